Context: an optimization exercise on an open-source flow, tuned for small area, a short achievable clock period and few clock cycles per item. The choices shown serve that exercise and are no tape-out recipe.
In this exercise RTL edits were held to simulation tests only and were not proved equivalent to the original.
Runs are listed by start time; runs that overlapped did not see each other's results, and the first one shown may already differ from the original design.
Not every run is shown, and edits may drop behaviour that the tests do not exercise.
No activity file was given, so power comes from the tool's default toggle rates.

[flow/design.v]
`timescale 1ns / 1ps
package kst_pkg;
    localparam int MAX_PLAYERS = 16;
    localparam int IDX_W       = $clog2(MAX_PLAYERS);
    localparam int CNT_W       = $clog2(MAX_PLAYERS + 1);
    localparam int SUM_W       = 32 + CNT_W;
    typedef enum logic [2:0] {
        OP_CLEAR  = 3'd0,
        OP_ADD    = 3'd1,
        OP_UPDATE = 3'd2,
        OP_MAX    = 3'd3,
        OP_REMOVE = 3'd4,
        OP_SORT   = 3'd5,
        OP_AVG    = 3'd6,
        OP_NONE   = 3'd7
    } op_t;
    typedef enum logic [1:0] {
        ST_OK       = 2'd0,
        ST_EMPTY    = 2'd1,
        ST_NOTFOUND = 2'd2,
        ST_FULL     = 2'd3
    } status_t;
    typedef enum logic [3:0] {
        S_IDLE,
        S_SCAN,
        S_SHIFT_UP,
        S_SHIFT_DOWN,
        S_SORT_RD,
        S_SORT_CMP,
        S_DIV,
        S_LIST,
        S_RESP
    } state_t;
    typedef struct packed {
        logic [2:0]         op;
        logic signed [31:0] player_id;
        logic signed [31:0] score_value;
    } in_item_t;
    typedef struct packed {
        logic [1:0]         status;
        logic signed [31:0] result_id;
        logic signed [31:0] result_score;
        logic               last_of_run;
    } out_item_t;
    typedef struct packed {
        logic               start;
        logic signed [SUM_W-1:0] dividend;
        logic [CNT_W-1:0]   divisor;
    } div_req_t;
    typedef struct packed {
        logic               done;
        logic signed [31:0] quotient;
    } div_rsp_t;
endpackage
`timescale 1ns / 1ps
import kst_pkg::*;
module kst_divider
(
    input  logic     clk,
    input  logic     rst_n,
    input  kst_pkg::div_req_t req,
    output kst_pkg::div_rsp_t rsp
);
    localparam int STEP_W = $clog2(SUM_W + 1);
    logic             busy_reg, busy_next;
    logic [STEP_W-1:0] step_reg, step_next;
    logic             neg_reg, neg_next;
    logic [SUM_W-1:0] quo_reg, quo_next;
    logic [CNT_W:0]   rem_reg, rem_next;
    logic [CNT_W-1:0] den_reg, den_next;
    logic             done_reg, done_next;
    logic [CNT_W:0]   trial;
    logic [SUM_W-1:0] mag;
    logic [SUM_W-1:0] qs;
    always_comb
    begin
        busy_next = busy_reg;
        step_next = step_reg;
        neg_next  = neg_reg;
        quo_next  = quo_reg;
        rem_next  = rem_reg;
        den_next  = den_reg;
        done_next = 1'b0;
        mag       = req.dividend[SUM_W-1] ? SUM_W'(-req.dividend) : SUM_W'(req.dividend);
        trial     = {rem_reg[CNT_W-1:0], quo_reg[SUM_W-1]};
        if (req.start)
        begin
            busy_next = 1'b1;
            step_next = STEP_W'(SUM_W);
            neg_next  = req.dividend[SUM_W-1];
            quo_next  = mag;
            rem_next  = '0;
            den_next  = req.divisor;
        end
        else if (busy_reg)
        begin
            if (trial >= {1'b0, den_reg})
            begin
                rem_next = trial - {1'b0, den_reg};
                quo_next = {quo_reg[SUM_W-2:0], 1'b1};
            end
            else
            begin
                rem_next = trial;
                quo_next = {quo_reg[SUM_W-2:0], 1'b0};
            end
            step_next = step_reg - 1'b1;
            if (step_reg == STEP_W'(1))
            begin
                busy_next = 1'b0;
                done_next = 1'b1;
            end
        end
    end
    always_ff @(posedge clk or negedge rst_n)
    begin
        if (!rst_n)
        begin
            busy_reg <= 1'b0;
            done_reg <= 1'b0;
            step_reg <= '0;
        end
        else
        begin
            busy_reg <= busy_next;
            done_reg <= done_next;
            step_reg <= step_next;
        end
    end
    always_ff @(posedge clk)
    begin
        neg_reg <= neg_next;
        quo_reg <= quo_next;
        rem_reg <= rem_next;
        den_reg <= den_next;
    end
    assign qs           = neg_reg ? SUM_W'(-quo_reg) : quo_reg;
    assign rsp.done     = done_reg;
    assign rsp.quotient = qs[31:0];
endmodule
`timescale 1ns / 1ps
import kst_pkg::*;
module keyed_score_table_core
(
    input  logic      clk,
    input  logic      rst_n,
    input  logic      in_valid,
    output logic      in_ready,
    input  kst_pkg::in_item_t  in_data,
    output logic      out_valid,
    input  logic      out_ready,
    output kst_pkg::out_item_t out_data
);
    logic [31:0] ids_mem    [MAX_PLAYERS];
    logic [31:0] scores_mem [MAX_PLAYERS];
    kst_pkg::state_t           state_reg, state_next;
    logic [CNT_W-1:0] count_reg, count_next;
    logic [IDX_W-1:0] idx_reg, idx_next;
    logic [IDX_W-1:0] sidx_reg, sidx_next;
    logic [IDX_W-1:0] best_reg, best_next;
    logic [2:0]       op_reg, op_next;
    logic [31:0]      key_reg, key_next;
    logic [31:0]      val_reg, val_next;
    logic signed [31:0] bsc_reg, bsc_next;
    logic [31:0]      bid_reg, bid_next;
    logic signed [SUM_W-1:0] sum_reg, sum_next;
    logic             ov_reg, ov_next;
    kst_pkg::out_item_t        od_reg, od_next;
    logic             we;
    logic [IDX_W-1:0] wa;
    logic [31:0]      wid, wsc;
    logic [31:0]      rid, rsc;
    logic             cmp_gt;
    logic [IDX_W-1:0] last_idx;
    kst_pkg::div_req_t         dreq;
    kst_pkg::div_rsp_t         drsp;
    kst_divider u_div (.clk(clk), .rst_n(rst_n), .req(dreq), .rsp(drsp));
    assign rid      = ids_mem[idx_reg];
    assign rsc      = scores_mem[idx_reg];
    assign last_idx = IDX_W'(count_reg - 1'b1);
    assign cmp_gt   = $signed(op_reg == OP_SORT ? rsc : bsc_reg)
                    > $signed(op_reg == OP_SORT ? val_reg : rsc);
    function automatic kst_pkg::out_item_t mk(kst_pkg::status_t s, logic [31:0] i, logic [31:0] c, logic l);
        kst_pkg::out_item_t o;
        o.status       = s;
        o.result_id    = i;
        o.result_score = c;
        o.last_of_run  = l;
        mk = o;
    endfunction
    always_comb
    begin
        state_next = state_reg;
        count_next = count_reg;
        idx_next   = idx_reg;
        sidx_next  = sidx_reg;
        best_next  = best_reg;
        op_next    = op_reg;
        key_next   = key_reg;
        val_next   = val_reg;
        bsc_next   = bsc_reg;
        bid_next   = bid_reg;
        sum_next   = sum_reg;
        ov_next    = ov_reg;
        od_next    = od_reg;
        we         = 1'b0;
        wa         = idx_reg;
        wid        = rid;
        wsc        = rsc;
        dreq.start    = 1'b0;
        dreq.dividend = sum_reg;
        dreq.divisor  = count_reg;
        if (ov_reg && out_ready)
            ov_next = 1'b0;
        unique case (state_reg)
            S_IDLE:
            begin
                if (in_valid && !ov_reg)
                begin
                    op_next  = in_data.op;
                    key_next = in_data.player_id;
                    val_next = in_data.score_value;
                    idx_next = '0;
                    sum_next = '0;
                    bsc_next = 32'sh8000_0000;
                    od_next  = mk(ST_OK, '0, '0, 1'b1);
                    state_next = S_RESP;
                    case (in_data.op)
                        OP_CLEAR: count_next = '0;
                        OP_ADD:
                        begin
                            if (count_reg == CNT_W'(MAX_PLAYERS))
                                od_next = mk(ST_FULL, '0, '0, 1'b1);
                            else if (count_reg == '0)
                            begin
                                we = 1'b1; wa = '0;
                                wid = in_data.player_id; wsc = in_data.score_value;
                                count_next = count_reg + 1'b1;
                            end
                            else
                            begin
                                idx_next   = last_idx;
                                state_next = S_SHIFT_UP;
                            end
                        end
                        OP_UPDATE, OP_MAX, OP_REMOVE, OP_AVG, OP_SORT:
                        begin
                            if (count_reg == '0)
                                od_next = mk(ST_EMPTY, '0, '0, 1'b1);
                            else if (in_data.op == OP_SORT)
                            begin
                                if (count_reg == CNT_W'(1))
                                    state_next = S_LIST;
                                else
                                begin
                                    sidx_next  = IDX_W'(1);
                                    idx_next   = IDX_W'(1);
                                    state_next = S_SORT_RD;
                                end
                            end
                            else
                                state_next = S_SCAN;
                        end
                        OP_NONE: state_next = S_IDLE;
                        default: state_next = S_IDLE;
                    endcase
                end
            end
            S_SCAN:
            begin
                state_next = S_RESP;
                if (op_reg == OP_MAX)
                begin
                    if (idx_reg == '0 || cmp_gt == 1'b0 && $signed(rsc) > bsc_reg)
                    begin
                        bsc_next = rsc;
                        bid_next = rid;
                    end
                    if (idx_reg != last_idx) begin idx_next = idx_reg + 1'b1; state_next = S_SCAN; end
                    else if (idx_reg == '0 || $signed(rsc) > bsc_reg)
                        od_next = mk(ST_OK, rid, rsc, 1'b1);
                    else
                        od_next = mk(ST_OK, bid_reg, bsc_reg, 1'b1);
                end
                else if (op_reg == OP_AVG)
                begin
                    sum_next = sum_reg + SUM_W'($signed(rsc));
                    if (idx_reg != last_idx) begin idx_next = idx_reg + 1'b1; state_next = S_SCAN; end
                    else state_next = S_DIV;
                end
                else if (rid == key_reg)
                begin
                    if (op_reg == OP_UPDATE)
                    begin
                        we = 1'b1; wsc = val_reg;
                    end
                    else if (idx_reg == last_idx)
                        count_next = count_reg - 1'b1;
                    else
                    begin
                        idx_next   = idx_reg + 1'b1;
                        state_next = S_SHIFT_DOWN;
                    end
                end
                else if (idx_reg == last_idx)
                    od_next = mk(ST_NOTFOUND, '0, '0, 1'b1);
                else
                begin
                    idx_next   = idx_reg + 1'b1;
                    state_next = S_SCAN;
                end
            end
            S_SHIFT_UP:
            begin
                we = 1'b1; wa = idx_reg + 1'b1;
                if (idx_reg == '0)
                begin
                    state_next = S_SORT_CMP;
                    op_next    = OP_ADD;
                end
                else
                    idx_next = idx_reg - 1'b1;
            end
            S_SHIFT_DOWN:
            begin
                we = 1'b1; wa = idx_reg - 1'b1;
                if (idx_reg == last_idx)
                begin
                    count_next = count_reg - 1'b1;
                    state_next = S_RESP;
                end
                else
                    idx_next = idx_reg + 1'b1;
            end
            S_SORT_RD:
            begin
                key_next  = rid;
                val_next  = rsc;
                idx_next  = idx_reg - 1'b1;
                state_next = S_SORT_CMP;
            end
            S_SORT_CMP:
            begin
                if (op_reg == OP_ADD)
                begin
                    we = 1'b1; wa = '0; wid = key_reg; wsc = val_reg;
                    count_next = count_reg + 1'b1;
                    state_next = S_RESP;
                end
                else if (cmp_gt)
                begin
                    we = 1'b1; wa = idx_reg + 1'b1;
                    if (idx_reg == '0)
                    begin
                        we = 1'b1;
                        state_next = S_SORT_CMP;
                        op_next = OP_NONE;
                    end
                    else
                        idx_next = idx_reg - 1'b1;
                end
                else
                begin
                    we = 1'b1; wa = idx_reg + 1'b1; wid = key_reg; wsc = val_reg;
                    state_next = S_SORT_RD;
                    if (sidx_reg == last_idx) begin idx_next = '0; state_next = S_LIST; end
                    else begin sidx_next = sidx_reg + 1'b1; idx_next = sidx_reg + 1'b1; end
                end
                if (op_reg == OP_NONE)
                begin
                    we = 1'b1; wa = '0; wid = key_reg; wsc = val_reg;
                    op_next = OP_SORT;
                    state_next = S_SORT_RD;
                    if (sidx_reg == last_idx) begin idx_next = '0; state_next = S_LIST; end
                    else begin sidx_next = sidx_reg + 1'b1; idx_next = sidx_reg + 1'b1; end
                end
            end
            S_DIV:
            begin
                if (op_reg == OP_AVG)
                begin
                    dreq.start = 1'b1;
                    op_next    = OP_CLEAR;
                end
                else if (drsp.done)
                begin
                    od_next    = mk(ST_OK, '0, drsp.quotient, 1'b1);
                    state_next = S_RESP;
                end
            end
            S_LIST:
            begin
                if (!ov_reg || out_ready)
                begin
                    ov_next = 1'b1;
                    od_next = mk(ST_OK, rid, rsc, idx_reg == last_idx);
                    if (idx_reg == last_idx) state_next = S_IDLE;
                    else idx_next = idx_reg + 1'b1;
                end
            end
            S_RESP:
            begin
                if (!ov_reg || out_ready)
                begin
                    ov_next    = 1'b1;
                    state_next = S_IDLE;
                end
            end
            default: state_next = S_IDLE;
        endcase
    end
    always_ff @(posedge clk or negedge rst_n)
    begin
        if (!rst_n)
        begin
            state_reg <= S_IDLE;
            count_reg <= '0;
            ov_reg    <= 1'b0;
        end
        else
        begin
            state_reg <= state_next;
            count_reg <= count_next;
            ov_reg    <= ov_next;
        end
    end
    always_ff @(posedge clk)
    begin
        idx_reg  <= idx_next;
        sidx_reg <= sidx_next;
        best_reg <= best_next;
        op_reg   <= op_next;
        key_reg  <= key_next;
        val_reg  <= val_next;
        bsc_reg  <= bsc_next;
        bid_reg  <= bid_next;
        sum_reg  <= sum_next;
        od_reg   <= od_next;
        if (we)
        begin
            ids_mem[wa]    <= wid;
            scores_mem[wa] <= wsc;
        end
    end
    assign in_ready  = (state_reg == S_IDLE) && !ov_reg;
    assign out_valid = ov_reg;
    assign out_data  = od_reg;
endmodule
`timescale 1ns / 1ps
module keyed_score_table (
    input  logic        clk,
    input  logic        rst_n,
    input  logic        in_valid,
    output logic        in_ready,
    input  logic [2:0]  in_op,
    input  logic [31:0] in_player_id,
    input  logic [31:0] in_score,
    output logic        out_valid,
    input  logic        out_ready,
    output logic [1:0]  out_status,
    output logic [31:0] out_id,
    output logic [31:0] out_score,
    output logic        out_last
);
    kst_pkg::in_item_t  in_data;
    kst_pkg::out_item_t out_data;
    assign in_data.op          = in_op;
    assign in_data.player_id   = in_player_id;
    assign in_data.score_value = in_score;
    keyed_score_table_core u_core (
        .clk(clk), .rst_n(rst_n),
        .in_valid(in_valid), .in_ready(in_ready), .in_data(in_data),
        .out_valid(out_valid), .out_ready(out_ready), .out_data(out_data)
    );
    assign out_status = out_data.status;
    assign out_id     = out_data.result_id;
    assign out_score  = out_data.result_score;
    assign out_last   = out_data.last_of_run;
endmodule
[flow/run.sh]
#!/bin/bash
# synth_recipe.tcl (not shown) runs the flow's synth.tcl, then flattens the netlist and writes it again
# the make line also repeats each setting of config.mk as NAME=value (left out here)
make -C /OpenROAD-flow-scripts/flow DESIGN_CONFIG=/design/flow/config.mk WORK_HOME=/design/flow/orfs CLKGATE_MAP_FILE= SYNTH_SCRIPT=/design/flow/synth_recipe.tcl finish
[flow/config.mk]
export PLATFORM = sky130hd
export DESIGN_NAME = keyed_score_table
export DESIGN_NICKNAME = keyed_score_table
export VERILOG_FILES = /design/flow/design.v
export SDC_FILE = /design/flow/constraint.sdc
export NUM_CORES = 4
export LEC_CHECK = 0
export CAP_MARGIN = 20
export CORE_MARGIN = 2
export CORE_UTILIZATION = 40
export SLEW_MARGIN = 20
[flow/constraint.sdc]
create_clock -name core_clock -period 10.0 [get_ports {clk}]
set_input_delay 2.0000 -clock core_clock [delete_from_list [all_inputs] [get_ports {clk}]]
set_output_delay 2.0000 -clock core_clock [all_outputs]
set_load 0.01 [all_outputs]
==> metrics.cfg, run 1 <==
[run_status]
status = finished clean

[placement]
place_area_sq_um = 64700
gp_congestion = 0.872
port_buffers = 139
hpwl_um = 96000

[min_path]
hold_path.class = flop to flop

[die]
core-area_sq_um = 150000
die_h_um = 393
start_util_pct = 40.4
die_w_um = 393
num_rows = 142
dieArea_sq_um = 155000
io_pins = 140

[sta]
min_period_ns = 7.89
post-route-period-util_pct = 78.9
rsz0062_at_grt = no
setup-tns-final_ns = 0
tightestPinTransition_ns = 1.16
drv_slew = 0
hold_slack_ns = 0.506
finalSetupViolCount = 0
finClkSkew_ns = 0.0516
hold_viol = 0
relSlewSlack_pct = 22.7
timing.fmax_ghz = 0.127

[grt]
grt_antenna_before_repair = 0
grt_max_degree = 113
track_usage_pct = 21.2
gr-total-overflow = 0
grt_pass1_wl_um = 238000
grt_pass1_vias = 34600

[detailed_routing]
totalWireLength_um = 165000
dr.pass1.iters = 6
drt-initial-drc-count = 4137
viasPerCell = 5.77
drt-wirelength-per-cell_um = 27.0
drc = 0
postRouteAntennaNets = 0
vias = 35200

[clock_tree]
hold_buffers = 0
clockBufferDepth = 3
cts_max_level = 4
clockRootBuffer = clkbuf_16
clkTransAtPathRegs_ns = 0.06
clk_latency_ns = 0.79
post-cts-setup-buffer-count = 0
clock-sinks = 1337
cts_tree = built
cts_made_buffers = 140
cts_resized = 0

[synth]
syn-num-nets = 4003
postSynth.topFlopCell = edfxtp_1
ys_seq_area_share_pct = 65.9
yosys_warnings = 2
async_flop_share_pct = 1.35
syn_avg_cell_area_sq_um = 15.9
synthesis.area_sq_um = 60600
synth.distinct_cells = 89
synth_cells = 3814
synth-edff-count = 1310
ys_ff_latch = 1337

[worst_setup_path]
crit_path_cell_trace = buf_12 > mux4_2 > mux4_2 > mux2_2 > ha_1 > nand4_1 > or4_1 > nor4_1 > a21oi_1 > mux2i_2 > and2_2 > buf_4 > nor2_1 > or2_1 > buf_4 > a221o_1
cp_data_required_time_ns = 10.41
crit_fanout = 44
cp-end-kind = flop
max_stage_delay_ns = 0.92
crit_path_start_kind = flop
worst-setup-path-type = flop to flop
slowest_stage = dfxtp_4
worstPathArrival_ns = 8.30

[layout]
syn_to_final_growth_pct = 14.1
final_area_sq_um = 69100
diodes = 0
layout.nets = 4171
mostFrequentLayoutCells = edfxtp_1 (1310), nand2_1 (321), mux4_2 (256), nor2_1 (163), clkbuf_16 (145)
postLayoutCoreUtil_pct = 46.1
drive_gt1_share_pct = 16.9
mostFrequentLayoutCell = edfxtp_1

[job]
cap_violations = 0

## layer usage
layer,GRT usage (%),vias up,part of all wire (%)
met3,3.85,204,7.8
li1,-,15500,-
met1,30.9,18200,44
met2,32.6,1364,46
met4,6.04,0,2.2
met5,0,-,0
## cell type report
class	count	area, sq um
flip-flops and latches	1337	40000
clock buffers	171	3730
multi-input cells	2190	19600
repair buffers	237	2270
clock inverters	75	703
inverters	76	288
well taps	2016	2520
fillers	12900	81000
## logic make-up (layout without fill, tap and decap cells)
group,after synthesis,after routing,synth area share (%)
muxes,479,479,13.5
buffers and inverters,287,559,2.14
and+or+nand+nor,807,807,6.36
DFF,1337,1337,65.9
AOI/OAI and AO/OA,619,619,7.16
xor gates and xnor gates,167,167,2.43
adders and majority gates,118,118,2.46
## critical path: cells and delay by family, from the launching register on
| kind | cells | cell delay (ns) |
|---|---|---|
| compound gates | 2 | 0.79 |
| fa+ha+maj | 1 | 0.31 |
| buf+inv | 3 | 1.23 |
| flops | 1 | 0.92 |
| mux | 4 | 2.10 |
| simple gates | 6 | 2.04 |
## Yosys cell counts (all sizes together) (10+ instances only)
master  number  area [sq um]
a211oi      15           113
a21o        47           353
a21oi      104           524
a221o       75           751
a22o        38           333
a22oi       31           233
a31oi       14          87.6
and2        66           413
and3        10          62.6
buf         83           529
clkbuf     128           480
dfrtp       18           450
edfxtp    1310         39300
ha         116          1450
inv         76           285
mux2        72           815
mux2i      145          1460
mux4       262          5920
nand2      323          1210
nand2b      33           206
nand3       33           165
nand4       26           178
nor2       174           653
nor2b       31           194
nor3        33           165
nor4        16           136
o211ai      11          87.6
o21ai      157           790
o221ai      12           105
o22ai       15          93.8
o31ai       23           186
o41ai       11          96.3
or2         11          68.8
or3         11          68.8
or4         16           120
xnor2       52           463
xor2       115          1010
## path summary, 6_finish.rpt
| check | startpoint | to | slack (ns) | cells after the start |
|---|---|---|---|---|
| min in group asynchronous | rst_n | u_core.state_reg[2] | 1.72 | 1 |
| min | u_core.u_div.rem_reg[3] | u_core.u_div.rem_reg[3] | 0.51 | 2 |
| max | flop | u_core.scores_mem[5][29] | 2.11 | 16 |
| max reg2reg | flop | u_core.scores_mem[5][29] | 2.11 | 16 |
| min reg2reg | u_core.u_div.rem_reg[3] | u_core.u_div.rem_reg[3] | 0.51 | 2 |
| max in group asynchronous | rst_n | u_core.u_div.step_reg[2] | 7.72 | 1 |
## through the flow
stage	setup WS (ns)	instances
floorplan	-1.17	3814
global placement	2.09	5854
detailed placement	2.03	5854
CTS	1.99	6100
global route	1.73	6102
finish	2.11	6102
Testbench counts, summed over its fixed seeds: cycles 46,787, items 3,200.
Power of run 1 is not shown: the default activity estimate is doubtful for this run.
==> inputs of run 2 (changes only) <==
==> flow/design.v (replaced) <==
`timescale 1ns / 1ps
package kst_pkg;
    localparam int MAX_PLAYERS = 16;
    localparam int IDX_W       = $clog2(MAX_PLAYERS);
    localparam int CNT_W       = $clog2(MAX_PLAYERS + 1);
    localparam int SUM_W       = 32 + CNT_W;
    localparam logic [2:0] OP_CLEAR  = 3'd0;
    localparam logic [2:0] OP_ADD    = 3'd1;
    localparam logic [2:0] OP_UPDATE = 3'd2;
    localparam logic [2:0] OP_MAX    = 3'd3;
    localparam logic [2:0] OP_REMOVE = 3'd4;
    localparam logic [2:0] OP_SORT   = 3'd5;
    localparam logic [2:0] OP_AVG    = 3'd6;
    localparam logic [2:0] OP_NONE   = 3'd7;
    localparam logic [1:0] ST_OK       = 2'd0;
    localparam logic [1:0] ST_EMPTY    = 2'd1;
    localparam logic [1:0] ST_NOTFOUND = 2'd2;
    localparam logic [1:0] ST_FULL     = 2'd3;
endpackage
`timescale 1ns / 1ps
module kst_divider #(
    parameter int STEPS = 6
) (
    input  logic               clk,
    input  logic               rst_n,
    input  logic               load,
    input  logic signed [36:0] dividend,
    input  logic [4:0]         divisor,
    output logic               done,
    output logic [31:0]        quotient
);
    localparam int CYC = (36 + STEPS - 1) / STEPS;
    localparam int DW  = CYC * STEPS;
    logic [DW-1:0] dq_reg;    
    logic [3:0]    r_reg;     
    logic [4:0]    n_reg;
    logic          neg_reg;
    logic [$clog2(CYC+1)-1:0] cyc_reg;
    logic          busy_reg;
    logic [DW-1:0] dq_out;
    logic [3:0]    r_out;
    logic [4:0]    t;
    always_comb
    begin
        r_out  = r_reg;
        dq_out = dq_reg;
        for (int s = 0; s < STEPS; s++)
        begin
            t = {r_out, dq_out[DW-1]};
            if (t >= n_reg)
            begin
                r_out  = 4'(t - n_reg);
                dq_out = {dq_out[DW-2:0], 1'b1};
            end
            else
            begin
                r_out  = t[3:0];
                dq_out = {dq_out[DW-2:0], 1'b0};
            end
        end
    end
    always_ff @(posedge clk or negedge rst_n)
    begin
        if (!rst_n)
        begin
            busy_reg <= 1'b0;
            done     <= 1'b0;
            cyc_reg  <= '0;
        end
        else if (load)
        begin
            busy_reg <= 1'b1;
            done     <= 1'b0;
            cyc_reg  <= '0;
        end
        else if (busy_reg)
        begin
            cyc_reg <= cyc_reg + 1'b1;
            if (cyc_reg == CYC - 1)
            begin
                busy_reg <= 1'b0;
                done     <= 1'b1;
            end
        end
    end
    always_ff @(posedge clk)
    begin
        if (load)
        begin
            r_reg   <= dividend[36] ? 4'(divisor - 5'd1) : 4'd0;
            dq_reg  <= DW'(dividend);
            n_reg   <= divisor;
            neg_reg <= dividend[36];
        end
        else if (busy_reg)
        begin
            dq_reg <= dq_out;
            r_reg  <= r_out;
        end
    end
    assign quotient = dq_reg[31:0] + {31'd0, neg_reg && (r_reg != 4'd0)};
endmodule
`timescale 1ns / 1ps
import kst_pkg::*;
module keyed_score_table_core #(
    parameter int DIV_STEPS = 3
) (
    input  logic        clk,
    input  logic        rst_n,
    input  logic        in_valid,
    output logic        in_ready,
    input  logic [2:0]  in_op,
    input  logic [31:0] in_player_id,
    input  logic [31:0] in_score,
    output logic        out_valid,
    input  logic        out_ready,
    output logic [1:0]  out_status,
    output logic [31:0] out_id,
    output logic [31:0] out_score,
    output logic        out_last
);
    localparam int N = MAX_PLAYERS;
    logic              a_v;
    logic [2:0]        a_op;
    logic [31:0]       a_id;
    logic [31:0]       a_sc;
    logic              b_v;
    logic [2:0]        b_op;
    logic [31:0]       b_id;
    logic [31:0]       b_sc;
    logic [N-1:0]      b_m;       
    logic [N-1:0]      b_xlt;     
    logic [N-1:0]      b_xgt;     
    logic [N-1:0][31:0] ids;
    logic [N-1:0][31:0] scs;
    logic [N-1:0]       valid;
    logic [4:0]         cnt;
    logic [N-1:0][N-1:0] lt;
    logic [N-1:0][N-1:0] bu;
    logic              s_act;
    logic [3:0]        s_k;
    logic [N-1:0]      rem;
    logic signed [36:0] sum, sum_next;
    logic [31:0]       addv, subv;
    logic              zero_f, chg1;
    logic [1:0]        q_cnt;
    logic [66:0]       q_head, q_tail;
    logic              div_done;
    logic [31:0]       div_q;
    logic [N-1:0][N-1:0] bf;     
    logic [N-1:0][N-1:0] eqm;    
    logic [N-1:0][N-1:0] rs;     
    logic [N-1:0][N-1:0] bx;     
    always_comb
    begin
        for (int j = 0; j < N; j++)
            for (int i = 0; i < N; i++)
            begin
                if (j == i)
                begin
                    bf[j][i]  = 1'b0;
                    eqm[j][i] = 1'b0;
                    rs[j][i]  = 1'b0;
                    bx[j][i]  = 1'b0;
                end
                else
                begin
                    bf[j][i]  = (j < i) ? bu[j][i] : !bu[i][j];
                    eqm[j][i] = !lt[j][i] && !lt[i][j];
                    rs[j][i]  = lt[j][i] || (eqm[j][i] && bf[j][i]);
                    bx[j][i]  = lt[i][j] || (eqm[j][i] && bf[j][i]);
                end
            end
    end
    logic [N-1:0] m, sel, maxsel, minsel, fre, rem_eff;
    logic         found;
    logic         oa, ob, oc;
    always_comb
    begin
        m       = b_m & valid;
        rem_eff = s_act ? rem : valid;
        for (int i = 0; i < N; i++)
        begin
            oa = 1'b0; ob = 1'b0; oc = 1'b0;
            for (int j = 0; j < N; j++)
            begin
                oa = oa | (m[j] & bf[j][i]);
                ob = ob | (valid[j] & bx[j][i]);
                oc = oc | (rem_eff[j] & rs[j][i]);
            end
            sel[i]    = m[i] & !oa;
            maxsel[i] = valid[i] & !ob;
            minsel[i] = rem_eff[i] & !oc;
        end
        found = |m;
        for (int i = 0; i < N; i++)
        begin
            fre[i] = !valid[i];
            for (int j = 0; j < i; j++)
                fre[i] = fre[i] & valid[j];
        end
    end
    logic        room, empty, full, go, last, avg_rdy, done_op, produce;
    logic        add_ok, upd_ok, rem_ok, clr, sort_step, wr;
    logic [N-1:0] rdsel, w;
    logic [31:0] rd_id, rd_sc;
    logic [66:0] res;
    assign room    = (q_cnt != 2'd2);
    assign empty   = (cnt == 5'd0);
    assign full    = cnt[4];
    assign go      = b_v && room;
    assign last    = ({1'b0, s_k} == cnt - 5'd1);
    assign avg_rdy = div_done && !chg1;
    assign add_ok    = go && (b_op == OP_ADD) && !full;
    assign upd_ok    = go && (b_op == OP_UPDATE) && found;
    assign rem_ok    = go && (b_op == OP_REMOVE) && found;
    assign clr       = go && (b_op == OP_CLEAR);
    assign sort_step = go && (b_op == OP_SORT) && !empty;
    assign wr        = add_ok || upd_ok;
    assign w         = add_ok ? fre : sel;
    always_comb
    begin
        case (b_op)
            OP_SORT: rdsel = minsel;
            OP_MAX:  rdsel = maxsel;
            default: rdsel = sel;
        endcase
        rd_id = '0;
        rd_sc = '0;
        for (int i = 0; i < N; i++)
        begin
            rd_id = rd_id | (ids[i] & {32{rdsel[i]}});
            rd_sc = rd_sc | (scs[i] & {32{rdsel[i]}});
        end
    end
    always_comb
    begin
        done_op = 1'b1;
        produce = 1'b1;
        res     = {ST_OK, 32'd0, 32'd0, 1'b1};
        case (b_op)
            OP_ADD:
                if (full) res = {ST_FULL, 32'd0, 32'd0, 1'b1};
            OP_UPDATE, OP_REMOVE:
                if (empty) res = {ST_EMPTY, 32'd0, 32'd0, 1'b1};
                else if (!found) res = {ST_NOTFOUND, 32'd0, 32'd0, 1'b1};
            OP_MAX:
                if (empty) res = {ST_EMPTY, 32'd0, 32'd0, 1'b1};
                else res = {ST_OK, rd_id, rd_sc, 1'b1};
            OP_SORT:
                if (empty) res = {ST_EMPTY, 32'd0, 32'd0, 1'b1};
                else
                begin
                    res     = {ST_OK, rd_id, rd_sc, last};
                    done_op = last;
                end
            OP_AVG:
                if (empty) res = {ST_EMPTY, 32'd0, 32'd0, 1'b1};
                else
                begin
                    res     = {ST_OK, 32'd0, div_q, 1'b1};
                    done_op = avg_rdy;
                    produce = avg_rdy;
                end
            OP_NONE:
                produce = 1'b0;
            default: ;
        endcase
        done_op = done_op && go;
        produce = produce && go;
    end
    logic         b_take, a_take;
    logic [N-1:0] am, axlt, axgt;
    logic         f_eq, f_lt, f_gt;
    assign b_take   = !b_v || done_op;
    assign a_take   = !a_v || b_take;
    assign in_ready = a_take;
    assign f_eq = (a_id == b_id);
    assign f_lt = $signed(a_sc) < $signed(b_sc);
    assign f_gt = $signed(a_sc) > $signed(b_sc);
    always_comb
    begin
        for (int i = 0; i < N; i++)
        begin
            am[i]   = (add_ok && fre[i]) ? f_eq : (ids[i] == a_id);
            axlt[i] = (wr && w[i]) ? f_lt : ($signed(a_sc) < $signed(scs[i]));
            axgt[i] = (wr && w[i]) ? f_gt : ($signed(a_sc) > $signed(scs[i]));
        end
    end
    always_ff @(posedge clk or negedge rst_n)
    begin
        if (!rst_n)
        begin
            a_v   <= 1'b0;
            b_v   <= 1'b0;
            valid <= '0;
            cnt   <= '0;
            s_act <= 1'b0;
            s_k   <= '0;
            chg1  <= 1'b0;
            q_cnt <= '0;
        end
        else
        begin
            if (a_take)
                a_v <= in_valid;
            if (b_take)
                b_v <= a_v;
            if (clr)
            begin
                valid <= '0;
                cnt   <= '0;
            end
            else if (add_ok)
            begin
                valid <= valid | fre;
                cnt   <= cnt + 5'd1;
            end
            else if (rem_ok)
            begin
                valid <= valid & ~sel;
                cnt   <= cnt - 5'd1;
            end
            if (sort_step)
            begin
                s_act <= !last;
                s_k   <= last ? 4'd0 : s_k + 4'd1;
            end
            chg1  <= add_ok || upd_ok || rem_ok;
            q_cnt <= q_cnt + {1'b0, produce} - {1'b0, (q_cnt != 2'd0) && out_ready};
        end
    end
    assign sum_next = (zero_f ? 37'sd0 : sum) + 37'($signed(addv)) - 37'($signed(subv));
    always_ff @(posedge clk)
    begin
        if (a_take)
        begin
            a_op <= in_op;
            a_id <= in_player_id;
            a_sc <= in_score;
        end
        if (b_take)
        begin
            b_op  <= a_op;
            b_id  <= a_id;
            b_sc  <= a_sc;
            b_m   <= am;
            b_xlt <= axlt;
            b_xgt <= axgt;
        end
        for (int i = 0; i < N; i++)
        begin
            if (add_ok && fre[i])
                ids[i] <= b_id;
            if (wr && w[i])
                scs[i] <= b_sc;
        end
        for (int a = 0; a < N; a++)
            for (int b = 0; b < N; b++)
                if (a != b)
                begin
                    if (wr && w[a])
                        lt[a][b] <= b_xlt[b];
                    else if (wr && w[b])
                        lt[a][b] <= b_xgt[a];
                end
        for (int j = 0; j < N; j++)
            for (int i = j + 1; i < N; i++)
            begin
                if (add_ok && fre[j])
                    bu[j][i] <= 1'b1;
                else if (add_ok && fre[i])
                    bu[j][i] <= 1'b0;
                else if (sort_step && !s_act)
                    bu[j][i] <= rs[j][i];
            end
        if (sort_step)
            rem <= rem_eff & ~minsel;
        addv   <= wr ? b_sc : 32'd0;
        subv   <= (upd_ok || rem_ok) ? rd_sc : 32'd0;
        zero_f <= add_ok && empty;
        sum    <= sum_next;
        if (q_cnt == 2'd0 || (q_cnt == 2'd1 && out_ready))
        begin
            if (produce)
                q_head <= res;
        end
        else if (out_ready)
            q_head <= q_tail;
        if (produce)
            q_tail <= res;
    end
    kst_divider #(.STEPS(DIV_STEPS)) u_div (
        .clk(clk), .rst_n(rst_n),
        .load(chg1), .dividend(sum_next), .divisor(cnt),
        .done(div_done), .quotient(div_q)
    );
    assign out_valid  = (q_cnt != 2'd0);
    assign out_status = q_head[66:65];
    assign out_id     = q_head[64:33];
    assign out_score  = q_head[32:1];
    assign out_last   = q_head[0];
endmodule
`timescale 1ns / 1ps
module keyed_score_table (
    input  logic        clk,
    input  logic        rst_n,
    input  logic        in_valid,
    output logic        in_ready,
    input  logic [2:0]  in_op,
    input  logic [31:0] in_player_id,
    input  logic [31:0] in_score,
    output logic        out_valid,
    input  logic        out_ready,
    output logic [1:0]  out_status,
    output logic [31:0] out_id,
    output logic [31:0] out_score,
    output logic        out_last
);
    keyed_score_table_core u_core (
        .clk(clk), .rst_n(rst_n),
        .in_valid(in_valid), .in_ready(in_ready),
        .in_op(in_op), .in_player_id(in_player_id), .in_score(in_score),
        .out_valid(out_valid), .out_ready(out_ready),
        .out_status(out_status), .out_id(out_id), .out_score(out_score),
        .out_last(out_last)
    );
endmodule
--- a/flow/config.mk
+++ b/flow/config.mk
@@ -6,6 +6,8 @@
 export NUM_CORES = 4
 export LEC_CHECK = 0
+export ABC_CLOCK_PERIOD_IN_PS = 3000
 export CAP_MARGIN = 20
 export CORE_MARGIN = 2
-export CORE_UTILIZATION = 40
+export CORE_UTILIZATION = 30
+export SETUP_SLACK_MARGIN = 5
 export SLEW_MARGIN = 20
==> run 2 against run 1 <==
Global-route usage rose by 8.2 points. Clock skew is 0.055 ns higher. Register-to-register slack improved by 2.7 ns. Maximum frequency is 52% higher. Still clean on timing, DRC and antenna.
==> metrics.cfg, run 2 <==
[run_status]
status = finished clean  ; unchanged

[power]
p_int_w = 0.0205
seqPwrFrac_pct = 38.5
power.density_nw_per_um2 = 298
switching_share_pct = 41.9
fin_total_pwr_w = 0.0352
max-vdd-ir-drop_mv = 0.188
pwr-share-comb_pct = 37.2
power_frac_clock_pct = 24.3
p_sw_w = 0.0148
leakage_nw = 45.1

[synth]
synth_cells = 9235  ; was 3814
muxShareOfSynthArea_pct = 1.06  ; was 13.5%
synth_common_cells = edfxtp_1 (1642), inv_1 (775), o21ai_0 (661)  ; was edfxtp_1 (1310), nand2_1 (323), mux4_2 (256)
synth_top_cell_area_share_pct = 48.1  ; was 64.9%
ys_ff_latch = 1901  ; was 1337
yosys_warnings = 2  ; unchanged
synth.distinct_cells = 95  ; was 89
synth-edff-count = 1642  ; was 1310
synth_comb_area_leader = compound AO/OA/AOI/OAI gates  ; was multiplexers
synth-simple-area-share_pct = 11.9  ; was 6.36%
syn-num-nets = 9949  ; was 4003
synthAdderAreaFrac_pct = 8.13  ; was 2.46%
ys_top_cells_by_area = edfxtp_1 (48%), ha_1 (7.4%), dfxtp_1 (4.3%)  ; was edfxtp_1 (65%), mux4_2 (9.5%), ha_1 (2.4%)
postSynth.topFlopCell = edfxtp_1  ; unchanged
synth_xor_area_share_pct = 5.37  ; was 2.43%
async_flop_share_pct = 1.95  ; was 1.35%
synth_compound_area_share_pct = 15.3  ; was 7.16%
synthesis.area_sq_um = 103000  ; was 60600 sq um
synth_top_cell_by_area = edfxtp_1  ; unchanged
synth.most_common_cell = edfxtp_1  ; unchanged
ys_seq_area_share_pct = 53.3  ; was 65.9%
syn_avg_cell_area_sq_um = 11.1  ; was 15.9 sq um

[sta]
min_period_ns = 5.20  ; was 7.89 ns
relSlewSlack_pct = 7.28  ; was 22.7%
setup-tns-final_ns = 0  ; unchanged
timing.fmax_ghz = 0.192  ; was 0.127 GHz
tightestPinTransition_ns = 1.38  ; was 1.16 ns
drv_slew = 0  ; unchanged
finClkSkew_ns = 0.106  ; was 0.0516 ns
post-route-period-util_pct = 52.0  ; was 78.9%
rsz0062_at_grt = yes  ; was no
finalSetupViolCount = 0  ; unchanged
hold_viol = 0  ; unchanged

[clock_tree]
hold_buffers = 0  ; unchanged
clk_latency_ns = 0.97  ; was 0.79 ns
clockRootBuffer = clkbuf_16  ; unchanged
cts_tree = built  ; unchanged
clockBufferDepth = 4  ; was 3
clock-sinks = 1901  ; was 1337
cts_made_buffers = 216  ; was 140
cts_max_level = 4  ; unchanged
clkTransAtPathRegs_ns = 0.06  ; about the same

[worst_setup_path]
crit_path_start_kind = flop  ; unchanged
cp_num_buf_inv = 0  ; was 3
slowest_stage = o21ai_0  ; was dfxtp_4
critPathTopFamily = simple AND/OR/NAND/NOR gates  ; was multiplexers
crit_path_cell_trace = xnor2_1 > nand4_1 > nor4_1 > nand2_1 > o21ai_0  ; was buf_12 > mux4_2 > mux4_2 > mux2_2 > ha_1 > nand4_1 > or4_1 > nor4_1 > a21oi_1 > mux2i_2 > and2_2 > buf_4 > nor2_1 > or2_1 > buf_4 > a221o_1
worstPathArrival_ns = 5.77  ; was 8.30 ns
worst-setup-path-type = flop to flop  ; unchanged
crit_fanout = 18  ; was 44
max_stage_delay_ns = 1.15  ; was 0.92 ns
cp-end-kind = flop  ; unchanged
cp_data_required_time_ns = 10.56  ; was 10.41 ns

[grt]
track_usage_pct = 29.4  ; was 21.2%
gr-total-overflow = 0  ; unchanged
grt_use_met1_pct = 38.2  ; was 30.9%
grt_antenna_before_repair = 64  ; was 0
grt_max_degree = 98  ; was 113
grtUsageMet2_pct = 42.4  ; was 32.6%
grtUsageMet3_pct = 9.16  ; was 3.85%
top_usage_layer = met2  ; unchanged
grt_pass1_vias = 80000  ; was 34600
grt_pass1_wl_um = 704000  ; was 238000 um

[detailed_routing]
vias = 86100  ; was 35200
drc = 0  ; unchanged
dr.pass1.iters = 10  ; was 6
viasPerCell = 6.06  ; was 5.77
drt-wirelength-per-cell_um = 37.3  ; was 27.0 um
postRouteAntennaNets = 0  ; unchanged
totalWireLength_um = 529000  ; was 165000 um
drt-initial-drc-count = 15700  ; was 4137

[placement]
port_buffers = 139  ; unchanged
gp_congestion = 1.06  ; was 0.872
hpwl_um = 370000  ; was 96000 um

[layout]
mostFrequentLayoutCells = edfxtp_1 (1642), inv_1 (755), o21ai_0 (648), ha_1 (602), nand2_1 (558)  ; was edfxtp_1 (1310), nand2_1 (321), mux4_2 (256), nor2_1 (163), clkbuf_16 (145)
fillCellCount = 34000  ; was 12900
mostFrequentLayoutCell = edfxtp_1  ; unchanged
drive_gt1_share_pct = 9.66  ; was 16.9%
layout.nets = 10200  ; was 4171
syn_to_final_growth_pct = 15.3  ; was 14.1%

[die]
io_pins = 140  ; unchanged
num_rows = 214  ; was 142
dieArea_sq_um = 347000  ; was 155000 sq um
start_util_pct = 30.2  ; was 40.4%
core-area_sq_um = 340000  ; was 150000 sq um
die_h_um = 589  ; was 393 um
die_w_um = 589  ; was 393 um

[min_path]
hold_path.class = flop to flop  ; unchanged

[job]
cap_violations = 0  ; unchanged

## run 2: cells by family after synthesis
logic type               after synthesis
adder cells (fa/ha/maj)              643
AND/OR/NAND/NOR                     2392
multiplexers                          94
flip-flops                          1901
AO/OA/AOI/OAI                       2328
XOR/XNOR                             629
buffers and inverters               1248
## run 2: final cells by class
type	count	area [sq um]	area share, %
Inverter	795	3010	2.54
Clock inverter	141	1670	1.41
Clock buffer	261	5730	4.84
Antenna cell	23	57.6	0.0486
Multi-Input combinational cell	6093	43600	36.9
Tap cell	4536	5680	4.80
Sequential cell	1901	54700	46.2
Timing Repair Buffer	450	3900	3.29
## run 2: timing repair
| action | CTS | global route |
|---|---|---|
| endpoints found under the setup margin | 511 | 153 |
| setup buffers | 27 | 22 |
| pin swaps | 18 | 12 |
| gates cloned | 8 | 0 |
| resized for setup | 73 | 45 |
## run 2: power by group through the flow
stage	Sequential [W]	Clock (W)	Combinational, W
finish	0.0136	0.00857	0.0131
global route	0.0136	0.00888	0.0138
CTS	0.0134	0.00860	0.0125
detailed placement	0.0136	0	0.0122
global placement	0.0136	0	0.0122
floorplan	0.0124	0	0.00718
## run 2: final timing paths
path,start,endpoint,slack (ns),cells past startpoint
hold / removal,u_core.a_op[2],u_core.b_op[2],0.43,0
hold reg to reg,u_core.a_op[2],u_core.b_op[2],0.43,0
min in group asynchronous,rst_n,u_core.valid[1],1.25,2
setup reg to reg,u_core.a_id[2],u_core.b_m[8],4.80,5
max in group asynchronous,rst_n,u_core.valid[10],8.12,2
setup / recovery,u_core.a_id[2],u_core.b_m[8],4.80,5
## run 2: stage by stage
stage	worst slack [ns]	instances	hold slack, ns	util (%)	cell area [sq um]
floorplan	3.76	9235	0.400	-	103000
global route	4.85	14200	0.429	34.8	118000
finish	4.80	14200	0.433	34.8	118000
CTS	4.91	14200	0.435	34.7	118000
detailed placement	3.92	13700	0.406	32.3	110000
global placement	3.96	13700	0.402	32.3	110000
## run 2: routing by layer
metal	vias to the layer above	share of wire, %
met5	-	0.033
li1	34800	-
met1	42800	38
met3	1562	13
met4	26	7.7
met2	6841	41
Testbench counts for the RTL of run 2, summed over its fixed seeds: cycles 7,169, items 3,200.
==> inputs of run 3 (changes only) <==
--- a/flow/design.v
+++ b/flow/design.v
@@ -28,7 +28,8 @@
     input  logic [4:0]         divisor,
     output logic               done,
+    output logic               done_nx,      
     output logic [31:0]        quotient
 );
-    localparam int CYC = (36 + STEPS - 1) / STEPS;
+    localparam int CYC = (32 + STEPS - 1) / STEPS;
     localparam int DW  = CYC * STEPS;
     logic [DW-1:0] dq_reg;    
@@ -41,4 +42,6 @@
     logic [3:0]    r_out;
     logic [4:0]    t;
+    logic [4:0]    top;
+    assign top = 5'($signed(dividend[36:DW]));
     always_comb
     begin
@@ -60,4 +63,5 @@
         end
     end
+    assign done_nx = !load && (done || (busy_reg && cyc_reg == CYC - 1));
     always_ff @(posedge clk or negedge rst_n)
     begin
@@ -88,6 +92,6 @@
         if (load)
         begin
-            r_reg   <= dividend[36] ? 4'(divisor - 5'd1) : 4'd0;
-            dq_reg  <= DW'(dividend);
+            r_reg   <= top[4] ? 4'(top + divisor) : top[3:0];
+            dq_reg  <= dividend[DW-1:0];
             n_reg   <= divisor;
             neg_reg <= dividend[36];
@@ -145,6 +149,8 @@
     logic              zero_f, chg1;
     logic [1:0]        q_cnt;
+    logic              ov;        
+    logic              ir;        
     logic [66:0]       q_head, q_tail;
-    logic              div_done;
+    logic              div_done, div_done_nx;
     logic [31:0]       div_q;
     logic [N-1:0][N-1:0] bf;     
@@ -201,4 +207,15 @@
         end
     end
+    function automatic logic done_fn(input logic bv, input logic [2:0] op, input logic [4:0] n,
+                                     input logic [3:0] k, input logic dd, input logic chg,
+                                     input logic [1:0] qc);
+        logic d;
+        case (op)
+            OP_SORT: d = (n == 5'd0) || ({1'b0, k} == n - 5'd1);
+            OP_AVG:  d = (n == 5'd0) || (dd && !chg);
+            default: d = 1'b1;
+        endcase
+        done_fn = bv && (qc != 2'd2) && d;
+    endfunction
     logic        room, empty, full, go, last, avg_rdy, done_op, produce;
     logic        add_ok, upd_ok, rem_ok, clr, sort_step, wr;
@@ -274,6 +291,28 @@
     logic         f_eq, f_lt, f_gt;
     assign b_take   = !b_v || done_op;
-    assign a_take   = !a_v || b_take;
-    assign in_ready = a_take;
+    assign a_take   = ir;
+    assign in_ready = ir;
+    logic        a_v_n, b_v_n, chg1_n;
+    logic [2:0]  b_op_n;
+    logic [4:0]  cnt_n;
+    logic [3:0]  s_k_n;
+    logic [1:0]  q_cnt_n;
+    always_comb
+    begin
+        a_v_n  = a_take ? in_valid : a_v;
+        b_v_n  = b_take ? a_v : b_v;
+        b_op_n = b_take ? a_op : b_op;
+        if (clr)
+            cnt_n = 5'd0;
+        else if (add_ok)
+            cnt_n = cnt + 5'd1;
+        else if (rem_ok)
+            cnt_n = cnt - 5'd1;
+        else
+            cnt_n = cnt;
+        s_k_n   = sort_step ? (last ? 4'd0 : s_k + 4'd1) : s_k;
+        chg1_n  = add_ok || upd_ok || rem_ok;
+        q_cnt_n = q_cnt + {1'b0, produce} - {1'b0, ov && out_ready};
+    end
     assign f_eq = (a_id == b_id);
     assign f_lt = $signed(a_sc) < $signed(b_sc);
@@ -300,33 +339,26 @@
             chg1  <= 1'b0;
             q_cnt <= '0;
+            ov    <= 1'b0;
+            ir    <= 1'b1;
         end
         else
         begin
-            if (a_take)
-                a_v <= in_valid;
-            if (b_take)
-                b_v <= a_v;
+            a_v <= a_v_n;
+            b_v <= b_v_n;
             if (clr)
-            begin
                 valid <= '0;
-                cnt   <= '0;
-            end
             else if (add_ok)
-            begin
                 valid <= valid | fre;
-                cnt   <= cnt + 5'd1;
-            end
             else if (rem_ok)
-            begin
                 valid <= valid & ~sel;
-                cnt   <= cnt - 5'd1;
-            end
+            cnt <= cnt_n;
             if (sort_step)
-            begin
                 s_act <= !last;
-                s_k   <= last ? 4'd0 : s_k + 4'd1;
-            end
-            chg1  <= add_ok || upd_ok || rem_ok;
-            q_cnt <= q_cnt + {1'b0, produce} - {1'b0, (q_cnt != 2'd0) && out_ready};
+            s_k   <= s_k_n;
+            chg1  <= chg1_n;
+            q_cnt <= q_cnt_n;
+            ov    <= (q_cnt_n != 2'd0);
+            ir    <= !a_v_n || !b_v_n
+                     || done_fn(b_v_n, b_op_n, cnt_n, s_k_n, div_done_nx, chg1_n, q_cnt_n);
         end
     end
@@ -342,5 +374,5 @@
         if (b_take)
         begin
-            b_op  <= a_op;
+            b_op  <= b_op_n;
             b_id  <= a_id;
             b_sc  <= a_sc;
@@ -394,7 +426,7 @@
         .clk(clk), .rst_n(rst_n),
         .load(chg1), .dividend(sum_next), .divisor(cnt),
-        .done(div_done), .quotient(div_q)
+        .done(div_done), .done_nx(div_done_nx), .quotient(div_q)
     );
-    assign out_valid  = (q_cnt != 2'd0);
+    assign out_valid  = ov;
     assign out_status = q_head[66:65];
     assign out_id     = q_head[64:33];
==> flow/flow/run.sh (new file) <==
#!/bin/bash
set -euo pipefail
bash standard.sh SETUP_SLACK_MARGIN=6 finish > layout.log 2>&1
==> flow/standard.sh (new file) <==
#!/bin/bash
# synth_recipe.tcl (not shown) runs the flow's synth.tcl, then flattens the netlist and writes it again
# the make line also repeats each setting of config.mk as NAME=value (left out here)
make -C /OpenROAD-flow-scripts/flow DESIGN_CONFIG=/design/flow/config.mk WORK_HOME=/design/flow/orfs CLKGATE_MAP_FILE= SYNTH_SCRIPT=/design/flow/synth_recipe.tcl "${@:-finish}"
removed: flow/run.sh
==> run 3 against run 2 <==
Critical path depth rose by 20. Via count rose by 3.0%. Area after synthesis fell by 0.55%. Highest routed layer unchanged. Combinational power rose by 7%. Wire length rose by 4.8%. Sequential share of layout area fell by 2.8 points. Critical endpoint is now u_core.u_div.dq_reg[0]. Hold slack improved by 0.055 ns. Final area rose by 6.5%.
==> metrics.cfg, run 3 <==
[power]
max-vdd-ir-drop_mv = 0.361  ; was 0.188 mV
power.density_nw_per_um2 = 279  ; was 298 nW/um^2
leakage_nw = 48.4  ; was 45.1 nW

[sta]
relSlewSlack_pct = 13.8  ; was 7.28%
post-route-period-util_pct = 47.7  ; was 52.0%
finClkSkew_ns = 0.175  ; was 0.106 ns
drv_slew = 0  ; unchanged
rsz0062_at_grt = yes  ; unchanged
timing.fmax_ghz = 0.210  ; was 0.192 GHz
finalSetupViolCount = 0  ; unchanged
hold_viol = 0  ; unchanged
setup-tns-final_ns = 0  ; unchanged
tightestPinTransition_ns = 1.28  ; was 1.38 ns
min_period_ns = 4.77  ; was 5.20 ns
timing.final.ws_setup_ns = 5.23  ; was 4.80 ns

[layout]
syn_to_final_growth_pct = 23.5  ; was 15.3%
layout.nets = 10600  ; was 10200
mostFrequentLayoutCells = edfxtp_1 (1639), inv_1 (747), o21ai_0 (723), ha_1 (592), xnor2_1 (559)  ; was edfxtp_1 (1642), inv_1 (755), o21ai_0 (648), ha_1 (602), nand2_1 (558)
seq_area_sq_um = 54700  ; about the same
drive_gt1_share_pct = 16.0  ; was 9.66%
postLayoutCoreUtil_pct = 37.1  ; was 34.8%
fillCellCount = 33100  ; was 34000
mostFrequentLayoutCell = edfxtp_1  ; unchanged
final_cells = 14600  ; was 14200
multiInputGateArea_sq_um = 45200  ; was 43600 sq um
final_area_sq_um = 126000  ; was 118000 sq um

[synth]
synth_top_cell_area_share_pct = 48.2  ; was 48.1%
postSynth.topFlopCell = edfxtp_1  ; unchanged
ys_top_cells_by_area = edfxtp_1 (48%), ha_1 (7.5%), xnor2_1 (4.8%)  ; was edfxtp_1 (48%), ha_1 (7.4%), dfxtp_1 (4.3%)
yosys_warnings = 2  ; unchanged
synth-edff-count = 1639  ; was 1642
synth.distinct_cells = 89  ; was 95
ys_ff_latch = 1900  ; was 1901
synth_top_cell_by_area = edfxtp_1  ; unchanged
ys_seq_area_share_pct = 53.5  ; was 53.3%
synthesis.area_sq_um = 102000  ; was 103000 sq um
async_flop_share_pct = 2.05  ; was 1.95%
synth_cells = 9180  ; was 9235
syn_avg_cell_area_sq_um = 11.1  ; about the same
synth.most_common_cell = edfxtp_1  ; unchanged
syn-num-nets = 9901  ; was 9949
synth_common_cells = edfxtp_1 (1639), o21ai_0 (798), inv_1 (779)  ; was edfxtp_1 (1642), inv_1 (775), o21ai_0 (661)

[clock_tree]
clock-sinks = 1900  ; was 1901
clkTransAtPathRegs_ns = 0.06  ; about the same
cts_made_buffers = 222  ; was 216
clockBufferDepth = 4  ; unchanged
cts_max_level = 4  ; unchanged
hold_buffers = 0  ; unchanged
cts_tree = built  ; unchanged
clockRootBuffer = clkbuf_16  ; unchanged
clk_latency_ns = 1.02  ; was 0.97 ns

[die]
die_w_um = 587  ; was 589 um
start_util_pct = 30.1  ; was 30.2%
io_pins = 140  ; unchanged
core-area_sq_um = 339000  ; was 340000 sq um
dieArea_sq_um = 345000  ; was 347000 sq um
num_rows = 214  ; unchanged
die_h_um = 587  ; was 589 um

[placement]
dp_cells = 13700  ; about the same
port_buffers = 139  ; unchanged
hpwl_um = 367000  ; was 370000 um
gp_congestion = 1.07  ; was 1.06
dp_slack_ns = 4.28  ; was 3.92 ns
place_area_sq_um = 110000  ; about the same

[grt]
grt_max_degree = 150  ; was 98
grt_antenna_before_repair = 44  ; was 64
grt_pass1_vias = 81200  ; was 80000
grt_pass1_wl_um = 725000  ; was 704000 um
track_usage_pct = 30.6  ; was 29.4%
gr-total-overflow = 0  ; unchanged

[detailed_routing]
postRouteAntennaNets = 0  ; unchanged
vias = 88700  ; was 86100
drt-wirelength-per-cell_um = 37.9  ; was 37.3 um
drc = 0  ; unchanged
drt-initial-drc-count = 16500  ; was 15700
dr.pass1.iters = 9  ; was 10
totalWireLength_um = 554000  ; was 529000 um
viasPerCell = 6.07  ; was 6.06

[worst_setup_path]
worst-setup-path-type = flop to flop  ; unchanged
timing.rr.start = u_core.u_div.n_reg[1]  ; was u_core.a_id[2]
crit_start = u_core.u_div.n_reg[1]  ; was u_core.a_id[2]
crit_fanout = 7  ; was 18
crit_path_start_kind = flop  ; unchanged
worstPathArrival_ns = 5.41  ; was 5.77 ns
cp-end-kind = flop  ; unchanged
cp_data_required_time_ns = 10.65  ; was 10.56 ns

[run_status]
status = finished clean  ; unchanged

[min_path]
hold_path.class = flop to flop  ; unchanged
worst_hold_startpoint = u_core.q_tail[55]  ; was u_core.a_op[2]

[job]
cap_violations = 0  ; unchanged

-- run 3: cell count changes after synthesis, moves of 38 or more --
cell,previous run,this run
o21ai_0,661,798
xnor2_1,367,561
and2_1,48,95
xor2_1,262,70
a222oi_1,105,67
nor2_1,496,386
nand4_1,342,380
a22oi_1,307,369
nor4_1,131,92
a21o_1,341,264
-- run 3: final timing paths --
kind | endpoint | slack [ns] | depth (start not counted)
max in group asynchronous | u_core.valid[9] | 8.08 | 1
max | u_core.u_div.dq_reg[0] | 5.23 | 25
max reg2reg | u_core.u_div.dq_reg[0] | 5.23 | 25
min | u_core.q_head[55] | 0.49 | 1
min reg2reg | u_core.q_head[55] | 0.49 | 1
min in group asynchronous | u_core.valid[3] | 1.21 | 1
-- run 3: cell type report --
type | count | share of cell area (%)
diodes | 25 | 0.0497
clock buffers | 282 | 4.73
clock inverters | 126 | 0.979
inverters | 792 | 2.45
multi-input cells | 6065 | 35.9
flip-flops and latches | 1900 | 43.4
well taps | 4536 | 4.50
repair buffers | 884 | 8.03
-- run 3: cells by family after synthesis --
group,count (synthesis),share of synthesized area [%]
mux,94,1.04
buf+inv,1228,4.74
compound gates,2356,15.3
fa+ha+maj,650,8.26
flops,1900,53.5
xor+xnor,631,5.42
simple gates,2321,11.7
-- run 3: what timing repair did --
action	CTS	global route
pin swaps	202	194
setup endpoints to repair	1536	609
setup buffers	331	109
endpoints found under the hold margin	0	0
cloned	45	11
resized for setup	625	328
-- run 3: through the flow --
stage | total power (W) | hold slack, ns
after CTS | 0.0338 | 0.489
after detailed placement | 0.0239 | 0.497
after global routing | 0.0361 | 0.516
after global placement | 0.0239 | 0.479
final | 0.0351 | 0.488
after floorplan | 0.0183 | 0.423
-- run 3: critical path, cell delays in order, from the launching register on --
cell and delay, ns:
edfxtp_1 0.43, inv_4 0.09, ha_4 0.20, nor2b_4 0.12, o21ai_2 0.10, nand2b_1 0.09
a31o_2 0.22, a21o_1 0.17, a21o_4 0.23, mux2i_4 0.21, ha_4 0.23, a21o_1 0.15
a21o_1 0.16, a31o_2 0.22, a21o_1 0.16, a21o_4 0.22, mux2_4 0.32, inv_4 0.06
ha_4 0.19, o21ai_2 0.06, a21boi_2 0.06, o21ai_1 0.13, nand2b_1 0.08, a21o_4 0.25
buf_6 0.13, mux2_4 0.24
-- run 3: power by group --
part           leakage (nW)  internal, W  switching, W
registers              17.5       0.0108       0.00195
clock network          3.48      0.00464       0.00365
logic                  27.4      0.00530       0.00874
-- run 3: layer usage --
metal / global-route usage, % / vias up / wire, um
met5: 0 / - / 160
met4: 20.0 / 24 / 47000
met3: 10.0 / 1757 / 76300
met2: 43.5 / 7457 / 223000
met1: 39.4 / 43800 / 208000
li1: - / 35600 / -
Testbench counts for the RTL of run 3, summed over its fixed seeds: cycles 6,983, items 3,200.
==> inputs of run 4 (changes only) <==
--- a/flow/design.v
+++ b/flow/design.v
@@ -20,5 +20,5 @@
 `timescale 1ns / 1ps
 module kst_divider #(
-    parameter int STEPS = 6
+    parameter int STEPS = 2
 ) (
     input  logic               clk,
@@ -31,17 +31,27 @@
     output logic [31:0]        quotient
 );
-    localparam int CYC = (32 + STEPS - 1) / STEPS;
-    localparam int DW  = CYC * STEPS;
+    localparam int CYC = (16 + STEPS - 1) / STEPS;
+    localparam int DW  = 2 * CYC * STEPS;
     logic [DW-1:0] dq_reg;    
     logic [3:0]    r_reg;     
-    logic [4:0]    n_reg;
     logic          neg_reg;
     logic [$clog2(CYC+1)-1:0] cyc_reg;
     logic          busy_reg;
+    logic [3:0]    qk [1:3];
+    logic [1:0]    rk [1:3];
     logic [DW-1:0] dq_out;
     logic [3:0]    r_out;
-    logic [4:0]    t;
     logic [4:0]    top;
+    logic [5:0]    kn;
     assign top = 5'($signed(dividend[36:DW]));
+    function automatic logic ge4(input logic [3:0] r, input logic [3:0] a);
+        ge4 = (r[3] & ~a[3]) | ((r[3] | ~a[3]) & ((r[2] & ~a[2]) | ((r[2] | ~a[2])
+              & ((r[1] & ~a[1]) | ((r[1] | ~a[1]) & (r[0] | ~a[0]))))));
+    endfunction
+    logic [1:0] be;
+    logic [3:0] ak [1:3];
+    logic [1:0] ek [1:3];
+    logic [1:0] dk [1:3];
+    logic [3:1] ck;
     always_comb
     begin
@@ -50,14 +60,31 @@
         for (int s = 0; s < STEPS; s++)
         begin
-            t = {r_out, dq_out[DW-1]};
-            if (t >= n_reg)
+            be = dq_out[DW-1:DW-2];
+            for (int k = 1; k <= 3; k++)
             begin
-                r_out  = 4'(t - n_reg);
-                dq_out = {dq_out[DW-2:0], 1'b1};
+                ak[k] = qk[k] + {3'd0, rk[k] > be};
+                ek[k] = 2'({rk[k] > be, be} - {1'b0, rk[k]});
+                ck[k] = ge4(r_out, ak[k]);
+                dk[k] = r_out[1:0] - ak[k][1:0];
+            end
+            if (ck[3])
+            begin
+                r_out  = {dk[3], ek[3]};
+                dq_out = {dq_out[DW-3:0], 2'd3};
+            end
+            else if (ck[2])
+            begin
+                r_out  = {dk[2], ek[2]};
+                dq_out = {dq_out[DW-3:0], 2'd2};
+            end
+            else if (ck[1])
+            begin
+                r_out  = {dk[1], ek[1]};
+                dq_out = {dq_out[DW-3:0], 2'd1};
             end
             else
             begin
-                r_out  = t[3:0];
-                dq_out = {dq_out[DW-2:0], 1'b0};
+                r_out  = {r_out[1:0], be};
+                dq_out = {dq_out[DW-3:0], 2'd0};
             end
         end
@@ -94,6 +121,11 @@
             r_reg   <= top[4] ? 4'(top + divisor) : top[3:0];
             dq_reg  <= dividend[DW-1:0];
-            n_reg   <= divisor;
             neg_reg <= dividend[36];
+            for (int k = 1; k <= 3; k++)
+            begin
+                kn    = 6'(k) * {1'b0, divisor};
+                qk[k] <= kn[5:2];
+                rk[k] <= kn[1:0];
+            end
         end
         else if (busy_reg)
@@ -108,5 +140,5 @@
 import kst_pkg::*;
 module keyed_score_table_core #(
-    parameter int DIV_STEPS = 3
+    parameter int DIV_STEPS = 2
 ) (
     input  logic        clk,
==> run 4 against run 3 <==
Still clean on timing, DRC and antenna. Sequential cell count grew 4. Sequential share of layout area shrank 0.47 points. Combinational power grew 12%. Hold slack lost 0.015 ns. Utilization grew 0.49 points. Critical path depth shrank 6. Wire length is essentially flat. Register-to-register slack lost 0.31 ns. Non-clock buffer count grew 35. Setup slack lost 0.31 ns. Die area is essentially flat. Critical path type unchanged. Critical endpoint is now u_core.u_div.r_reg[3]. Largest cell class unchanged.
==> metrics.cfg, run 4 <==
[sta]
finalSetupViolCount = 0  ; unchanged
tightestPinTransition_ns = 1.38  ; was 1.28 ns
rsz0062_at_grt = yes  ; unchanged
drv_slew = 0  ; unchanged
setup-tns-final_ns = 0  ; unchanged
post-route-period-util_pct = 50.7  ; was 47.7%
relSlewSlack_pct = 7.07  ; was 13.8%
hold_slack_ns = 0.473  ; was 0.488 ns
timing.fmax_ghz = 0.197  ; was 0.210 GHz
min_period_ns = 5.07  ; was 4.77 ns
hold_viol = 0  ; unchanged
finClkSkew_ns = 0.104  ; was 0.175 ns

[detailed_routing]
vias = 89300  ; was 88700
drc = 0  ; unchanged
postRouteAntennaNets = 0  ; unchanged
dr.pass1.iters = 10  ; was 9
totalWireLength_um = 555000  ; was 554000 um
drt-wirelength-per-cell_um = 38.2  ; was 37.9 um
viasPerCell = 6.15  ; was 6.07
drt-initial-drc-count = 16900  ; was 16500

[synth]
synth-edff-count = 1643  ; was 1639
postSynth.topFlopCell = edfxtp_1  ; unchanged
synth.distinct_cells = 94  ; was 89
synth_top_cell_by_area = edfxtp_1  ; unchanged
synthesis.area_sq_um = 102000  ; about the same
synth_top_cell_area_share_pct = 48.3  ; was 48.2%
async_flop_share_pct = 2.05  ; about the same
synth-simple-area-share_pct = 11.1  ; was 11.7%
syn-num-nets = 9775  ; was 9901
ys_seq_area_share_pct = 53.6  ; was 53.5%
synth_compound_area_share_pct = 14.7  ; was 15.3%
synth.most_common_cell = edfxtp_1  ; unchanged
synth_xor_area_share_pct = 5.53  ; was 5.42%
ys_ff_latch = 1904  ; was 1900
synth_common_cells = edfxtp_1 (1643), o21ai_0 (868), inv_1 (777)  ; was edfxtp_1 (1639), o21ai_0 (798), inv_1 (779)
muxShareOfSynthArea_pct = 1.64  ; was 1.04%
synthAdderAreaFrac_pct = 8.68  ; was 8.26%
ys_top_cells_by_area = edfxtp_1 (48%), ha_1 (7.6%), xnor2_1 (5.2%)  ; was edfxtp_1 (48%), ha_1 (7.5%), xnor2_1 (4.8%)
syn_avg_cell_area_sq_um = 11.3  ; was 11.1 sq um
synth_comb_area_leader = compound AO/OA/AOI/OAI gates  ; unchanged
yosys_warnings = 7  ; was 2
synth_cells = 9035  ; was 9180

[worst_setup_path]
worstPathArrival_ns = 5.65  ; was 5.41 ns
crit_fanout = 4  ; was 7
cp_data_required_time_ns = 10.57  ; was 10.65 ns
cp-end-kind = flop  ; unchanged
crit_path_cell_trace = ha_4 > fa_2 > ha_4 > ha_4 > fa_2 > inv_2 > maj3_2 > maj3_2 > nor2b_4 > nor2_4 > mux2_4 > ha_4 > fa_2 > maj3_2 > maj3_2 > mux2i_1 > o211a_1 > nor3_2 > a31oi_1
crit_path_start_kind = flop  ; unchanged
max_stage_delay_ns = 0.45  ; was 0.43 ns
slowest_stage = edfxtp_1  ; unchanged
worst-setup-path-type = flop to flop  ; unchanged

[clock_tree]
clk_latency_ns = 0.96  ; was 1.02 ns
cts_max_level = 4  ; unchanged
cts_tree = built  ; unchanged
clockBufferDepth = 4  ; unchanged
clockRootBuffer = clkbuf_16  ; unchanged
cts_made_buffers = 219  ; was 222
clock-sinks = 1904  ; was 1900
clkTransAtPathRegs_ns = 0.06  ; about the same

[die]
core-area_sq_um = 339000  ; unchanged
dieArea_sq_um = 345000  ; about the same
die_h_um = 587  ; about the same
num_rows = 214  ; unchanged
die_w_um = 587  ; about the same
start_util_pct = 30.1  ; about the same
io_pins = 140  ; unchanged

[grt]
grtUsageMet2_pct = 43.2  ; was 43.5%
grt_max_degree = 77  ; was 150
grtUsageMet3_pct = 11.9  ; was 10.0%
grt_pass1_vias = 82100  ; was 81200
track_usage_pct = 30.7  ; was 30.6%
grt_pass1_wl_um = 729000  ; was 725000 um
grt_use_met1_pct = 38.3  ; was 39.4%
gr-total-overflow = 0  ; unchanged
top_usage_layer = met2  ; unchanged
grt_antenna_before_repair = 87  ; was 44

[layout]
drive_gt1_share_pct = 18.2  ; was 16.0%
layout.nets = 10500  ; was 10600
fillCellCount = 32800  ; was 33100
mostFrequentLayoutCell = edfxtp_1  ; unchanged
mostFrequentLayoutCells = edfxtp_1 (1643), o21ai_0 (806), inv_1 (737), xnor2_1 (598), ha_1 (587)  ; was edfxtp_1 (1639), inv_1 (747), o21ai_0 (723), ha_1 (592), xnor2_1 (559)
syn_to_final_growth_pct = 25.1  ; was 23.5%

[placement]
port_buffers = 139  ; unchanged
gp_congestion = 1.06  ; was 1.07
hpwl_um = 362000  ; was 367000 um

[power]
fin_total_pwr_w = 0.0368  ; was 0.0351 W
power_frac_clock_pct = 22.8  ; was 23.6%
leakage_nw = 48.4  ; about the same
max-vdd-ir-drop_mv = 0.227  ; was 0.361 mV
power.density_nw_per_um2 = 288  ; was 279 nW/um^2
switching_share_pct = 41.6  ; was 40.9%
pwr-share-comb_pct = 42.5  ; was 40.0%
seqPwrFrac_pct = 34.7  ; was 36.4%
p_sw_w = 0.0153  ; was 0.0143 W
p_int_w = 0.0215  ; was 0.0208 W

[run_status]
status = finished clean  ; unchanged

[job]
cap_violations = 0  ; unchanged

[min_path]
hold_path.class = flop to flop  ; unchanged

-- run 4: changes by cell type after synthesis, sizes merged, moves of 37 or more --
cell and delta:
o21ai +68, mux2 +44, buf -37, a21oi -64, a22oi -98, xnor2 +44
a222oi +63, nand2 -150, a22o -45, o21a +53, clkbuf +51, a21o -69
-- run 4: final cells by class --
class | count | area (sq um) | share of cell area, %
clock inverter | 125 | 1330 | 1.04
tap | 4536 | 5680 | 4.45
timing repair inverter | 2 | 16.3 | 0.0127
multi-input combinational | 5903 | 46200 | 36.2
inverter | 785 | 3090 | 2.42
antenna | 60 | 150 | 0.118
clock buffer | 274 | 5890 | 4.61
sequential | 1904 | 54800 | 42.9
timing repair buffer | 919 | 10600 | 8.27
-- run 4: cells by family after synthesis --
group	after synthesis
compound gates	2253
simple gates	2169
flops	1904
buf+inv	1235
fa+ha+maj	681
xor+xnor	644
mux	149
-- run 4: power by group through the flow --
| stage | combinational, W | clock (W) | sequential [W] |
|---|---|---|---|
| after global routing | 0.0162 | 0.00865 | 0.0128 |
| after floorplan | 0.00661 | 0 | 0.0120 |
| after CTS | 0.0140 | 0.00838 | 0.0126 |
| after global placement | 0.0118 | 0 | 0.0128 |
| after detailed placement | 0.0118 | 0 | 0.0128 |
| final | 0.0157 | 0.00838 | 0.0128 |
-- run 4: worst paths after layout --
| path | from | endpoint | slack (ns) | cells after the start |
|---|---|---|---|---|
| max | u_core.u_div.rk[1][0] | u_core.u_div.r_reg[3] | 4.93 | 19 |
| min | u_core.q_tail[4] | u_core.q_head[4] | 0.47 | 1 |
| max reg2reg | u_core.u_div.rk[1][0] | u_core.u_div.r_reg[3] | 4.93 | 19 |
| min reg2reg | u_core.q_tail[4] | u_core.q_head[4] | 0.47 | 1 |
| max in group asynchronous | rst_n | u_core.valid[15] | 8.11 | 2 |
| min in group asynchronous | rst_n | u_core.u_div.busy_reg | 1.20 | 2 |
-- run 4: stage by stage --
stage | utilization (%) | setup WS [ns] | instances | area, sq um
CTS | 37.0 | 4.98 | 14300 | 125000
finish | 37.6 | 4.93 | 14500 | 128000
global route | 37.6 | 4.76 | 14500 | 128000
global placement | 32.3 | 4.23 | 13500 | 110000
floorplan | - | 5.25 | 9035 | 102000
detailed placement | 32.3 | 4.22 | 13500 | 110000
-- run 4: routing by layer --
| metal | up-vias | wire [um] |
|---|---|---|
| met4 | 70 | 49600 |
| met3 | 2063 | 81000 |
| met5 | - | 517 |
| li1 | 35300 | - |
| met2 | 7628 | 222000 |
| met1 | 44200 | 201000 |
-- run 4: timing repair --
item	4_1_cts	5_1_grt
pin swaps	227	180
endpoints found under the hold margin	0	0
gates resized for setup	874	280
setup buffers	378	93
hold buffers	0	0
setup endpoints to repair	1641	777
gates cloned	53	5
-- run 4: worst max-delay path, delay by kind of cell (launching register included) --
kind	cells	cell delay (ns)
adders and majority gates	11	3.07
muxes	2	0.50
DFF	1	0.45
and+or+nand+nor	3	0.43
AOI/OAI and AO/OA	2	0.29
buffers and inverters	1	0.03
Testbench counts for the RTL of run 4, summed over its fixed seeds: cycles 6,449, items 3,200.
==> inputs of run 5 (changes only) <==
--- a/flow/design.v
+++ b/flow/design.v
@@ -45,11 +45,37 @@
     logic [5:0]    kn;
     assign top = 5'($signed(dividend[36:DW]));
+    logic        p2;
+    logic [31:0] p2q;
+    logic        p2r;
+    always_comb
+    begin
+        p2  = 1'b1;
+        p2q = dividend[31:0];
+        p2r = 1'b0;
+        case (divisor)
+            5'd1:  begin p2q = dividend[31:0]; p2r = 1'b0;               end
+            5'd2:  begin p2q = dividend[32:1]; p2r = dividend[0];        end
+            5'd4:  begin p2q = dividend[33:2]; p2r = |dividend[1:0];     end
+            5'd8:  begin p2q = dividend[34:3]; p2r = |dividend[2:0];     end
+            5'd16: begin p2q = dividend[35:4]; p2r = |dividend[3:0];     end
+            default: p2 = 1'b0;
+        endcase
+    end
     function automatic logic ge4(input logic [3:0] r, input logic [3:0] a);
         ge4 = (r[3] & ~a[3]) | ((r[3] | ~a[3]) & ((r[2] & ~a[2]) | ((r[2] | ~a[2])
               & ((r[1] & ~a[1]) | ((r[1] | ~a[1]) & (r[0] | ~a[0]))))));
     endfunction
+    function automatic logic gt4(input logic [3:0] r, input logic [3:0] a);
+        gt4 = (r[3] & ~a[3]) | ((r[3] | ~a[3]) & ((r[2] & ~a[2]) | ((r[2] | ~a[2])
+              & ((r[1] & ~a[1]) | ((r[1] | ~a[1]) & (r[0] & ~a[0]))))));
+    endfunction
     logic [1:0] be;
-    logic [3:0] ak [1:3];
+    logic       up [1:3];
     logic [1:0] ek [1:3];
+    logic [STEPS-1:0][3:1]      upr, upn;
+    logic [STEPS-1:0][3:1][1:0] ekr, ekn;
+    logic [1:0] rkn [1:3];
+    logic [5:0] knn;
+    logic [1:0] bn;
     logic [1:0] dk [1:3];
     logic [3:1] ck;
@@ -63,8 +89,8 @@
             for (int k = 1; k <= 3; k++)
             begin
-                ak[k] = qk[k] + {3'd0, rk[k] > be};
-                ek[k] = 2'({rk[k] > be, be} - {1'b0, rk[k]});
-                ck[k] = ge4(r_out, ak[k]);
-                dk[k] = r_out[1:0] - ak[k][1:0];
+                up[k] = upr[s][k];
+                ek[k] = ekr[s][k];
+                ck[k] = up[k] ? gt4(r_out, qk[k]) : ge4(r_out, qk[k]);
+                dk[k] = up[k] ? 2'(r_out[1:0] - qk[k][1:0] - 2'd1) : 2'(r_out[1:0] - qk[k][1:0]);
             end
             if (ck[3])
@@ -90,5 +116,27 @@
         end
     end
-    assign done_nx = !load && (done || (busy_reg && cyc_reg == CYC - 1));
+    always_comb
+    begin
+        for (int k = 1; k <= 3; k++)
+        begin
+            knn    = 6'(k) * {1'b0, divisor};
+            rkn[k] = load ? knn[1:0] : rk[k];
+        end
+        for (int s = 0; s < STEPS; s++)
+        begin
+            if (load)
+                bn = dividend[DW-1-2*s -: 2];
+            else if (DW-1-2*STEPS-2*s >= 1)
+                bn = dq_reg[(DW-1-2*STEPS-2*s >= 1 ? DW-1-2*STEPS-2*s : 1) -: 2];
+            else
+                bn = 2'd0;
+            for (int k = 1; k <= 3; k++)
+            begin
+                upn[s][k] = (rkn[k] > bn);
+                ekn[s][k] = 2'({rkn[k] > bn, bn} - {1'b0, rkn[k]});
+            end
+        end
+    end
+    assign done_nx = load ? p2 : (done || (busy_reg && cyc_reg == CYC - 1));
     always_ff @(posedge clk or negedge rst_n)
     begin
@@ -101,6 +149,6 @@
         else if (load)
         begin
-            busy_reg <= 1'b1;
-            done     <= 1'b0;
+            busy_reg <= !p2;
+            done     <= p2;
             cyc_reg  <= '0;
         end
@@ -119,6 +167,14 @@
         if (load)
         begin
-            r_reg   <= top[4] ? 4'(top + divisor) : top[3:0];
-            dq_reg  <= dividend[DW-1:0];
+            if (p2)
+            begin
+                r_reg  <= {3'd0, p2r};
+                dq_reg <= DW'(p2q);
+            end
+            else
+            begin
+                r_reg  <= top[4] ? 4'(top + divisor) : top[3:0];
+                dq_reg <= dividend[DW-1:0];
+            end
             neg_reg <= dividend[36];
             for (int k = 1; k <= 3; k++)
@@ -134,4 +190,9 @@
             r_reg  <= r_out;
         end
+        if (load || busy_reg)
+        begin
+            upr <= upn;
+            ekr <= ekn;
+        end
     end
     assign quotient = dq_reg[31:0] + {31'd0, neg_reg && (r_reg != 4'd0)};
@@ -217,5 +278,5 @@
     begin
         m       = b_m & valid;
-        rem_eff = s_act ? rem : valid;
+        rem_eff = rem;
         for (int i = 0; i < N; i++)
         begin
@@ -440,5 +501,15 @@
             end
         if (sort_step)
-            rem <= rem_eff & ~minsel;
+            rem <= last ? valid : rem_eff & ~minsel;
+        else if (s_act)
+            rem <= rem;
+        else if (clr)
+            rem <= '0;
+        else if (add_ok)
+            rem <= valid | fre;
+        else if (rem_ok)
+            rem <= valid & ~sel;
+        else
+            rem <= valid;
         addv   <= wr ? b_sc : 32'd0;
         subv   <= (upd_ok || rem_ok) ? rd_sc : 32'd0;
==> run 5 against run 4 <==
Sequential power about the same. Utilization down 1.3 points. Sequential share of layout area up 0.64 points. First-iteration DRC count up 2.7%. Die area up 3.3%. Global-route usage down 0.16 points. Register-to-register slack better by 0.46 ns. Area after synthesis up 3.3%. Highest routed layer unchanged. Clock skew up 0.0047 ns. Critical path type unchanged. Non-clock buffer count down 222.
==> metrics.cfg, run 5 <==
[synth]
syn-num-nets = 10400  ; was 9775
synth_top_cell_area_share_pct = 47.2  ; was 48.3%
async_flop_share_pct = 2.02  ; was 2.05%
ys_top_cells_by_area = edfxtp_1 (47%), ha_1 (7.5%), xnor2_1 (5.0%)  ; was edfxtp_1 (48%), ha_1 (7.6%), xnor2_1 (5.2%)
postSynth.topFlopCell = edfxtp_1  ; unchanged
synth-edff-count = 1659  ; was 1643
syn_avg_cell_area_sq_um = 11.0  ; was 11.3 sq um
ys_seq_area_share_pct = 52.5  ; was 53.6%
synth.distinct_cells = 101  ; was 94
synthesis.area_sq_um = 105000  ; was 102000 sq um
synth_top_cell_by_area = edfxtp_1  ; unchanged
synth_common_cells = edfxtp_1 (1659), o21ai_0 (785), inv_1 (762)  ; was edfxtp_1 (1643), o21ai_0 (868), inv_1 (777)
yosys_warnings = 8  ; was 7
synth.most_common_cell = edfxtp_1  ; unchanged
ys_ff_latch = 1926  ; was 1904
synth_cells = 9602  ; was 9035

[worst_setup_path]
worst-setup-path-type = flop to flop  ; unchanged
cp-end-kind = flop  ; unchanged
crit_start = u_core.zero_f  ; was u_core.u_div.rk[1][0]
crit_path_start_kind = flop  ; unchanged
worstPathArrival_ns = 5.22  ; was 5.65 ns
cp_data_required_time_ns = 10.61  ; was 10.57 ns
path_common_cell = buf_6
crit_fanout = 8  ; was 4
crit_path_cell_trace = buf_12 > nand2b_1 > fa_1 > inv_1 > ha_4 > a21oi_2 > nand2_1 > a311oi_4 > buf_6 > nor4b_4 > a211o_4 > a21boi_4 > xnor2_4 > buf_4 > buf_6 > fa_2 > xnor2_1 > o21ai_0 > o21ai_1 > o22ai_1  ; was ha_4 > fa_2 > ha_4 > ha_4 > fa_2 > inv_2 > maj3_2 > maj3_2 > nor2b_4 > nor2_4 > mux2_4 > ha_4 > fa_2 > maj3_2 > maj3_2 > mux2i_1 > o211a_1 > nor3_2 > a31oi_1
reg2regPathDepth = 20  ; was 19
max_stage_delay_ns = 0.56  ; was 0.45 ns
timing.rr.start = u_core.zero_f  ; was u_core.u_div.rk[1][0]
slowest_stage = fa_1  ; was edfxtp_1

[min_path]
worst_hold_startpoint = u_core.q_tail[19]  ; was u_core.q_tail[4]
worstHoldPathCells = 2  ; was 1
hold_path.class = flop to flop  ; unchanged

[power]
switching_share_pct = 45.2  ; was 41.6%
p_int_w = 0.0233  ; was 0.0215 W
power_frac_clock_pct = 20.5  ; was 22.8%
leakage_nw = 48.6  ; was 48.4 nW
seqPwrFrac_pct = 30.6  ; was 34.7%
power.density_nw_per_um2 = 334  ; was 288 nW/um^2
max-vdd-ir-drop_mv = 0.356  ; was 0.227 mV
pwr-share-comb_pct = 48.8  ; was 42.5%
p_sw_w = 0.0192  ; was 0.0153 W

[clock_tree]
clkTransAtPathRegs_ns = 0.06  ; about the same
clockRootBuffer = clkbuf_16  ; unchanged
cts_max_level = 4  ; unchanged
clockBufferDepth = 4  ; unchanged
cts_made_buffers = 220  ; was 219
cts_tree = built  ; unchanged
clock-sinks = 1926  ; was 1904
clk_latency_ns = 0.96  ; about the same

[sta]
finalSetupViolCount = 0  ; unchanged
post-route-period-util_pct = 46.2  ; was 50.7%
finClkSkew_ns = 0.109  ; was 0.104 ns
drv_slew = 0  ; unchanged
rsz0062_at_grt = yes  ; unchanged
setup-tns-final_ns = 0  ; unchanged
hold_viol = 0  ; unchanged
timing.fmax_ghz = 0.217  ; was 0.197 GHz
tightestPinTransition_ns = 1.30  ; was 1.38 ns
timing.final.ws_setup_ns = 5.38  ; was 4.93 ns
min_period_ns = 4.62  ; was 5.07 ns
relSlewSlack_pct = 12.5  ; was 7.07%

[grt]
top_usage_layer = met2  ; unchanged
grtUsageMet2_pct = 42.9  ; was 43.2%
grt_antenna_before_repair = 75  ; was 87
grt_max_degree = 74  ; was 77
track_usage_pct = 30.6  ; was 30.7%
grt_use_met1_pct = 40.6  ; was 38.3%
grt_pass1_vias = 83500  ; was 82100
grt_pass1_wl_um = 748000  ; was 729000 um
gr-total-overflow = 0  ; unchanged
grtUsageMet3_pct = 10.3  ; was 11.9%

[placement]
dp_slack_ns = 4.12  ; was 4.22 ns
hpwl_um = 391000  ; was 362000 um
gp_congestion = 1.07  ; was 1.06
port_buffers = 139  ; unchanged

[detailed_routing]
vias = 91800  ; was 89300
postRouteAntennaNets = 0  ; unchanged
drt-initial-drc-count = 17300  ; was 16900
drt-wirelength-per-cell_um = 38.6  ; was 38.2 um
drc = 0  ; unchanged
viasPerCell = 6.18  ; was 6.15
dr.pass1.iters = 7  ; was 10
totalWireLength_um = 574000  ; was 555000 um

[die]
die_h_um = 597  ; was 587 um
start_util_pct = 30.1  ; about the same
num_rows = 217  ; was 214
dieArea_sq_um = 356000  ; was 345000 sq um
core-area_sq_um = 350000  ; was 339000 sq um
die_w_um = 597  ; was 587 um
io_pins = 140  ; unchanged

[layout]
drive_gt1_share_pct = 14.2  ; was 18.2%
postLayoutCoreUtil_pct = 36.4  ; was 37.6%
mostFrequentLayoutCells = edfxtp_1 (1659), inv_1 (736), o21ai_0 (691), xnor2_1 (595), ha_1 (593)  ; was edfxtp_1 (1643), o21ai_0 (806), inv_1 (737), xnor2_1 (598), ha_1 (587)
syn_to_final_growth_pct = 20.7  ; was 25.1%
mostFrequentLayoutCell = edfxtp_1  ; unchanged
layout.nets = 10800  ; was 10500

[job]
cap_violations = 0  ; unchanged

[run_status]
status = finished clean  ; unchanged

==> run 5: changes by cell type after synthesis, sizes merged, moves of 45 or more <==
cell,change
a221o,+45
a22oi,+149
o21ai,-71
nand2,+119
a21o,+212
a222oi,-111
mux2,-92
nor2,+110
==> run 5: layer usage <==
layer,up-vias,share of wire (%)
li1,36800,-
met1,45600,38
met2,7749,40
met3,1708,14
met4,48,7.7
met5,-,0.057
==> run 5: cells by family (layout without fill, tap and decap cells) <==
family	after synthesis	in the layout	synth area share [%]
AOI/OAI and AO/OA	2610	2610	16.7
xor gates and xnor gates	651	651	5.41
adders and majority gates	682	682	8.40
buffers and inverters	1260	1887	4.76
DFF	1926	1926	52.5
muxes	43	44	0.437
other	0	39	0
and+or+nand+nor	2430	2431	11.8
==> run 5: final cells by class <==
class / count / area, sq um
Inverter: 778 / 3040
Fill cell: 34500 / 222000
Antenna cell: 39 / 97.6
Clock buffer: 281 / 6060
Sequential cell: 1926 / 55400
Timing Repair Buffer: 697 / 7460
Tap cell: 4599 / 5750
Multi-Input combinational cell: 6418 / 47900
Clock inverter: 131 / 1510
==> run 5: what timing repair did <==
action | in CTS | in global routing
setup endpoints to repair | 1743 | 506
resized for setup | 589 | 263
setup buffers | 145 | 58
hold buffers | 0 | 0
cloned | 18 | 13
pin swaps | 87 | 113
hold endpoints to repair | 0 | 0
==> run 5: stage by stage <==
step / instances / hold WS (ns) / instance area [sq um] / power [W]
final: 14900 / 0.455 / 127000 / 0.0425
after global routing: 14800 / 0.488 / 127000 / 0.0434
after CTS: 14800 / 0.463 / 125000 / 0.0400
after detailed placement: 14200 / 0.451 / 114000 / 0.0292
after global placement: 14200 / 0.438 / 114000 / 0.0291
after floorplan: 9602 / 0.424 / 106000 / 0.0213
==> run 5: critical path: cells and delay by family (launching register included) <==
kind                       cells  cell delay [ns]
AOI/OAI and AO/OA              7             1.41
buffers and inverters          5             0.67
and+or+nand+nor                3             0.36
adders and majority gates      3             1.23
xor gates and xnor gates       2             0.31
DFF                            1             0.36
==> run 5: path summary, 6_finish.rpt <==
kind                                              end  slack [ns]
min in group asynchronous             u_core.valid[2]        1.30
worst max-delay path            u_core.u_div.r_reg[2]        5.38
max in group asynchronous               u_core.cnt[0]        8.00
worst min-delay path                u_core.q_head[19]        0.46
worst min register to register      u_core.q_head[19]        0.46
worst max register to register  u_core.u_div.r_reg[2]        5.38
==> run 5: power by group through the flow <==
stage	Clock, W	Sequential [W]	Combinational, W
CTS	0.00873	0.0129	0.0184
finish	0.00873	0.0130	0.0208
global route	0.00901	0.0130	0.0214
global placement	0	0.0132	0.0159
detailed placement	0	0.0132	0.0160
floorplan	0	0.0122	0.00910
Testbench counts for the RTL of run 5, summed over its fixed seeds: cycles 5,824, items 3,200.
==> inputs of run 6 (changes only) <==
--- a/flow/design.v
+++ b/flow/design.v
@@ -31,5 +31,5 @@
     output logic [31:0]        quotient
 );
-    localparam int CYC = (16 + STEPS - 1) / STEPS;
+    localparam int CYC = (18 + STEPS - 1) / STEPS;
     localparam int DW  = 2 * CYC * STEPS;
     logic [DW-1:0] dq_reg;    
@@ -42,7 +42,7 @@
     logic [DW-1:0] dq_out;
     logic [3:0]    r_out;
-    logic [4:0]    top;
     logic [5:0]    kn;
-    assign top = 5'($signed(dividend[36:DW]));
+    logic [3:0]    nm1;       
+    assign nm1 = 4'(divisor - 5'd1);
     logic        p2;
     logic [31:0] p2q;
@@ -63,19 +63,21 @@
     end
     function automatic logic ge4(input logic [3:0] r, input logic [3:0] a);
-        ge4 = (r[3] & ~a[3]) | ((r[3] | ~a[3]) & ((r[2] & ~a[2]) | ((r[2] | ~a[2])
-              & ((r[1] & ~a[1]) | ((r[1] | ~a[1]) & (r[0] | ~a[0]))))));
+        logic [3:0] g, k;
+        g = r & ~a;
+        k = r | ~a;
+        ge4 = g[3] | (k[3] & g[2]) | (k[3] & k[2] & g[1]) | (k[3] & k[2] & k[1] & k[0]);
     endfunction
     function automatic logic gt4(input logic [3:0] r, input logic [3:0] a);
-        gt4 = (r[3] & ~a[3]) | ((r[3] | ~a[3]) & ((r[2] & ~a[2]) | ((r[2] | ~a[2])
-              & ((r[1] & ~a[1]) | ((r[1] | ~a[1]) & (r[0] & ~a[0]))))));
+        logic [3:0] g, k;
+        g = r & ~a;
+        k = r | ~a;
+        gt4 = g[3] | (k[3] & g[2]) | (k[3] & k[2] & g[1]) | (k[3] & k[2] & k[1] & g[0]);
+    endfunction
+    function automatic logic gt2(input logic [1:0] a, input logic [1:0] b);
+        gt2 = (a[1] & ~b[1]) | ((a[1] | ~b[1]) & a[0] & ~b[0]);
     endfunction
     logic [1:0] be;
     logic       up [1:3];
     logic [1:0] ek [1:3];
-    logic [STEPS-1:0][3:1]      upr, upn;
-    logic [STEPS-1:0][3:1][1:0] ekr, ekn;
-    logic [1:0] rkn [1:3];
-    logic [5:0] knn;
-    logic [1:0] bn;
     logic [1:0] dk [1:3];
     logic [3:1] ck;
@@ -89,6 +91,6 @@
             for (int k = 1; k <= 3; k++)
             begin
-                up[k] = upr[s][k];
-                ek[k] = ekr[s][k];
+                up[k] = gt2(rk[k], be);
+                ek[k] = be - rk[k];
                 ck[k] = up[k] ? gt4(r_out, qk[k]) : ge4(r_out, qk[k]);
                 dk[k] = up[k] ? 2'(r_out[1:0] - qk[k][1:0] - 2'd1) : 2'(r_out[1:0] - qk[k][1:0]);
@@ -116,26 +118,4 @@
         end
     end
-    always_comb
-    begin
-        for (int k = 1; k <= 3; k++)
-        begin
-            knn    = 6'(k) * {1'b0, divisor};
-            rkn[k] = load ? knn[1:0] : rk[k];
-        end
-        for (int s = 0; s < STEPS; s++)
-        begin
-            if (load)
-                bn = dividend[DW-1-2*s -: 2];
-            else if (DW-1-2*STEPS-2*s >= 1)
-                bn = dq_reg[(DW-1-2*STEPS-2*s >= 1 ? DW-1-2*STEPS-2*s : 1) -: 2];
-            else
-                bn = 2'd0;
-            for (int k = 1; k <= 3; k++)
-            begin
-                upn[s][k] = (rkn[k] > bn);
-                ekn[s][k] = 2'({rkn[k] > bn, bn} - {1'b0, rkn[k]});
-            end
-        end
-    end
     assign done_nx = load ? p2 : (done || (busy_reg && cyc_reg == CYC - 1));
     always_ff @(posedge clk or negedge rst_n)
@@ -174,6 +154,6 @@
             else
             begin
-                r_reg  <= top[4] ? 4'(top + divisor) : top[3:0];
-                dq_reg <= dividend[DW-1:0];
+                r_reg  <= dividend[36] ? nm1 : 4'd0;
+                dq_reg <= DW'(dividend);
             end
             neg_reg <= dividend[36];
@@ -190,9 +170,4 @@
             r_reg  <= r_out;
         end
-        if (load || busy_reg)
-        begin
-            upr <= upn;
-            ekr <= ekn;
-        end
     end
     assign quotient = dq_reg[31:0] + {31'd0, neg_reg && (r_reg != 4'd0)};
@@ -224,4 +199,5 @@
     logic              b_v;
     logic [2:0]        b_op;
+    logic              b_sort, b_max;    
     logic [31:0]       b_id;
     logic [31:0]       b_sc;
@@ -331,9 +307,10 @@
     always_comb
     begin
-        case (b_op)
-            OP_SORT: rdsel = minsel;
-            OP_MAX:  rdsel = maxsel;
-            default: rdsel = sel;
-        endcase
+        if (b_sort)
+            rdsel = minsel;
+        else if (b_max)
+            rdsel = maxsel;
+        else
+            rdsel = sel;
         rd_id = '0;
         rd_sc = '0;
@@ -468,4 +445,6 @@
         begin
             b_op  <= b_op_n;
+            b_sort <= (a_op == OP_SORT);
+            b_max  <= (a_op == OP_MAX);
             b_id  <= a_id;
             b_sc  <= a_sc;
==> run 6 against run 5 <==
Clock skew up 0.029 ns. Still clean. Largest cell class unchanged. Sequential share of layout area down 1.1 points. Hold slack better by 0.051 ns. Area after synthesis down 0.12%. Non-clock buffer count up 121. Wire length up 2.5%. Synthesized cell count down 0.14%. Clock power down 2%. Sequential cell count down 16. Final cell count up 0.81%.
==> metrics.cfg, run 6 <==
[detailed_routing]
m1WireLength_um = 223000  ; was 218000 um
drt-initial-drc-count = 16300  ; was 17300
viasPerCell = 6.21  ; was 6.18
postRouteAntennaNets = 0  ; unchanged
dr.pass1.iters = 8  ; was 7
wl_met3_um = 79600  ; was 82700 um
wl_met2_um = 239000  ; was 228000 um
top_layer = met5  ; unchanged
vias = 93100  ; was 91800
totalWireLength_um = 588000  ; was 574000 um
drc = 0  ; unchanged
drt-wirelength-per-cell_um = 39.2  ; was 38.6 um

[synth]
synth_comb_area_leader = compound AO/OA/AOI/OAI gates  ; unchanged
ys_ff_latch = 1910  ; was 1926
synthesis.area_sq_um = 105000  ; about the same
syn_avg_cell_area_sq_um = 11.0  ; about the same
synthAdderAreaFrac_pct = 8.34  ; was 8.40%
ys_top_cells_by_area = edfxtp_1 (47%), ha_1 (7.6%), xnor2_1 (5.1%)  ; was edfxtp_1 (47%), ha_1 (7.5%), xnor2_1 (5.0%)
ys_seq_area_share_pct = 52.2  ; was 52.5%
synth_top_cell_by_area = edfxtp_1  ; unchanged
synth.most_common_cell = edfxtp_1  ; unchanged
synth_compound_area_share_pct = 16.5  ; was 16.7%
synth.distinct_cells = 104  ; was 101
synth_xor_area_share_pct = 5.44  ; was 5.41%
synth_common_cells = edfxtp_1 (1649), inv_1 (825), nand2_1 (654)  ; was edfxtp_1 (1659), o21ai_0 (785), inv_1 (762)
muxShareOfSynthArea_pct = 1.02  ; was 0.437%
synth_cells = 9589  ; was 9602
async_flop_share_pct = 2.04  ; was 2.02%
yosys_warnings = 7  ; was 8
postSynth.topFlopCell = edfxtp_1  ; unchanged
synth_top_cell_area_share_pct = 47.0  ; was 47.2%
syn-num-nets = 10300  ; was 10400
synth-simple-area-share_pct = 11.7  ; was 11.8%
synth-edff-count = 1649  ; was 1659

[sta]
tightestPinTransition_ns = 1.33  ; was 1.30 ns
hold_slack_ns = 0.506  ; was 0.455 ns
relSlewSlack_pct = 11.3  ; was 12.5%
hold_viol = 0  ; unchanged
setup-tns-final_ns = 0  ; unchanged
finalSetupViolCount = 0  ; unchanged
timing.fmax_ghz = 0.224  ; was 0.217 GHz
drv_slew = 0  ; unchanged
finClkSkew_ns = 0.138  ; was 0.109 ns
min_period_ns = 4.47  ; was 4.62 ns
rsz0062_at_grt = yes  ; unchanged
post-route-period-util_pct = 44.7  ; was 46.2%

[clock_tree]
cts_made_buffers = 225  ; was 220
cts_tree = built  ; unchanged
hold_buffers = 0  ; unchanged
clkTransAtPathRegs_ns = 0.06  ; about the same
clockRootBuffer = clkbuf_16  ; unchanged
clock-sinks = 1910  ; was 1926
clk_latency_ns = 1.01  ; was 0.96 ns
clockBufferDepth = 4  ; unchanged
cts_max_level = 4  ; unchanged

[power]
max-vdd-ir-drop_mv = 0.289  ; was 0.356 mV
leakage_nw = 49.3  ; was 48.6 nW
power.density_nw_per_um2 = 347  ; was 334 nW/um^2

[die]
die_h_um = 596  ; was 597 um
num_rows = 217  ; unchanged
start_util_pct = 30.1  ; about the same
die_w_um = 596  ; was 597 um
io_pins = 140  ; unchanged
dieArea_sq_um = 356000  ; about the same
core-area_sq_um = 349000  ; was 350000 sq um

[layout]
mostFrequentLayoutCell = edfxtp_1  ; unchanged
postLayoutCoreUtil_pct = 37.1  ; was 36.4%
syn_to_final_growth_pct = 22.9  ; was 20.7%
drive_gt1_share_pct = 16.7  ; was 14.2%
layout.nets = 10900  ; was 10800
mostFrequentLayoutCells = edfxtp_1 (1649), inv_1 (796), nand2_1 (621), ha_1 (599), xnor2_1 (593)  ; was edfxtp_1 (1659), inv_1 (736), o21ai_0 (691), xnor2_1 (595), ha_1 (593)

[min_path]
worstHoldPathCells = 1  ; was 2
worst_hold_startpoint = u_core.a_v  ; was u_core.q_tail[19]
whs_endpoint = u_core.b_v  ; was u_core.q_head[19]
hold_path.class = flop to flop  ; unchanged

[worst_setup_path]
crit_fanout = 16  ; was 8
slowest_stage = or4_4  ; was fa_1
timing.rr.start = u_core.bu[10]  ; was u_core.zero_f
reg2reg_to = u_core.q_head[11]  ; was u_core.u_div.r_reg[2]
max_stage_delay_ns = 0.63  ; was 0.56 ns
crit_path_cell_trace = o21bai_1 > a22oi_1 > nand4_1 > o221ai_2 > buf_4 > nand2_4 > buf_6 > o32ai_1 > a221o_1 > or4_4 > o2bb2ai_2 > mux2_4  ; was buf_12 > nand2b_1 > fa_1 > inv_1 > ha_4 > a21oi_2 > nand2_1 > a311oi_4 > buf_6 > nor4b_4 > a211o_4 > a21boi_4 > xnor2_4 > buf_4 > buf_6 > fa_2 > xnor2_1 > o21ai_0 > o21ai_1 > o22ai_1
worstPathArrival_ns = 5.12  ; was 5.22 ns
cp_num_buf_inv = 2  ; was 5
cp_num_cells = 12  ; was 20
r2r_slack_ns = 5.53  ; was 5.38 ns
crit_path_start_kind = flop  ; unchanged
critPathTopFamily = compound AO/OA/AOI/OAI gates  ; unchanged
worst-setup-path-type = flop to flop  ; unchanged
cp_data_required_time_ns = 10.65  ; was 10.61 ns
reg2regPathDepth = 12  ; was 20
cp-end-kind = flop  ; unchanged

[placement]
gp_congestion = 1.07  ; about the same
hpwl_um = 410000  ; was 391000 um
port_buffers = 139  ; unchanged

[grt]
grt_antenna_before_repair = 67  ; was 75
grt_pass1_wl_um = 767000  ; was 748000 um
grt_max_degree = 109  ; was 74
track_usage_pct = 31.6  ; was 30.6%
gr-total-overflow = 0  ; unchanged
grt_pass1_vias = 85400  ; was 83500

[run_status]
status = finished clean  ; unchanged

[job]
cap_violations = 0  ; unchanged

==> run 6: cell count changes after synthesis, sizes merged, moves of 53 or more <==
| cell | before | now |
|---|---|---|
| a21o | 407 | 347 |
| a221oi | 77 | 172 |
| o21ai | 816 | 640 |
| a22oi | 420 | 319 |
| nand2 | 562 | 658 |
| buf | 171 | 115 |
| mux2 | 24 | 77 |
| nand4 | 392 | 335 |
| nor2 | 512 | 419 |
| o32ai | 6 | 99 |
| inv | 774 | 833 |
==> run 6: final cells by class <==
class                   instances  area (sq um)
fillers                     34100        220000
flip-flops and latches       1910         55000
multi-input cells            6367         49400
repair buffers                818          8550
clock buffers                 294          6010
well taps                    4599          5750
inverters                     846          3330
clock inverters               118          1330
diodes                         35          87.6
repair inverters                2          16.3
==> run 6: cell families after synthesis <==
logic type,after synthesis
adders and majority gates,681
AOI/OAI and AO/OA,2511
muxes,98
DFF,1910
xor gates and xnor gates,652
and+or+nand+nor,2422
buffers and inverters,1315
==> run 6: worst reg2reg max path: stages, from the launching register on <==
cell and delay (ns):
dfxtp_2 0.44, o21bai_1 0.50, a22oi_1 0.36, nand4_1 0.27, o221ai_2 0.17, buf_4 0.28
nand2_4 0.29, buf_6 0.31, o32ai_1 0.17, a221o_1 0.31, or4_4 0.63, o2bb2ai_2 0.17
mux2_4 0.29
==> run 6: worst max path at each step <==
stage,slack (ns),to,from
finish,5.53,u_core.q_head[11],u_core.bu[10]
global route,5.72,u_core.q_head[29],u_core.lt[99]
CTS,5.70,u_core.q_head[11],u_core.b_m[14]
detailed placement,3.91,u_core.lt[192],u_core.b_op[1]
global placement,4.06,u_core.lt[195],u_core.b_op[1]
floorplan,5.81,u_core.q_head[0],u_core.cnt[2]
==> run 6: layer usage <==
layer  up-vias  global-route usage [%]
met5         -                       0
li1      37000                       -
met4        40                    19.0
met3      1836                    10.0
met1     46500                    41.4
met2      7686                    45.2
==> run 6: per-stage QoR <==
step / area [sq um] / instances / setup slack (ns) / power, W
2_1_floorplan: 105000 / 9589 / 5.81 / 0.0218
3_5_place_dp: 114000 / 14200 / 3.91 / 0.0306
3_3_place_gp: 114000 / 14200 / 4.06 / 0.0306
6_report: 129000 / 15000 / 5.53 / 0.0450
5_1_grt: 129000 / 15000 / 5.72 / 0.0458
4_1_cts: 126000 / 14800 / 5.70 / 0.0418
==> run 6: where the power goes <==
| part | switching, W | internal, W |
|---|---|---|
| logic | 0.0148 | 0.00830 |
| clock network | 0.00367 | 0.00487 |
| registers | 0.00217 | 0.0112 |
| total | 0.0206 | 0.0244 |
==> run 6: timing repair <==
item                                    4_1_cts  5_1_grt
endpoints found under the setup margin     1659      576
gates resized for setup                     690      393
cloned                                       14       14
setup buffers                               221       98
pin swaps                                   138      174
Testbench counts for the RTL of run 6, summed over its fixed seeds: cycles 5,914, items 3,200.
==> inputs of run 7 (changes only) <==
--- a/flow/design.v
+++ b/flow/design.v
@@ -77,43 +77,51 @@
         gt2 = (a[1] & ~b[1]) | ((a[1] | ~b[1]) & a[0] & ~b[0]);
     endfunction
-    logic [1:0] be;
-    logic       up [1:3];
-    logic [1:0] ek [1:3];
-    logic [1:0] dk [1:3];
-    logic [3:1] ck;
+    function automatic logic [21:0] step4(input logic [3:0] r, input logic [1:0] be,
+                                          input logic [3:0] q1, input logic [3:0] q2,
+                                          input logic [3:0] q3, input logic [1:0] r1,
+                                          input logic [1:0] r2, input logic [1:0] r3);
+        logic [3:0] qq [1:3];
+        logic [1:0] rr [1:3];
+        logic [3:0] cand [0:3];
+        logic [3:1] ck;
+        logic       up;
+        logic [1:0] ek, dk;
+        logic [1:0] dig;
+        qq[1] = q1; qq[2] = q2; qq[3] = q3;
+        rr[1] = r1; rr[2] = r2; rr[3] = r3;
+        cand[0] = {r[1:0], be};
+        for (int k = 1; k <= 3; k++)
+        begin
+            up      = gt2(rr[k], be);
+            ek      = be - rr[k];
+            ck[k]   = up ? gt4(r, qq[k]) : ge4(r, qq[k]);
+            dk      = up ? 2'(r[1:0] - qq[k][1:0] - 2'd1) : 2'(r[1:0] - qq[k][1:0]);
+            cand[k] = {dk, ek};
+        end
+        dig = ck[3] ? 2'd3 : ck[2] ? 2'd2 : ck[1] ? 2'd1 : 2'd0;
+        step4 = {dig, cand[3], cand[2], cand[1], cand[0]};
+    endfunction
+    logic [21:0] s1;
+    logic [21:0] s2 [0:3];
+    logic [1:0]  g1, g2;
+    logic [3:0]  c1 [0:3];
+    logic [3:0]  r1n;
     always_comb
     begin
         r_out  = r_reg;
         dq_out = dq_reg;
-        for (int s = 0; s < STEPS; s++)
+        for (int s = 0; s < STEPS; s += 2)
         begin
-            be = dq_out[DW-1:DW-2];
-            for (int k = 1; k <= 3; k++)
-            begin
-                up[k] = gt2(rk[k], be);
-                ek[k] = be - rk[k];
-                ck[k] = up[k] ? gt4(r_out, qk[k]) : ge4(r_out, qk[k]);
-                dk[k] = up[k] ? 2'(r_out[1:0] - qk[k][1:0] - 2'd1) : 2'(r_out[1:0] - qk[k][1:0]);
-            end
-            if (ck[3])
-            begin
-                r_out  = {dk[3], ek[3]};
-                dq_out = {dq_out[DW-3:0], 2'd3};
-            end
-            else if (ck[2])
-            begin
-                r_out  = {dk[2], ek[2]};
-                dq_out = {dq_out[DW-3:0], 2'd2};
-            end
-            else if (ck[1])
-            begin
-                r_out  = {dk[1], ek[1]};
-                dq_out = {dq_out[DW-3:0], 2'd1};
-            end
-            else
-            begin
-                r_out  = {r_out[1:0], be};
-                dq_out = {dq_out[DW-3:0], 2'd0};
-            end
+            s1 = step4(r_out, dq_out[DW-1:DW-2], qk[1], qk[2], qk[3], rk[1], rk[2], rk[3]);
+            g1 = s1[17:16];
+            for (int j = 0; j < 4; j++)
+            begin
+                c1[j] = s1[4*j +: 4];
+                s2[j] = step4(c1[j], dq_out[DW-3:DW-4], qk[1], qk[2], qk[3], rk[1], rk[2], rk[3]);
+            end
+            g2    = s2[g1][17:16];
+            r1n   = s2[g1][4*s2[g1][17:16] +: 4];
+            r_out = r1n;
+            dq_out = {dq_out[DW-5:0], g1, g2};
         end
     end
@@ -199,5 +207,5 @@
     logic              b_v;
     logic [2:0]        b_op;
-    logic              b_sort, b_max;    
+    logic              b_sort;           
     logic [31:0]       b_id;
     logic [31:0]       b_sc;
@@ -290,5 +298,5 @@
     logic        add_ok, upd_ok, rem_ok, clr, sort_step, wr;
     logic [N-1:0] rdsel, w;
-    logic [31:0] rd_id, rd_sc;
+    logic [31:0] rd_id, rd_sc, old_sc;
     logic [66:0] res;
     assign room    = (q_cnt != 2'd2);
@@ -307,16 +315,13 @@
     always_comb
     begin
-        if (b_sort)
-            rdsel = minsel;
-        else if (b_max)
-            rdsel = maxsel;
-        else
-            rdsel = sel;
-        rd_id = '0;
-        rd_sc = '0;
+        rdsel  = b_sort ? minsel : maxsel;
+        rd_id  = '0;
+        rd_sc  = '0;
+        old_sc = '0;
         for (int i = 0; i < N; i++)
         begin
-            rd_id = rd_id | (ids[i] & {32{rdsel[i]}});
-            rd_sc = rd_sc | (scs[i] & {32{rdsel[i]}});
+            rd_id  = rd_id | (ids[i] & {32{rdsel[i]}});
+            rd_sc  = rd_sc | (scs[i] & {32{rdsel[i]}});
+            old_sc = old_sc | (scs[i] & {32{sel[i]}});
         end
     end
@@ -446,5 +451,4 @@
             b_op  <= b_op_n;
             b_sort <= (a_op == OP_SORT);
-            b_max  <= (a_op == OP_MAX);
             b_id  <= a_id;
             b_sc  <= a_sc;
@@ -492,5 +496,5 @@
             rem <= valid;
         addv   <= wr ? b_sc : 32'd0;
-        subv   <= (upd_ok || rem_ok) ? rd_sc : 32'd0;
+        subv   <= (upd_ok || rem_ok) ? old_sc : 32'd0;
         zero_f <= add_ok && empty;
         sum    <= sum_next;
--- a/flow/config.mk
+++ b/flow/config.mk
@@ -9,5 +9,5 @@
 export CAP_MARGIN = 20
 export CORE_MARGIN = 2
-export CORE_UTILIZATION = 30
+export CORE_UTILIZATION = 45
 export SETUP_SLACK_MARGIN = 5
 export SLEW_MARGIN = 20
==> run 7 against run 6 <==
Clock skew decreased by 0.019 ns. Critical endpoint is now u_core.q_head[21]. Critical path type unchanged. Hold slack got worse by 0.013 ns. Global-route usage increased by 17 points. Die area decreased by 32%. Area after synthesis increased by 2.2%. Non-clock buffer count decreased by 128. Combinational power decreased by 25%. Sequential share of layout area increased by 0.58 points. Sequential power about the same.
==> metrics.cfg, run 7 <==
[synth]
async_flop_share_pct = 2.04  ; about the same
synth_top_cell_by_area = edfxtp_1  ; unchanged
synthesis.area_sq_um = 108000  ; was 105000 sq um
yosys_warnings = 21  ; was 7
synth_top_cell_area_share_pct = 46.0  ; was 47.0%
ys_top_cells_by_area = edfxtp_1 (46%), ha_1 (7.7%), xnor2_1 (4.9%)  ; was edfxtp_1 (47%), ha_1 (7.6%), xnor2_1 (5.1%)
synth.most_common_cell = edfxtp_1  ; unchanged
syn-num-nets = 10600  ; was 10300
postSynth.topFlopCell = edfxtp_1  ; unchanged
synth_cells = 9866  ; was 9589
synth.distinct_cells = 109  ; was 104
syn_avg_cell_area_sq_um = 10.9  ; was 11.0 sq um
ys_ff_latch = 1909  ; was 1910
synth_common_cells = edfxtp_1 (1648), o21ai_0 (785), inv_1 (776)  ; was edfxtp_1 (1649), inv_1 (825), nand2_1 (654)
ys_seq_area_share_pct = 51.0  ; was 52.2%
synth-edff-count = 1648  ; was 1649

[sta]
relSlewSlack_pct = 6.54  ; was 11.3%
finClkSkew_ns = 0.119  ; was 0.138 ns
min_period_ns = 4.32  ; was 4.47 ns
drv_slew = 0  ; unchanged
timing.fmax_ghz = 0.232  ; was 0.224 GHz
tightestPinTransition_ns = 1.39  ; was 1.33 ns
hold_slack_ns = 0.493  ; was 0.506 ns
post-route-period-util_pct = 43.2  ; was 44.7%
rsz0062_at_grt = yes  ; unchanged
finalSetupViolCount = 0  ; unchanged
hold_viol = 0  ; unchanged
setup-tns-final_ns = 0  ; unchanged

[worst_setup_path]
cp-end-kind = flop  ; unchanged
worst-setup-path-type = flop to flop  ; unchanged
r2r_slack_ns = 5.68  ; was 5.53 ns
crit_fanout = 29  ; was 16
cp_data_required_time_ns = 10.62  ; was 10.65 ns
crit_path_start_kind = flop  ; unchanged
worstPathArrival_ns = 4.93  ; was 5.12 ns

[run_status]
status = finished clean  ; unchanged

[power]
power.density_nw_per_um2 = 306  ; was 347 nW/um^2
p_sw_w = 0.0170  ; was 0.0206 W
pwr-share-comb_pct = 44.6  ; was 51.3%
leakage_nw = 48.7  ; was 49.3 nW
max-vdd-ir-drop_mv = 0.335  ; was 0.289 mV
switching_share_pct = 43.7  ; was 45.8%
seqPwrFrac_pct = 33.5  ; was 29.7%
p_int_w = 0.0220  ; was 0.0244 W
power_frac_clock_pct = 22.0  ; was 19.0%

[die]
start_util_pct = 45.2  ; was 30.1%
core-area_sq_um = 238000  ; was 349000 sq um
num_rows = 179  ; was 217
io_pins = 140  ; unchanged
die_w_um = 493  ; was 596 um
dieArea_sq_um = 243000  ; was 356000 sq um
die_h_um = 493  ; was 596 um

[detailed_routing]
postRouteAntennaNets = 0  ; unchanged
dr.pass1.iters = 29  ; was 8
viasPerCell = 7.18  ; was 6.21
drt-wirelength-per-cell_um = 44.8  ; was 39.2 um
totalWireLength_um = 613000  ; was 588000 um
drt-initial-drc-count = 19700  ; was 16300
drc = 0  ; unchanged
vias = 98300  ; was 93100

[clock_tree]
cts_made_buffers = 214  ; was 225
hold_buffers = 0  ; unchanged
clk_latency_ns = 0.95  ; was 1.01 ns
clockBufferDepth = 3  ; was 4
cts_tree = built  ; unchanged
clockRootBuffer = clkbuf_16  ; unchanged
cts_max_level = 4  ; unchanged
clock-sinks = 1909  ; was 1910
clkTransAtPathRegs_ns = 0.07  ; was 0.06 ns

[grt]
grt_pass1_vias = 89800  ; was 85400
gr-total-overflow = 0  ; unchanged
grt_antenna_before_repair = 78  ; was 67
grt_max_degree = 134  ; was 109
grt_pass1_wl_um = 799000  ; was 767000 um
track_usage_pct = 48.3  ; was 31.6%

[placement]
port_buffers = 139  ; unchanged
dp_cells = 13000  ; was 14200
hpwl_um = 410000  ; about the same
gp_congestion = 1.08  ; was 1.07

[layout]
drive_gt1_share_pct = 14.5  ; was 16.7%
layout.nets = 11000  ; was 10900
mostFrequentLayoutCell = edfxtp_1  ; unchanged
postLayoutCoreUtil_pct = 53.7  ; was 37.1%
mostFrequentLayoutCells = edfxtp_1 (1648), inv_1 (738), ha_1 (634), nand2_1 (629), o21ai_0 (622)  ; was edfxtp_1 (1649), inv_1 (796), nand2_1 (621), ha_1 (599), xnor2_1 (593)
syn_to_final_growth_pct = 18.6  ; was 22.9%
final_cells = 13700  ; was 15000

[job]
cap_violations = 0  ; unchanged

[min_path]
hold_path.class = flop to flop  ; unchanged

==> run 7: worst paths after layout <==
| path | from | end | cells after the start |
|---|---|---|---|
| setup / recovery | u_core.rem[3] | u_core.q_head[21] | 11 |
| hold / removal | u_core.a_id[13] | u_core.b_id[13] | 0 |
| setup reg to reg | u_core.rem[3] | u_core.q_head[21] | 11 |
| hold reg to reg | u_core.a_id[13] | u_core.b_id[13] | 0 |
| max in group asynchronous | rst_n | u_core.valid[4] | 1 |
| min in group asynchronous | rst_n | u_core.valid[13] | 1 |
==> run 7: power by group through the flow <==
stage	logic, W	clock network, W	registers [W]
after detailed placement	0.0133	0	0.0132
after global placement	0.0131	0	0.0132
after global routing	0.0179	0.00885	0.0131
after CTS	0.0153	0.00856	0.0129
after floorplan	0.00771	0	0.0122
final	0.0174	0.00858	0.0131
==> run 7: area by class of cell <==
cell class | instances | area (sq um)
well taps | 3167 | 3960
clock buffers | 275 | 5840
repair inverters | 1 | 8.76
multi-input cells | 6671 | 50700
clock inverters | 130 | 1710
fillers | 20600 | 110000
repair buffers | 690 | 7180
flip-flops and latches | 1909 | 55000
inverters | 791 | 3180
diodes | 47 | 118
==> run 7: logic make-up (layout without fill, tap and decap cells) <==
group | count (synthesis) | after routing | share of synthesized area [%]
adders and majority gates | 703 | 703 | 8.42
AOI/OAI and AO/OA | 2878 | 2885 | 18.5
other | 0 | 47 | 0
muxes | 97 | 97 | 0.981
xor gates and xnor gates | 666 | 666 | 5.43
and+or+nand+nor | 2320 | 2320 | 11.0
DFF | 1909 | 1909 | 51.0
buffers and inverters | 1293 | 1887 | 4.71
==> run 7: critical path: stages, from the launching register on <==
cell      delay, ns
edfxtp_1       0.41
buf_4          0.32
o21ai_0        0.24
nand4_1        0.17
nor4_4         0.07
a31o_4         0.36
buf_12         0.23
a22o_1         0.31
a221oi_2       0.27
nand4_1        0.73
a22o_1         0.51
mux2_2         0.28
==> run 7: what timing repair did <==
| action | 4_1_cts | 5_1_grt |
|---|---|---|
| setup endpoints to repair | 1650 | 441 |
| setup buffers | 139 | 94 |
| pin swaps | 100 | 101 |
| resized for setup | 655 | 274 |
| cloned | 15 | 12 |
==> run 7: through the flow <==
| stage | total power (W) | setup slack [ns] | instance area [sq um] |
|---|---|---|---|
| after global placement | 0.0263 | 4.36 | 114000 |
| after global routing | 0.0398 | 5.68 | 128000 |
| after floorplan | 0.0199 | 4.24 | 108000 |
| final | 0.0390 | 5.68 | 128000 |
| after CTS | 0.0368 | 5.85 | 125000 |
| after detailed placement | 0.0264 | 4.31 | 114000 |
==> run 7: per-layer routing <==
layer  up-vias  routed length, um  global-route usage, %
met2      9263             242000                   66.4
met4        56              48200                   28.5
met3      2368              98500                   22.2
li1      38000                  -                      -
met5         -                708                  0.294
met1     48500             223000                   61.9
Testbench counts for the RTL of run 7, summed over its fixed seeds: cycles 5,914, items 3,200.
==> inputs of run 8 (changes only) <==
--- a/flow/design.v
+++ b/flow/design.v
@@ -217,5 +217,6 @@
     logic [N-1:0]       valid;
     logic [4:0]         cnt;
-    logic [N-1:0][N-1:0] lt;
+    logic [N-1:0][N-1:0] su;
+    logic [N-1:0][N-1:0] mu;
     logic [N-1:0][N-1:0] bu;
     logic              s_act;
@@ -224,5 +225,5 @@
     logic signed [36:0] sum, sum_next;
     logic [31:0]       addv, subv;
-    logic              zero_f, chg1;
+    logic              chg1;
     logic [1:0]        q_cnt;
     logic              ov;        
@@ -232,5 +233,4 @@
     logic [31:0]       div_q;
     logic [N-1:0][N-1:0] bf;     
-    logic [N-1:0][N-1:0] eqm;    
     logic [N-1:0][N-1:0] rs;     
     logic [N-1:0][N-1:0] bx;     
@@ -242,15 +242,13 @@
                 if (j == i)
                 begin
-                    bf[j][i]  = 1'b0;
-                    eqm[j][i] = 1'b0;
-                    rs[j][i]  = 1'b0;
-                    bx[j][i]  = 1'b0;
+                    bf[j][i] = 1'b0;
+                    rs[j][i] = 1'b0;
+                    bx[j][i] = 1'b0;
                 end
                 else
                 begin
-                    bf[j][i]  = (j < i) ? bu[j][i] : !bu[i][j];
-                    eqm[j][i] = !lt[j][i] && !lt[i][j];
-                    rs[j][i]  = lt[j][i] || (eqm[j][i] && bf[j][i]);
-                    bx[j][i]  = lt[i][j] || (eqm[j][i] && bf[j][i]);
+                    bf[j][i] = (j < i) ? bu[j][i] : !bu[i][j];
+                    rs[j][i] = (j < i) ? su[j][i] : !su[i][j];
+                    bx[j][i] = (j < i) ? mu[j][i] : !mu[i][j];
                 end
             end
@@ -438,5 +436,5 @@
         end
     end
-    assign sum_next = (zero_f ? 37'sd0 : sum) + 37'($signed(addv)) - 37'($signed(subv));
+    assign sum_next = sum + 37'($signed(addv)) - 37'($signed(subv));
     always_ff @(posedge clk)
     begin
@@ -464,13 +462,18 @@
                 scs[i] <= b_sc;
         end
-        for (int a = 0; a < N; a++)
-            for (int b = 0; b < N; b++)
-                if (a != b)
+        for (int j = 0; j < N; j++)
+            for (int i = j + 1; i < N; i++)
+            begin
+                if (wr && w[j])
                 begin
-                    if (wr && w[a])
-                        lt[a][b] <= b_xlt[b];
-                    else if (wr && w[b])
-                        lt[a][b] <= b_xgt[a];
+                    su[j][i] <= b_xlt[i] || (!b_xgt[i] && (add_ok || bu[j][i]));
+                    mu[j][i] <= b_xgt[i] || (!b_xlt[i] && (add_ok || bu[j][i]));
                 end
+                else if (wr && w[i])
+                begin
+                    su[j][i] <= b_xgt[j] || (!b_xlt[j] && !add_ok && bu[j][i]);
+                    mu[j][i] <= b_xlt[j] || (!b_xgt[j] && !add_ok && bu[j][i]);
+                end
+            end
         for (int j = 0; j < N; j++)
             for (int i = j + 1; i < N; i++)
@@ -497,6 +500,5 @@
         addv   <= wr ? b_sc : 32'd0;
         subv   <= (upd_ok || rem_ok) ? old_sc : 32'd0;
-        zero_f <= add_ok && empty;
-        sum    <= sum_next;
+        sum    <= (add_ok && empty) ? 37'sd0 : sum_next;
         if (q_cnt == 2'd0 || (q_cnt == 2'd1 && out_ready))
         begin
==> run 8 against run 7 <==
Sequential power is essentially flat. Clock power shrank 2%. Non-clock buffer count grew 5.
==> metrics.cfg, run 8 <==
[sta]
relSlewSlack_pct = 11.0  ; was 6.54%
timing.fmax_ghz = 0.237  ; was 0.232 GHz
drv_slew = 0  ; unchanged
finClkSkew_ns = 0.120  ; was 0.119 ns
setup-tns-final_ns = 0  ; unchanged
post-route-period-util_pct = 42.3  ; was 43.2%
hold_viol = 0  ; unchanged
timing.final.ws_setup_ns = 5.77  ; was 5.68 ns
tightestPinTransition_ns = 1.32  ; was 1.39 ns
finalSetupViolCount = 0  ; unchanged
rsz0062_at_grt = yes  ; unchanged
min_period_ns = 4.23  ; was 4.32 ns

[synth]
postSynth.topFlopCell = edfxtp_1  ; unchanged
ys_seq_area_share_pct = 50.7  ; was 51.0%
ys_ff_latch = 1908  ; was 1909
synth_top_cell_by_area = edfxtp_1  ; unchanged
syn_avg_cell_area_sq_um = 10.6  ; was 10.9 sq um
synth_cells = 10200  ; was 9866
syn-num-nets = 11000  ; was 10600
yosys_warnings = 21  ; unchanged
synth.most_common_cell = edfxtp_1  ; unchanged
async_flop_share_pct = 2.04  ; about the same
synthesis.area_sq_um = 108000  ; about the same
synth.distinct_cells = 119  ; was 109
synth_top_cell_area_share_pct = 45.7  ; was 46.0%
ys_top_cells_by_area = edfxtp_1 (46%), ha_1 (7.7%), xnor2_1 (4.9%)  ; unchanged
synth_common_cells = edfxtp_1 (1648), inv_1 (814), a21oi_1 (731)  ; was edfxtp_1 (1648), o21ai_0 (785), inv_1 (776)
synth-edff-count = 1648  ; unchanged

[worst_setup_path]
crit_path_start_kind = flop  ; unchanged
critPathTopFamily = compound AO/OA/AOI/OAI gates  ; unchanged
max_stage_delay_ns = 0.57  ; was 0.73 ns
timing.rr.start = u_core.su[45]  ; was u_core.rem[3]
reg2reg_to = u_core.q_head[1]  ; was u_core.q_head[21]
worstPathArrival_ns = 4.97  ; was 4.93 ns
cp_num_buf_inv = 1  ; was 2
cp_data_required_time_ns = 10.74  ; was 10.62 ns
reg2regPathDepth = 10  ; was 11
worst-setup-path-type = flop to flop  ; unchanged
r2r_slack_ns = 5.77  ; was 5.68 ns
crit_fanout = 21  ; was 29
slowest_stage = buf_4  ; was nand4_1
cp-end-kind = flop  ; unchanged
crit_path_cell_trace = a22oi_1 > o211ai_1 > nor4_2 > a31o_2 > buf_4 > a221oi_1 > and3_1 > nand4_1 > a22o_1 > mux2_2  ; was buf_4 > o21ai_0 > nand4_1 > nor4_4 > a31o_4 > buf_12 > a22o_1 > a221oi_2 > nand4_1 > a22o_1 > mux2_2

[detailed_routing]
drt-initial-drc-count = 20000  ; was 19700
viasPerCell = 7.13  ; was 7.18
postRouteAntennaNets = 0  ; unchanged
drc = 0  ; unchanged
drt-wirelength-per-cell_um = 43.7  ; was 44.8 um
vias = 99300  ; was 98300
totalWireLength_um = 608000  ; was 613000 um
dr.pass1.iters = 14  ; was 29

[layout]
mostFrequentLayoutCells = edfxtp_1 (1648), inv_1 (772), a21oi_1 (715), ha_1 (650), nor2_1 (643)  ; was edfxtp_1 (1648), inv_1 (738), ha_1 (634), nand2_1 (629), o21ai_0 (622)
postLayoutCoreUtil_pct = 52.5  ; was 53.7%
layout.nets = 11300  ; was 11000
final_area_sq_um = 126000  ; was 128000 sq um
fillCellCount = 21200  ; was 20600
drive_gt1_share_pct = 12.7  ; was 14.5%
syn_to_final_growth_pct = 16.4  ; was 18.6%
mostFrequentLayoutCell = edfxtp_1  ; unchanged

[grt]
grt_pass1_vias = 90100  ; was 89800
grt_max_degree = 91  ; was 134
grt_antenna_before_repair = 49  ; was 78
grt_pass1_wl_um = 798000  ; was 799000 um
gr-total-overflow = 0  ; unchanged
track_usage_pct = 48.0  ; was 48.3%

[die]
die_w_um = 495  ; was 493 um
io_pins = 140  ; unchanged
num_rows = 180  ; was 179
core-area_sq_um = 240000  ; was 238000 sq um
dieArea_sq_um = 245000  ; was 243000 sq um
start_util_pct = 45.1  ; was 45.2%
die_h_um = 495  ; was 493 um

[placement]
port_buffers = 139  ; unchanged
hpwl_um = 415000  ; was 410000 um
gp_congestion = 1.09  ; was 1.08
dp_slack_ns = 4.16  ; was 4.31 ns
place_area_sq_um = 115000  ; was 114000 sq um

[min_path]
worstHoldPathCells = 0  ; unchanged
hold_path.class = flop to flop  ; unchanged
whs_endpoint = u_core.b_sc[12]  ; was u_core.b_id[13]
worst_hold_startpoint = u_core.a_sc[12]  ; was u_core.a_id[13]

[clock_tree]
cts_tree = built  ; unchanged
clkTransAtPathRegs_ns = 0.06  ; was 0.07 ns
cts_made_buffers = 211  ; was 214
clk_latency_ns = 0.95  ; about the same
clockBufferDepth = 3  ; unchanged
clockRootBuffer = clkbuf_16  ; unchanged
clock-sinks = 1908  ; was 1909
cts_max_level = 4  ; unchanged

[power]
max-vdd-ir-drop_mv = 0.236  ; was 0.335 mV
leakage_nw = 47.7  ; was 48.7 nW
fin_total_pwr_w = 0.0381  ; was 0.0390 W
power.density_nw_per_um2 = 302  ; was 306 nW/um^2

[job]
cap_violations = 0  ; unchanged

[run_status]
status = finished clean  ; unchanged

## run 8: cell types whose count changed in the layout (fill, tap and decap cells not counted), sizes merged, moves of 31 or more
cell	delta
nand3	+77
inv	+31
a21o	-131
mux2i	+35
nor3	+269
nand4	-41
nor2	+217
a21oi	+460
a22oi	-91
o21ai	-482
a221o	-32
o22ai	+37
nor2b	-187
## run 8: worst max path at each step
stage	startpoint	end	slack [ns]	depth (start not counted)
after floorplan	u_core.cnt[0]	u_core.ir	5.48	12
final	u_core.su[45]	u_core.q_head[1]	5.77	10
after global routing	u_core.subv[17]	u_core.u_div.dq_reg[30]	5.82	16
after detailed placement	out_ready	u_core.q_head[44]	4.16	7
after global placement	out_ready	u_core.q_head[44]	4.18	7
after CTS	u_core.subv[15]	u_core.u_div.r_reg[3]	6.00	14
## run 8: stage by stage
step | std cells | hold WS [ns]
floorplan | 10200 | 0.424
global placement | 13300 | 0.438
detailed placement | 13300 | 0.439
CTS | 13800 | 0.469
global route | 13900 | 0.473
finish | 13900 | 0.468
## run 8: final cells by class
class	count	area (sq um)	share of cell area [%]
inverters	826	3200	2.53
well taps	3185	3990	3.16
clock buffers	272	5730	4.55
repair buffers	695	6600	5.23
multi-input cells	6868	49900	39.6
diodes	31	77.6	0.0615
flip-flops and latches	1908	54900	43.6
clock inverters	128	1680	1.33
## run 8: power by group
part	switching [W]	leakage [nW]	internal [W]	total (W)
Combinational	0.0111	26.6	0.00563	0.0168
Sequential	0.00191	17.6	0.0109	0.0129
Clock	0.00365	3.58	0.00479	0.00844
## run 8: kinds of logic (layout without fill, tap and decap cells)
kind of cell               count (synthesis)  count (layout)  share of synthesized area [%]
AOI/OAI and AO/OA                       2766            2773                           17.6
and+or+nand+nor                         2610            2610                           11.7
DFF                                     1908            1908                           50.7
buffers and inverters                   1425            1921                           5.10
adders and majority gates                706             706                           8.40
xor gates and xnor gates                 663             663                           5.37
muxes                                    116             116                           1.13
other                                      0              31                              0
## run 8: timing repair
item,in CTS,in global routing
pin swaps,39,48
gates resized for setup,281,204
gates cloned,9,5
endpoints found under the setup margin,1715,529
setup buffers,96,106
hold buffers,0,0
## run 8: metal layers
layer  GRT usage, %  share of wire, %  vias to the layer above  wire length [um]
met2           65.9                40                     9153            240000
li1               -                 -                    39000                 -
met5         0.0196             0.058                        -               354
met4           30.6               8.4                       36             51100
met1           61.8                36                    48800            222000
met3           20.2                16                     2309             94500
Testbench counts for the RTL of run 8, summed over its fixed seeds: cycles 5,914, items 3,200.
==> inputs of run 9 (changes only) <==
==> flow/flow/run.sh (replaced) <==
#!/bin/bash
set -euo pipefail
bash standard.sh SETUP_SLACK_MARGIN=6.3 finish > layout.log 2>&1
==> run 9 against run 8 <==
Largest power group unchanged. Highest routed layer unchanged. Largest cell class unchanged. Final cell count up 1.8%. Critical path type unchanged. Utilization up 2.2 points. Final area grew 4.1%. Hold slack got worse by 0.010 ns.
==> metrics.cfg, run 9 <==
[grt]
track_usage_pct = 49.9  ; was 48.0%
grt_antenna_before_repair = 66  ; was 49
grt_max_degree = 110  ; was 91
grt_pass1_wl_um = 826000  ; was 798000 um
gr-total-overflow = 0  ; unchanged
grt_pass1_vias = 91900  ; was 90100

[worst_setup_path]
cp-end-kind = flop  ; unchanged
crit_fanout = 32  ; was 21
crit_path_start_kind = flop  ; unchanged
worst-setup-path-type = flop to flop  ; unchanged
cp_data_required_time_ns = 10.64  ; was 10.74 ns
worstPathArrival_ns = 4.60  ; was 4.97 ns

[placement]
port_buffers = 139  ; unchanged
hpwl_um = 416000  ; was 415000 um
gp_congestion = 1.07  ; was 1.09
place_area_sq_um = 115000  ; about the same

[sta]
setup-tns-final_ns = 0  ; unchanged
relSlewSlack_pct = 11.8  ; was 11.0%
drv_slew = 0  ; unchanged
hold_viol = 0  ; unchanged
hold_slack_ns = 0.457  ; was 0.468 ns
timing.fmax_ghz = 0.252  ; was 0.237 GHz
finalSetupViolCount = 0  ; unchanged
finClkSkew_ns = 0.107  ; was 0.120 ns
tightestPinTransition_ns = 1.32  ; about the same
rsz0062_at_grt = yes  ; unchanged
post-route-period-util_pct = 39.6  ; was 42.3%
min_period_ns = 3.96  ; was 4.23 ns

[die]
die_h_um = 495  ; unchanged
core-area_sq_um = 240000  ; unchanged
num_rows = 180  ; unchanged
start_util_pct = 45.1  ; unchanged
dieArea_sq_um = 245000  ; unchanged
io_pins = 140  ; unchanged
die_w_um = 495  ; unchanged

[job]
cap_violations = 0  ; unchanged

[synth]
synth.distinct_cells = 119  ; unchanged
postSynth.topFlopCell = edfxtp_1  ; unchanged
async_flop_share_pct = 2.04  ; unchanged
syn_avg_cell_area_sq_um = 10.6  ; unchanged
synth_top_cell_by_area = edfxtp_1  ; unchanged
ys_ff_latch = 1908  ; unchanged
synthesis.area_sq_um = 108000  ; unchanged
synth_top_cell_area_share_pct = 45.7  ; unchanged
synth-edff-count = 1648  ; unchanged
syn-num-nets = 11000  ; unchanged
ys_top_cells_by_area = edfxtp_1 (46%), ha_1 (7.7%), xnor2_1 (4.9%)  ; unchanged
synth_common_cells = edfxtp_1 (1648), inv_1 (814), a21oi_1 (731)  ; unchanged
yosys_warnings = 21  ; unchanged
synth.most_common_cell = edfxtp_1  ; unchanged
ys_seq_area_share_pct = 50.7  ; unchanged
synth_cells = 10200  ; unchanged

[run_status]
status = finished clean  ; unchanged

[detailed_routing]
vias = 102000  ; was 99300
viasPerCell = 7.18  ; was 7.13
dr.pass1.iters = 8  ; was 14
postRouteAntennaNets = 0  ; unchanged
totalWireLength_um = 638000  ; was 608000 um
drt-wirelength-per-cell_um = 45.0  ; was 43.7 um
drt-initial-drc-count = 20000  ; about the same
drc = 0  ; unchanged

[layout]
final_area_sq_um = 131000  ; was 126000 sq um
fillCellCount = 20700  ; was 21200
syn_to_final_growth_pct = 21.2  ; was 16.4%
drive_gt1_share_pct = 16.8  ; was 12.7%
mostFrequentLayoutCells = edfxtp_1 (1648), inv_1 (756), a21oi_1 (705), ha_1 (636), nor2_1 (635)  ; was edfxtp_1 (1648), inv_1 (772), a21oi_1 (715), ha_1 (650), nor2_1 (643)
mostFrequentLayoutCell = edfxtp_1  ; unchanged
postLayoutCoreUtil_pct = 54.7  ; was 52.5%
layout.nets = 11500  ; was 11300

[power]
p_int_w = 0.0224  ; was 0.0214 W
p_sw_w = 0.0179  ; was 0.0167 W
fin_total_pwr_w = 0.0402  ; was 0.0381 W
max-vdd-ir-drop_mv = 0.216  ; was 0.236 mV
leakage_nw = 50.0  ; was 47.7 nW
power_frac_clock_pct = 20.9  ; was 22.2%
switching_share_pct = 44.4  ; was 43.9%
seqPwrFrac_pct = 31.5  ; was 33.8%
power.density_nw_per_um2 = 307  ; was 302 nW/um^2
pwr-share-comb_pct = 47.6  ; was 44.0%

[clock_tree]
cts_tree = built  ; unchanged
clk_latency_ns = 0.95  ; about the same
clockRootBuffer = clkbuf_16  ; unchanged
cts_max_level = 4  ; unchanged
clkTransAtPathRegs_ns = 0.06  ; about the same
hold_buffers = 0  ; unchanged
clockBufferDepth = 3  ; unchanged
cts_made_buffers = 210  ; was 211
clock-sinks = 1908  ; unchanged

[min_path]
hold_path.class = flop to flop  ; unchanged

run 9: through the flow:
stage          worst slack, ns  instances
2_1_floorplan             5.48      10200
3_3_place_gp              4.12      13300
3_5_place_dp              4.10      13300
4_1_cts                   6.12      13900
5_1_grt                   6.05      14100
6_report                  6.04      14200
run 9: cell families after synthesis:
logic type / synth area share (%)
AO/OA/AOI/OAI: 17.6
XOR/XNOR: 5.37
adder cells (fa/ha/maj): 8.40
buffers and inverters: 5.10
flip-flops: 50.7
multiplexers: 1.13
AND/OR/NAND/NOR: 11.7
run 9: layer usage:
| metal | up-vias | routed length, um | track usage (%) |
|---|---|---|---|
| met4 | 54 | 57400 | 33.5 |
| met5 | - | 914 | 2.04 |
| met3 | 2443 | 104000 | 21.9 |
| met2 | 9716 | 250000 | 68.5 |
| li1 | 39500 | - | - |
| met1 | 50000 | 225000 | 62.6 |
run 9: path summary, 6_finish.rpt:
check	from	endpoint	slack, ns	cells past startpoint
min	u_core.b_sc[12]	u_core.scs[12]	0.46	0
max in group asynchronous	rst_n	u_core.valid[14]	8.08	2
max reg2reg	u_core.rem[12]	u_core.q_head[15]	6.04	11
min reg2reg	u_core.b_sc[12]	u_core.scs[12]	0.46	0
max	u_core.rem[12]	u_core.q_head[15]	6.04	11
min in group asynchronous	rst_n	u_core.valid[11]	1.26	2
run 9: final cells by class:
type / count / area (sq um) / share of cell area [%]
Sequential cell: 1908 / 55000 / 41.9
Inverter: 826 / 3240 / 2.46
Timing Repair Buffer: 940 / 9850 / 7.50
Clock buffer: 263 / 5780 / 4.40
Tap cell: 3185 / 3990 / 3.04
Clock inverter: 138 / 1610 / 1.23
Multi-Input combinational cell: 6871 / 51800 / 39.4
Antenna cell: 34 / 85.1 / 0.0648
run 9: critical path, cell delays in order, from the launching register on:
cell	delay, ns
edfxtp_1	0.48
inv_1	0.07
buf_4	0.23
o22ai_2	0.31
nor3_1	0.16
a31o_4	0.29
buf_16	0.18
a22o_1	0.32
a221oi_2	0.22
nand4_1	0.67
o2bb2ai_2	0.35
mux2_4	0.27
run 9: repair_timing:
item,in CTS,in global routing
endpoints found under the setup margin,1952,657
setup buffers,252,176
pin swaps,129,148
gates resized for setup,795,337
gates cloned,26,15
run 9: power groups by stage:
stage	logic, W	clock network (W)	registers [W]
final	0.0192	0.00841	0.0127
after global routing	0.0198	0.00867	0.0127
after CTS	0.0166	0.00837	0.0126
after detailed placement	0.0145	0	0.0129
after global placement	0.0143	0	0.0129
after floorplan	0.00848	0	0.0121
==> inputs of run 10 (changes only) <==
--- a/flow/config.mk
+++ b/flow/config.mk
@@ -9,5 +9,5 @@
 export CAP_MARGIN = 20
 export CORE_MARGIN = 2
-export CORE_UTILIZATION = 45
+export CORE_UTILIZATION = 50
 export SETUP_SLACK_MARGIN = 5
 export SLEW_MARGIN = 20
==> run 10 against run 9 <==
Now fails the layout checks on capacitance limit. Via count increased by 2.8%. Sequential power hardly changed. Utilization rose by 6.0 points. Critical endpoint is now u_core.b_xgt[6]. Combinational power hardly changed. Highest routed layer unchanged. Critical path depth up 2. Register-to-register slack got worse by 0.098 ns. Non-clock buffer count fell by 13. Hold slack lost 0.0029 ns. Die area is 9.9% lower.
==> metrics.cfg, run 10 <==
[sta]
finClkSkew_ns = 0.107  ; about the same
post-route-period-util_pct = 40.6  ; was 39.6%
tightestPinTransition_ns = 1.46  ; was 1.32 ns
timing.fmax_ghz = 0.246  ; was 0.252 GHz
timing.final.ws_setup_ns = 5.94  ; was 6.04 ns
hold_viol = 0  ; unchanged
min_period_ns = 4.06  ; was 3.96 ns
rsz0062_at_grt = yes  ; unchanged
setup-tns-final_ns = 0  ; unchanged
relSlewSlack_pct = 1.59  ; was 11.8%
drv_slew = 0  ; unchanged
finalSetupViolCount = 0  ; unchanged

[synth]
postSynth.topFlopCell = edfxtp_1  ; unchanged
syn-num-nets = 11000  ; unchanged
synthAdderAreaFrac_pct = 8.40  ; unchanged
muxShareOfSynthArea_pct = 1.13  ; unchanged
yosys_warnings = 21  ; unchanged
synth_compound_area_share_pct = 17.6  ; unchanged
synth_top_cell_by_area = edfxtp_1  ; unchanged
ys_ff_latch = 1908  ; unchanged
synthesis.area_sq_um = 108000  ; unchanged
synth_top_cell_area_share_pct = 45.7  ; unchanged
synth_xor_area_share_pct = 5.37  ; unchanged
synth-simple-area-share_pct = 11.7  ; unchanged
synth_comb_area_leader = compound AO/OA/AOI/OAI gates  ; unchanged
ys_top_cells_by_area = edfxtp_1 (46%), ha_1 (7.7%), xnor2_1 (4.9%)  ; unchanged
synth_cells = 10200  ; unchanged
synth-edff-count = 1648  ; unchanged
synth.most_common_cell = edfxtp_1  ; unchanged
synth_common_cells = edfxtp_1 (1648), inv_1 (814), a21oi_1 (731)  ; unchanged
async_flop_share_pct = 2.04  ; unchanged
ys_seq_area_share_pct = 50.7  ; unchanged
synth.distinct_cells = 119  ; unchanged
syn_avg_cell_area_sq_um = 10.6  ; unchanged

[detailed_routing]
vias = 105000  ; was 102000
dr.pass1.iters = 22  ; was 8
viasPerCell = 7.57  ; was 7.18
drc = 0  ; unchanged
postRouteAntennaNets = 0  ; unchanged
totalWireLength_um = 626000  ; was 638000 um
drt-wirelength-per-cell_um = 45.4  ; was 45.0 um
drt-initial-drc-count = 23200  ; was 20000

[clock_tree]
cts_made_buffers = 206  ; was 210
clockRootBuffer = clkbuf_16  ; unchanged
clk_latency_ns = 0.93  ; was 0.95 ns
cts_tree = built  ; unchanged
clock-sinks = 1908  ; unchanged
clockBufferDepth = 3  ; unchanged
clkTransAtPathRegs_ns = 0.06  ; about the same
cts_max_level = 4  ; unchanged

[die]
die_h_um = 470  ; was 495 um
start_util_pct = 50.4  ; was 45.1%
io_pins = 140  ; unchanged
die_w_um = 470  ; was 495 um
num_rows = 170  ; was 180
core-area_sq_um = 215000  ; was 240000 sq um
dieArea_sq_um = 220000  ; was 245000 sq um

[placement]
gp_congestion = 1.09  ; was 1.07
hpwl_um = 409000  ; was 416000 um
dp_cells = 12900  ; was 13300
dp_slack_ns = 4.35  ; was 4.10 ns
place_area_sq_um = 114000  ; was 115000 sq um
port_buffers = 139  ; unchanged

[power]
power.density_nw_per_um2 = 309  ; was 307 nW/um^2
switching_share_pct = 44.4  ; about the same
p_sw_w = 0.0179  ; about the same
leakage_nw = 49.8  ; was 50.0 nW
pwr-share-comb_pct = 47.2  ; was 47.6%
p_int_w = 0.0224  ; about the same
seqPwrFrac_pct = 32.1  ; was 31.5%
power_frac_clock_pct = 20.7  ; was 20.9%
max-vdd-ir-drop_mv = 0.280  ; was 0.216 mV

[worst_setup_path]
max_stage_delay_ns = 0.64  ; was 0.67 ns
crit_fanout = 8  ; was 32
path_common_cell = o21a_1
worstPathArrival_ns = 4.66  ; was 4.60 ns
worst-setup-path-type = flop to flop  ; unchanged
cp_num_buf_inv = 2  ; was 3
cp_data_required_time_ns = 10.60  ; was 10.64 ns
crit_path_cell_trace = buf_12 > ha_1 > nor2b_1 > o21a_1 > o21a_1 > o21a_4 > o21a_1 > o21ai_2 > o211ai_1 > a211oi_4 > mux2i_4 > buf_12 > o22ai_1  ; was inv_1 > buf_4 > o22ai_2 > nor3_1 > a31o_4 > buf_16 > a22o_1 > a221oi_2 > nand4_1 > o2bb2ai_2 > mux2_4
cp-end-kind = flop  ; unchanged
slowest_stage = a211oi_4  ; was nand4_1
critPathTopFamily = compound AO/OA/AOI/OAI gates  ; unchanged
crit_path_start_kind = flop  ; unchanged

[run_status]
status = complete, but fails checks  ; was finished clean
so.violations = capacitance limit

[grt]
grtUsageMet2_pct = 71.9  ; was 68.5%
top_usage_layer = met2  ; unchanged
grt_max_degree = 75  ; was 110
grt_antenna_before_repair = 80  ; was 66
grt_pass1_wl_um = 802000  ; was 826000 um
grt_pass1_vias = 94100  ; was 91900
grt_use_met1_pct = 64.3  ; was 62.6%
gr-total-overflow = 0  ; unchanged
grtUsageMet3_pct = 26.7  ; was 21.9%
track_usage_pct = 53.0  ; was 49.9%

[layout]
mostFrequentLayoutCells = edfxtp_1 (1648), inv_1 (757), a21oi_1 (704), nor2_1 (638), ha_1 (635)  ; was edfxtp_1 (1648), inv_1 (756), a21oi_1 (705), ha_1 (636), nor2_1 (635)
final_area_sq_um = 131000  ; about the same
syn_to_final_growth_pct = 20.5  ; was 21.2%
drive_gt1_share_pct = 16.7  ; was 16.8%
layout.nets = 11500  ; about the same
final_cells = 13800  ; was 14200
mostFrequentLayoutCell = edfxtp_1  ; unchanged

[min_path]
hold_path.class = flop to flop  ; unchanged

[job]
cap_violations = 1  ; was 0

-- run 10: cell counts after synthesis --
Identical to the previous run, type by type.
-- run 10: cell type report --
| class | instances | area (sq um) |
|---|---|---|
| fillers | 17200 | 84500 |
| flip-flops and latches | 1908 | 55000 |
| multi-input cells | 6871 | 51700 |
| repair buffers | 927 | 9720 |
| clock buffers | 245 | 5430 |
| well taps | 2838 | 3550 |
| inverters | 826 | 3270 |
| clock inverters | 143 | 1820 |
| diodes | 42 | 105 |
-- run 10: repair_timing --
action	in CTS	in global routing
hold buffers	0	0
resized for setup	740	428
cloned	17	32
setup endpoints to repair	1857	793
pin swaps	113	154
setup buffers	209	218
-- run 10: per-stage QoR --
step | total power (W) | utilization, % | hold WS (ns)
finish | 0.0403 | 60.7 | 0.454
global route | 0.0409 | 60.7 | 0.466
CTS | 0.0371 | 58.6 | 0.458
detailed placement | 0.0270 | 53.0 | 0.434
global placement | 0.0267 | 52.9 | 0.444
floorplan | 0.0206 | - | 0.424
-- run 10: power by group through the flow --
stage | sequential, W | clock [W] | combinational [W]
after floorplan | 0.0121 | 0 | 0.00848
after global placement | 0.0131 | 0 | 0.0136
after detailed placement | 0.0131 | 0 | 0.0139
after CTS | 0.0128 | 0.00826 | 0.0161
after global routing | 0.0129 | 0.00856 | 0.0195
final | 0.0129 | 0.00834 | 0.0190
-- run 10: final timing paths --
check	slack (ns)	cells past startpoint	from	to
worst max-delay path	5.94	13	u_core.a_sc[1]	u_core.b_xgt[6]
min in group asynchronous	1.27	2	rst_n	u_core.s_act
worst min-delay path	0.45	0	u_core.a_id[4]	u_core.b_id[4]
max in group asynchronous	8.21	2	rst_n	u_core.valid[13]
worst max register to register	5.94	13	u_core.a_sc[1]	u_core.b_xgt[6]
worst min register to register	0.45	0	u_core.a_id[4]	u_core.b_id[4]
-- run 10: cell families (layout without fill, tap and decap cells) --
group	after synthesis	after routing
compound gates	2766	2771
simple gates	2610	2615
flops	1908	1908
buf+inv	1425	2141
fa+ha+maj	706	706
xor+xnor	663	663
mux	116	116
other cells	0	42
-- run 10: metal layers --
| layer | share of wire, % | wire (um) |
|---|---|---|
| met1 | 33 | 207000 |
| met3 | 18 | 114000 |
| met4 | 10 | 64700 |
| met5 | 0.28 | 1750 |
| met2 | 38 | 239000 |
==> inputs of run 11 (changes only) <==
==> flow/flow/run.sh (replaced) <==
#!/bin/bash
set -euo pipefail
bash standard.sh SETUP_SLACK_MARGIN=6.45 finish > layout.log 2>&1
--- a/flow/config.mk
+++ b/flow/config.mk
@@ -9,5 +9,5 @@
 export CAP_MARGIN = 20
 export CORE_MARGIN = 2
-export CORE_UTILIZATION = 50
+export CORE_UTILIZATION = 45
 export SETUP_SLACK_MARGIN = 5
 export SLEW_MARGIN = 20
==> run 11 against run 10 <==
Power up 2.8%. Final area up 3.7%. Register-to-register slack about the same. Utilization down 4.3 points. Count of clock-buffer cells in the layout up 4. The run now finishes clean. Combinational power up 4%.
==> metrics.cfg, run 11 <==
[synth]
synth_top_cell_by_area = edfxtp_1  ; unchanged
synth_common_cells = edfxtp_1 (1648), inv_1 (814), a21oi_1 (731)  ; unchanged
ys_top_cells_by_area = edfxtp_1 (46%), ha_1 (7.7%), xnor2_1 (4.9%)  ; unchanged
async_flop_share_pct = 2.04  ; unchanged
synth_comb_area_leader = compound AO/OA/AOI/OAI gates  ; unchanged
ys_seq_area_share_pct = 50.7  ; unchanged
postSynth.topFlopCell = edfxtp_1  ; unchanged
synth.most_common_cell = edfxtp_1  ; unchanged
synthesis.area_sq_um = 108000  ; unchanged
yosys_warnings = 21  ; unchanged
muxShareOfSynthArea_pct = 1.13  ; unchanged
synth_xor_area_share_pct = 5.37  ; unchanged
syn-num-nets = 11000  ; unchanged
synth_cells = 10200  ; unchanged
synth-simple-area-share_pct = 11.7  ; unchanged
synth_compound_area_share_pct = 17.6  ; unchanged
synth-edff-count = 1648  ; unchanged
synth_top_cell_area_share_pct = 45.7  ; unchanged
synth.distinct_cells = 119  ; unchanged
synthAdderAreaFrac_pct = 8.40  ; unchanged
ys_ff_latch = 1908  ; unchanged
syn_avg_cell_area_sq_um = 10.6  ; unchanged

[detailed_routing]
totalWireLength_um = 632000  ; was 626000 um
drt-wirelength-per-cell_um = 44.1  ; was 45.4 um
postRouteAntennaNets = 0  ; unchanged
drc = 0  ; unchanged
drt-initial-drc-count = 20100  ; was 23200
dr.pass1.iters = 10  ; was 22
viasPerCell = 7.20  ; was 7.57
vias = 103000  ; was 105000

[clock_tree]
clockBufferDepth = 3  ; unchanged
clock-sinks = 1908  ; unchanged
cts_made_buffers = 212  ; was 206
cts_max_level = 4  ; unchanged
clockRootBuffer = clkbuf_16  ; unchanged
clkTransAtPathRegs_ns = 0.07  ; was 0.06 ns
cts_tree = built  ; unchanged
hold_buffers = 0  ; unchanged
clk_latency_ns = 0.98  ; was 0.93 ns

[placement]
gp_congestion = 1.10  ; was 1.09
place_area_sq_um = 114000  ; about the same
hpwl_um = 408000  ; was 409000 um
port_buffers = 139  ; unchanged
dp_slack_ns = 4.40  ; was 4.35 ns

[power]
fin_total_pwr_w = 0.0414  ; was 0.0403 W
power.density_nw_per_um2 = 306  ; was 309 nW/um^2
leakage_nw = 51.6  ; was 49.8 nW
max-vdd-ir-drop_mv = 0.281  ; was 0.280 mV

[worst_setup_path]
cp-end-kind = flop  ; unchanged
crit_fanout = 4  ; was 8
crit_path_start_kind = flop  ; unchanged
worst-setup-path-type = flop to flop  ; unchanged
cp_data_required_time_ns = 10.64  ; was 10.60 ns
worstPathArrival_ns = 4.70  ; was 4.66 ns

[die]
start_util_pct = 45.1  ; was 50.4%
core-area_sq_um = 240000  ; was 215000 sq um
num_rows = 180  ; was 170
dieArea_sq_um = 245000  ; was 220000 sq um
die_w_um = 495  ; was 470 um
io_pins = 140  ; unchanged
die_h_um = 495  ; was 470 um

[grt]
grt_pass1_vias = 93400  ; was 94100
gr-total-overflow = 0  ; unchanged
grt_antenna_before_repair = 67  ; was 80
grt_pass1_wl_um = 819000  ; was 802000 um
grt_max_degree = 79  ; was 75
track_usage_pct = 49.2  ; was 53.0%

[layout]
mostFrequentLayoutCells = edfxtp_1 (1648), inv_1 (746), a21oi_1 (699), buf_4 (634), nor2_1 (628)  ; was edfxtp_1 (1648), inv_1 (757), a21oi_1 (704), nor2_1 (638), ha_1 (635)
final_area_sq_um = 135000  ; was 131000 sq um
mostFrequentLayoutCell = edfxtp_1  ; unchanged
fillCellCount = 20400  ; was 17200
syn_to_final_growth_pct = 25.0  ; was 20.5%
postLayoutCoreUtil_pct = 56.4  ; was 60.7%
drive_gt1_share_pct = 20.2  ; was 16.7%
layout.nets = 11700  ; was 11500

[sta]
min_period_ns = 4.06  ; about the same
finClkSkew_ns = 0.159  ; was 0.107 ns
tightestPinTransition_ns = 1.38  ; was 1.46 ns
finalSetupViolCount = 0  ; unchanged
hold_viol = 0  ; unchanged
drv_slew = 0  ; unchanged
post-route-period-util_pct = 40.6  ; about the same
timing.fmax_ghz = 0.246  ; about the same
setup-tns-final_ns = 0  ; unchanged
rsz0062_at_grt = yes  ; unchanged
timing.final.ws_setup_ns = 5.94  ; about the same
relSlewSlack_pct = 8.19  ; was 1.59%

[min_path]
hold_path.class = flop to flop  ; unchanged

[job]
cap_violations = 0  ; was 1

[run_status]
status = finished clean  ; was complete, but fails checks

[run 11: layout make-up]
class	instances	area (sq um)	area share, %
Sequential cell	1908	55000	40.6
Multi-Input combinational cell	6874	53200	39.3
Timing Repair Buffer	1102	12200	8.98
Clock buffer	249	5570	4.11
Tap cell	3185	3990	2.94
Inverter	826	3300	2.43
Clock inverter	154	2150	1.58
Antenna cell	36	90.1	0.0665
[run 11: worst max-delay path: stages, from the launching register on]
cell and delay [ns]:
edfxtp_1 0.48, buf_4 0.17, buf_4 0.10, inv_2 0.10, o22ai_2 0.18, a2111oi_1 0.07, buf_4 0.17, a31o_4 0.31
buf_12 0.18, a22o_1 0.18, a221oi_1 0.27, nand4_1 0.87, o2bb2ai_2 0.41, mux2_4 0.28
[run 11: per-layer routing]
metal  global-route usage, %  vias up  routed length (um)
met5                    1.33        -                1320
met3                    24.0     2784              104000
met2                    67.3    10000              246000
li1                        -    39800                   -
met1                    60.4    50500              221000
met4                    33.8       66               59300
[run 11: cells by family (layout without fill, tap and decap cells)]
group / Yosys count / after routing
AO/OA/AOI/OAI: 2766 / 2775
AND/OR/NAND/NOR: 2610 / 2614
flip-flops: 1908 / 1908
buffers and inverters: 1425 / 2331
adder cells (fa/ha/maj): 706 / 706
XOR/XNOR: 663 / 663
multiplexers: 116 / 116
other: 0 / 36
[run 11: worst paths after layout]
| check | end | cells past startpoint | start | slack [ns] |
|---|---|---|---|---|
| max in group asynchronous | u_core.valid[2] | 2 | rst_n | 8.15 |
| min in group asynchronous | u_core.valid[14] | 2 | rst_n | 1.25 |
| max | u_core.q_head[15] | 13 | u_core.rem[5] | 5.94 |
| min reg2reg | u_core.q_head[57] | 2 | u_core.q_tail[57] | 0.51 |
| max reg2reg | u_core.q_head[15] | 13 | u_core.rem[5] | 5.94 |
| min | u_core.q_head[57] | 2 | u_core.q_tail[57] | 0.51 |
[run 11: repair_timing]
| action | CTS | global route |
|---|---|---|
| setup buffers | 397 | 192 |
| endpoints found under the setup margin | 2017 | 627 |
| gates resized for setup | 1164 | 541 |
| cloned | 42 | 18 |
| pin swaps | 188 | 254 |
[run 11: per-stage QoR]
step                      hold slack, ns  instances
after CTS                          0.509      14100
after floorplan                    0.424      10200
final                              0.510      14300
after detailed placement           0.504      13200
after global placement             0.504      13200
after global routing               0.513      14300
[run 11: report_power, final]
part	internal [W]	switching [W]	total, W
Clock	0.00502	0.00372	0.00875
Sequential	0.0109	0.00195	0.0129
Combinational	0.00729	0.0125	0.0198
Total	0.0232	0.0182	0.0414

[static timing again, ports no longer ideal]
The results above use ideal ports. As a check the final layouts listed here were re-extracted and re-timed, cells and wires unchanged.
Step 1 sets driving cells, clkbuf_16 on the clock port and buf_2 on the other inputs (assumed; they add their load-dependent delay and slew).
Step 2 times the ports against the registers' clock, not the clock port: input delays grow and output delays shrink by t, the midpoint of the rising clock arrivals with the driver on.
a / b / c = no drivers / after step 1 / after step 2; a / b = the first two.
run | t (ns) | slack for setup (ns) | hold slack, ns
run 1 | 0.849 | 2.108 / 2.108 / 2.108 | 0.506 / 0.506 / 0.506
run 2 | 1.036 | 4.797 / 4.797 / 4.797 | 0.433 / 0.433 / 0.433
run 3 | 1.027 | 5.235 / 5.235 / 5.114 | 0.488 / 0.488 / 0.488
run 4 | 1.004 | 4.927 / 4.927 / 4.927 | 0.473 / 0.473 / 0.473
run 5 | 1.002 | 5.383 / 5.383 / 5.192 | 0.455 / 0.455 / 0.455
run 6 | 1.038 | 5.533 / 5.533 / 5.187 | 0.506 / 0.506 / 0.506
run 7 | 0.997 | 5.684 / 5.684 / 5.085 | 0.493 / 0.493 / 0.493
run 8 | 0.985 | 5.772 / 5.772 / 5.128 | 0.468 / 0.468 / 0.468
run 9 | 0.991 | 6.039 / 6.015 / 5.316 | 0.457 / 0.457 / 0.457
run 10 | 0.990 | 5.941 / 5.918 / 5.314 | 0.454 / 0.454 / 0.454
run 11 | 1.002 | 5.942 / 5.942 / 5.509 | 0.510 / 0.510 / 0.510
The setup slack of run 9, which loses most, moves by -0.024 ns with the drivers and by -0.723 ns with both steps.
